Source: an optimization exercise on an open RTL-to-GDS flow (aim: small area, a short achievable clock period and few clock cycles per item). Production flows keep margins and buffers that such runs may drop. RTL that was checked went through simulation tests only; none was proved equivalent to the original. Runs are listed by start time; runs that overlapped did not see each other's results, and the first one shown may already differ from the original design. The series may have gaps, and a smaller design here may also do less where the tests do not look. For runs 14 and 16, only the layout was checked, not whether the RTL still works.

`flow/config.mk`:
```
export PLATFORM = sky130hd
export DESIGN_NAME = poolReluPE
export DESIGN_NICKNAME = poolReluPE
export VERILOG_FILES = /design/flow/design.v
export SDC_FILE = /design/flow/constraint.sdc
export NUM_CORES = 4
export LEC_CHECK = 0
export CAP_MARGIN = 20
export CORE_MARGIN = 2
export CORE_UTILIZATION = 40
export SLEW_MARGIN = 20
```
`flow/constraint.sdc`:
```
create_clock -name core_clock -period 15.0 [get_ports {clock}]
set_input_delay 3.0000 -clock core_clock [delete_from_list [all_inputs] [get_ports {clock}]]
set_output_delay 3.0000 -clock core_clock [all_outputs]
set_load 0.01 [all_outputs]
```
`flow/design.v`:
```
package peTypes;
  localparam int dataWidth = 8;
  localparam int bufferDepth = 256;
  localparam int addressWidth = 8;
  localparam int requesterCount = 4;
  localparam logic [addressWidth-1:0] outputBase = 8'd128;
  localparam logic [dataWidth-1:0] opPool = 8'd2;
  localparam logic [dataWidth-1:0] opRelu = 8'd3;
  localparam int inputCredits = 2;
  localparam int outputCredits = 4;
  localparam logic signed [dataWidth-1:0] mostNegative = 8'sh80;
  typedef struct packed {
    logic valid;
    logic [dataWidth-1:0] data;
  } streamByte;
  typedef struct packed {
    logic valid;
    logic write;
    logic [addressWidth-1:0] address;
    logic [dataWidth-1:0] data;
  } bufferRequest;
  typedef struct packed {
    logic [7:0] opcode;
    logic [7:0] channels;
    logic [7:0] outRows;
    logic [7:0] outCols;
    logic [7:0] windowRows;
    logic [7:0] windowCols;
    logic [7:0] rowStride;
    logic [7:0] colStride;
    logic [15:0] inRows;
    logic [15:0] inCols;
    logic [15:0] inputSize;
    logic [15:0] outputSize;
  } layerConfig;
endpackage
`timescale 1ns/1ps
import peTypes::*;
module commandParser (
  input logic clock,
  input logic reset,
  input peTypes::streamByte inStream,
  output logic inCredit,
  input logic streamDone,
  output peTypes::bufferRequest request,
  input logic grant,
  output logic poolStart,
  output logic reluStart,
  output peTypes::layerConfig cfg
);
  typedef enum logic [2:0] {
    waitOpcode,
    readDims,
    sizeLayer,
    loadInputs,
    waitStream
  } parserState;
  parserState state;
  logic [dataWidth-1:0] fifoData [inputCredits];
  logic [$clog2(inputCredits)-1:0] writePtr;
  logic [$clog2(inputCredits)-1:0] readPtr;
  logic [$clog2(inputCredits):0] fifoCount;
  logic [dataWidth-1:0] popData;
  logic consume;
  logic pop;
  logic [2:0] dimIndex;
  logic [2:0] lastDim;
  logic [15:0] loadCount;
  logic [15:0] rowSpan;
  logic [15:0] colSpan;
  logic loadDone;
  assign popData = fifoData[readPtr];
  assign pop = fifoCount != '0 && consume;
  always_comb begin
    case (state)
      waitOpcode, readDims: consume = 1'b1;
      loadInputs: consume = !loadDone && (!request.valid || grant);
      default: consume = 1'b0;
    endcase
  end
  always_ff @(posedge clock) begin
    if (inStream.valid) begin
      fifoData[writePtr] <= inStream.data;
    end
  end
  always_ff @(posedge clock) begin
    if (reset) begin
      writePtr <= '0;
      readPtr <= '0;
      fifoCount <= '0;
      inCredit <= 1'b0;
    end else begin
      if (inStream.valid) begin
        writePtr <= writePtr + 1'b1;
      end
      if (pop) begin
        readPtr <= readPtr + 1'b1;
      end
      fifoCount <= fifoCount + 2'(inStream.valid) - 2'(pop);
      inCredit <= pop;
    end
  end
  assign lastDim = (cfg.opcode == opPool) ? 3'd6 : 3'd2;
  assign loadDone = loadCount == cfg.inputSize;
  assign rowSpan = 16'(cfg.outRows - 8'd1) * 16'(cfg.rowStride) + 16'(cfg.windowRows);
  assign colSpan = 16'(cfg.outCols - 8'd1) * 16'(cfg.colStride) + 16'(cfg.windowCols);
  always_ff @(posedge clock) begin
    if (reset) begin
      state <= waitOpcode;
      request.valid <= 1'b0;
      poolStart <= 1'b0;
      reluStart <= 1'b0;
    end else begin
      poolStart <= 1'b0;
      reluStart <= 1'b0;
      if (grant) begin
        request.valid <= 1'b0;
      end
      case (state)
        waitOpcode: begin
          dimIndex <= '0;
          if (pop) begin
            cfg.opcode <= popData;
            cfg.windowRows <= 8'd1;
            cfg.windowCols <= 8'd1;
            cfg.rowStride <= 8'd1;
            cfg.colStride <= 8'd1;
            if (popData == opPool || popData == opRelu) begin
              state <= readDims;
            end
          end
        end
        readDims: begin
          if (pop) begin
            dimIndex <= dimIndex + 3'd1;
            if (cfg.opcode == opPool) begin
              case (dimIndex)
                3'd0: cfg.channels <= popData;
                3'd1: cfg.outRows <= popData;
                3'd2: cfg.outCols <= popData;
                3'd3: cfg.windowRows <= popData;
                3'd4: cfg.windowCols <= popData;
                3'd5: cfg.rowStride <= popData;
                default: cfg.colStride <= popData;
              endcase
            end else begin
              case (dimIndex)
                3'd0: cfg.outRows <= popData;
                3'd1: cfg.outCols <= popData;
                default: cfg.channels <= popData;
              endcase
            end
            if (dimIndex == lastDim) begin
              state <= sizeLayer;
            end
          end
        end
        sizeLayer: begin
          cfg.inRows <= rowSpan;
          cfg.inCols <= colSpan;
          cfg.inputSize <= rowSpan * colSpan * 16'(cfg.channels);
          cfg.outputSize <= 16'(cfg.outRows) * 16'(cfg.outCols) * 16'(cfg.channels);
          loadCount <= '0;
          state <= loadInputs;
        end
        loadInputs: begin
          if (pop) begin
            request.valid <= 1'b1;
            request.write <= 1'b1;
            request.address <= loadCount[addressWidth-1:0];
            request.data <= popData;
            loadCount <= loadCount + 16'd1;
          end
          if (grant && loadDone) begin
            state <= waitStream;
            poolStart <= cfg.opcode == opPool;
            reluStart <= cfg.opcode == opRelu;
          end
        end
        waitStream: begin
          if (streamDone) begin
            state <= waitOpcode;
          end
        end
        default: state <= waitOpcode;
      endcase
    end
  end
endmodule
`timescale 1ns/1ps
import peTypes::*;
module activationBuffer (
  input logic clock,
  input logic reset,
  input peTypes::bufferRequest request0,
  input peTypes::bufferRequest request1,
  input peTypes::bufferRequest request2,
  input peTypes::bufferRequest request3,
  output logic [peTypes::requesterCount-1:0] grants,
  output logic signed [peTypes::dataWidth-1:0] readData
);
  logic signed [dataWidth-1:0] memory [bufferDepth];
  peTypes::bufferRequest selected;
  always_comb begin
    grants = '0;
    selected = '0;
    if (request0.valid) begin
      grants[0] = 1'b1;
      selected = request0;
    end else if (request1.valid) begin
      grants[1] = 1'b1;
      selected = request1;
    end else if (request2.valid) begin
      grants[2] = 1'b1;
      selected = request2;
    end else if (request3.valid) begin
      grants[3] = 1'b1;
      selected = request3;
    end
  end
  always_ff @(posedge clock) begin
    if (selected.valid) begin
      if (selected.write) begin
        memory[selected.address] <= selected.data;
      end else begin
        readData <= memory[selected.address];
      end
    end
  end
endmodule
`timescale 1ns/1ps
import peTypes::*;
module poolEngine (
  input logic clock,
  input logic reset,
  input logic start,
  input peTypes::layerConfig cfg,
  output peTypes::bufferRequest request,
  input logic grant,
  input logic signed [peTypes::dataWidth-1:0] readData,
  output logic computeDone
);
  typedef enum logic [1:0] {
    poolIdle,
    poolRead,
    poolWrite
  } poolState;
  poolState state;
  logic [7:0] windowCol;
  logic [7:0] windowRow;
  logic [7:0] outCol;
  logic [7:0] outRow;
  logic [7:0] channel;
  logic [15:0] channelBase;
  logic [15:0] inRow;
  logic [15:0] inCol;
  logic [15:0] inAddress;
  logic [addressWidth-1:0] outIndex;
  logic signed [dataWidth-1:0] runningMax;
  logic signed [dataWidth-1:0] updatedMax;
  logic pending;
  logic windowEnd;
  logic lastOutput;
  assign inRow = 16'(outRow) * 16'(cfg.rowStride) + 16'(windowRow);
  assign inCol = 16'(outCol) * 16'(cfg.colStride) + 16'(windowCol);
  assign inAddress = channelBase + inRow * cfg.inCols + inCol;
  assign updatedMax = (pending && readData > runningMax) ? readData : runningMax;
  assign windowEnd = windowCol == cfg.windowCols - 8'd1 && windowRow == cfg.windowRows - 8'd1;
  assign lastOutput = outCol == cfg.outCols - 8'd1 && outRow == cfg.outRows - 8'd1 &&
                      channel == cfg.channels - 8'd1;
  always_comb begin
    request.valid = state != poolIdle;
    request.write = state == poolWrite;
    request.address = (state == poolWrite) ? outputBase + outIndex
                                           : inAddress[addressWidth-1:0];
    request.data = updatedMax;
  end
  always_ff @(posedge clock) begin
    if (reset) begin
      state <= poolIdle;
      pending <= 1'b0;
      computeDone <= 1'b0;
    end else begin
      pending <= grant && state == poolRead;
      computeDone <= grant && state == poolWrite && lastOutput;
      case (state)
        poolIdle: begin
          if (start) begin
            state <= poolRead;
          end
        end
        poolRead: begin
          if (grant && windowEnd) begin
            state <= poolWrite;
          end
        end
        poolWrite: begin
          if (grant) begin
            state <= lastOutput ? poolIdle : poolRead;
          end
        end
        default: state <= poolIdle;
      endcase
    end
  end
  always_ff @(posedge clock) begin
    if (pending) begin
      runningMax <= updatedMax;
    end
    if (state == poolIdle && start) begin
      windowCol <= '0;
      windowRow <= '0;
      outCol <= '0;
      outRow <= '0;
      channel <= '0;
      channelBase <= '0;
      outIndex <= '0;
      runningMax <= mostNegative;
    end else if (state == poolRead && grant) begin
      if (windowCol == cfg.windowCols - 8'd1) begin
        windowCol <= '0;
        windowRow <= (windowRow == cfg.windowRows - 8'd1) ? 8'd0 : windowRow + 8'd1;
      end else begin
        windowCol <= windowCol + 8'd1;
      end
    end else if (state == poolWrite && grant) begin
      runningMax <= mostNegative;
      outIndex <= outIndex + 1'b1;
      if (outCol == cfg.outCols - 8'd1) begin
        outCol <= '0;
        if (outRow == cfg.outRows - 8'd1) begin
          outRow <= '0;
          channel <= channel + 8'd1;
          channelBase <= channelBase + cfg.inRows * cfg.inCols;
        end else begin
          outRow <= outRow + 8'd1;
        end
      end else begin
        outCol <= outCol + 8'd1;
      end
    end
  end
endmodule
`timescale 1ns/1ps
import peTypes::*;
module reluEngine (
  input logic clock,
  input logic reset,
  input logic start,
  input peTypes::layerConfig cfg,
  output peTypes::bufferRequest request,
  input logic grant,
  input logic signed [peTypes::dataWidth-1:0] readData,
  output logic computeDone
);
  typedef enum logic [1:0] {
    reluIdle,
    reluRead,
    reluWrite
  } reluState;
  reluState state;
  logic [addressWidth-1:0] elementIndex;
  logic fresh;
  logic signed [dataWidth-1:0] clamped;
  logic signed [dataWidth-1:0] heldValue;
  logic signed [dataWidth-1:0] writeValue;
  logic lastIndex;
  assign clamped = readData[dataWidth-1] ? '0 : readData;
  assign writeValue = fresh ? clamped : heldValue;
  assign lastIndex = 16'(elementIndex) == cfg.inputSize - 16'd1;
  always_comb begin
    request.valid = state != reluIdle;
    request.write = state == reluWrite;
    request.address = (state == reluWrite) ? outputBase + elementIndex : elementIndex;
    request.data = writeValue;
  end
  always_ff @(posedge clock) begin
    if (reset) begin
      state <= reluIdle;
      fresh <= 1'b0;
      computeDone <= 1'b0;
    end else begin
      fresh <= grant && state == reluRead;
      computeDone <= grant && state == reluWrite && lastIndex;
      case (state)
        reluIdle: begin
          if (start) begin
            state <= reluRead;
          end
        end
        reluRead: begin
          if (grant) begin
            state <= reluWrite;
          end
        end
        reluWrite: begin
          if (grant) begin
            state <= lastIndex ? reluIdle : reluRead;
          end
        end
        default: state <= reluIdle;
      endcase
    end
  end
  always_ff @(posedge clock) begin
    if (fresh) begin
      heldValue <= clamped;
    end
    if (state == reluIdle && start) begin
      elementIndex <= '0;
    end else if (state == reluWrite && grant) begin
      elementIndex <= elementIndex + 1'b1;
    end
  end
endmodule
`timescale 1ns/1ps
import peTypes::*;
module resultStreamer (
  input logic clock,
  input logic reset,
  input logic start,
  input peTypes::layerConfig cfg,
  output peTypes::bufferRequest request,
  input logic grant,
  input logic signed [peTypes::dataWidth-1:0] readData,
  output peTypes::streamByte outStream,
  input logic outCreditReturn,
  output logic streamDone
);
  typedef enum logic {
    streamIdle,
    streamRead
  } streamState;
  streamState state;
  logic [addressWidth-1:0] readIndex;
  logic [2:0] credits;
  logic pending;
  logic finalPending;
  logic lastRead;
  assign lastRead = 16'(readIndex) == cfg.outputSize - 16'd1;
  always_comb begin
    request.valid = state == streamRead && credits != 3'd0;
    request.write = 1'b0;
    request.address = outputBase + readIndex;
    request.data = '0;
  end
  always_comb begin
    outStream.valid = pending;
    outStream.data = readData;
  end
  always_ff @(posedge clock) begin
    if (reset) begin
      state <= streamIdle;
      credits <= 3'(outputCredits);
      pending <= 1'b0;
      finalPending <= 1'b0;
      streamDone <= 1'b0;
    end else begin
      pending <= grant;
      finalPending <= grant && lastRead;
      streamDone <= pending && finalPending;
      credits <= credits - 3'(grant) + 3'(outCreditReturn);
      case (state)
        streamIdle: begin
          if (start) begin
            state <= streamRead;
          end
        end
        default: begin
          if (grant && lastRead) begin
            state <= streamIdle;
          end
        end
      endcase
    end
  end
  always_ff @(posedge clock) begin
    if (state == streamIdle && start) begin
      readIndex <= '0;
    end else if (grant) begin
      readIndex <= readIndex + 1'b1;
    end
  end
endmodule
`timescale 1ns/1ps
import peTypes::*;
module processingElement (
  input logic clock,
  input logic reset,
  input peTypes::streamByte inStream,
  output logic inCredit,
  output peTypes::streamByte outStream,
  input logic outCreditReturn
);
  peTypes::bufferRequest request0;
  peTypes::bufferRequest request1;
  peTypes::bufferRequest request2;
  peTypes::bufferRequest request3;
  logic [requesterCount-1:0] grants;
  logic signed [dataWidth-1:0] readData;
  peTypes::layerConfig cfg;
  logic poolStart;
  logic reluStart;
  logic poolDone;
  logic reluDone;
  logic computeDone;
  logic streamDone;
  assign computeDone = poolDone | reluDone;
  commandParser parser (
    .clock(clock),
    .reset(reset),
    .inStream(inStream),
    .inCredit(inCredit),
    .streamDone(streamDone),
    .request(request0),
    .grant(grants[0]),
    .poolStart(poolStart),
    .reluStart(reluStart),
    .cfg(cfg)
  );
  activationBuffer buffer (
    .clock(clock),
    .reset(reset),
    .request0(request0),
    .request1(request1),
    .request2(request2),
    .request3(request3),
    .grants(grants),
    .readData(readData)
  );
  poolEngine pool (
    .clock(clock),
    .reset(reset),
    .start(poolStart),
    .cfg(cfg),
    .request(request1),
    .grant(grants[1]),
    .readData(readData),
    .computeDone(poolDone)
  );
  reluEngine relu (
    .clock(clock),
    .reset(reset),
    .start(reluStart),
    .cfg(cfg),
    .request(request2),
    .grant(grants[2]),
    .readData(readData),
    .computeDone(reluDone)
  );
  resultStreamer streamer (
    .clock(clock),
    .reset(reset),
    .start(computeDone),
    .cfg(cfg),
    .request(request3),
    .grant(grants[3]),
    .readData(readData),
    .outStream(outStream),
    .outCreditReturn(outCreditReturn),
    .streamDone(streamDone)
  );
endmodule
`timescale 1ns/1ps
module poolReluPE (
  input logic clock,
  input logic reset,
  input logic inValid,
  input logic [7:0] inData,
  output logic inCredit,
  output logic outValid,
  output logic [7:0] outData,
  input logic outCreditReturn
);
  peTypes::streamByte inStream;
  peTypes::streamByte outStream;
  assign inStream.valid = inValid;
  assign inStream.data = inData;
  assign outValid = outStream.valid;
  assign outData = outStream.data;
  processingElement core (
    .clock(clock),
    .reset(reset),
    .inStream(inStream),
    .inCredit(inCredit),
    .outStream(outStream),
    .outCreditReturn(outCreditReturn)
  );
endmodule
```
`flow/run.sh`:
```
#!/bin/bash
# synth_recipe.tcl (not shown) runs the flow's synth.tcl, then flattens the netlist and writes it again
# the make line also repeats each setting of config.mk as NAME=value (left out here)
make -C /OpenROAD-flow-scripts/flow DESIGN_CONFIG=/design/flow/config.mk WORK_HOME=/design/flow/orfs CLKGATE_MAP_FILE= SYNTH_SCRIPT=/design/flow/synth_recipe.tcl finish
```
==> results of run 1 <==
[layout by cell type, fill, tap and decap left out, types with 86 or more instances in the layout]
| master | instances |
|---|---|
| inv_1 | 598 |
| and3_1 | 86 |
| nor2_1 | 537 |
| edfxtp_1 | 2219 |
| clkbuf_16 | 245 |
| mux4_2 | 512 |
| xor2_1 | 120 |
| xnor2_1 | 224 |
| and2_1 | 313 |
| buf_4 | 116 |
| a21oi_1 | 159 |
| fa_1 | 433 |
| nand2_1 | 928 |
| dfxtp_1 | 115 |
| ha_1 | 334 |
| nand3_1 | 144 |
[logic make-up (layout without fill, tap and decap cells)]
logic type / after synthesis / after routing / share of synthesized area
AO/OA/AOI/OAI: 491 / 491 / 0.0282
XOR/XNOR: 356 / 356 / 0.0287
adder cells (fa/ha/maj): 767 / 767 / 0.112
buffers and inverters: 960 / 1193 / 0.0344
flip-flops: 2334 / 2334 / 0.602
multiplexers: 553 / 553 / 0.104
other: 0 / 2 / 0
AND/OR/NAND/NOR: 2276 / 2276 / 0.0903
[sequential cells by signal, indices dropped and copies added, names as in the netlist, 3 cells and up, named ones only]
register	count
core.relu.heldValue	8
core.streamer.credits	3
core.relu.elementIndex	8
core.pool.outRow	8
core.pool.windowRow	8
core.parser.loadCount	16
core.pool.outIndex	8
core.parser.request	17
core.streamer.readIndex	8
core.buffer.memory	2048
core.pool.outCol	8
core.pool.windowCol	8
core.pool.runningMax	8
core.buffer.readData	8
core.parser.cfg	112
core.pool.channel	8
core.parser.state	3
core.parser.fifoData	16
core.pool.channelBase	8
core.parser.dimIndex	3
[Yosys cell counts (all sizes together) (8+ instances only)]
cell type and n:
nor3 61, nand2b 33, nand4 29, xor2 120
nor2b 77, a21oi 161, o21ai 68, and2 313
o22ai 30, mux2i 28, a31oi 34, inv 598
ha 334, and3 86, nor2 539, xnor3 10
o31ai 8, mux2 13, edfxtp 2219, clkbuf 188
o21a 13, fa 433, xnor2 224, dfxtp 115
a311oi 38, buf 169, nand2 931, or3 19
a211oi 13, nand3 147, o21bai 15, nor4 15
o211ai 12, a221oi 8, a21boi 8, a21o 19
mux4 512
[per-stage QoR]
step,hold WS (ps),utilization,worst slack (ps),instance area (um2)
2_1_floorplan,395,-,1880,115000
3_3_place_gp,398,0.418,959,119000
3_5_place_dp,400,0.418,859,119000
4_1_cts,410,0.445,733,127000
5_1_grt,448,0.445,16.0,127000
6_report,411,0.445,818,127000
[cell type report]
class | instances | area share
Antenna cell | 2 | 0.0000395
Clock buffer | 301 | 0.0504
Inverter | 603 | 0.0179
Tap cell | 3762 | 0.0371
Clock inverter | 138 | 0.00996
Timing Repair Buffer | 151 | 0.0107
Sequential cell | 2334 | 0.544
Multi-Input combinational cell | 4443 | 0.330
[worst max-delay path by stage]
| stage | endpoint | from | cells after the start | slack (ps) |
|---|---|---|---|---|
| 2_1_floorplan | core.parser.cfg[31] | core.parser.cfg[104] | 45 | 1880 |
| 3_3_place_gp | core.parser.cfg[31] | core.parser.cfg[104] | 44 | 960 |
| 3_5_place_dp | core.parser.cfg[31] | core.parser.cfg[104] | 44 | 860 |
| 4_1_cts | core.parser.cfg[31] | core.parser.cfg[104] | 44 | 730 |
| 5_1_grt | core.parser.cfg[31] | core.parser.cfg[104] | 43 | 20 |
| 6_report | core.parser.cfg[31] | core.parser.cfg[104] | 44 | 820 |
[metal layers]
layer,vias to the layer above,global-route usage,share of wire
li1,28088,-,-
met1,33823,0.269,0.41
met2,2235,0.343,0.49
met3,518,0.0277,0.062
met4,4,0.0732,0.039
met5,-,0,0.000087
[tightest hold or removal path, delay by kind of cell, from the launching register on]
kind | cells | cell delay [ps]
DFF | 1 | 300
and+or+nand+nor | 2 | 80
==> out/qor.yml, run 1 <==
cts_buffer_depth: 4
cts_tree: "built"
path_clk_slew_ps: 60
slew_violations: 0
fin_skew_ps: 131
gp_congestion: 0.860
die-area_um2: 291000
path_max_fanout: 21
worstPathRequired_ps: 15620
holdBufCountCts: 0
synthCells: 7737
wl_per_cell_um: 25.4
yosysTopAreaCellShare: 0.582
path_class: "reg2reg"
crit_path_frequent_cell: "fa_1"
fin_cells: 11734
multiInputGateArea_um2: 41900
drc_errors: 0
drive_gt1_frac: 0.129
die_h_um: 539
ys_seq_elements: 2334
synth_edf_count: 2219
cap_violations: 0
hold_depth: 2
seqCellArea_um2: 68900
synth_ff_type: "edfxtp_1"
startpoint_type: "register"
r2r_slack_ps: 820
worstHoldEndpoint: "core.streamer.streamDone"
crit_slowest_cell: "xnor2_1"
status: "timing/DRC/antenna clean"
syn_to_final_growth_pct: 10.7
max_freq_ghz: 0.0705
htreeDepth: 4
synthArstFlopShare: 0
place_inst: 11293
critPathCaptureType: "register"
syn_nets: 8516
drt-total-wl_mm: 298
post-route-min-period_ps: 14180
vias: 64668
dieWidth_um: 539
maxSlewHeadroom: 0.214
grt_util_all_layers: 0.203
cts_sinks: 2334
critical_path_buf_inv_count: 5
synthDistinctLibCells: 81
worst-r2r-cell-count: 44
synth_top_area_cell: "edfxtp_1"
tns_ps: 0
vias_per_cell: 5.51
cp_slowest_stage_delay_ps: 800
yosysWarnings: 5
ys_seq_area_frac: 0.602
pin_count: 22
cts_buffers: 245
num-nets-final: 8557
synth_area_leaders: "edfxtp_1, mux4_2, fa_1"
detail_route.iter0.violations: 6265
arrival_ps: 14800
grt_max_degree: 115
io_buffers: 21
grt_pass1_wl_mm: 443
clock-root-buffer: "clkbuf_16"
synth.cell_area_um2: 115000
post_cts_resized: 0
core_um2: 285000
gr-total-overflow: 0
first_global_vias: 66515
clk_latency_ps: 930
cp_top_family: "adder cells"
tightest_slew_ps: 1170
nFillCells: 25183
antenna_found_initial: 4
grt_setup_unrepaired: "no"
hold_path.class: "reg2reg"
start_util: 0.402
avgSynthCellArea_um2: 14.8
detail-route-antenna-nets: 0
hold_viol_final: 0
first_pass_iters: 6
cts_setup_buffers: 0
place_hpwl_mm: 193
reg2reg_from: "core.parser.cfg[104]"
rows: 196
finalSetupViolCount: 0
r2r-end: "core.parser.cfg[31]"
hp-start: "core.streamer.finalPending"
post-route-period-util: 0.945
Testbench counts, summed over its fixed seeds: cycles 31,148, outputs 4,525.
Power of run 1 is left out: the tool's default activity adds up to more than one toggle a clock period on the data nets, which glitch-free logic cannot reach.
==> inputs of run 2 (changes only) <==
==> flow/design.v (replaced) <==
package peTypes;
  localparam int dataWidth = 8;
  localparam int bufferDepth = 256;
  localparam int addressWidth = 8;
  localparam int requesterCount = 4;
  localparam logic [addressWidth-1:0] outputBase = 8'd128;
  localparam logic [dataWidth-1:0] opPool = 8'd2;
  localparam logic [dataWidth-1:0] opRelu = 8'd3;
  localparam int inputCredits = 2;
  localparam int outputCredits = 4;
  localparam logic signed [dataWidth-1:0] mostNegative = 8'sh80;
  typedef struct packed {
    logic valid;
    logic [dataWidth-1:0] data;
  } streamByte;
  typedef struct packed {
    logic valid;
    logic write;
    logic [addressWidth-1:0] address;
    logic [dataWidth-1:0] data;
  } bufferRequest;
  typedef struct packed {
    logic [7:0] opcode;
    logic [7:0] channels;
    logic [7:0] outRows;
    logic [7:0] outCols;
    logic [7:0] windowRows;
    logic [7:0] windowCols;
    logic [7:0] rowStride;
    logic [7:0] colStride;
    logic [15:0] inRows;
    logic [15:0] inCols;
    logic [15:0] inputSize;
    logic [15:0] outputSize;
  } layerConfig;
endpackage
`timescale 1ns/1ps
module poolReluPE (
  input logic clock,
  input logic reset,
  input logic inValid,
  input logic [7:0] inData,
  output logic inCredit,
  output logic outValid,
  output logic [7:0] outData,
  input logic outCreditReturn
);
  logic [7:0] fifo0, fifo1;
  logic wrPtr, rdPtr;
  logic [1:0] fifoCount;
  logic pop;
  logic [7:0] x;
  assign x = rdPtr ? fifo1 : fifo0;
  always_ff @(posedge clock) begin
    if (inValid && !wrPtr) fifo0 <= inData;
    if (inValid && wrPtr) fifo1 <= inData;
  end
  always_ff @(posedge clock) begin
    if (reset) begin
      wrPtr <= 1'b0;
      rdPtr <= 1'b0;
      fifoCount <= 2'd0;
      inCredit <= 1'b0;
    end else begin
      if (inValid) wrPtr <= !wrPtr;
      if (pop) rdPtr <= !rdPtr;
      fifoCount <= fifoCount + 2'(inValid) - 2'(pop);
      inCredit <= pop;
    end
  end
  typedef enum logic [1:0] {
    waitOpcode,
    readDims,
    streamData
  } parserState;
  parserState state;
  logic isRelu;
  logic [2:0] dimIndex;
  logic [7:0] chM1, oRM1, oCM1, wRM1, wCM1, sRM1, sCM1;
  logic fast;
  logic lastDim;
  logic [7:0] xM1;
  logic [9:0] threeS;
  assign xM1 = x - 8'd1;
  assign threeS = {2'b0, x} + {1'b0, x, 1'b0};
  assign lastDim = isRelu ? dimIndex == 3'd2 : dimIndex == 3'd6;
  logic [7:0] rLo, rHi, rPh, rCd;
  logic [7:0] cLo, cHi, cPh, cCd;
  logic [7:0] chan;
  logic [5:0] rowBase;
  logic [1:0] slotLo, slotHi;
  logic rowOpens, rowCloses, rowCovered, rowEnd;
  logic colOpens, colCloses, colCovered, colEnd;
  logic chanEnd;
  assign rowOpens = rPh == 8'd0;
  assign rowCloses = rCd == 8'd0;
  assign rowCovered = rLo <= rHi;
  assign rowEnd = rowCloses && rLo == oRM1;
  assign colOpens = cPh == 8'd0;
  assign colCloses = cCd == 8'd0;
  assign colCovered = cLo <= cHi;
  assign colEnd = colCloses && cLo == oCM1;
  assign chanEnd = chan == chM1;
  logic signed [7:0] acc [3];
  logic signed [7:0] accNew [3];
  logic signed [7:0] xs;
  assign xs = (isRelu && x[7]) ? 8'sd0 : x;
  always_comb begin
    for (int j = 0; j < 3; j++) begin
      if (colOpens && slotHi == 2'(j)) accNew[j] = xs;
      else accNew[j] = (xs > acc[j]) ? xs : acc[j];
    end
  end
  logic [7:0] pk;           
  logic [7:0] pc;
  logic slowLastPc;
  logic wantItem;
  logic byteDone;
  logic loadItem;
  logic s2Ready;
  logic dataByte;
  assign pc = fast ? cLo : cLo + pk;
  assign slowLastPc = pc == cHi;
  assign dataByte = state == streamData && fifoCount != 2'd0;
  assign wantItem = rowCovered && (fast ? colCloses : colCovered);
  assign loadItem = dataByte && wantItem && s2Ready;
  assign byteDone = !wantItem || (s2Ready && (fast || slowLastPc));
  assign pop = fifoCount != 2'd0 && (state != streamData || byteDone);
  logic iv;
  logic signed [7:0] ival;
  logic [5:0] iaddr;
  logic [7:0] icnt;
  logic ifirst;
  logic ilast;
  logic [2:0] credits;
  logic signed [7:0] mem [64];
  logic signed [7:0] old;
  logic signed [7:0] newv;
  logic doEmit;
  logic advance;
  assign old = mem[iaddr];
  assign newv = (icnt == 8'd0 && ifirst) ? ival : ((ival > old) ? ival : old);
  assign doEmit = iv && ilast;
  assign advance = iv && (!ilast || credits != 3'd0);
  assign s2Ready = !iv || (advance && icnt == 8'd0);
  always_ff @(posedge clock) begin
    if (advance && !ilast) mem[iaddr] <= newv;
  end
  always_ff @(posedge clock) begin
    outData <= newv;
  end
  always_ff @(posedge clock) begin
    if (reset) begin
      iv <= 1'b0;
      outValid <= 1'b0;
      credits <= 3'd4;
    end else begin
      outValid <= advance && ilast;
      credits <= credits - 3'(advance && ilast) + 3'(outCreditReturn);
      if (loadItem) begin
        iv <= 1'b1;
      end else if (advance && icnt == 8'd0) begin
        iv <= 1'b0;
      end
    end
  end
  always_ff @(posedge clock) begin
    if (loadItem) begin
      ival <= fast ? accNew[slotLo] : xs;
      iaddr <= rowBase + pc[5:0];
      icnt <= rHi - rLo;
      ifirst <= rowOpens && (fast || (slowLastPc && colOpens));
      ilast <= rowCloses && (fast || (pk == 8'd0 && colCloses));
    end else if (advance) begin
      icnt <= icnt - 8'd1;
      iaddr <= iaddr + oCM1[5:0] + 6'd1;
      ilast <= 1'b0;
    end
  end
  always_ff @(posedge clock) begin
    if (reset) begin
      state <= waitOpcode;
    end else if (pop) begin
      case (state)
        waitOpcode: begin
          if (x == 8'd2 || x == 8'd3) state <= readDims;
        end
        readDims: begin
          if (lastDim) state <= streamData;
        end
        default: begin
          if (colEnd && rowEnd && chanEnd) state <= waitOpcode;
        end
      endcase
    end
  end
  always_ff @(posedge clock) begin
    if (pop && state == waitOpcode) begin
      isRelu <= x[0];
      dimIndex <= 3'd0;
      wRM1 <= 8'd0;
      wCM1 <= 8'd0;
      sRM1 <= 8'd0;
      sCM1 <= 8'd0;
      fast <= 1'b1;
    end
    if (pop && state == readDims) begin
      dimIndex <= dimIndex + 3'd1;
      if (isRelu) begin
        case (dimIndex)
          3'd0: oRM1 <= xM1;
          3'd1: oCM1 <= xM1;
          default: chM1 <= xM1;
        endcase
      end else begin
        case (dimIndex)
          3'd0: chM1 <= xM1;
          3'd1: oRM1 <= xM1;
          3'd2: oCM1 <= xM1;
          3'd3: wRM1 <= xM1;
          3'd4: wCM1 <= xM1;
          3'd5: sRM1 <= xM1;
          default: begin
            sCM1 <= xM1;
            fast <= {2'b0, wCM1} < threeS;
          end
        endcase
      end
    end
  end
  always_ff @(posedge clock) begin
    if (pop && state == readDims && lastDim) begin
      chan <= 8'd0;
    end else if (pop && state == streamData && colEnd && rowEnd) begin
      chan <= chan + 8'd1;
    end
  end
  always_ff @(posedge clock) begin
    if ((pop && state == readDims && lastDim) ||
        (pop && state == streamData && colEnd && rowEnd)) begin
      rLo <= 8'd0;
      rHi <= 8'd0;
      rPh <= 8'd0;
      rCd <= wRM1;
      rowBase <= 6'd0;
    end else if (pop && state == streamData && colEnd) begin
      if (rHi != oRM1 && rPh == sRM1) begin
        rHi <= rHi + 8'd1;
        rPh <= 8'd0;
      end else if (rHi == oRM1) begin
        rPh <= 8'd1;
      end else begin
        rPh <= rPh + 8'd1;
      end
      if (rowCloses) begin
        rLo <= rLo + 8'd1;
        rCd <= sRM1;
        rowBase <= rowBase + oCM1[5:0] + 6'd1;
      end else begin
        rCd <= rCd - 8'd1;
      end
    end
  end
  always_ff @(posedge clock) begin
    if ((pop && state == readDims && lastDim) || (pop && state == streamData && colEnd)) begin
      cLo <= 8'd0;
      cHi <= 8'd0;
      cPh <= 8'd0;
      cCd <= wCM1;
      slotLo <= 2'd0;
      slotHi <= 2'd0;
    end else if (pop && state == streamData) begin
      if (cHi != oCM1 && cPh == sCM1) begin
        cHi <= cHi + 8'd1;
        cPh <= 8'd0;
        slotHi <= (slotHi == 2'd2) ? 2'd0 : slotHi + 2'd1;
      end else if (cHi == oCM1) begin
        cPh <= 8'd1;
      end else begin
        cPh <= cPh + 8'd1;
      end
      if (colCloses) begin
        cLo <= cLo + 8'd1;
        cCd <= sCM1;
        slotLo <= (slotLo == 2'd2) ? 2'd0 : slotLo + 2'd1;
      end else begin
        cCd <= cCd - 8'd1;
      end
    end
  end
  always_ff @(posedge clock) begin
    if (reset || pop) begin
      pk <= 8'd0;
    end else if (loadItem) begin
      pk <= pk + 8'd1;
    end
  end
  always_ff @(posedge clock) begin
    if (dataByte && byteDone) begin
      for (int j = 0; j < 3; j++) acc[j] <= accNew[j];
    end
  end
endmodule
==> out/qor.yml, run 2 <==
post_cts_resized: 0  # unchanged
vias_per_cell: 5.60  # +1.6%
startpoint_type: "register"
dr.max_layer_used: "met4"
cts_tree: "built"
path_max_fanout: 74  # +250%
detail-route-antenna-nets: 0  # unchanged
synth_edf_count: 620  # -72%
holdBufCountCts: 0  # unchanged
grt_max_degree: 75  # -35%
mostFrequentLayoutCell: "edfxtp_1"
yosysTopAreaCellShare: 0.540  # -0.0420
vias: 20442  # -68%
clock-root-buffer: "clkbuf_16"
post-route-min-period_ps: 6390  # -7790 ps
cts_buffer_depth: 3  # -1
synth_ff_type: "edfxtp_1"
largest_register_ffs: 512  # -75%
yosysWarnings: 3  # -2
hold_path.class: "reg2reg"
antenna_found_initial: 0  # -4
wl_per_cell_um: 22.2  # -13%
r2r-end: "mem[43][5]"
first_pass_iters: 6  # unchanged
synth_common_cells: "edfxtp_1, mux4_2, nor2_1"
grt_setup_unrepaired: "no"
synth_area_leaders: "edfxtp_1, mux4_2, dfxtp_1"
start_util: 0.404  # +0.00256
cts_buffers: 78  # -68%
grt_util_all_layers: 0.183  # -0.0204
dr_wl_met2_mm: 40.9  # -72%
dieWidth_um: 298  # -45%
cap_violations: 0  # unchanged
path_clk_slew_ps: 60  # about the same
die_h_um: 298  # -45%
clk_latency_ps: 630  # -300 ps
ys_seq_elements: 753  # -68%
synth_top_area_cell: "edfxtp_1"
ys_seq_area_frac: 0.617  # +0.0150
cts_setup_buffers: 0  # unchanged
syn_to_final_growth_pct: 12.0
drt-total-wl_mm: 81.1  # -73%
slew_violations: 0  # unchanged
detail_route.iter0.violations: 2028  # -68%
hp-start: "wRM1[0]"
maxSlewHeadroom: 0.238  # +0.0236
first_global_vias: 20611  # -69%
hold_depth: 2  # unchanged
grt_pass1_wl_mm: 125  # -72%
synthArstFlopShare: 0  # unchanged
yosysMostFrequentCell: "edfxtp_1"
wl_met3_mm: 4.37  # -76%
fin_skew_ps: 30.8  # -99.8 ps
synthCells: 2410  # -69%
max_freq_ghz: 0.157  # +120%
arrival_ps: 6710  # -8090 ps
die-area_um2: 88600  # -70%
finalSetupViolCount: 0  # unchanged
io_buffers: 21  # unchanged
wl_met1_mm: 33.8  # -72%
cts_sinks: 753  # -68%
synthDistinctLibCells: 78  # -3.7%
core_um2: 85300  # -70%
num-nets-final: 2582  # -70%
drive_gt1_frac: 0.151  # +0.0224
gr-total-overflow: 0  # unchanged
gp_congestion: 0.880  # +2.4%
worstHoldEndpoint: "wRM1[0]"
pin_count: 22  # unchanged
htreeDepth: 3  # -1
place_hpwl_mm: 53.0  # -73%
drc_errors: 0  # unchanged
r2r_slack_ps: 8610  # +7790 ps
status: "timing/DRC/antenna clean"
reg_top3: "mem: 512 flops, acc: 24 flops"
tns_ps: 0  # unchanged
avgSynthCellArea_um2: 14.3  # -3.3%
largest_register: "mem"
hold_viol_final: 0  # unchanged
rows: 107  # -45%
post-route-period-util: 0.426  # -0.520
synth.cell_area_um2: 34500  # -70%
critPathCaptureType: "register"
worstPathRequired_ps: 15320  # -300 ps
tightest_slew_ps: 1140  # -27.3 ps
final_cell_mix: "edfxtp_1, mux4_2, nor2_1"
path_class: "reg2reg"
syn_nets: 2551  # -70%
worst-r2r-cell-count: 14  # -68%
## run 2: cell count changes in the layout (fill, tap and decap cells not counted), moves of 86 or more
| cell | before | now |
|---|---|---|
| edfxtp_1 | 2219 | 620 |
| mux4_2 | 512 | 168 |
| nor2_1 | 537 | 147 |
| buf_4 | 116 | 30 |
| fa_1 | 433 | 7 |
| xnor2_1 | 224 | 68 |
| clkbuf_16 | 245 | 82 |
| nand2_1 | 928 | 114 |
| inv_1 | 598 | 125 |
| ha_1 | 334 | 122 |
| and2_1 | 313 | 9 |
## run 2: worst max-delay path by stage
stage,startpoint,to,slack [ps],cells past startpoint
after floorplan,register,mem[0][0],9950,15
after global placement,register,mem[42][7],8510,14
after detailed placement,register,mem[12][5],8410,14
after CTS,register,mem[42][5],8410,14
after global routing,register,mem[42][5],8260,14
final,register,mem[43][5],8610,14
## run 2: kinds of logic after synthesis
group,after synthesis,synth area share
xor gates and xnor gates,134,0.0340
muxes,221,0.126
and+or+nand+nor,575,0.0835
buffers and inverters,229,0.0255
AOI/OAI and AO/OA,369,0.0657
adders and majority gates,129,0.0483
DFF,753,0.617
## run 2: layer usage
metal  up-vias  GRT usage
li1       9326          -
met1     10356      0.237
met2       618      0.318
met3       142     0.0302
met4         0     0.0489
met5         -          0
## run 2: stage by stage
step / std cells / setup slack, ps / hold WS (ps) / cell area [um2] / utilization
2_1_floorplan: 2410 / 9950 / 438 / 34500 / -
3_3_place_gp: 3503 / 8510 / 456 / 36000 / 0.422
3_5_place_dp: 3503 / 8410 / 474 / 36000 / 0.422
4_1_cts: 3646 / 8410 / 487 / 38600 / 0.452
5_1_grt: 3648 / 8260 / 512 / 38600 / 0.453
6_report: 3649 / 8610 / 483 / 38600 / 0.453
## run 2: area by class of cell
class / count / area (um2)
sequential: 753 / 21300
tap: 1144 / 1430
inverter: 128 / 480
fill: 7486 / 46600
antenna: 1 / 2.50
clock inverter: 31 / 367
multi-input combinational: 1428 / 12400
timing repair buffer: 52 / 447
clock buffer: 112 / 2210
## run 2: worst max-delay path, stage by stage (launching register included)
cell     delay, ps
dfxtp_4        890
buf_4          930
mux4_2         430
mux4_2         500
mux4_2         490
inv_1           80
ha_1           240
nor2b_1        150
o21a_1         160
o21a_1         160
o21a_1         170
o21ai_0        150
a21oi_1         90
nor2_1         760
mux2_4         780
Testbench counts for the RTL of run 2, summed over its fixed seeds: cycles 9,988, outputs 4,525.
Power of run 2 is not shown: the default activity estimate is doubtful for this run.
==> inputs of run 3 (changes only) <==
--- a/flow/config.mk
+++ b/flow/config.mk
@@ -5,6 +5,7 @@
 export SDC_FILE = /design/flow/constraint.sdc
 export NUM_CORES = 4
 export LEC_CHECK = 0
+export ABC_CLOCK_PERIOD_IN_PS = 4000
 export CAP_MARGIN = 20
 export CORE_MARGIN = 2
 export CORE_UTILIZATION = 40
==> out/qor.yml, run 3 <==
synth.cell_area_um2: 34500  # unchanged
vias: 20442  # unchanged
grt_setup_unrepaired: "no"
vias_per_cell: 5.60  # unchanged
die_h_um: 298  # unchanged
slew_violations: 0  # unchanged
syn_to_final_growth_pct: 12.0  # unchanged
gr-total-overflow: 0  # unchanged
path_clk_slew_ps: 60  # about the same
post_cts_resized: 0  # unchanged
drc_errors: 0  # unchanged
critical_path_buf_inv_count: 2  # unchanged
hold_depth: 2  # unchanged
dieWidth_um: 298  # unchanged
seqCellArea_um2: 21300  # unchanged
worstHoldEndpoint: "wRM1[0]"
startpoint_type: "register"
antenna_found_initial: 0  # unchanged
reg_top3: "mem: 512 flops, acc: 24 flops"
place_area_um2: 36000  # unchanged
critPathCaptureType: "register"
wl_per_cell_um: 22.2  # unchanged
final_cell_area_um2: 38600  # unchanged
tightest_slew_ps: 1140  # unchanged
maxSlewHeadroom: 0.238  # unchanged
yosysMostFrequentCell: "edfxtp_1"
r2r_slack_ps: 8610  # about the same
cts_buffers: 78  # unchanged
max_freq_ghz: 0.157  # unchanged
synth_common_cells: "edfxtp_1, mux4_2, nor2_1"
first_pass_iters: 6  # unchanged
path_max_fanout: 74  # unchanged
cts_buffer_depth: 3  # unchanged
htreeDepth: 3  # unchanged
post-route-min-period_ps: 6390  # unchanged
ys_seq_elements: 753  # unchanged
grt_max_degree: 75  # unchanged
pin_count: 22  # unchanged
synthCells: 2410  # unchanged
hp-start: "wRM1[0]"
grt_util_all_layers: 0.183  # unchanged
fin_skew_ps: 30.8  # unchanged
clock-root-buffer: "clkbuf_16"
holdWs_ps: 483  # unchanged
worstPathRequired_ps: 15320  # about the same
hold_path.class: "reg2reg"
grt_pass1_wl_mm: 125  # unchanged
cts_tree: "built"
synth_top_area_cell: "edfxtp_1"
detail_route.iter0.violations: 2028  # unchanged
clk_latency_ps: 630  # about the same
drt-total-wl_mm: 81.1  # unchanged
hold_viol_final: 0  # unchanged
cts_sinks: 753  # unchanged
tns_ps: 0  # unchanged
ys_seq_area_frac: 0.617  # unchanged
holdBufCountCts: 0  # unchanged
path_cells: "buf_4 -> mux4_2 -> mux4_2 -> mux4_2 -> inv_1 -> ha_1 -> nor2b_1 -> o21a_1 -> o21a_1 -> o21a_1 -> o21ai_0 -> a21oi_1 -> nor2_1 -> mux2_4"
gp_congestion: 0.880  # unchanged
synth_ff_type: "edfxtp_1"
nFillCells: 7486  # unchanged
detail-route-antenna-nets: 0  # unchanged
cp_slowest_stage_delay_ps: 930  # about the same
num-nets-final: 2582  # unchanged
cap_violations: 0  # unchanged
status: "timing/DRC/antenna clean"
yosysTopAreaCellShare: 0.540  # unchanged
finalSetupViolCount: 0  # unchanged
io_buffers: 21  # unchanged
first_global_vias: 20611  # unchanged
worst-r2r-cell-count: 14  # unchanged
yosysWarnings: 3  # unchanged
place_hpwl_mm: 53.0  # unchanged
mostFrequentLayoutCell: "edfxtp_1"
largest_register: "mem"
syn_nets: 2551  # unchanged
synthDistinctLibCells: 78  # unchanged
cp_top_family: "multiplexers"
rows: 107  # unchanged
path_class: "reg2reg"
cts_setup_buffers: 0  # unchanged
largest_register_ffs: 512  # unchanged
multiInputGateArea_um2: 12400  # unchanged
die-area_um2: 88600  # unchanged
core_um2: 85300  # unchanged
drive_gt1_frac: 0.151  # unchanged
post-route-period-util: 0.426  # unchanged
r2r-end: "mem[43][5]"
synth_edf_count: 620  # unchanged
synth_area_leaders: "edfxtp_1, mux4_2, dfxtp_1"
start_util: 0.404  # unchanged
final_cell_mix: "edfxtp_1, mux4_2, nor2_1"
arrival_ps: 6710  # about the same
synthArstFlopShare: 0  # unchanged
avgSynthCellArea_um2: 14.3  # unchanged
crit_slowest_cell: "buf_4"
[run 3: final cells by class]
| cell class | instances | area share |
|---|---|---|
| Tap cell | 1144 | 0.0370 |
| Multi-Input combinational cell | 1428 | 0.321 |
| Timing Repair Buffer | 52 | 0.0116 |
| Inverter | 128 | 0.0124 |
| Antenna cell | 1 | 0.0000647 |
| Clock inverter | 31 | 0.00949 |
| Sequential cell | 753 | 0.551 |
| Clock buffer | 112 | 0.0573 |
[run 3: per-layer routing]
metal | global-route usage | routed length [um]
met4 | 0.0489 | 2070
met1 | 0.237 | 33800
met3 | 0.0302 | 4370
met5 | 0 | 0
met2 | 0.318 | 40900
[run 3: how the worst max path moves through the flow]
stage	endpoint	cells after the start
2_1_floorplan	mem[0][0]	15
3_3_place_gp	mem[42][7]	14
3_5_place_dp	mem[12][5]	14
4_1_cts	mem[42][5]	14
5_1_grt	mem[42][5]	14
6_report	mem[43][5]	14
[run 3: logic make-up (layout without fill, tap and decap cells)]
family | Yosys count | in the layout | share of synthesized area
xor gates and xnor gates | 134 | 134 | 0.0340
buffers and inverters | 229 | 323 | 0.0255
other | 0 | 1 | 0
DFF | 753 | 753 | 0.617
and+or+nand+nor | 575 | 575 | 0.0835
adders and majority gates | 129 | 129 | 0.0483
AOI/OAI and AO/OA | 369 | 369 | 0.0657
muxes | 221 | 221 | 0.126
[run 3: per-stage QoR]
| stage | cells | util | setup WS, ps |
|---|---|---|---|
| floorplan | 2410 | - | 9950 |
| global placement | 3503 | 0.422 | 8510 |
| detailed placement | 3503 | 0.422 | 8410 |
| CTS | 3646 | 0.452 | 8410 |
| global route | 3648 | 0.453 | 8260 |
| finish | 3649 | 0.453 | 8610 |
[run 3: worst min-delay path, delay by kind of cell, from the launching register on]
family          cells  cell delay (ps)
flops               1              330
compound gates      1               70
simple gates        1               60
Power of run 3 is not shown: the default activity estimate is doubtful for this run.
==> inputs of run 4 (changes only) <==
==> flow/config.mk (replaced) <==
export PLATFORM = sky130hd
export DESIGN_NAME = poolReluPE
export DESIGN_NICKNAME = poolReluPE
export VERILOG_FILES = /design/flow/design.v
export SDC_FILE = /design/flow/constraint.sdc
export NUM_CORES = 4
export LEC_CHECK = 0
export CAP_MARGIN = 50
export CORE_MARGIN = 2
export CORE_UTILIZATION = 40
export SLEW_MARGIN = 70
==> out/qor.yml, run 4 <==
status: "timing/DRC/antenna clean"
core_um2: 85300  # unchanged
grt_max_degree: 66  # -12%
antennaDiodeCount: 0  # -1
place_inst: 3564  # +1.7%
cp_slowest_stage_delay_ps: 520  # -410 ps
drive_gt1_frac: 0.224  # +0.0725
r2r_slack_ps: 9400  # +780 ps
yosysMostFrequentCell: "edfxtp_1"
path_cells: "buf_16 -> buf_16 -> buf_8 -> buf_12 -> mux4_2 -> mux4_2 -> mux4_2 -> inv_1 -> ha_1 -> nor2b_1 -> o21a_1 -> o21a_1 -> o21a_1 -> o21ai_0 -> a21oi_1 -> nor2_4 -> buf_6 -> mux2_8 -> buf_12"
fin_cells: 3726  # +2.1%
pin_count: 22  # unchanged
path_clk_slew_ps: 60  # about the same
cp_top_family: "multiplexers"
synthCells: 2410  # unchanged
critPathCaptureType: "register"
synthArstFlopShare: 0  # unchanged
cts_buffer_depth: 3  # unchanged
final_cell_mix: "edfxtp_1, mux4_2, o21ai_0"
detail_route.iter0.violations: 1855  # -8.5%
yosysTopAreaCellShare: 0.540  # unchanged
synth_common_cells: "edfxtp_1, mux4_2, nor2_1"
first_global_vias: 20695  # +0.41%
rows: 107  # unchanged
startpoint_type: "register"
htreeDepth: 3  # unchanged
num-nets-final: 2655  # +2.8%
post-route-min-period_ps: 5600  # -785 ps
worstPathRequired_ps: 15350  # +30 ps
cap_violations: 0  # unchanged
syn_to_final_growth_pct: 17.5
tightest_slew_ps: 464  # -674 ps
worst-r2r-cell-count: 19  # +5
synth_ff_type: "edfxtp_1"
cts_setup_buffers: 0  # unchanged
finalSetupViolCount: 0  # unchanged
crit_slowest_cell: "dfxtp_4"
cts_sinks: 753  # unchanged
grt_util_all_layers: 0.185  # +0.00194
drc_errors: 0  # unchanged
die-area_um2: 88600  # unchanged
detail-route-antenna-nets: 0  # unchanged
slew_violations: 0  # unchanged
first_pass_iters: 5  # -1
synth.cell_area_um2: 34500  # unchanged
cts_tree: "built"
synth_area_leaders: "edfxtp_1, mux4_2, dfxtp_1"
hold_viol_final: 0  # unchanged
grt_setup_unrepaired: "no"
wl_per_cell_um: 22.1  # -0.37%
arrival_ps: 5960  # -750 ps
clk_latency_ps: 640  # about the same
path_class: "reg2reg"
reg_top3: "mem: 512 flops, acc: 24 flops"
drt-total-wl_mm: 82.5  # +1.7%
dieWidth_um: 298  # unchanged
tns_ps: 0  # unchanged
grt_pass1_wl_mm: 126  # +0.93%
start_util: 0.404  # unchanged
largest_register: "mem"
gr-total-overflow: 0  # unchanged
post_cts_resized: 0  # unchanged
path_max_fanout: 48  # -35%
max_freq_ghz: 0.178  # +14%
crit_path_end: "mem[40][5]"
synth_edf_count: 620  # unchanged
maxSlewHeadroom: 0.690  # +0.452
vias: 20759  # +1.6%
critical_path_buf_inv_count: 7  # +5
r2r-end: "mem[40][5]"
hold_path.class: "reg2reg"
cp.depth: 19  # +5
gp_congestion: 0.880  # unchanged
io_buffers: 21  # unchanged
antenna_found_initial: 1  # +1
post-route-period-util: 0.374  # -0.0523
fin_skew_ps: 29.1  # -1.71 ps
syn_nets: 2551  # unchanged
holdBufCountCts: 0  # unchanged
yosysWarnings: 3  # unchanged
mostFrequentLayoutCell: "edfxtp_1"
ys_seq_area_frac: 0.617  # unchanged
largest_register_ffs: 512  # unchanged
holdWs_ps: 482  # -0.999 ps
cts_buffers: 80  # +2.6%
avgSynthCellArea_um2: 14.3  # unchanged
vias_per_cell: 5.57  # -0.55%
place_hpwl_mm: 55.8  # +5.2%
synthDistinctLibCells: 78  # unchanged
die_h_um: 298  # unchanged
synth_top_area_cell: "edfxtp_1"
clock-root-buffer: "clkbuf_16"
ys_seq_elements: 753  # unchanged
## run 4: changes by cell type in the layout (fill, tap and decap cells not counted), sizes merged
cell           previous run  this run
bufinv                    6        10
diode                     1         0
inv                     128       134
clkbuf                  112       100
clkinvlp                  0         4
clkinv                   25        32
clkdlybuf4s25             0         1
buf                      31       100
clkdlybuf4s50            21        20
## run 4: cell families (layout without fill, tap and decap cells)
| group | Yosys count | count (layout) | synth area share |
|---|---|---|---|
| muxes | 221 | 221 | 0.126 |
| buffers and inverters | 229 | 401 | 0.0255 |
| and+or+nand+nor | 575 | 575 | 0.0835 |
| AOI/OAI and AO/OA | 369 | 369 | 0.0657 |
| adders and majority gates | 129 | 129 | 0.0483 |
| xor gates and xnor gates | 134 | 134 | 0.0340 |
| DFF | 753 | 753 | 0.617 |
## run 4: tightest hold or removal path: stages, from the launching register on
cell     delay [ps]
dfxtp_1         320
nand3_1          60
o21ai_0          70
## run 4: worst min path at each step
stage | startpoint | depth (start not counted) | endpoint | slack, ps
global route | wRM1[0] | 2 | wRM1[0] | 510
detailed placement | wRM1[2] | 2 | wRM1[2] | 470
finish | wRM1[2] | 2 | wRM1[2] | 480
global placement | wRM1[0] | 2 | wRM1[0] | 460
floorplan | wRM1[0] | 2 | wRM1[0] | 440
CTS | wRM1[2] | 2 | wRM1[2] | 480
## run 4: area by class of cell
class | count | area, um2
Clock buffer | 98 | 2190
Clock inverter | 52 | 629
Fill cell | 7216 | 44800
Inverter | 128 | 483
Multi-Input combinational cell | 1428 | 13300
Sequential cell | 753 | 21300
Tap cell | 1144 | 1430
Timing Repair Buffer | 123 | 1140
## run 4: per-layer routing
layer	routed length, um	track usage	vias to the layer above
met4	2180	0.0550	0
met5	0	0	-
met1	34600	0.242	10536
li1	-	-	9475
met2	41700	0.318	607
met3	3980	0.0273	141
## run 4: through the flow
stage | utilization | worst slack [ps] | cell area, um2
CTS | 0.472 | 9450 | 40300
detailed placement | 0.439 | 9460 | 37500
global route | 0.475 | 9120 | 40500
finish | 0.475 | 9400 | 40500
global placement | 0.422 | 8510 | 36000
floorplan | - | 9950 | 34500
Power of run 4 is not shown: the default activity estimate is doubtful for this run.
==> inputs of run 5 (changes only) <==
==> flow/design.v (replaced) <==
package peTypes;
  localparam int dataWidth = 8;
  localparam int bufferDepth = 256;
  localparam int addressWidth = 8;
  localparam int requesterCount = 4;
  localparam logic [addressWidth-1:0] outputBase = 8'd128;
  localparam logic [dataWidth-1:0] opPool = 8'd2;
  localparam logic [dataWidth-1:0] opRelu = 8'd3;
  localparam int inputCredits = 2;
  localparam int outputCredits = 4;
  localparam logic signed [dataWidth-1:0] mostNegative = 8'sh80;
  typedef struct packed {
    logic valid;
    logic [dataWidth-1:0] data;
  } streamByte;
  typedef struct packed {
    logic valid;
    logic write;
    logic [addressWidth-1:0] address;
    logic [dataWidth-1:0] data;
  } bufferRequest;
  typedef struct packed {
    logic [7:0] opcode;
    logic [7:0] channels;
    logic [7:0] outRows;
    logic [7:0] outCols;
    logic [7:0] windowRows;
    logic [7:0] windowCols;
    logic [7:0] rowStride;
    logic [7:0] colStride;
    logic [15:0] inRows;
    logic [15:0] inCols;
    logic [15:0] inputSize;
    logic [15:0] outputSize;
  } layerConfig;
endpackage
`timescale 1ns/1ps
module poolReluPE (
  input logic clock,
  input logic reset,
  input logic inValid,
  input logic [7:0] inData,
  output logic inCredit,
  output logic outValid,
  output logic [7:0] outData,
  input logic outCreditReturn
);
  logic hv, tv;
  logic [7:0] hd, td;
  logic pop;
  logic [7:0] x;
  assign x = hd;
  always_ff @(posedge clock) begin
    if (reset) begin
      hv <= 1'b0;
      tv <= 1'b0;
      inCredit <= 1'b0;
    end else begin
      inCredit <= pop;
      if (pop) begin
        hv <= tv || inValid;
        tv <= tv && inValid;
      end else if (!hv) begin
        hv <= inValid;
      end else if (inValid) begin
        tv <= 1'b1;
      end
    end
  end
  always_ff @(posedge clock) begin
    if (pop) begin
      hd <= tv ? td : inData;
    end else if (!hv) begin
      hd <= inData;
    end
    if (inValid && (pop ? tv : hv)) begin
      td <= inData;
    end
  end
  typedef enum logic [1:0] {
    waitOpcode,
    readDims,
    streamData
  } parserState;
  parserState state;
  logic isRelu;
  logic [2:0] dimIndex;
  logic [6:0] chM1, oRM1, oCM1, wRM1, wCM1, sRM1, sCM1;
  logic fast;
  logic lastDim;
  logic [6:0] xM1;
  logic [9:0] threeS;
  assign xM1 = 7'(x - 8'd1);
  assign threeS = {2'b0, x} + {1'b0, x, 1'b0};
  assign lastDim = isRelu ? dimIndex == 3'd2 : dimIndex == 3'd6;
  logic [6:0] rLo, rHi, rPh, rCd;
  logic [6:0] cLo, cHi, cPh, cCd;
  logic [6:0] chan;
  logic [5:0] rowBase;
  logic [1:0] slotLo, slotHi;
  logic rowOpens, rowCloses, rowCovered, rowEnd;
  logic colOpens, colCloses, colCovered, colEnd;
  logic chanEnd;
  assign rowOpens = rPh == 7'd0;
  assign rowCloses = rCd == 7'd0;
  assign rowCovered = rLo <= rHi;
  assign rowEnd = rowCloses && rLo == oRM1;
  assign colOpens = cPh == 7'd0;
  assign colCloses = cCd == 7'd0;
  assign colCovered = cLo <= cHi;
  assign colEnd = colCloses && cLo == oCM1;
  assign chanEnd = chan == chM1;
  logic signed [7:0] acc [3];
  logic signed [7:0] accNew [3];
  logic signed [7:0] accLo;
  logic signed [7:0] xs;
  assign xs = (isRelu && x[7]) ? 8'sd0 : x;
  assign accLo = acc[slotLo];
  always_comb begin
    for (int j = 0; j < 3; j++) begin
      if (colOpens && slotHi == 2'(j)) accNew[j] = xs;
      else accNew[j] = (xs > acc[j]) ? xs : acc[j];
    end
  end
  logic [5:0] pk;           
  logic [6:0] pc;
  logic slowLastPc;
  logic wantItem;
  logic byteDone;
  logic loadItem;
  logic aReady;
  logic dataByte;
  assign pc = fast ? cLo : cLo + 7'(pk);
  assign slowLastPc = pc == cHi;
  assign dataByte = state == streamData && hv;
  assign wantItem = rowCovered && (fast ? colCloses : colCovered);
  assign loadItem = dataByte && wantItem && aReady;
  assign byteDone = !wantItem || (aReady && (fast || slowLastPc));
  assign pop = hv && (state != streamData || byteDone);
  logic aV;
  logic signed [7:0] aVal;
  logic [5:0] aAddr;
  logic [5:0] aCnt;
  logic aFirst;
  logic aLast;
  logic aGo;
  logic bV;
  logic signed [7:0] bVal;
  logic signed [7:0] bOld;
  logic [5:0] bAddr;
  logic bFirst;
  logic bLast;
  logic bGo;
  logic bWrite;
  logic signed [7:0] newv;
  logic [2:0] credits;
  logic signed [7:0] mem [64];
  assign bGo = bV && (!bLast || credits != 3'd0);
  assign bWrite = bGo && !bLast;
  assign aGo = aV && (!bV || bGo);
  assign aReady = !aV || (aGo && aCnt == 6'd0);
  always_ff @(posedge clock) begin
    if (reset) begin
      aV <= 1'b0;
    end else if (loadItem) begin
      aV <= 1'b1;
    end else if (aGo && aCnt == 6'd0) begin
      aV <= 1'b0;
    end
  end
  always_ff @(posedge clock) begin
    if (loadItem) begin
      aVal <= fast ? accNew[slotLo] : xs;
      aAddr <= rowBase + pc[5:0];
      aCnt <= 6'(rHi - rLo);
      aFirst <= rowOpens && (fast || (slowLastPc && colOpens));
      aLast <= rowCloses && (fast || (pk == 6'd0 && colCloses));
    end else if (aGo) begin
      aCnt <= aCnt - 6'd1;
      aAddr <= aAddr + oCM1[5:0] + 6'd1;
      aLast <= 1'b0;
    end
  end
  assign newv = bFirst ? bVal : ((bVal > bOld) ? bVal : bOld);
  always_ff @(posedge clock) begin
    if (reset) begin
      bV <= 1'b0;
    end else if (aGo) begin
      bV <= 1'b1;
    end else if (bGo) begin
      bV <= 1'b0;
    end
  end
  always_ff @(posedge clock) begin
    if (aGo) begin
      bVal <= aVal;
      bAddr <= aAddr;
      bFirst <= aFirst && aCnt == 6'd0;
      bLast <= aLast;
      bOld <= (bWrite && bAddr == aAddr) ? newv : mem[aAddr];
    end
  end
  always_ff @(posedge clock) begin
    if (bWrite) mem[bAddr] <= newv;
  end
  always_ff @(posedge clock) begin
    outData <= newv;
  end
  always_ff @(posedge clock) begin
    if (reset) begin
      outValid <= 1'b0;
      credits <= 3'd4;
    end else begin
      outValid <= bGo && bLast;
      credits <= credits - 3'(bGo && bLast) + 3'(outCreditReturn);
    end
  end
  always_ff @(posedge clock) begin
    if (reset) begin
      state <= waitOpcode;
    end else if (pop) begin
      case (state)
        waitOpcode: begin
          if (x == 8'd2 || x == 8'd3) state <= readDims;
        end
        readDims: begin
          if (lastDim) state <= streamData;
        end
        default: begin
          if (colEnd && rowEnd && chanEnd) state <= waitOpcode;
        end
      endcase
    end
  end
  always_ff @(posedge clock) begin
    if (pop && state == waitOpcode) begin
      isRelu <= x[0];
      dimIndex <= 3'd0;
      wRM1 <= 7'd0;
      wCM1 <= 7'd0;
      sRM1 <= 7'd0;
      sCM1 <= 7'd0;
      fast <= 1'b1;
    end
    if (pop && state == readDims) begin
      dimIndex <= dimIndex + 3'd1;
      if (isRelu) begin
        case (dimIndex)
          3'd0: oRM1 <= xM1;
          3'd1: oCM1 <= xM1;
          default: chM1 <= xM1;
        endcase
      end else begin
        case (dimIndex)
          3'd0: chM1 <= xM1;
          3'd1: oRM1 <= xM1;
          3'd2: oCM1 <= xM1;
          3'd3: wRM1 <= xM1;
          3'd4: wCM1 <= xM1;
          3'd5: sRM1 <= xM1;
          default: begin
            sCM1 <= xM1;
            fast <= {3'b0, wCM1} < threeS;
          end
        endcase
      end
    end
  end
  always_ff @(posedge clock) begin
    if (pop && state == readDims && lastDim) begin
      chan <= 7'd0;
    end else if (pop && state == streamData && colEnd && rowEnd) begin
      chan <= chan + 7'd1;
    end
  end
  always_ff @(posedge clock) begin
    if ((pop && state == readDims && lastDim) ||
        (pop && state == streamData && colEnd && rowEnd)) begin
      rLo <= 7'd0;
      rHi <= 7'd0;
      rPh <= 7'd0;
      rCd <= wRM1;
      rowBase <= 6'd0;
    end else if (pop && state == streamData && colEnd) begin
      if (rHi != oRM1 && rPh == sRM1) begin
        rHi <= rHi + 7'd1;
        rPh <= 7'd0;
      end else if (rHi == oRM1) begin
        rPh <= 7'd1;
      end else begin
        rPh <= rPh + 7'd1;
      end
      if (rowCloses) begin
        rLo <= rLo + 7'd1;
        rCd <= sRM1;
        rowBase <= rowBase + oCM1[5:0] + 6'd1;
      end else begin
        rCd <= rCd - 7'd1;
      end
    end
  end
  always_ff @(posedge clock) begin
    if ((pop && state == readDims && lastDim) || (pop && state == streamData && colEnd)) begin
      cLo <= 7'd0;
      cHi <= 7'd0;
      cPh <= 7'd0;
      cCd <= wCM1;
      slotLo <= 2'd0;
      slotHi <= 2'd0;
    end else if (pop && state == streamData) begin
      if (cHi != oCM1 && cPh == sCM1) begin
        cHi <= cHi + 7'd1;
        cPh <= 7'd0;
        slotHi <= (slotHi == 2'd2) ? 2'd0 : slotHi + 2'd1;
      end else if (cHi == oCM1) begin
        cPh <= 7'd1;
      end else begin
        cPh <= cPh + 7'd1;
      end
      if (colCloses) begin
        cLo <= cLo + 7'd1;
        cCd <= sCM1;
        slotLo <= (slotLo == 2'd2) ? 2'd0 : slotLo + 2'd1;
      end else begin
        cCd <= cCd - 7'd1;
      end
    end
  end
  always_ff @(posedge clock) begin
    if (reset || pop) begin
      pk <= 6'd0;
    end else if (loadItem) begin
      pk <= pk + 6'd1;
    end
  end
  always_ff @(posedge clock) begin
    if (dataByte && byteDone) begin
      for (int j = 0; j < 3; j++) acc[j] <= accNew[j];
    end
  end
endmodule
==> out/qor.yml, run 5 <==
reg2reg_from: "cLo[0]"
holdBufCountCts: 0  # unchanged
antenna_found_initial: 0  # -1
path_max_fanout: 1  # -98%
cts_sinks: 750  # -0.40%
crit_start: "outValid"
yosysTopAreaCellShare: 0.561  # +0.0209
io_buffers: 21  # unchanged
largest_register_ffs: 512  # unchanged
startpoint_type: "register"
start_util: 0.402  # -0.00248
maxSlewHeadroom: 0.702  # +0.0119
mostFrequentLayoutCell: "edfxtp_1"
syn_nets: 2463  # -3.4%
cp.depth: 1  # -18
synthMuxAreaShare: 0.132  # +0.00592
r2r_slack_ps: 10820  # +1420 ps
synthCells: 2324  # -3.6%
synth_comb_area_leader: "multiplexers"
final_cell_area_um2: 39800  # -1.8%
critical_path_buf_inv_count: 1  # -6
ys_seq_area_frac: 0.627  # +0.00997
yosysWarnings: 3  # unchanged
drive_gt1_frac: 0.224  # +0.000509
fin_skew_ps: 34.3  # +5.26 ps
cp_top_family: "buffers and inverters"
synth-simple-area-share: 0.0760  # -0.00752
synth_area_leaders: "edfxtp_1, mux4_2, dfxtp_1"
synth_xor_area_frac: 0.0321  # -0.00194
detail-route-antenna-nets: 0  # unchanged
cap_violations: 0  # unchanged
antennaDiodeCount: 0  # unchanged
gp_congestion: 0.873  # -0.83%
synthArstFlopShare: 0  # unchanged
synthDistinctLibCells: 72  # -7.7%
path_cells: "clkdlybuf4s50_1"
synth_edf_count: 637  # +2.7%
crit_path_end: "outValid"
place_inst: 3478  # -2.4%
grt_util_all_layers: 0.184  # -0.000997
vias_per_cell: 5.53  # -0.66%
clock-root-buffer: "clkbuf_16"
gr-total-overflow: 0  # unchanged
yosysMostFrequentCell: "edfxtp_1"
htreeDepth: 3  # unchanged
detail_route.iter0.violations: 1639  # -12%
pin_count: 22  # unchanged
syn_to_final_growth_pct: 16.6
grt_setup_unrepaired: "no"
status: "timing/DRC/antenna clean"
core_um2: 84900  # -0.47%
place_hpwl_mm: 53.9  # -3.3%
synthAdderAreaFrac: 0.0481  # -0.000205
die-area_um2: 87700  # -1.1%
slew_violations: 0  # unchanged
hp-start: "aLast"
cts_setup_buffers: 0  # unchanged
rows: 107  # unchanged
cts_buffers: 81  # +1.3%
synth.cell_area_um2: 34100  # -1.1%
grt_pass1_wl_mm: 123  # -2.7%
hold_depth: 0  # -2
clk_latency_ps: 640  # about the same
cp_slowest_stage_delay_ps: 580  # +60 ps
r2r-end: "td[7]"
place_area_um2: 36900  # -1.4%
avgSynthCellArea_um2: 14.7  # +2.6%
synth_ff_type: "edfxtp_1"
reg_top3: "mem: 512 flops, acc: 24 flops"
drc_errors: 0  # unchanged
path_class: "reg2out"
num-nets-final: 2561  # -3.5%
fin_cells: 3631  # -2.5%
post-route-period-util: 0.310  # -0.0638
vias: 20096  # -3.2%
worstPathRequired_ps: 12000  # -3350 ps
tightest_slew_ps: 445  # -20.0 ps
hold_viol_final: 0  # unchanged
cts_tree: "built"
ys_seq_elements: 750  # -0.40%
hold_path.class: "reg2reg"
arrival_ps: 1650  # -4310 ps
finalSetupViolCount: 0  # unchanged
synth_top_area_cell: "edfxtp_1"
worst-r2r-cell-count: 11  # -8
synth_compound_area_frac: 0.0599  # -0.00577
first_pass_iters: 6  # +1
cts_buffer_depth: 3  # unchanged
fin_util: 0.469  # -0.00623
first_global_vias: 20204  # -2.4%
synth_common_cells: "edfxtp_1, mux4_2, nor2_1"
post-route-min-period_ps: 4650  # -957 ps
wl_per_cell_um: 22.0  # -0.52%
largest_register: "mem"
max_freq_ghz: 0.215  # +21%
crit_slowest_cell: "clkdlybuf4s50_1"
post_cts_resized: 0  # unchanged
grt_max_degree: 67  # +1.5%
drt-total-wl_mm: 80.0  # -3.1%
critPathCaptureType: "primary output"
dieWidth_um: 296  # -0.53%
path_clk_slew_ps: 60  # about the same
final_cell_mix: "edfxtp_1, mux4_2, inv_1"
die_h_um: 296  # -0.53%
tns_ps: 0  # unchanged
==> run 5: changes by cell type after synthesis, moves of 7 or more <==
cell and change:
xor2_1 -13, or3_1 -15, nor3b_1 -7, nand2_1 +25, mux2_2 +12, a21o_1 +9, a21oi_1 -16, o211ai_1 -9
nor4_1 -19, dfxtp_1 -20, a211oi_1 +11, o21ai_0 -26, clkbuf_1 -12, edfxtp_1 +17
==> run 5: worst min-delay path by stage <==
| stage | endpoint | slack, ps |
|---|---|---|
| 6_report | bLast | 420 |
| 5_1_grt | bLast | 430 |
| 4_1_cts | bLast | 420 |
| 3_5_place_dp | bLast | 400 |
| 3_3_place_gp | bVal[0] | 420 |
| 2_1_floorplan | bLast | 400 |
==> run 5: per-layer routing <==
metal  global-route usage  vias to the layer above  wire length, um
met3               0.0269                      114             4140
met4               0.0516                        0             1620
met5                    0                        -                0
met2                0.302                      562            38800
met1                0.255                    10279            35500
li1                     -                     9141                -
==> run 5: layout make-up <==
| type | instances | area [um2] |
|---|---|---|
| Fill cell | 7306 | 45100 |
| Timing Repair Buffer | 102 | 987 |
| Sequential cell | 750 | 21400 |
| Clock buffer | 103 | 2140 |
| Clock inverter | 45 | 507 |
| Inverter | 134 | 509 |
| Tap cell | 1144 | 1430 |
| Multi-Input combinational cell | 1353 | 12800 |
==> run 5: worst register-to-register path: stages (launching register included) <==
cell and delay [ps]:
dfxtp_1 440, ha_1 250, inv_1 70, fa_1 400
nand2b_1 190, a2111o_1 490, a31oi_4 180, o221ai_2 130
or4_2 800, nand3_1 290, nand3_2 280, a21boi_4 360
==> run 5: per-stage QoR <==
stage / setup slack (ps) / hold WS, ps
after global placement: 10260 / 420
after CTS: 10260 / 418
after detailed placement: 10440 / 405
final: 10350 / 418
after global routing: 10270 / 427
after floorplan: 10950 / 400
==> run 5: logic make-up after synthesis <==
group / Yosys count
AND/OR/NAND/NOR: 542
AO/OA/AOI/OAI: 324
flip-flops: 750
XOR/XNOR: 125
multiplexers: 235
adder cells (fa/ha/maj): 127
buffers and inverters: 221
Testbench counts for the RTL of run 5, summed over its fixed seeds: cycles 9,996, outputs 4,525.
Power of run 5 is not shown: the default activity estimate is doubtful for this run.
==> inputs of run 6 (changes only) <==
--- a/flow/config.mk
+++ b/flow/config.mk
@@ -5,7 +5,7 @@
 export SDC_FILE = /design/flow/constraint.sdc
 export NUM_CORES = 4
 export LEC_CHECK = 0
-export CAP_MARGIN = 50
+export CAP_MARGIN = 20
 export CORE_MARGIN = 2
 export CORE_UTILIZATION = 40
-export SLEW_MARGIN = 70
+export SLEW_MARGIN = 20
==> out/qor.yml, run 6 <==
fin_ws_ps: 10300  # -51.4 ps
vias_per_cell: 5.51  # -0.53%
cp_top_family: "buffers and inverters"
detail_route.iter0.violations: 1676  # +2.3%
gr-total-overflow: 0  # unchanged
mostFrequentLayoutCell: "edfxtp_1"
largest_register: "mem"
antenna_found_initial: 0  # unchanged
critical_path_buf_inv_count: 1  # unchanged
core_um2: 84900  # unchanged
post_cts_resized: 0  # unchanged
io_buffers: 21  # unchanged
fin_cells: 3583  # -1.3%
drt-total-wl_mm: 79.1  # -1.1%
grt_util_all_layers: 0.182  # -0.00144
pin_count: 22  # unchanged
path_max_fanout: 1  # unchanged
fin_skew_ps: 36.5  # +2.13 ps
cts_sinks: 750  # unchanged
reg_top3: "mem: 512 flops, acc: 24 flops"
vias: 19725  # -1.8%
path_class: "reg2out"
holdBufCountCts: 0  # unchanged
finalSetupViolCount: 0  # unchanged
cts_setup_buffers: 0  # unchanged
maxSlewHeadroom: 0.232  # -0.470
tightest_slew_ps: 1140  # +698 ps
path_cells: "clkdlybuf4s50_1"
max_freq_ghz: 0.213  # -1.1%
final_cell_area_um2: 38500  # -3.3%
die_h_um: 296  # unchanged
dieWidth_um: 296  # unchanged
cap_violations: 0  # unchanged
synthCells: 2324  # unchanged
grt_setup_unrepaired: "no"
startpoint_type: "register"
place_hpwl_mm: 51.9  # -3.7%
critPathCaptureType: "primary output"
die-area_um2: 87700  # unchanged
rows: 107  # unchanged
wl_per_cell_um: 22.1  # +0.27%
gp_congestion: 0.873  # unchanged
avgSynthCellArea_um2: 14.7  # unchanged
yosysWarnings: 3  # unchanged
crit_slowest_cell: "clkdlybuf4s50_1"
clk_latency_ps: 650  # about the same
antennaDiodeCount: 0  # unchanged
worstPathRequired_ps: 12000  # about the same
detail-route-antenna-nets: 0  # unchanged
cts_tree: "built"
yosysMostFrequentCell: "edfxtp_1"
yosysTopAreaCellShare: 0.561  # unchanged
synth_area_leaders: "edfxtp_1, mux4_2, dfxtp_1"
drive_gt1_frac: 0.164  # -0.0604
syn_nets: 2463  # unchanged
drc_errors: 0  # unchanged
cp_slowest_stage_delay_ps: 590  # about the same
post-route-period-util: 0.313  # +0.00343
synth_common_cells: "edfxtp_1, mux4_2, nor2_1"
cts_buffers: 81  # unchanged
first_pass_iters: 6  # unchanged
arrival_ps: 1700  # +50 ps
final_cell_mix: "edfxtp_1, mux4_2, nor2_1"
status: "timing/DRC/antenna clean"
slew_violations: 0  # unchanged
synth.cell_area_um2: 34100  # unchanged
pre_cts_slack_ps: 10070  # -369 ps
largest_register_ffs: 512  # unchanged
first_global_vias: 19899  # -1.5%
tns_ps: 0  # unchanged
synth_edf_count: 637  # unchanged
grt_max_degree: 67  # unchanged
ys_seq_elements: 750  # unchanged
place_area_um2: 35700  # -3.5%
ys_seq_area_frac: 0.627  # unchanged
synthArstFlopShare: 0  # unchanged
hold_viol_final: 0  # unchanged
hold_path.class: "reg2reg"
place_inst: 3433  # -1.3%
synth_ff_type: "edfxtp_1"
syn_to_final_growth_pct: 12.8
htreeDepth: 3  # unchanged
synthDistinctLibCells: 72  # unchanged
post-route-min-period_ps: 4700  # +51.4 ps
clock-root-buffer: "clkbuf_16"
cts_buffer_depth: 3  # unchanged
start_util: 0.402  # unchanged
grt_pass1_wl_mm: 121  # -0.96%
num-nets-final: 2512  # -1.9%
path_clk_slew_ps: 60  # about the same
synth_top_area_cell: "edfxtp_1"
==> run 6: cell count changes in the layout (fill, tap and decap cells not counted), sizes merged, moves of 2 or more <==
cell / delta
bufinv: +3
clkinvlp: +8
buf: -47
clkbuf: -13
clkdlybuf4s15: -2
==> run 6: logic make-up (layout without fill, tap and decap cells) <==
logic type	count (synthesis)	in the layout	share of synthesized area
DFF	750	750	0.627
and+or+nand+nor	542	542	0.0760
AOI/OAI and AO/OA	324	324	0.0599
muxes	235	235	0.132
buffers and inverters	221	336	0.0251
adders and majority gates	127	127	0.0481
xor gates and xnor gates	125	125	0.0321
==> run 6: final cells by class <==
cell class	count	area [um2]
clock buffers	91	2070
clock inverters	58	723
fillers	7456	46400
inverters	134	503
multi-input cells	1353	11900
flip-flops and latches	750	21400
well taps	1144	1430
repair buffers	53	470
==> run 6: path summary, 6_finish.rpt <==
check	startpoint	end	cells after the start	slack, ps
worst max register to register	fast	td[5]	8	10360
worst max-delay path	outValid	outValid	1	10300
worst min-delay path	aVal[1]	bVal[1]	0	420
worst min register to register	aVal[1]	bVal[1]	0	420
==> run 6: through the flow <==
step | hold slack (ps) | utilization
after global placement | 420 | 0.420
final | 424 | 0.454
after detailed placement | 411 | 0.420
after CTS | 426 | 0.453
after floorplan | 400 | -
after global routing | 445 | 0.454
==> run 6: worst reg2reg max path, cell delays in order (launching register included) <==
cell      delay, ps
dfxtp_1         780
clkinv_1        520
mux2i_1         500
xnor2_1         170
nand4_1         210
or4_1           880
nand3_1         330
nand3_2         260
a21boi_1        630
==> run 6: metal layers <==
metal | routed length (um) | track usage | up-vias
met2 | 38500 | 0.301 | 511
met1 | 35300 | 0.255 | 10118
met3 | 4040 | 0.0255 | 85
li1 | - | - | 9011
met5 | 0 | 0 | -
met4 | 1250 | 0.0475 | 0
Power of run 6 is not shown: the default activity estimate is doubtful for this run.
==> inputs of run 7 (changes only) <==
==> flow/flow/run.sh (new file) <==
#!/bin/bash
# Standard layout, with repair_timing asked to leave extra setup slack so the
# layout runs faster than the 15 ns the clock allows (the SDC is unchanged).
set -euo pipefail
bash standard.sh SETUP_SLACK_MARGIN=11 finish > standard_flow.log 2>&1
==> flow/standard.sh (new file) <==
#!/bin/bash
# synth_recipe.tcl (not shown) runs the flow's synth.tcl, then flattens the netlist and writes it again
# the make line also repeats each setting of config.mk as NAME=value (left out here)
make -C /OpenROAD-flow-scripts/flow DESIGN_CONFIG=/design/flow/config.mk WORK_HOME=/design/flow/orfs CLKGATE_MAP_FILE= SYNTH_SCRIPT=/design/flow/synth_recipe.tcl "${@:-finish}"
removed: flow/run.sh
==> out/qor.yml, run 7 <==
status: "timing/DRC/antenna clean"
drive_gt1_frac: 0.179  # +0.0147
drt-total-wl_mm: 80.2  # +1.3%
first_pass_iters: 5  # -1
synth_xor_area_frac: 0.0321  # unchanged
gp_congestion: 0.858  # -1.7%
pre_cts_slack_ps: 10210  # +137 ps
ys_seq_elements: 750  # unchanged
synth_area_leaders: "edfxtp_1, mux4_2, dfxtp_1"
start_util: 0.402  # unchanged
antennaDiodeCount: 0  # unchanged
largest_register_ffs: 512  # unchanged
num-nets-final: 2527  # +0.60%
fin_ws_ps: 10850  # +549 ps
grt_setup_unrepaired: "yes"
clock-root-buffer: "clkbuf_16"
synthCells: 2324  # unchanged
synthAdderAreaFrac: 0.0481  # unchanged
hold_path.class: "reg2reg"
yosysWarnings: 3  # unchanged
wl_per_cell_um: 22.3  # +0.83%
slew_violations: 0  # unchanged
core_um2: 84900  # unchanged
critical_path_buf_inv_count: 1  # unchanged
post-route-min-period_ps: 4150  # -549 ps
synth_comb_area_leader: "multiplexers"
reg_top3: "mem: 512 flops, acc: 24 flops"
synth.cell_area_um2: 34100  # unchanged
detail-route-antenna-nets: 0  # unchanged
fin_skew_ps: 49.9  # +13.4 ps
pin_count: 22  # unchanged
maxSlewHeadroom: 0.263  # +0.0305
crit_slowest_cell: "dfxtp_4"
cts_sinks: 750  # unchanged
path_cells: "buf_6"
place_area_um2: 35700  # about the same
detail_route.iter0.violations: 1509  # -10%
first_global_vias: 19748  # -0.76%
startpoint_type: "register"
io_buffers: 21  # unchanged
vias: 19938  # +1.1%
cap_violations: 0  # unchanged
synth_edf_count: 637  # unchanged
grt_max_degree: 69  # +3.0%
tightest_slew_ps: 1110  # -37.0 ps
syn_to_final_growth_pct: 13.3
path_class: "reg2out"
cts_buffers: 83  # +2.5%
synth-simple-area-share: 0.0760  # unchanged
path_max_fanout: 1  # unchanged
ys_seq_area_frac: 0.627  # unchanged
synthArstFlopShare: 0  # unchanged
largest_register: "mem"
synth_compound_area_frac: 0.0599  # unchanged
grt_util_all_layers: 0.184  # +0.00169
arrival_ps: 1150  # -550 ps
drc_errors: 0  # unchanged
die-area_um2: 87700  # unchanged
gr-total-overflow: 0  # unchanged
finalSetupViolCount: 0  # unchanged
path_clk_slew_ps: 60  # about the same
synth_top_area_cell: "edfxtp_1"
synthMuxAreaShare: 0.132  # unchanged
synth_ff_type: "edfxtp_1"
post-route-period-util: 0.277  # -0.0366
cp_top_family: "flip-flops"
worstPathRequired_ps: 12000  # about the same
max_freq_ghz: 0.241  # +13%
place_hpwl_mm: 52.5  # +1.2%
mostFrequentLayoutCell: "edfxtp_1"
tns_ps: 0  # unchanged
place_inst: 3437  # +0.12%
cts_buffer_depth: 3  # unchanged
final_cell_area_um2: 38600  # +0.39%
hold_viol_final: 0  # unchanged
htreeDepth: 3  # unchanged
synth_common_cells: "edfxtp_1, mux4_2, nor2_1"
syn_nets: 2463  # unchanged
clk_latency_ps: 650  # about the same
avgSynthCellArea_um2: 14.7  # unchanged
grt_pass1_wl_mm: 122  # +0.35%
die_h_um: 296  # unchanged
antenna_found_initial: 0  # unchanged
yosysMostFrequentCell: "edfxtp_1"
rows: 107  # unchanged
fin_cells: 3601  # +0.50%
synthDistinctLibCells: 72  # unchanged
holdBufCountCts: 0  # unchanged
final_cell_mix: "edfxtp_1, mux4_2, nor2_1"
vias_per_cell: 5.54  # +0.57%
cp_slowest_stage_delay_ps: 390  # -200 ps
dieWidth_um: 296  # unchanged
critPathCaptureType: "primary output"
cts_tree: "built"
yosysTopAreaCellShare: 0.561  # unchanged
[run 7: what timing repair did]
| action | CTS | global route |
|---|---|---|
| endpoints found under the setup margin | 136 | 251 |
| endpoints found under the hold margin | 0 | 0 |
| setup buffers | 1 | 9 |
| pin swaps | 1 | 3 |
| gates resized for setup | 61 | 23 |
[run 7: through the flow]
step / utilization / hold slack [ps]
after floorplan: - / 400
after detailed placement: 0.420 / 417
after global placement: 0.420 / 406
after CTS: 0.453 / 419
after global routing: 0.455 / 443
final: 0.455 / 424
[run 7: path summary, 6_finish.rpt]
path,end,slack (ps),from,cells past startpoint
worst max-delay path,outValid,10850,outValid,1
worst max register to register,bOld[5],11080,bOld[1],11
worst min register to register,bVal[5],420,aVal[5],0
worst min-delay path,bVal[5],420,aVal[5],0
[run 7: kinds of logic (layout without fill, tap and decap cells)]
kind of cell | Yosys count | count (layout)
AOI/OAI and AO/OA | 324 | 324
xor gates and xnor gates | 125 | 125
adders and majority gates | 127 | 127
buffers and inverters | 221 | 354
DFF | 750 | 750
muxes | 235 | 235
and+or+nand+nor | 542 | 542
[run 7: routing by layer]
| layer | GRT usage | up-vias | share of wire |
|---|---|---|---|
| met5 | 0 | - | 0 |
| met4 | 0.0617 | 0 | 0.026 |
| met3 | 0.0291 | 126 | 0.058 |
| met2 | 0.293 | 621 | 0.47 |
| met1 | 0.259 | 10146 | 0.44 |
| li1 | - | 9045 | - |
[run 7: area by class of cell]
type | count | area (um2)
fill | 7447 | 46200
timing repair buffer | 66 | 549
clock inverter | 52 | 582
multi-input combinational | 1353 | 12000
sequential | 750 | 21400
tap | 1144 | 1430
clock buffer | 102 | 2180
inverter | 134 | 509
Power of run 7 is not shown: the default activity estimate is doubtful for this run.
==> inputs of run 8 (changes only) <==
--- a/flow/config.mk
+++ b/flow/config.mk
@@ -7,5 +7,6 @@
 export LEC_CHECK = 0
 export CAP_MARGIN = 20
 export CORE_MARGIN = 2
-export CORE_UTILIZATION = 40
+export CORE_UTILIZATION = 65
+export PLACE_DENSITY = 0.75
 export SLEW_MARGIN = 20
==> out/qor.yml, run 8 <==
status: "timing/DRC/antenna clean"
path_clk_slew_ps: 60  # about the same
grtUsageMet2: 0.473  # +0.180
finalSetupViolCount: 0  # unchanged
final_cell_area_um2: 37900  # -1.9%
vias_per_cell: 6.57  # +19%
synth_top_area_cell: "edfxtp_1"
cts_tree: "built"
ys_seq_area_frac: 0.627  # unchanged
startpoint_type: "register"
cp.depth: 1  # unchanged
place_hpwl_mm: 50.7  # -3.4%
cts_buffers: 75  # -9.6%
met3_usage: 0.0718  # +0.0427
synthDistinctLibCells: 72  # unchanged
num-nets-final: 2522  # -0.20%
pin_count: 22  # unchanged
grt_setup_unrepaired: "yes"
ys_seq_elements: 750  # unchanged
cp_slowest_stage_delay_ps: 360  # -30 ps
gr-total-overflow: 0  # unchanged
io_buffers: 21  # unchanged
cp_top_family: "flip-flops"
tns_ps: 0  # unchanged
hold_viol_final: 0  # unchanged
first_pass_iters: 7  # +2
detail_route.iter0.violations: 2608  # +73%
synthArstFlopShare: 0  # unchanged
syn_to_final_growth_pct: 11.1
yosysMostFrequentCell: "edfxtp_1"
start_util: 0.661  # +0.259
die-area_um2: 54300  # -38%
pre_cts_slack_ps: 9980  # -231 ps
drive_gt1_frac: 0.181  # +0.00244
reg_top3: "mem: 512 flops, acc: 24 flops"
post-route-min-period_ps: 4100  # -50.4 ps
avgSynthCellArea_um2: 14.7  # unchanged
use_met1: 0.454  # +0.195
path_class: "reg2out"
place_area_um2: 35100  # -1.7%
wl_per_cell_um: 26.2  # +18%
multiInputGateArea_um2: 12100  # +0.48%
crit_path_end: "outValid"
synthCells: 2324  # unchanged
max_freq_ghz: 0.244  # +1.2%
core_um2: 51600  # -39%
path_max_fanout: 1  # unchanged
clock-root-buffer: "clkbuf_16"
hold_path.class: "reg2reg"
cts_buffer_depth: 3  # unchanged
fin_ws_ps: 10900  # +50.4 ps
r2r-end: "td[7]"
vias: 20558  # +3.1%
largest_register_ffs: 512  # unchanged
rows: 83  # -22%
fin_skew_ps: 21.9  # -28.0 ps
reg2reg_from: "cLo[0]"
worst-r2r-cell-count: 13  # +2
grt_max_degree: 72  # +4.3%
yosysTopAreaCellShare: 0.561  # unchanged
htreeDepth: 3  # unchanged
synth_ff_type: "edfxtp_1"
critical_path_buf_inv_count: 1  # unchanged
dieWidth_um: 233  # -21%
fin_util: 0.734  # +0.279
synth_area_leaders: "edfxtp_1, mux4_2, dfxtp_1"
slew_violations: 0  # unchanged
syn_nets: 2463  # unchanged
synth_common_cells: "edfxtp_1, mux4_2, nor2_1"
mostFrequentLayoutCell: "edfxtp_1"
synth_edf_count: 637  # unchanged
first_global_vias: 20001  # +1.3%
die_h_um: 233  # -21%
crit_start: "outValid"
arrival_ps: 1100  # -50 ps
detail-route-antenna-nets: 0  # unchanged
synth.cell_area_um2: 34100  # unchanged
tightest_slew_ps: 1050  # -53.9 ps
path_cells: "buf_6"
r2r_slack_ps: 11170  # +90 ps
hold_depth: 0  # unchanged
clk_latency_ps: 640  # about the same
grt_pass1_wl_mm: 123  # +1.3%
grt_util_all_layers: 0.310  # +0.126
antenna_found_initial: 2  # +2
cap_violations: 0  # unchanged
nFillCells: 3171  # -57%
busiest_layer: "met2"
drc_errors: 0  # unchanged
final_cell_mix: "edfxtp_1, mux4_2, nor2_1"
cts_sinks: 750  # unchanged
maxSlewHeadroom: 0.296  # +0.0333
seqCellArea_um2: 21400  # about the same
post-route-period-util: 0.273  # -0.00336
drt-total-wl_mm: 82.1  # +2.4%
crit_slowest_cell: "dfxtp_4"
yosysWarnings: 3  # unchanged
worstPathRequired_ps: 12000  # about the same
critPathCaptureType: "primary output"
gp_congestion: 0.893  # +4.1%
largest_register: "mem"
## run 8: changes by cell type in the layout (fill, tap and decap cells not counted), moves of 3 or more
| cell | change |
|---|---|
| nand2_2 | +3 |
| dfxtp_1 | -4 |
| buf_8 | +3 |
| clkbuf_16 | -9 |
| buf_4 | -3 |
| dfxtp_2 | +4 |
## run 8: worst reg2reg max path, cell delays in order, from the launching register on
cell	delay, ps
dfxtp_2	380
ha_1	210
inv_1	70
fa_1	390
nand2b_1	200
a2111o_1	450
a31oi_4	170
o221ai_2	140
or4_4	680
buf_4	200
nand3_4	140
nand3_4	150
a21boi_4	210
buf_12	140
## run 8: worst min-delay path by stage
stage | from | to | slack, ps
detailed placement | aVal[2] | bVal[2] | 410
finish | aVal[2] | bVal[2] | 410
CTS | aVal[2] | bVal[2] | 420
floorplan | aLast | bLast | 400
global route | aVal[2] | bVal[2] | 440
global placement | aVal[5] | bVal[5] | 400
## run 8: repair_timing
item,4_1_cts,5_1_grt
cloned,0,1
setup endpoints to repair,144,104
pin swaps,2,5
hold buffers,0,0
setup buffers,2,12
gates resized for setup,71,30
## run 8: area by class of cell
cell class | count | share of cell area
sequential | 750 | 0.565
tap | 680 | 0.0224
timing repair buffer | 68 | 0.0165
clock inverter | 48 | 0.0135
multi-input combinational | 1354 | 0.318
inverter | 134 | 0.0136
antenna | 1 | 0.0000660
clock buffer | 92 | 0.0512
## run 8: cell families (layout without fill, tap and decap cells)
family / after synthesis / in the layout / share of synthesized area
other cells: 0 / 1 / 0
compound gates: 324 / 324 / 0.0599
simple gates: 542 / 543 / 0.0760
mux: 235 / 235 / 0.132
xor+xnor: 125 / 125 / 0.0321
fa+ha+maj: 127 / 127 / 0.0481
flops: 750 / 750 / 0.627
buf+inv: 221 / 342 / 0.0251
## run 8: routing by layer
metal | wire (um) | vias up
met5 | 0 | -
met4 | 2110 | 0
met3 | 8220 | 156
met1 | 33500 | 10325
li1 | - | 9032
met2 | 38200 | 1045
## run 8: per-stage QoR
step / hold WS, ps / cells
floorplan: 400 / 2324
global placement: 402 / 2970
detailed placement: 410 / 2970
CTS: 420 / 3112
global route: 437 / 3126
finish: 414 / 3127
Power of run 8 is not shown: the default activity estimate is doubtful for this run.
==> inputs of run 9 (changes only) <==
--- a/flow/config.mk
+++ b/flow/config.mk
@@ -7,6 +7,7 @@
 export LEC_CHECK = 0
 export CAP_MARGIN = 20
 export CORE_MARGIN = 2
-export CORE_UTILIZATION = 65
-export PLACE_DENSITY = 0.75
+export CORE_UTILIZATION = 40
+export CTS_CLUSTER_DIAMETER = 60
+export CTS_CLUSTER_SIZE = 28
 export SLEW_MARGIN = 20
==> out/qor.yml, run 9 <==
status: "timing/DRC/antenna clean"
mostFrequentLayoutCell: "edfxtp_1"
die-area_um2: 87700  # +61%
synth_top_area_cell: "edfxtp_1"
critical_path_buf_inv_count: 1  # unchanged
synth_edf_count: 637  # unchanged
path_clk_slew_ps: 90  # +30 ps
detail_route.iter0.violations: 1476  # -43%
vias_per_cell: 5.52  # -16%
yosysMostFrequentCell: "edfxtp_1"
gr-total-overflow: 0  # unchanged
cts_sinks: 750  # unchanged
clock-root-buffer: "clkbuf_16"
synth_area_leaders: "edfxtp_1, mux4_2, dfxtp_1"
post-route-period-util: 0.277  # +0.00333
path_class: "reg2out"
antennaDiodeCount: 0  # -1
cap_violations: 0  # unchanged
gp_congestion: 0.858  # -4.0%
drc_errors: 0  # unchanged
place_hpwl_mm: 52.5  # +3.5%
largest_register_ffs: 512  # unchanged
antenna_found_initial: 0  # -2
die_h_um: 296  # +27%
arrival_ps: 1150  # +50 ps
synthDistinctLibCells: 72  # unchanged
rows: 107  # +29%
yosysTopAreaCellShare: 0.561  # unchanged
synth_ff_type: "edfxtp_1"
cp_top_family: "flip-flops"
synth_common_cells: "edfxtp_1, mux4_2, nor2_1"
avgSynthCellArea_um2: 14.7  # unchanged
crit_start: "outValid"
crit_path_end: "outValid"
nFillCells: 7493  # +140%
slew_violations: 0  # unchanged
cts_tree: "built"
cp_slowest_stage_delay_ps: 400  # +40 ps
htreeDepth: 2  # -1
detail-route-antenna-nets: 0  # unchanged
grt_max_degree: 69  # -4.2%
worstPathRequired_ps: 12000  # about the same
num-nets-final: 2498  # -0.95%
multiInputGateArea_um2: 12000  # -0.37%
tns_ps: 0  # unchanged
dieWidth_um: 296  # +27%
synthCells: 2324  # unchanged
grt_setup_unrepaired: "yes"
wl_per_cell_um: 22.3  # -15%
maxSlewHeadroom: 0.265  # -0.0316
cp.depth: 1  # unchanged
ys_seq_elements: 750  # unchanged
startpoint_type: "register"
r2r-end: "td[5]"
max_freq_ghz: 0.241  # -1.2%
grt_pass1_wl_mm: 120  # -2.7%
drive_gt1_frac: 0.173  # -0.00848
vias: 19593  # -4.7%
start_util: 0.402  # -0.259
hold_viol_final: 0  # unchanged
synthArstFlopShare: 0  # unchanged
critPathCaptureType: "primary output"
crit_slowest_cell: "dfxtp_4"
reg_top3: "mem: 512 flops, acc: 24 flops"
place_area_um2: 35700  # +1.7%
first_pass_iters: 5  # -2
path_cells: "buf_6"
reg2reg_from: "cLo[0]"
pin_count: 22  # unchanged
drt-total-wl_mm: 79.1  # -3.6%
core_um2: 84900  # +64%
finalSetupViolCount: 0  # unchanged
clk_latency_ps: 660  # +20 ps
fin_skew_ps: 45.0  # +23.1 ps
syn_nets: 2463  # unchanged
largest_register: "mem"
ys_seq_area_frac: 0.627  # unchanged
path_max_fanout: 1  # unchanged
cts_buffer_depth: 3  # unchanged
hold_path.class: "reg2reg"
final_cell_mix: "edfxtp_1, mux4_2, nor2_1"
io_buffers: 21  # unchanged
holdBufCountCts: 0  # unchanged
seqCellArea_um2: 21400  # about the same
r2r_slack_ps: 11220  # +50 ps
post-route-min-period_ps: 4150  # +50.0 ps
yosysWarnings: 3  # unchanged
worst-r2r-cell-count: 11  # -2
first_global_vias: 19351  # -3.2%
tightest_slew_ps: 1100  # +51.3 ps
cts_buffers: 53  # -29%
syn_to_final_growth_pct: 11.2
synth.cell_area_um2: 34100  # unchanged
grt_util_all_layers: 0.181  # -0.129
final_cell_area_um2: 38000  # +0.13%
## run 9: how the worst min path moves through the flow
stage,slack [ps],cells past startpoint,endpoint,from
after floorplan,400,0,bLast,aLast
after global placement,410,0,bLast,aLast
after detailed placement,420,0,bLast,aLast
after CTS,440,0,bVal[3],aVal[3]
after global routing,460,0,bVal[3],aVal[3]
final,440,0,bVal[3],aVal[3]
## run 9: per-stage QoR
step | utilization | setup slack (ps) | std cells | hold WS, ps
finish | 0.447 | 10850 | 3548 | 442
global route | 0.447 | 10800 | 3548 | 457
CTS | 0.445 | 10820 | 3539 | 441
detailed placement | 0.420 | 10210 | 3437 | 417
global placement | 0.420 | 10380 | 3437 | 406
floorplan | - | 11020 | 2324 | 400
## run 9: layout make-up
class | instances | share of cell area
Timing Repair Buffer | 67 | 0.0147
Inverter | 134 | 0.0134
Multi-Input combinational cell | 1353 | 0.316
Clock inverter | 45 | 0.0183
Sequential cell | 750 | 0.564
Tap cell | 1144 | 0.0377
Clock buffer | 55 | 0.0357
## run 9: timing repair
item	CTS	global route
setup buffers	2	9
gates resized for setup	61	25
pin swaps	1	4
endpoints found under the setup margin	144	228
## run 9: per-layer routing
| layer | track usage | wire, um |
|---|---|---|
| met5 | 0 | 0 |
| met1 | 0.257 | 35400 |
| met3 | 0.0248 | 4150 |
| met4 | 0.0493 | 1890 |
| met2 | 0.292 | 37600 |
## run 9: logic make-up after synthesis
group,share of synthesized area
XOR/XNOR,0.0321
AO/OA/AOI/OAI,0.0599
buffers and inverters,0.0251
multiplexers,0.132
adder cells (fa/ha/maj),0.0481
AND/OR/NAND/NOR,0.0760
flip-flops,0.627
## run 9: worst reg2reg max path, cell delays in order (launching register included)
cell and delay (ps):
dfxtp_1 440, ha_1 230, inv_1 70, fa_1 410, nand2b_1 210, a2111o_1 500, a31oi_4 180, o221ai_2 140
or4_4 590, nand3_2 180, nand3_4 180, a21boi_4 350
Power of run 9 is not shown: the default activity estimate is doubtful for this run.
==> inputs of run 10 (changes only) <==
--- a/flow/design.v
+++ b/flow/design.v
@@ -85,31 +85,30 @@
   parserState state;
   logic isRelu;
   logic [2:0] dimIndex;
-  logic [6:0] chM1, oRM1, oCM1, wRM1, wCM1, sRM1, sCM1;
+  logic [6:0] oRM1, oCM1, wRM1, wCM1, sRM1, sCM1;
   logic fast;
   logic lastDim;
   logic [6:0] xM1;
-  logic [9:0] threeS;
   assign xM1 = 7'(x - 8'd1);
-  assign threeS = {2'b0, x} + {1'b0, x, 1'b0};
   assign lastDim = isRelu ? dimIndex == 3'd2 : dimIndex == 3'd6;
-  logic [6:0] rLo, rHi, rPh, rCd;
-  logic [6:0] cLo, cHi, cPh, cCd;
-  logic [6:0] chan;
+  logic [6:0] rLoLeft, rHiLeft, rPd, rCd;
+  logic [6:0] cLo, cHi, cPd, cCd;
+  logic rOpen, cOpen;
+  logic [6:0] chanLeft;
   logic [5:0] rowBase;
   logic [1:0] slotLo, slotHi;
   logic rowOpens, rowCloses, rowCovered, rowEnd;
   logic colOpens, colCloses, colCovered, colEnd;
   logic chanEnd;
-  assign rowOpens = rPh == 7'd0;
+  assign rowOpens = rOpen;
   assign rowCloses = rCd == 7'd0;
-  assign rowCovered = rLo <= rHi;
-  assign rowEnd = rowCloses && rLo == oRM1;
-  assign colOpens = cPh == 7'd0;
+  assign rowCovered = rLoLeft >= rHiLeft;
+  assign rowEnd = rowCloses && rLoLeft == 7'd0;
+  assign colOpens = cOpen;
   assign colCloses = cCd == 7'd0;
   assign colCovered = cLo <= cHi;
   assign colEnd = colCloses && cLo == oCM1;
-  assign chanEnd = chan == chM1;
+  assign chanEnd = chanLeft == 7'd0;
   logic signed [7:0] acc [3];
   logic signed [7:0] accNew [3];
   logic signed [7:0] accLo;
@@ -155,6 +154,13 @@
   logic signed [7:0] newv;
   logic [2:0] credits;
   logic signed [7:0] mem [64];
+  logic signed [7:0] rdData;
+  always_comb begin
+    rdData = '0;
+    for (int i = 0; i < 64; i++) begin
+      rdData = rdData | (mem[i] & {8{aAddr == 6'(i)}});
+    end
+  end
   assign bGo = bV && (!bLast || credits != 3'd0);
   assign bWrite = bGo && !bLast;
   assign aGo = aV && (!bV || bGo);
@@ -172,7 +178,7 @@
     if (loadItem) begin
       aVal <= fast ? accNew[slotLo] : xs;
       aAddr <= rowBase + pc[5:0];
-      aCnt <= 6'(rHi - rLo);
+      aCnt <= 6'(rLoLeft - rHiLeft);
       aFirst <= rowOpens && (fast || (slowLastPc && colOpens));
       aLast <= rowCloses && (fast || (pk == 6'd0 && colCloses));
     end else if (aGo) begin
@@ -197,7 +203,7 @@
       bAddr <= aAddr;
       bFirst <= aFirst && aCnt == 6'd0;
       bLast <= aLast;
-      bOld <= (bWrite && bAddr == aAddr) ? newv : mem[aAddr];
+      bOld <= (bWrite && bAddr == aAddr) ? newv : rdData;
     end
   end
   always_ff @(posedge clock) begin
@@ -248,50 +254,51 @@
         case (dimIndex)
           3'd0: oRM1 <= xM1;
           3'd1: oCM1 <= xM1;
-          default: chM1 <= xM1;
+          default: ;
         endcase
       end else begin
         case (dimIndex)
-          3'd0: chM1 <= xM1;
+          3'd0: ;
           3'd1: oRM1 <= xM1;
           3'd2: oCM1 <= xM1;
           3'd3: wRM1 <= xM1;
-          3'd4: wCM1 <= xM1;
-          3'd5: sRM1 <= xM1;
-          default: begin
-            sCM1 <= xM1;
-            fast <= {3'b0, wCM1} < threeS;
+          3'd4: begin
+            wCM1 <= xM1;
+            fast <= x <= 8'd3;
           end
+          3'd5: sRM1 <= xM1;
+          default: sCM1 <= xM1;
         endcase
       end
     end
   end
   always_ff @(posedge clock) begin
-    if (pop && state == readDims && lastDim) begin
-      chan <= 7'd0;
+    if (pop && state == readDims && (isRelu ? dimIndex == 3'd2 : dimIndex == 3'd0)) begin
+      chanLeft <= xM1;
     end else if (pop && state == streamData && colEnd && rowEnd) begin
-      chan <= chan + 7'd1;
+      chanLeft <= chanLeft - 7'd1;
     end
   end
   always_ff @(posedge clock) begin
     if ((pop && state == readDims && lastDim) ||
         (pop && state == streamData && colEnd && rowEnd)) begin
-      rLo <= 7'd0;
-      rHi <= 7'd0;
-      rPh <= 7'd0;
+      rLoLeft <= oRM1;
+      rHiLeft <= oRM1;
+      rOpen <= 1'b1;
+      rPd <= sRM1;
       rCd <= wRM1;
       rowBase <= 6'd0;
     end else if (pop && state == streamData && colEnd) begin
-      if (rHi != oRM1 && rPh == sRM1) begin
-        rHi <= rHi + 7'd1;
-        rPh <= 7'd0;
-      end else if (rHi == oRM1) begin
-        rPh <= 7'd1;
+      if (rPd == 7'd0 && rHiLeft != 7'd0) begin
+        rHiLeft <= rHiLeft - 7'd1;
+        rOpen <= 1'b1;
+        rPd <= sRM1;
       end else begin
-        rPh <= rPh + 7'd1;
+        rOpen <= 1'b0;
+        rPd <= rPd - 7'd1;
       end
       if (rowCloses) begin
-        rLo <= rLo + 7'd1;
+        rLoLeft <= rLoLeft - 7'd1;
         rCd <= sRM1;
         rowBase <= rowBase + oCM1[5:0] + 6'd1;
       end else begin
@@ -303,19 +310,20 @@
     if ((pop && state == readDims && lastDim) || (pop && state == streamData && colEnd)) begin
       cLo <= 7'd0;
       cHi <= 7'd0;
-      cPh <= 7'd0;
+      cOpen <= 1'b1;
+      cPd <= (state == readDims) ? (isRelu ? 7'd0 : xM1) : sCM1;
       cCd <= wCM1;
       slotLo <= 2'd0;
       slotHi <= 2'd0;
     end else if (pop && state == streamData) begin
-      if (cHi != oCM1 && cPh == sCM1) begin
+      if (cPd == 7'd0 && cHi != oCM1) begin
         cHi <= cHi + 7'd1;
-        cPh <= 7'd0;
+        cOpen <= 1'b1;
+        cPd <= sCM1;
         slotHi <= (slotHi == 2'd2) ? 2'd0 : slotHi + 2'd1;
-      end else if (cHi == oCM1) begin
-        cPh <= 7'd1;
       end else begin
-        cPh <= cPh + 7'd1;
+        cOpen <= 1'b0;
+        cPd <= cPd - 7'd1;
       end
       if (colCloses) begin
         cLo <= cLo + 7'd1;
--- a/flow/config.mk
+++ b/flow/config.mk
@@ -7,7 +7,8 @@
 export LEC_CHECK = 0
 export CAP_MARGIN = 20
 export CORE_MARGIN = 2
-export CORE_UTILIZATION = 40
+export CORE_UTILIZATION = 65
 export CTS_CLUSTER_DIAMETER = 60
 export CTS_CLUSTER_SIZE = 28
+export PLACE_DENSITY = 0.75
 export SLEW_MARGIN = 20
==> out/qor.yml, run 10 <==
status: "timing/DRC/antenna clean"
detail_route.iter0.violations: 2986  # +100%
start_util: 0.658  # +0.255
worstPathRequired_ps: 12000  # about the same
post-route-period-util: 0.276  # -0.000853
vias: 21674  # +11%
place_inst: 3060  # -11%
drive_gt1_frac: 0.119  # -0.0541
grt_setup_unrepaired: "yes"
vias_per_cell: 6.87  # +24%
hold_path.class: "reg2reg"
clock-root-buffer: "clkbuf_16"
crit_slowest_cell: "dfxtp_1"
r2r_slack_ps: 11040  # -180 ps
synth.cell_area_um2: 32200  # -5.7%
grt_max_degree: 67  # -2.9%
num-nets-final: 2566  # +2.7%
hp-start: "aLast"
drt-total-wl_mm: 100  # +26%
cts_buffer_depth: 3  # unchanged
fin_skew_ps: 53.1  # +8.14 ps
mostFrequentLayoutCell: "edfxtp_1"
cp_slowest_stage_delay_ps: 370  # -30 ps
clk_latency_ps: 640  # -20 ps
startpoint_type: "register"
synth_area_leaders: "edfxtp_1, a22oi_1, dfxtp_1"
rows: 81  # -24%
first_pass_iters: 8  # +3
pre_cts_slack_ps: 10430  # +227 ps
path_cells: "clkbuf_2"
cts_sinks: 745  # -0.67%
drc_errors: 0  # unchanged
synthDistinctLibCells: 76  # +5.6%
syn_to_final_growth_pct: 9.69
avgSynthCellArea_um2: 13.6  # -7.6%
gr-total-overflow: 0  # unchanged
critPathCaptureType: "primary output"
slew_violations: 0  # unchanged
synth_common_cells: "edfxtp_1, a22oi_1, nor2_1"
tightest_slew_ps: 1220  # +115 ps
fin_cells: 3154  # -11%
ys_seq_elements: 745  # -0.67%
critical_path_buf_inv_count: 1  # unchanged
path_max_fanout: 1  # unchanged
maxSlewHeadroom: 0.167  # -0.0979
synth_ff_type: "edfxtp_1"
antenna_found_initial: 4  # +4
path_clk_slew_ps: 100  # about the same
ys_seq_area_frac: 0.670  # +0.0433
finalSetupViolCount: 0  # unchanged
cts_tree: "built"
reg_top3: "mem: 512 flops, acc: 24 flops"
cp_top_family: "flip-flops"
gp_congestion: 1.02  # +19%
cts_buffers: 45  # -15%
r2r-end: "bOld[0]"
yosysTopAreaCellShare: 0.620  # +0.0599
grt_pass1_wl_mm: 142  # +18%
grt_util_all_layers: 0.395  # +0.214
max_freq_ghz: 0.242  # +0.31%
reg2reg_from: "aAddr[4]"
die_h_um: 227  # -23%
first_global_vias: 20649  # +6.7%
yosysMostFrequentCell: "edfxtp_1"
path_class: "reg2out"
hold_viol_final: 0  # unchanged
htreeDepth: 2  # unchanged
synth_top_area_cell: "edfxtp_1"
synthCells: 2372  # +2.1%
synth_edf_count: 665  # +4.4%
io_buffers: 21  # unchanged
worstHoldEndpoint: "bLast"
tns_ps: 0  # unchanged
detail-route-antenna-nets: 0  # unchanged
yosysWarnings: 3  # unchanged
largest_register_ffs: 512  # unchanged
synthArstFlopShare: 0  # unchanged
fin_ws_ps: 10860  # +12.8 ps
place_hpwl_mm: 68.2  # +30%
hold_depth: 0  # unchanged
largest_register: "mem"
arrival_ps: 1140  # about the same
post-route-min-period_ps: 4140  # -12.8 ps
syn_nets: 2486  # +0.93%
final_cell_mix: "edfxtp_1, a22oi_1, nor2_1"
dieWidth_um: 227  # -23%
wl_per_cell_um: 31.7  # +42%
worst-r2r-cell-count: 7  # -4
pin_count: 22  # unchanged
die-area_um2: 51300  # -41%
crit_start: "inCredit"
cap_violations: 0  # unchanged
core_um2: 49000  # -42%
==> run 10: cell types whose count changed after synthesis, sizes merged, moves of 32 or more <==
cell   before  now
a22oi       0  261
mux4      168    0
nor2      162  215
dfxtp     113   80
nand3      86   54
nand4      23   55
==> run 10: cell families (layout without fill, tap and decap cells) <==
kind of cell / after synthesis / in the layout / synth area share
adder cells (fa/ha/maj): 102 / 102 / 0.0411
XOR/XNOR: 95 / 95 / 0.0259
multiplexers: 84 / 84 / 0.0293
AND/OR/NAND/NOR: 641 / 642 / 0.0981
flip-flops: 745 / 745 / 0.670
buffers and inverters: 177 / 293 / 0.0220
other: 0 / 1 / 0
AO/OA/AOI/OAI: 528 / 528 / 0.114
==> run 10: metal layers <==
metal	global-route usage	routed length, um	vias up
met5	0	51	-
met4	0.270	8750	8
met3	0.0886	11200	368
met2	0.626	45800	1449
met1	0.486	34100	10546
li1	-	-	9303
==> run 10: worst max path at each step <==
stage                             to  cells after the start
after CTS                   inCredit                      1
after global routing        inCredit                      1
after global placement    credits[2]                      7
after detailed placement       td[5]                      3
final                       inCredit                      1
after floorplan           credits[2]                      6
==> run 10: area by class of cell <==
cell class | count | area [um2]
Sequential cell | 745 | 21600
Fill cell | 3280 | 13600
Multi-Input combinational cell | 1451 | 10100
Clock buffer | 50 | 1190
Tap cell | 664 | 831
Timing Repair Buffer | 98 | 762
Clock inverter | 34 | 430
Inverter | 111 | 422
Antenna cell | 1 | 2.50
==> run 10: worst reg2reg max path: cells and delay by family (launching register included) <==
| family | cells | cell delay (ps) |
|---|---|---|
| AOI/OAI and AO/OA | 3 | 1760 |
| DFF | 1 | 570 |
| and+or+nand+nor | 4 | 1400 |
==> run 10: metrics by stage <==
stage / area [um2] / hold slack, ps / utilization
6_report: 35300 / 392 / 0.721
5_1_grt: 35300 / 419 / 0.721
4_1_cts: 35200 / 399 / 0.718
3_5_place_dp: 33500 / 406 / 0.685
3_3_place_gp: 33500 / 402 / 0.684
2_1_floorplan: 32200 / 400 / -
==> run 10: what timing repair did <==
item,CTS,global route
gates resized for setup,50,16
hold buffers,0,0
cloned,0,1
pin swaps,0,5
setup buffers,0,6
endpoints found under the setup margin,115,89
Testbench counts for the RTL of run 10, summed over its fixed seeds: cycles 9,996, outputs 4,525.
Power of run 10 is not shown: the default activity estimate is doubtful for this run.
==> inputs of run 11 (changes only) <==
--- a/flow/config.mk
+++ b/flow/config.mk
@@ -8,7 +8,5 @@
 export CAP_MARGIN = 20
 export CORE_MARGIN = 2
 export CORE_UTILIZATION = 65
-export CTS_CLUSTER_DIAMETER = 60
-export CTS_CLUSTER_SIZE = 28
 export PLACE_DENSITY = 0.75
 export SLEW_MARGIN = 20
==> out/qor.yml, run 11 <==
finalSetupViolCount: 0  # unchanged
max_freq_ghz: 0.247  # +2.1%
tightest_slew_ps: 1280  # +57.6 ps
cts_tree: "built"
rows: 81  # unchanged
maxSlewHeadroom: 0.146  # -0.0206
arrival_ps: 1050  # -90 ps
die_h_um: 227  # unchanged
largest_register: "mem"
path_clk_slew_ps: 60  # -40 ps
synthArstFlopShare: 0  # unchanged
syn_to_final_growth_pct: 12.2
grt_pass1_wl_mm: 143  # +0.79%
first_pass_iters: 6  # -2
clock-root-buffer: "clkbuf_16"
synthCells: 2372  # unchanged
synth.cell_area_um2: 32200  # unchanged
hp-start: "aLast"
hold_depth: 0  # unchanged
gr-total-overflow: 0  # unchanged
ys_seq_elements: 745  # unchanged
clk_latency_ps: 640  # about the same
hold_viol_final: 0  # unchanged
crit_start: "outData[5]"
synth_area_leaders: "edfxtp_1, a22oi_1, dfxtp_1"
yosysMostFrequentCell: "edfxtp_1"
syn_nets: 2486  # unchanged
cts_buffers: 75  # +67%
gp_congestion: 1.02  # unchanged
core_um2: 49000  # unchanged
fin_skew_ps: 40.4  # -12.7 ps
vias: 21982  # +1.4%
synth_ff_type: "edfxtp_1"
dieWidth_um: 227  # unchanged
hold_path.class: "reg2reg"
pin_count: 22  # unchanged
post-route-period-util: 0.270  # -0.00575
worstHoldEndpoint: "bLast"
synth_common_cells: "edfxtp_1, a22oi_1, nor2_1"
reg_top3: "mem: 512 flops, acc: 24 flops"
vias_per_cell: 6.85  # -0.29%
grt_setup_unrepaired: "yes"
htreeDepth: 3  # +1
path_max_fanout: 1  # unchanged
place_hpwl_mm: 68.2  # unchanged
cts_sinks: 745  # unchanged
die-area_um2: 51300  # unchanged
first_global_vias: 21035  # +1.9%
final_cell_mix: "edfxtp_1, a22oi_1, nor2_1"
path_class: "reg2out"
mostFrequentLayoutCell: "edfxtp_1"
status: "timing/DRC/antenna clean"
critical_path_buf_inv_count: 1  # unchanged
grt_max_degree: 67  # unchanged
final_cell_area_um2: 36100  # +2.3%
io_buffers: 21  # unchanged
holdWs_ps: 412  # +20.5 ps
avgSynthCellArea_um2: 13.6  # unchanged
critPathCaptureType: "primary output"
antenna_found_initial: 2  # -2
drc_errors: 0  # unchanged
wl_per_cell_um: 31.4  # -0.85%
place_area_um2: 33500  # unchanged
slew_violations: 0  # unchanged
detail-route-antenna-nets: 0  # unchanged
worst-r2r-cell-count: 7  # unchanged
drive_gt1_frac: 0.127  # +0.00889
r2r_slack_ps: 10980  # -60 ps
tns_ps: 0  # unchanged
post-route-min-period_ps: 4050  # -86.2 ps
largest_register_ffs: 512  # unchanged
synthDistinctLibCells: 76  # unchanged
reg2reg_from: "aAddr[0]"
cp_top_family: "flip-flops"
ys_seq_area_frac: 0.670  # unchanged
startpoint_type: "register"
crit_slowest_cell: "dfxtp_2"
worstPathRequired_ps: 12000  # about the same
num-nets-final: 2595  # +1.1%
yosysTopAreaCellShare: 0.620  # unchanged
cap_violations: 0  # unchanged
holdBufCountCts: 0  # unchanged
start_util: 0.658  # unchanged
synth_top_area_cell: "edfxtp_1"
cp_slowest_stage_delay_ps: 320  # -50 ps
detail_route.iter0.violations: 3087  # +3.4%
synth_edf_count: 665  # unchanged
grt_util_all_layers: 0.398  # +0.00321
r2r-end: "bOld[4]"
cts_buffer_depth: 3  # unchanged
yosysWarnings: 3  # unchanged
drt-total-wl_mm: 101  # +0.85%
path_cells: "buf_6"
fin_ws_ps: 10950  # +86.2 ps
pre_cts_slack_ps: 10430  # unchanged
## run 11: cell counts after synthesis
No cell type changed its count.
## run 11: cells by family (layout without fill, tap and decap cells)
family | after synthesis | after routing | synth area share
adders and majority gates | 102 | 102 | 0.0411
DFF | 745 | 745 | 0.670
other | 0 | 1 | 0
xor gates and xnor gates | 95 | 95 | 0.0259
and+or+nand+nor | 641 | 643 | 0.0981
buffers and inverters | 177 | 346 | 0.0220
muxes | 84 | 84 | 0.0293
AOI/OAI and AO/OA | 528 | 528 | 0.114
## run 11: cell type report
| cell class | count | area, um2 |
|---|---|---|
| repair buffers | 96 | 749 |
| well taps | 664 | 831 |
| diodes | 1 | 2.50 |
| fillers | 3187 | 12800 |
| flip-flops and latches | 745 | 21600 |
| clock buffers | 107 | 2140 |
| inverters | 111 | 422 |
| clock inverters | 32 | 293 |
| multi-input cells | 1452 | 10100 |
## run 11: layer usage
| metal | vias up | wire length [um] | global-route usage |
|---|---|---|---|
| met3 | 389 | 11000 | 0.0803 |
| met1 | 10652 | 34600 | 0.491 |
| met4 | 4 | 8980 | 0.278 |
| met5 | - | 23 | 0 |
| met2 | 1540 | 46200 | 0.635 |
| li1 | 9397 | - | - |
## run 11: stage by stage
stage          utilization  std cells
2_1_floorplan            -       2372
3_3_place_gp         0.684       3057
3_5_place_dp         0.685       3060
4_1_cts              0.735       3199
5_1_grt              0.738       3207
6_report             0.738       3208
## run 11: worst max-delay path by stage
| stage | endpoint | slack (ps) | cells past startpoint |
|---|---|---|---|
| 2_1_floorplan | credits[2] | 11020 | 6 |
| 3_3_place_gp | credits[2] | 10400 | 7 |
| 3_5_place_dp | td[5] | 10430 | 3 |
| 4_1_cts | inCredit | 10880 | 1 |
| 5_1_grt | outData[3] | 10940 | 1 |
| 6_report | outData[5] | 10950 | 1 |
## run 11: repair_timing
item                                    4_1_cts  5_1_grt
pin swaps                                     0        3
endpoints found under the hold margin         0        0
gates resized for setup                      53       15
setup buffers                                 0        6
gates cloned                                  0        2
endpoints found under the setup margin      114       64
Power of run 11 is not shown: the default activity estimate is doubtful for this run.
==> inputs of run 12 (changes only) <==
==> flow/flow/run.sh (replaced) <==
#!/bin/bash
# Standard layout, with repair_timing asked to leave extra setup slack so the
# layout runs faster than the 15 ns the clock allows (the SDC is unchanged).
set -euo pipefail
bash standard.sh SETUP_SLACK_MARGIN=11.4 finish > standard_flow.log 2>&1
--- a/flow/config.mk
+++ b/flow/config.mk
@@ -8,5 +8,7 @@
 export CAP_MARGIN = 20
 export CORE_MARGIN = 2
 export CORE_UTILIZATION = 65
+export CTS_CLUSTER_DIAMETER = 60
+export CTS_CLUSTER_SIZE = 28
 export PLACE_DENSITY = 0.75
 export SLEW_MARGIN = 20
==> out/qor.yml, run 12 <==
first_global_vias: 21075  # +0.19%
critPathCaptureType: "primary output"
cts_tree: "built"
grt_max_degree: 67  # unchanged
cap_violations: 0  # unchanged
maxSlewHeadroom: 0.145  # -0.000830
tns_ps: 0  # unchanged
hold_depth: 0  # unchanged
post-route-min-period_ps: 4070  # +16.8 ps
htreeDepth: 2  # -1
hold_viol_final: 0  # unchanged
cp_slowest_stage_delay_ps: 320  # about the same
max_freq_ghz: 0.246  # -0.41%
synth_area_leaders: "edfxtp_1, a22oi_1, dfxtp_1"
path_class: "reg2out"
cts_sinks: 745  # unchanged
drive_gt1_frac: 0.140  # +0.0123
worstHoldEndpoint: "bVal[0]"
core_um2: 49000  # unchanged
holdBufCountCts: 0  # unchanged
avgSynthCellArea_um2: 13.6  # unchanged
die-area_um2: 51300  # unchanged
synth_ff_type: "edfxtp_1"
io_buffers: 21  # unchanged
hold_path.class: "reg2reg"
place_area_um2: 33600  # +0.28%
finalSetupViolCount: 0  # unchanged
antennaDiodeCount: 0  # -1
gp_congestion: 1.03  # +0.14%
yosysTopAreaCellShare: 0.620  # unchanged
critical_path_buf_inv_count: 1  # unchanged
start_util: 0.658  # unchanged
detail-route-antenna-nets: 0  # unchanged
slew_violations: 0  # unchanged
pre_cts_slack_ps: 10460  # +22.8 ps
vias: 22160  # +0.81%
status: "timing/DRC/antenna clean"
cp_top_family: "flip-flops"
fin_skew_ps: 39.5  # -0.898 ps
tightest_slew_ps: 1280  # +1.24 ps
syn_to_final_growth_pct: 11.4
reg_top3: "mem: 512 flops, acc: 24 flops"
cts_buffers: 47  # -37%
first_pass_iters: 6  # unchanged
mostFrequentLayoutCell: "edfxtp_1"
grt_util_all_layers: 0.405  # +0.00694
yosysWarnings: 3  # unchanged
yosysMostFrequentCell: "edfxtp_1"
rows: 81  # unchanged
num-nets-final: 2610  # +0.58%
reg2reg_from: "aAddr[4]"
synthDistinctLibCells: 76  # unchanged
gr-total-overflow: 0  # unchanged
synth_common_cells: "edfxtp_1, a22oi_1, nor2_1"
worst-r2r-cell-count: 8  # +1
cts_buffer_depth: 3  # unchanged
clk_latency_ps: 640  # about the same
arrival_ps: 1070  # +20 ps
path_clk_slew_ps: 90  # +30 ps
crit_slowest_cell: "dfxtp_1"
detail_route.iter0.violations: 3220  # +4.3%
drt-total-wl_mm: 103  # +2.1%
clock-root-buffer: "clkbuf_16"
path_max_fanout: 1  # unchanged
synthArstFlopShare: 0  # unchanged
syn_nets: 2486  # unchanged
startpoint_type: "register"
vias_per_cell: 6.93  # +1.1%
path_cells: "buf_2"
r2r_slack_ps: 11260  # +280 ps
synth.cell_area_um2: 32200  # unchanged
wl_per_cell_um: 32.2  # +2.4%
worstPathRequired_ps: 12000  # about the same
synthCells: 2372  # unchanged
post-route-period-util: 0.271  # +0.00112
final_cell_mix: "edfxtp_1, a22oi_1, nor2_1"
hp-start: "aVal[0]"
fin_ws_ps: 10930  # -16.8 ps
place_hpwl_mm: 69.1  # +1.3%
synth_edf_count: 665  # unchanged
dieWidth_um: 227  # unchanged
ys_seq_elements: 745  # unchanged
antenna_found_initial: 2  # unchanged
r2r-end: "bOld[1]"
pin_count: 22  # unchanged
largest_register: "mem"
ys_seq_area_frac: 0.670  # unchanged
drc_errors: 0  # unchanged
grt_pass1_wl_mm: 145  # +0.99%
grt_setup_unrepaired: "yes"
die_h_um: 227  # unchanged
final_cell_area_um2: 35900  # -0.72%
largest_register_ffs: 512  # unchanged
synth_top_area_cell: "edfxtp_1"
## run 12: cell counts after synthesis
Identical to the previous run, type by type.
## run 12: timing repair
| action | in CTS | in global routing |
|---|---|---|
| endpoints found under the setup margin | 204 | 124 |
| setup buffers | 16 | 20 |
| pin swaps | 6 | 9 |
| cloned | 2 | 0 |
| resized for setup | 76 | 17 |
## run 12: layer usage
| metal | part of all wire | vias up | wire, um | global-route usage |
|---|---|---|---|---|
| met5 | 0.00026 | - | 27 | 0 |
| met4 | 0.089 | 4 | 9190 | 0.288 |
| met3 | 0.12 | 412 | 12300 | 0.0987 |
| met2 | 0.46 | 1554 | 47400 | 0.647 |
| met1 | 0.33 | 10794 | 34000 | 0.485 |
| li1 | - | 9396 | - | - |
## run 12: cell type report
| cell class | count | area, um2 |
|---|---|---|
| clock buffers | 53 | 1260 |
| fillers | 3238 | 13100 |
| flip-flops and latches | 745 | 21600 |
| inverters | 111 | 424 |
| clock inverters | 34 | 468 |
| repair buffers | 139 | 1060 |
| well taps | 664 | 831 |
| multi-input cells | 1452 | 10200 |
## run 12: stage by stage
step | util | std cells | hold WS (ps)
after floorplan | - | 2372 | 400
after global placement | 0.686 | 3071 | 404
after detailed placement | 0.687 | 3072 | 405
after CTS | 0.727 | 3177 | 416
after global routing | 0.732 | 3198 | 433
final | 0.732 | 3198 | 411
## run 12: how the worst max path moves through the flow
stage / cells past startpoint / slack (ps) / endpoint / startpoint
4_1_cts: 1 / 10910 / inCredit / inCredit
5_1_grt: 1 / 10900 / outData[7] / outData[7]
2_1_floorplan: 6 / 11050 / credits[2] / outCreditReturn
3_3_place_gp: 7 / 10430 / credits[2] / outCreditReturn
6_report: 1 / 10930 / outData[5] / outData[5]
3_5_place_dp: 7 / 10460 / credits[2] / outCreditReturn
## run 12: logic make-up after synthesis
| logic type | synth area share |
|---|---|
| xor gates and xnor gates | 0.0259 |
| buffers and inverters | 0.0220 |
| adders and majority gates | 0.0411 |
| and+or+nand+nor | 0.0981 |
| muxes | 0.0293 |
| DFF | 0.670 |
| AOI/OAI and AO/OA | 0.114 |
Power of run 12 is not shown: the default activity estimate is doubtful for this run.
==> inputs of run 13 (changes only) <==
--- a/flow/design.v
+++ b/flow/design.v
@@ -96,7 +96,7 @@
   logic rOpen, cOpen;
   logic [6:0] chanLeft;
   logic [5:0] rowBase;
-  logic [1:0] slotLo, slotHi;
+  logic slotLo, slotHi;
   logic rowOpens, rowCloses, rowCovered, rowEnd;
   logic colOpens, colCloses, colCovered, colEnd;
   logic chanEnd;
@@ -109,18 +109,17 @@
   assign colCovered = cLo <= cHi;
   assign colEnd = colCloses && cLo == oCM1;
   assign chanEnd = chanLeft == 7'd0;
-  logic signed [7:0] acc [3];
-  logic signed [7:0] accNew [3];
-  logic signed [7:0] accLo;
+  logic signed [7:0] acc [2];
+  logic signed [7:0] accMax [2];
+  logic signed [7:0] hval;
   logic signed [7:0] xs;
   assign xs = (isRelu && x[7]) ? 8'sd0 : x;
-  assign accLo = acc[slotLo];
   always_comb begin
-    for (int j = 0; j < 3; j++) begin
-      if (colOpens && slotHi == 2'(j)) accNew[j] = xs;
-      else accNew[j] = (xs > acc[j]) ? xs : acc[j];
+    for (int j = 0; j < 2; j++) begin
+      accMax[j] = (xs > acc[j]) ? xs : acc[j];
     end
   end
+  assign hval = (wCM1 == 7'd0) ? xs : accMax[slotLo];
   logic [5:0] pk;           
   logic [6:0] pc;
   logic slowLastPc;
@@ -176,7 +175,7 @@
   end
   always_ff @(posedge clock) begin
     if (loadItem) begin
-      aVal <= fast ? accNew[slotLo] : xs;
+      aVal <= fast ? hval : xs;
       aAddr <= rowBase + pc[5:0];
       aCnt <= 6'(rLoLeft - rHiLeft);
       aFirst <= rowOpens && (fast || (slowLastPc && colOpens));
@@ -313,14 +312,14 @@
       cOpen <= 1'b1;
       cPd <= (state == readDims) ? (isRelu ? 7'd0 : xM1) : sCM1;
       cCd <= wCM1;
-      slotLo <= 2'd0;
-      slotHi <= 2'd0;
+      slotLo <= 1'b0;
+      slotHi <= 1'b0;
     end else if (pop && state == streamData) begin
       if (cPd == 7'd0 && cHi != oCM1) begin
         cHi <= cHi + 7'd1;
         cOpen <= 1'b1;
         cPd <= sCM1;
-        slotHi <= (slotHi == 2'd2) ? 2'd0 : slotHi + 2'd1;
+        slotHi <= !slotHi;
       end else begin
         cOpen <= 1'b0;
         cPd <= cPd - 7'd1;
@@ -328,7 +327,7 @@
       if (colCloses) begin
         cLo <= cLo + 7'd1;
         cCd <= sCM1;
-        slotLo <= (slotLo == 2'd2) ? 2'd0 : slotLo + 2'd1;
+        slotLo <= !slotLo;
       end else begin
         cCd <= cCd - 7'd1;
       end
@@ -343,7 +342,9 @@
   end
   always_ff @(posedge clock) begin
     if (dataByte && byteDone) begin
-      for (int j = 0; j < 3; j++) acc[j] <= accNew[j];
+      for (int j = 0; j < 2; j++) begin
+        acc[j] <= (colOpens && slotHi == 1'(j)) ? xs : accMax[j];
+      end
     end
   end
 endmodule
==> flow/flow/run.sh (replaced) <==
#!/bin/bash
# Standard layout, with repair_timing asked to leave extra setup slack so the
# layout runs faster than the 15 ns the clock allows (the SDC is unchanged).
set -euo pipefail
bash standard.sh SETUP_SLACK_MARGIN=11 finish > standard_flow.log 2>&1
==> out/qor.yml, run 13 <==
grt_util_all_layers: 0.406  # +0.00136
tightest_slew_ps: 1330  # +57.7 ps
yosysMostFrequentCell: "edfxtp_1"
io_buffers: 21  # unchanged
grt_pass1_wl_mm: 145  # +0.46%
first_global_vias: 21357  # +1.3%
cts_tree: "built"
start_util: 0.657  # about the same
post-route-period-util: 0.278  # +0.00663
cts_sinks: 735  # -1.3%
ys_seq_area_frac: 0.663  # -0.00698
synth_common_cells: "edfxtp_1, nor2_1, a22oi_1"
drive_gt1_frac: 0.117  # -0.0226
holdBufCountCts: 0  # unchanged
cts_buffer_depth: 3  # unchanged
avgSynthCellArea_um2: 13.4  # -1.1%
largest_register_ffs: 512  # unchanged
core_um2: 48800  # -0.21%
crit_slowest_cell: "nor4_1"
dieWidth_um: 226  # -0.13%
fin_util: 0.727  # -0.00588
status: "timing/DRC/antenna clean"
synth_top_area_cell: "edfxtp_1"
htreeDepth: 2  # unchanged
first_pass_iters: 7  # +1
detail_route.iter0.violations: 3303  # +2.6%
fin_skew_ps: 28.7  # -10.8 ps
largest_register: "mem"
tns_ps: 0  # unchanged
synth_ff_type: "edfxtp_1"
wl_per_cell_um: 32.5  # +0.94%
synth_area_leaders: "edfxtp_1, dfxtp_1, a22oi_1"
synthCells: 2391  # +0.80%
critical_path_buf_inv_count: 2  # +1
path_max_fanout: 12  # +11
startpoint_type: "register"
drt-total-wl_mm: 102  # -0.48%
yosysWarnings: 3  # unchanged
cap_violations: 0  # unchanged
gr-total-overflow: 0  # unchanged
rows: 81  # unchanged
fin_cells: 3153  # -1.4%
synthArstFlopShare: 0  # unchanged
finalSetupViolCount: 0  # unchanged
cp_top_family: "simple AND/OR/NAND/NOR gates"
pin_count: 22  # unchanged
synthAdderAreaFrac: 0.0365  # -0.00457
mostFrequentLayoutCell: "edfxtp_1"
slew_violations: 0  # unchanged
hold_viol_final: 0  # unchanged
synth_xor_area_frac: 0.0254  # -0.000478
max_freq_ghz: 0.240  # -2.4%
synth-simple-area-share: 0.103  # +0.00517
clock-root-buffer: "clkbuf_16"
synth_compound_area_frac: 0.114  # about the same
synth.cell_area_um2: 32100  # -0.26%
antenna_found_initial: 5  # +3
drc_errors: 0  # unchanged
r2r_slack_ps: 10830  # -430 ps
die-area_um2: 51200  # -0.26%
synthMuxAreaShare: 0.0305  # +0.00125
maxSlewHeadroom: 0.102  # -0.0435
die_h_um: 226  # -0.13%
path_clk_slew_ps: 90  # about the same
reg_top3: "mem: 512 flops, acc: 16 flops"
path_class: "reg2reg"
hold_path.class: "reg2reg"
cts_buffers: 45  # -4.3%
synthDistinctLibCells: 79  # +3.9%
vias_per_cell: 7.12  # +2.8%
final_cell_mix: "edfxtp_1, nor2_1, a22oi_1"
worstPathRequired_ps: 15300  # +3300 ps
cp_slowest_stage_delay_ps: 1150  # +830 ps
synth_edf_count: 657  # -1.2%
post-route-min-period_ps: 4170  # +99.5 ps
num-nets-final: 2551  # -2.3%
syn_nets: 2493  # +0.28%
syn_to_final_growth_pct: 10.6
path_cells: "buf_4 -> nor4b_2 -> buf_4 -> and2_1 -> a22oi_1 -> nand4_1 -> nor4_1 -> a22oi_1"
grt_setup_unrepaired: "yes"
ys_seq_elements: 735  # -1.3%
detail-route-antenna-nets: 0  # unchanged
synth_comb_area_leader: "compound AO/OA/AOI/OAI gates"
yosysTopAreaCellShare: 0.615  # -0.00586
clk_latency_ps: 630  # about the same
vias: 22464  # +1.4%
gp_congestion: 1.01  # -2.0%
place_inst: 3049  # -0.75%
grt_max_degree: 66  # -1.5%
critPathCaptureType: "register"
arrival_ps: 4470  # +3400 ps
place_hpwl_mm: 69.2  # +0.20%
run 13: cells by family after synthesis:
group                    Yosys count
AND/OR/NAND/NOR                  644
AO/OA/AOI/OAI                    510
adder cells (fa/ha/maj)           90
multiplexers                      93
XOR/XNOR                          93
flip-flops                       735
buffers and inverters            226
run 13: area by class of cell:
cell class              count  area (um2)
multi-input cells        1431       10200
inverters                 114         432
fillers                  3253       13400
diodes                      3        7.51
flip-flops and latches    735       21300
clock inverters            37         538
repair buffers            122        1000
clock buffers              47        1180
well taps                 664         831
run 13: final timing paths:
path         startpoint  endpoint  cells after the start
min reg2reg       aLast     bLast                      0
min               aLast     bLast                      0
max            aAddr[1]   bOld[5]                      8
max reg2reg    aAddr[1]   bOld[5]                      8
run 13: per-layer routing:
layer  track usage  wire, um  up-vias
met5             0        45        -
met1         0.508     34700    10894
li1              -         -     9420
met2         0.623     45500     1682
met4         0.278      8910        8
met3         0.108     13300      460
run 13: what timing repair did:
action / CTS / global route
pin swaps: 2 / 3
setup buffers: 7 / 6
gates cloned: 2 / 0
setup endpoints to repair: 131 / 92
gates resized for setup: 56 / 13
run 13: metrics by stage:
step,setup WS (ps),area (um2),hold slack [ps]
3_5_place_dp,10110,33500,408
2_1_floorplan,9900,32100,400
3_3_place_gp,10210,33500,408
4_1_cts,10910,35400,423
6_report,10830,35500,419
5_1_grt,10920,35500,440
Testbench counts for the RTL of run 13, summed over its fixed seeds: cycles 9,996, outputs 4,525.
Power of run 13 is not shown: the default activity estimate is doubtful for this run.
==> inputs of run 14 (changes only) <==
--- a/flow/design.v
+++ b/flow/design.v
@@ -153,11 +153,14 @@
   logic signed [7:0] newv;
   logic [2:0] credits;
   logic signed [7:0] mem [64];
+  logic [5:0] aAddrNext;
+  logic [3:0] aSel0, aSel1, aSel2;
   logic signed [7:0] rdData;
+  assign aAddrNext = loadItem ? rowBase + pc[5:0] : aAddr + oCM1[5:0] + 6'd1;
   always_comb begin
     rdData = '0;
     for (int i = 0; i < 64; i++) begin
-      rdData = rdData | (mem[i] & {8{aAddr == 6'(i)}});
+      rdData = rdData | (mem[i] & {8{aSel0[i % 4] && aSel1[(i / 4) % 4] && aSel2[i / 16]}});
     end
   end
   assign bGo = bV && (!bLast || credits != 3'd0);
@@ -174,15 +177,21 @@
     end
   end
   always_ff @(posedge clock) begin
+    if (loadItem || aGo) begin
+      aAddr <= aAddrNext;
+      aSel0 <= 4'b0001 << aAddrNext[1:0];
+      aSel1 <= 4'b0001 << aAddrNext[3:2];
+      aSel2 <= 4'b0001 << aAddrNext[5:4];
+    end
+  end
+  always_ff @(posedge clock) begin
     if (loadItem) begin
       aVal <= fast ? hval : xs;
-      aAddr <= rowBase + pc[5:0];
       aCnt <= 6'(rLoLeft - rHiLeft);
       aFirst <= rowOpens && (fast || (slowLastPc && colOpens));
       aLast <= rowCloses && (fast || (pk == 6'd0 && colCloses));
     end else if (aGo) begin
       aCnt <= aCnt - 6'd1;
-      aAddr <= aAddr + oCM1[5:0] + 6'd1;
       aLast <= 1'b0;
     end
   end
==> out/qor.yml, run 14 <==
io_buffers: 21  # unchanged
synth_top_area_cell: "edfxtp_1"
htreeDepth: 2  # unchanged
vias_per_cell: 6.96  # -2.3%
worstHoldEndpoint: "bVal[4]"
synth_common_cells: "edfxtp_1, nor2_1, a22oi_1"
gp_congestion: 0.988  # -1.7%
cts_buffer_depth: 3  # unchanged
yosysTopAreaCellShare: 0.628  # +0.0131
post-route-period-util: 0.273  # -0.00482
drt-total-wl_mm: 95.5  # -6.8%
cts_tree: "built"
synth.cell_area_um2: 32000  # -0.30%
synth_area_leaders: "edfxtp_1, dfxtp_1, a22oi_1"
drc_errors: 0  # unchanged
worstPathRequired_ps: 15390  # +90 ps
synthDistinctLibCells: 75  # -5.1%
r2r-end: "bOld[5]"
startpoint_type: "register"
mostFrequentLayoutCell: "edfxtp_1"
start_util: 0.657  # about the same
die-area_um2: 51000  # -0.30%
synth_edf_count: 669  # +1.8%
detail_route.iter0.violations: 3418  # +3.5%
synth_ff_type: "edfxtp_1"
grt_util_all_layers: 0.377  # -0.0288
num-nets-final: 2456  # -3.7%
first_global_vias: 20064  # -6.1%
ys_seq_elements: 747  # +1.6%
hold_path.class: "reg2reg"
clock-root-buffer: "clkbuf_16"
path_max_fanout: 24  # +12
cts_sinks: 747  # +1.6%
syn_nets: 2455  # -1.5%
core_um2: 48700  # -0.21%
path_class: "reg2reg"
cts_buffers: 46  # +2.2%
path_clk_slew_ps: 100  # about the same
first_pass_iters: 9  # +2
grt_max_degree: 67  # +1.5%
antennaDiodeCount: 0  # -3
final_cell_mix: "edfxtp_1, nor2_1, a22oi_1"
place_hpwl_mm: 63.9  # -7.6%
status: "timing/DRC/antenna clean"
avgSynthCellArea_um2: 13.6  # +1.3%
wl_per_cell_um: 31.3  # -3.8%
max_freq_ghz: 0.244  # +1.8%
post-route-min-period_ps: 4090  # -72.3 ps
pre_cts_slack_ps: 10500  # +391 ps
synthCells: 2353  # -1.6%
reg_top3: "mem: 512 flops, acc: 16 flops"
gr-total-overflow: 0  # unchanged
arrival_ps: 4480  # about the same
fin_skew_ps: 46.4  # +17.8 ps
largest_register: "mem"
finalSetupViolCount: 0  # unchanged
vias: 21271  # -5.3%
critPathCaptureType: "register"
r2r_slack_ps: 10910  # +70 ps
detail-route-antenna-nets: 0  # unchanged
grt_setup_unrepaired: "yes"
largest_register_ffs: 512  # unchanged
ys_seq_area_frac: 0.676  # +0.0133
synthArstFlopShare: 0  # unchanged
holdBufCountCts: 0  # unchanged
rows: 81  # unchanged
reg2reg_from: "aSel2[1]"
yosysMostFrequentCell: "edfxtp_1"
grt_pass1_wl_mm: 136  # -6.7%
syn_to_final_growth_pct: 8.48
hold_viol_final: 0  # unchanged
worst-r2r-cell-count: 6  # -2
maxSlewHeadroom: 0.136  # +0.0340
drive_gt1_frac: 0.100  # -0.0167
cap_violations: 0  # unchanged
dieWidth_um: 226  # -0.15%
yosysWarnings: 3  # unchanged
tns_ps: 0  # unchanged
pin_count: 22  # unchanged
fin_ws_ps: 10910  # +72.3 ps
slew_violations: 0  # unchanged
hold_depth: 0  # unchanged
clk_latency_ps: 640  # about the same
antenna_found_initial: 1  # -4
die_h_um: 226  # -0.15%
hp-start: "aVal[4]"
tightest_slew_ps: 1290  # -43.5 ps
-- run 14: kinds of logic after synthesis --
logic type,after synthesis,share of synthesized area
flops,747,0.676
compound gates,479,0.106
buf+inv,229,0.0271
simple gates,622,0.0978
xor+xnor,100,0.0278
fa+ha+maj,90,0.0366
mux,86,0.0287
-- run 14: final cells by class --
cell class / count / area, um2
Timing Repair Buffer: 79 / 629
Clock buffer: 53 / 1210
Fill cell: 3323 / 14000
Clock inverter: 32 / 378
Tap cell: 664 / 831
Multi-Input combinational cell: 1377 / 9620
Sequential cell: 747 / 21700
Inverter: 103 / 392
-- run 14: critical path: stages (launching register included) --
cell,delay [ps]
edfxtp_1,870
and3_1,660
a22oi_1,640
nand4_1,490
nor4_1,690
nand2_1,190
mux2_2,310
-- run 14: how the worst max path moves through the flow --
stage	depth (start not counted)	startpoint	to
finish	6	aSel2[1]	bOld[5]
global route	1	outValid	outValid
CTS	1	inCredit	inCredit
detailed placement	3	reset	tv
global placement	3	reset	tv
floorplan	5	outCreditReturn	credits[2]
-- run 14: metal layers --
metal / global-route usage / up-vias / wire length, um
li1: - / 9037 / -
met1: 0.464 / 10263 / 31700
met2: 0.609 / 1587 / 44400
met3: 0.0885 / 382 / 11700
met4: 0.232 / 2 / 7590
met5: 0 / - / 13
-- run 14: timing repair --
action,CTS,global route
resized for setup,46,16
setup endpoints to repair,40,82
cloned,0,0
setup buffers,0,3
pin swaps,0,1
endpoints found under the hold margin,0,0
-- run 14: through the flow --
step | hold slack (ps) | utilization | area (um2) | std cells
after floorplan | 400 | - | 32000 | 2353
final | 418 | 0.712 | 34700 | 3055
after CTS | 421 | 0.709 | 34600 | 3049
after global placement | 401 | 0.677 | 33000 | 2963
after detailed placement | 406 | 0.677 | 33000 | 2964
after global routing | 427 | 0.712 | 34700 | 3055
Power of run 14 is not shown: the default activity estimate is doubtful for this run.
==> inputs of run 15 (changes only) <==
--- a/flow/design.v
+++ b/flow/design.v
@@ -153,14 +153,11 @@
   logic signed [7:0] newv;
   logic [2:0] credits;
   logic signed [7:0] mem [64];
-  logic [5:0] aAddrNext;
-  logic [3:0] aSel0, aSel1, aSel2;
   logic signed [7:0] rdData;
-  assign aAddrNext = loadItem ? rowBase + pc[5:0] : aAddr + oCM1[5:0] + 6'd1;
   always_comb begin
     rdData = '0;
     for (int i = 0; i < 64; i++) begin
-      rdData = rdData | (mem[i] & {8{aSel0[i % 4] && aSel1[(i / 4) % 4] && aSel2[i / 16]}});
+      rdData = rdData | (mem[i] & {8{aAddr == 6'(i)}});
     end
   end
   assign bGo = bV && (!bLast || credits != 3'd0);
@@ -177,21 +174,15 @@
     end
   end
   always_ff @(posedge clock) begin
-    if (loadItem || aGo) begin
-      aAddr <= aAddrNext;
-      aSel0 <= 4'b0001 << aAddrNext[1:0];
-      aSel1 <= 4'b0001 << aAddrNext[3:2];
-      aSel2 <= 4'b0001 << aAddrNext[5:4];
-    end
-  end
-  always_ff @(posedge clock) begin
     if (loadItem) begin
       aVal <= fast ? hval : xs;
+      aAddr <= rowBase + pc[5:0];
       aCnt <= 6'(rLoLeft - rHiLeft);
       aFirst <= rowOpens && (fast || (slowLastPc && colOpens));
       aLast <= rowCloses && (fast || (pk == 6'd0 && colCloses));
     end else if (aGo) begin
       aCnt <= aCnt - 6'd1;
+      aAddr <= aAddr + oCM1[5:0] + 6'd1;
       aLast <= 1'b0;
     end
   end
==> flow/flow/run.sh (replaced) <==
#!/bin/bash
# Standard layout, with repair_timing asked to leave extra setup slack so the
# layout runs faster than the 15 ns the clock allows (the SDC is unchanged),
# and clock tree synthesis without dummy balancing loads.
set -euo pipefail
bash standard.sh SETUP_SLACK_MARGIN=11 \
  "CTS_ARGS=-sink_clustering_enable -repair_clock_nets -sink_clustering_size 28 -sink_clustering_max_diameter 60 -dont_use_dummy_load" \
  finish > standard_flow.log 2>&1
==> out/qor.yml, run 15 <==
gp_congestion: 1.01  # +1.8%
ys_seq_elements: 735  # -1.6%
synth_common_cells: "edfxtp_1, nor2_1, a22oi_1"
wl_per_cell_um: 33.0  # +5.5%
yosysTopAreaCellShare: 0.615  # -0.0131
maxSlewHeadroom: 0.0968  # -0.0391
rows: 81  # unchanged
clk_latency_ps: 620  # -20 ps
synth_edf_count: 657  # -1.8%
antenna_found_initial: 7  # +6
holdBufCountCts: 0  # unchanged
synth_area_leaders: "edfxtp_1, dfxtp_1, a22oi_1"
crit_slowest_cell: "dfxtp_1"
path_class: "reg2out"
critical_path_buf_inv_count: 1  # +1
drt-total-wl_mm: 103  # +7.5%
grt_pass1_wl_mm: 145  # +7.2%
vias_per_cell: 7.13  # +2.4%
fin_cells: 3113  # +1.9%
tightest_slew_ps: 1350  # +58.4 ps
cp_slowest_stage_delay_ps: 320  # -550 ps
synthCells: 2391  # +1.6%
mostFrequentLayoutCell: "edfxtp_1"
first_pass_iters: 7  # -2
core_um2: 48800  # +0.21%
critPathCaptureType: "primary output"
detail-route-antenna-nets: 0  # unchanged
cts_tree: "built"
detail_route.iter0.violations: 3325  # -2.7%
syn_to_final_growth_pct: 8.71
syn_nets: 2493  # +1.5%
path_max_fanout: 1  # -96%
status: "timing/DRC/antenna clean"
synthMuxAreaShare: 0.0305  # +0.00182
path_clk_slew_ps: 80  # -20 ps
pin_count: 22  # unchanged
hold_path.class: "reg2reg"
avgSynthCellArea_um2: 13.4  # -1.3%
synthDistinctLibCells: 79  # +5.3%
io_buffers: 21  # unchanged
fin_skew_ps: 49.9  # +3.47 ps
die-area_um2: 51200  # +0.30%
start_util: 0.657  # about the same
synth_comb_area_leader: "compound AO/OA/AOI/OAI gates"
post-route-period-util: 0.268  # -0.00456
grt_util_all_layers: 0.407  # +0.0299
htreeDepth: 2  # unchanged
die_h_um: 226  # +0.15%
hold_viol_final: 0  # unchanged
synth.cell_area_um2: 32100  # +0.30%
synth_top_area_cell: "edfxtp_1"
first_global_vias: 21273  # +6.0%
reg_top3: "mem: 512 flops, acc: 16 flops"
max_freq_ghz: 0.248  # +1.7%
ys_seq_area_frac: 0.663  # -0.0133
yosysWarnings: 3  # unchanged
fin_ws_ps: 10970  # +68.4 ps
clock-root-buffer: "clkbuf_16"
grt_max_degree: 66  # -1.5%
path_cells: "buf_2"
drc_errors: 0  # unchanged
synthAdderAreaFrac: 0.0365  # -0.000111
cts_buffers: 45  # -2.2%
largest_register: "mem"
cts_buffer_depth: 3  # unchanged
slew_violations: 0  # unchanged
largest_register_ffs: 512  # unchanged
worstPathRequired_ps: 12000  # -3390 ps
place_inst: 3049  # +2.9%
drive_gt1_frac: 0.104  # +0.00355
cap_violations: 0  # unchanged
synthArstFlopShare: 0  # unchanged
nFillCells: 3333  # +0.30%
final_cell_mix: "edfxtp_1, nor2_1, a22oi_1"
vias: 22201  # +4.4%
grt_setup_unrepaired: "yes"
synth_ff_type: "edfxtp_1"
synth_xor_area_frac: 0.0254  # -0.00242
cp_top_family: "flip-flops"
cts_sinks: 735  # -1.6%
arrival_ps: 1030  # -3450 ps
synth_compound_area_frac: 0.114  # +0.00802
startpoint_type: "register"
gr-total-overflow: 0  # unchanged
yosysMostFrequentCell: "edfxtp_1"
synth-simple-area-share: 0.103  # +0.00551
finalSetupViolCount: 0  # unchanged
num-nets-final: 2548  # +3.7%
tns_ps: 0  # unchanged
place_hpwl_mm: 69.2  # +8.2%
pre_cts_slack_ps: 10110  # -391 ps
post-route-min-period_ps: 4030  # -68.4 ps
dieWidth_um: 226  # +0.15%
## run 15: changes by cell type in the layout (fill, tap and decap cells not counted), sizes merged, moves of 17 or more
cell   before  now
and3       67   20
a32oi       8   51
buf        67  107
a22o       47   15
nand2      86  115
nor2      189  165
and2        9   31
a32o        0   18
nor3       35   52
or4         2   19
## run 15: what timing repair did
item / in CTS / in global routing
endpoints found under the setup margin: 134 / 94
setup buffers: 6 / 6
gates cloned: 2 / 0
gates resized for setup: 56 / 15
hold endpoints to repair: 0 / 0
pin swaps: 2 / 5
## run 15: per-layer routing
layer,vias up,share of wire,GRT usage
met5,-,0.00055,0
met4,8,0.087,0.285
met3,422,0.13,0.114
met2,1650,0.44,0.615
met1,10743,0.34,0.511
li1,9378,-,-
## run 15: layout make-up
class | count | area, um2 | area share
Multi-Input combinational cell | 1431 | 10200 | 0.293
Antenna cell | 5 | 12.5 | 0.000359
Inverter | 114 | 432 | 0.0124
Tap cell | 664 | 831 | 0.0238
Timing Repair Buffer | 119 | 981 | 0.0281
Clock buffer | 45 | 1130 | 0.0323
Sequential cell | 735 | 21300 | 0.610
## run 15: logic make-up (layout without fill, tap and decap cells)
group / after synthesis / in the layout
AOI/OAI and AO/OA: 510 / 511
xor gates and xnor gates: 93 / 93
adders and majority gates: 90 / 90
buffers and inverters: 226 / 278
DFF: 735 / 735
muxes: 93 / 93
other: 0 / 5
and+or+nand+nor: 644 / 644
## run 15: final timing paths
path,from,end,slack [ps],cells past startpoint
worst max-delay path,outData[0],outData[0],10970,1
worst min-delay path,aLast,bLast,420,0
worst min register to register,aLast,bLast,420,0
worst max register to register,aAddr[1],bOld[5],11030,8
## run 15: metrics by stage
stage	hold slack, ps	area, um2	utilization
final	419	34900	0.714
after global routing	435	34900	0.714
after CTS	415	34800	0.712
after detailed placement	408	33500	0.686
after global placement	408	33500	0.686
after floorplan	400	32100	-
Testbench counts for the RTL of run 15, summed over its fixed seeds: cycles 9,996, outputs 4,525.
Power of run 15 is not shown: the default activity estimate is doubtful for this run.
==> inputs of run 16 (changes only) <==
--- a/flow/design.v
+++ b/flow/design.v
@@ -153,11 +153,14 @@
   logic signed [7:0] newv;
   logic [2:0] credits;
   logic signed [7:0] mem [64];
+  logic [5:0] aAddrNext;
+  logic [3:0] aSel0, aSel1, aSel2;
   logic signed [7:0] rdData;
+  assign aAddrNext = loadItem ? rowBase + pc[5:0] : aAddr + oCM1[5:0] + 6'd1;
   always_comb begin
     rdData = '0;
     for (int i = 0; i < 64; i++) begin
-      rdData = rdData | (mem[i] & {8{aAddr == 6'(i)}});
+      rdData = rdData | (mem[i] & {8{aSel0[i % 4] && aSel1[(i / 4) % 4] && aSel2[i / 16]}});
     end
   end
   assign bGo = bV && (!bLast || credits != 3'd0);
@@ -174,15 +177,21 @@
     end
   end
   always_ff @(posedge clock) begin
+    if (loadItem || aGo) begin
+      aAddr <= aAddrNext;
+      aSel0 <= 4'b0001 << aAddrNext[1:0];
+      aSel1 <= 4'b0001 << aAddrNext[3:2];
+      aSel2 <= 4'b0001 << aAddrNext[5:4];
+    end
+  end
+  always_ff @(posedge clock) begin
     if (loadItem) begin
       aVal <= fast ? hval : xs;
-      aAddr <= rowBase + pc[5:0];
       aCnt <= 6'(rLoLeft - rHiLeft);
       aFirst <= rowOpens && (fast || (slowLastPc && colOpens));
       aLast <= rowCloses && (fast || (pk == 6'd0 && colCloses));
     end else if (aGo) begin
       aCnt <= aCnt - 6'd1;
-      aAddr <= aAddr + oCM1[5:0] + 6'd1;
       aLast <= 1'b0;
     end
   end
==> out/qor.yml, run 16 <==
synth_ff_type: "edfxtp_1"
detail-route-antenna-nets: 0  # unchanged
gr-total-overflow: 0  # unchanged
antennaDiodeCount: 0  # -5
num-nets-final: 2456  # -3.6%
htreeDepth: 2  # unchanged
vias_per_cell: 7.00  # -1.9%
synth_top_area_cell: "edfxtp_1"
synth_edf_count: 669  # +1.8%
clk_latency_ps: 630  # about the same
die_h_um: 226  # -0.15%
cts_sinks: 747  # +1.6%
synthArstFlopShare: 0  # unchanged
drt-total-wl_mm: 95.3  # -7.2%
detail_route.iter0.violations: 3338  # +0.39%
vias: 21100  # -5.0%
synth_common_cells: "edfxtp_1, nor2_1, a22oi_1"
first_global_vias: 19958  # -6.2%
wl_per_cell_um: 31.6  # -4.3%
synthDistinctLibCells: 75  # -5.1%
multiInputGateArea_um2: 9620  # -5.9%
tightest_slew_ps: 1260  # -88.6 ps
avgSynthCellArea_um2: 13.6  # +1.3%
ys_seq_area_frac: 0.676  # +0.0133
path_max_fanout: 24  # +23
post-route-period-util: 0.276  # +0.00719
ys_seq_elements: 747  # +1.6%
syn_nets: 2455  # -1.5%
gp_congestion: 0.988  # -1.7%
hold_path.class: "reg2reg"
grt_max_degree: 67  # +1.5%
path_clk_slew_ps: 70  # about the same
reg_top3: "mem: 512 flops, acc: 16 flops"
synth.cell_area_um2: 32000  # -0.30%
fin_skew_ps: 54.9  # +4.98 ps
tns_ps: 0  # unchanged
first_pass_iters: 6  # -1
yosysMostFrequentCell: "edfxtp_1"
nFillCells: 3370  # +1.1%
synthCells: 2353  # -1.6%
syn_to_final_growth_pct: 7.10
critical_path_buf_inv_count: 0  # -1
synth_area_leaders: "edfxtp_1, dfxtp_1, a22oi_1"
grt_pass1_wl_mm: 135  # -7.2%
path_cells: "and3_1 -> a221oi_1 -> nand3_1 -> nor4_1 -> nand2_1 -> mux2_2"
drc_errors: 0  # unchanged
finalSetupViolCount: 0  # unchanged
place_hpwl_mm: 63.9  # -7.6%
arrival_ps: 4480  # +3450 ps
holdWs_ps: 415  # -3.26 ps
slew_violations: 0  # unchanged
start_util: 0.657  # about the same
yosysWarnings: 3  # unchanged
path_class: "reg2reg"
clock-root-buffer: "clkbuf_16"
yosysTopAreaCellShare: 0.628  # +0.0131
final_cell_mix: "edfxtp_1, nor2_1, a22oi_1"
status: "timing/DRC/antenna clean"
cts_buffer_depth: 3  # unchanged
max_freq_ghz: 0.242  # -2.6%
post-route-min-period_ps: 4130  # +108 ps
startpoint_type: "register"
core_um2: 48700  # -0.21%
pin_count: 22  # unchanged
cp_slowest_stage_delay_ps: 860  # +540 ps
dieWidth_um: 226  # -0.15%
holdBufCountCts: 0  # unchanged
seqCellArea_um2: 21700  # +1.7%
cap_violations: 0  # unchanged
maxSlewHeadroom: 0.156  # +0.0593
die-area_um2: 51000  # -0.30%
cts_tree: "built"
hold_viol_final: 0  # unchanged
cts_buffers: 46  # +2.2%
mostFrequentLayoutCell: "edfxtp_1"
largest_register: "mem"
worstPathRequired_ps: 15350  # +3350 ps
drive_gt1_frac: 0.0884  # -0.0155
crit_slowest_cell: "edfxtp_1"
io_buffers: 21  # unchanged
critPathCaptureType: "register"
grt_util_all_layers: 0.375  # -0.0317
antenna_found_initial: 1  # -6
grt_setup_unrepaired: "yes"
largest_register_ffs: 512  # unchanged
cp_top_family: "simple AND/OR/NAND/NOR gates"
rows: 81  # unchanged
==> run 16: per-stage QoR <==
step	instances	area, um2	setup slack [ps]	utilization
after global placement	2963	33000	10550	0.677
after global routing	3016	34300	10940	0.703
final	3016	34300	10870	0.703
after CTS	3010	34100	10840	0.700
after floorplan	2353	32000	11120	-
after detailed placement	2964	33000	10500	0.677
==> run 16: worst paths after layout <==
kind | slack, ps | to | startpoint | depth (start not counted)
min reg2reg | 420 | bVal[4] | aVal[4] | 0
max | 10870 | bOld[1] | aSel2[1] | 6
min | 420 | bVal[4] | aVal[4] | 0
max reg2reg | 10870 | bOld[1] | aSel2[1] | 6
==> run 16: layer usage <==
layer,vias up,share of wire,track usage
li1,8968,-,-
met5,-,0.00015,0
met2,1549,0.47,0.609
met4,2,0.076,0.223
met1,10240,0.33,0.463
met3,341,0.12,0.0872
==> run 16: logic make-up after synthesis <==
logic type	share of synthesized area
XOR/XNOR	0.0278
buffers and inverters	0.0271
adder cells (fa/ha/maj)	0.0366
AO/OA/AOI/OAI	0.106
flip-flops	0.676
multiplexers	0.0287
AND/OR/NAND/NOR	0.0978
==> run 16: worst reg2reg max path, cell delays in order (launching register included) <==
cell and delay (ps):
edfxtp_1 860, and3_1 700, a221oi_1 820, nand3_1 400, nor4_1 600, nand2_1 220
mux2_2 310
==> run 16: area by class of cell <==
cell class                 count  area share
clock buffer                  46      0.0336
inverter                     103      0.0114
multi-input combinational   1377       0.281
sequential                   747       0.632
tap                          664      0.0242
timing repair buffer          79      0.0184
==> run 16: what timing repair did <==
action,CTS,global route
setup endpoints to repair,45,88
gates resized for setup,46,17
cloned,0,0
pin swaps,0,2
setup buffers,0,3
Power of run 16 is not shown: the default activity estimate is doubtful for this run.
==> inputs of run 17 (changes only) <==
--- a/flow/design.v
+++ b/flow/design.v
@@ -153,14 +153,11 @@
   logic signed [7:0] newv;
   logic [2:0] credits;
   logic signed [7:0] mem [64];
-  logic [5:0] aAddrNext;
-  logic [3:0] aSel0, aSel1, aSel2;
   logic signed [7:0] rdData;
-  assign aAddrNext = loadItem ? rowBase + pc[5:0] : aAddr + oCM1[5:0] + 6'd1;
   always_comb begin
     rdData = '0;
     for (int i = 0; i < 64; i++) begin
-      rdData = rdData | (mem[i] & {8{aSel0[i % 4] && aSel1[(i / 4) % 4] && aSel2[i / 16]}});
+      rdData = rdData | (mem[i] & {8{aAddr == 6'(i)}});
     end
   end
   assign bGo = bV && (!bLast || credits != 3'd0);
@@ -177,21 +174,15 @@
     end
   end
   always_ff @(posedge clock) begin
-    if (loadItem || aGo) begin
-      aAddr <= aAddrNext;
-      aSel0 <= 4'b0001 << aAddrNext[1:0];
-      aSel1 <= 4'b0001 << aAddrNext[3:2];
-      aSel2 <= 4'b0001 << aAddrNext[5:4];
-    end
-  end
-  always_ff @(posedge clock) begin
     if (loadItem) begin
       aVal <= fast ? hval : xs;
+      aAddr <= rowBase + pc[5:0];
       aCnt <= 6'(rLoLeft - rHiLeft);
       aFirst <= rowOpens && (fast || (slowLastPc && colOpens));
       aLast <= rowCloses && (fast || (pk == 6'd0 && colCloses));
     end else if (aGo) begin
       aCnt <= aCnt - 6'd1;
+      aAddr <= aAddr + oCM1[5:0] + 6'd1;
       aLast <= 1'b0;
     end
   end
==> flow/flow/run.sh (replaced) <==
#!/bin/bash
# Standard layout, with repair_timing asked to leave extra setup slack so the
# layout runs faster than the 15 ns the clock allows (the SDC is unchanged),
# and clock tree synthesis without dummy balancing loads.
set -euo pipefail
bash standard.sh SETUP_SLACK_MARGIN=11 \
  "CTS_ARGS=-sink_clustering_enable -repair_clock_nets -sink_clustering_size 36 -sink_clustering_max_diameter 50 -dont_use_dummy_load" \
  finish > standard_flow.log 2>&1
==> out/qor.yml, run 17 <==
wl_per_cell_um: 33.1  # +4.6%
syn_to_final_growth_pct: 9.81
synth-simple-area-share: 0.103  # +0.00551
grt_pass1_wl_mm: 146  # +8.3%
syn_nets: 2493  # +1.5%
final_cell_mix: "edfxtp_1, nor2_1, a22oi_1"
synthDistinctLibCells: 79  # +5.3%
synthAdderAreaFrac: 0.0365  # -0.000111
path_max_fanout: 1  # -96%
drive_gt1_frac: 0.109  # +0.0203
yosysWarnings: 3  # unchanged
die-area_um2: 51200  # +0.30%
crit_slowest_cell: "dfxtp_1"
synth_common_cells: "edfxtp_1, nor2_1, a22oi_1"
vias_per_cell: 7.16  # +2.3%
start_util: 0.657  # about the same
antenna_found_initial: 3  # +2
cts_sinks: 735  # -1.6%
synth_comb_area_leader: "compound AO/OA/AOI/OAI gates"
die_h_um: 226  # +0.15%
cp_top_family: "flip-flops"
first_pass_iters: 6  # unchanged
synth_edf_count: 657  # -1.8%
path_class: "reg2out"
critical_path_buf_inv_count: 1  # +1
mostFrequentLayoutCell: "edfxtp_1"
tightest_slew_ps: 1280  # +17.9 ps
pin_count: 22  # unchanged
max_freq_ghz: 0.246  # +1.8%
finalSetupViolCount: 0  # unchanged
drc_errors: 0  # unchanged
grt_max_degree: 66  # -1.5%
holdBufCountCts: 0  # unchanged
gp_congestion: 1.01  # +1.8%
largest_register_ffs: 512  # unchanged
path_clk_slew_ps: 70  # about the same
htreeDepth: 2  # unchanged
cts_tree: "built"
synthCells: 2391  # +1.6%
fin_ws_ps: 10940  # +73.4 ps
startpoint_type: "register"
tns_ps: 0  # unchanged
ys_seq_area_frac: 0.663  # -0.0133
largest_register: "mem"
synth_compound_area_frac: 0.114  # +0.00802
synthMuxAreaShare: 0.0305  # +0.00182
post-route-period-util: 0.271  # -0.00489
gr-total-overflow: 0  # unchanged
grt_setup_unrepaired: "yes"
path_cells: "buf_2"
core_um2: 48800  # +0.21%
worstPathRequired_ps: 12000  # -3350 ps
hold_path.class: "reg2reg"
maxSlewHeadroom: 0.144  # -0.0120
cts_buffers: 59  # +28%
ys_seq_elements: 735  # -1.6%
synth_xor_area_frac: 0.0254  # -0.00242
arrival_ps: 1060  # -3420 ps
fin_skew_ps: 91.1  # +36.2 ps
drt-total-wl_mm: 103  # +8.3%
synthArstFlopShare: 0  # unchanged
critPathCaptureType: "primary output"
status: "timing/DRC/antenna clean"
synth_top_area_cell: "edfxtp_1"
slew_violations: 0  # unchanged
detail-route-antenna-nets: 0  # unchanged
cts_buffer_depth: 3  # unchanged
synth.cell_area_um2: 32100  # +0.30%
yosysTopAreaCellShare: 0.615  # -0.0131
reg_top3: "mem: 512 flops, acc: 16 flops"
post-route-min-period_ps: 4060  # -73.4 ps
detail_route.iter0.violations: 3328  # -0.30%
clock-root-buffer: "clkbuf_16"
cap_violations: 0  # unchanged
pre_cts_slack_ps: 10110  # -391 ps
avgSynthCellArea_um2: 13.4  # -1.3%
synth_area_leaders: "edfxtp_1, dfxtp_1, a22oi_1"
yosysMostFrequentCell: "edfxtp_1"
cp_slowest_stage_delay_ps: 310  # -550 ps
dieWidth_um: 226  # +0.15%
num-nets-final: 2559  # +4.2%
rows: 81  # unchanged
synth_ff_type: "edfxtp_1"
hold_viol_final: 0  # unchanged
grt_util_all_layers: 0.409  # +0.0338
place_hpwl_mm: 69.2  # +8.2%
clk_latency_ps: 670  # +40 ps
vias: 22350  # +5.9%
first_global_vias: 21443  # +7.4%
io_buffers: 21  # unchanged
run 17: cell types whose count changed after synthesis, moves of 16 or more:
cell      previous run  this run
clkbuf_1           113        85
nor3_1              35        52
or4_1                2        19
and3_1              67        20
and2_1               8        25
xor2_1              51        35
a22o_1              47        15
nand2_1             86       115
nor2_1             188       164
a32oi_1              8        51
a32o_1               0        18
a22oi_1            157       141
run 17: metal layers:
layer  routed length, um  share of wire  track usage
met1               35000           0.34        0.510
met2               46500           0.45        0.625
met3               13200           0.13        0.110
met4                8490          0.082        0.290
met5                  27        0.00026            0
run 17: final cells by class:
cell class | count | area (um2)
antenna | 3 | 7.51
clock buffer | 59 | 1480
fill | 3253 | 13600
inverter | 114 | 432
multi-input combinational | 1431 | 10200
sequential | 735 | 21300
tap | 664 | 831
timing repair buffer | 116 | 968
run 17: repair_timing:
item | 4_1_cts | 5_1_grt
pin swaps | 5 | 6
setup endpoints to repair | 127 | 110
setup buffers | 5 | 2
cloned | 2 | 0
gates resized for setup | 54 | 20
run 17: final timing paths:
check,start,to,slack [ps],cells past startpoint
worst max-delay path,outData[7],outData[7],10940,1
worst min register to register,aLast,bLast,400,0
worst min-delay path,aLast,bLast,400,0
worst max register to register,aAddr[1],bOld[5],10980,8
run 17: metrics by stage:
step,util,cells,hold WS (ps),area [um2]
2_1_floorplan,-,2391,400,32100
3_3_place_gp,0.686,3049,408,33500
3_5_place_dp,0.686,3049,408,33500
4_1_cts,0.719,3115,393,35100
5_1_grt,0.722,3120,406,35200
6_report,0.722,3122,396,35300
run 17: cell families (layout without fill, tap and decap cells):
logic type	Yosys count	after routing
xor gates and xnor gates	93	93
muxes	93	93
buffers and inverters	226	289
AOI/OAI and AO/OA	510	511
other	0	3
DFF	735	735
and+or+nand+nor	644	644
adders and majority gates	90	90
Testbench counts for the RTL of run 17, summed over its fixed seeds: cycles 9,996, outputs 4,525.
Power of run 17 is not shown: the default activity estimate is doubtful for this run.
==> inputs of run 18 (changes only) <==
==> flow/flow/run.sh (replaced) <==
#!/bin/bash
# Standard layout, with repair_timing asked to leave extra setup slack so the
# layout runs faster than the 15 ns the clock allows (the SDC is unchanged),
# and clock tree synthesis without dummy balancing loads.
set -euo pipefail
bash standard.sh SETUP_SLACK_MARGIN=11 \
  "CTS_ARGS=-sink_clustering_enable -repair_clock_nets -sink_clustering_size 28 -sink_clustering_max_diameter 60 -dont_use_dummy_load -sink_clustering_levels 1" \
  finish > standard_flow.log 2>&1
==> out/qor.yml, run 18 <==
ys_seq_elements: 735  # unchanged
io_buffers: 21  # unchanged
start_util: 0.657  # unchanged
grt_max_degree: 66  # unchanged
synth_ff_type: "edfxtp_1"
detail_route.iter0.violations: 3325  # -0.090%
synth_top_area_cell: "edfxtp_1"
dr_wl_met2_mm: 45.6  # -1.9%
crit_slowest_cell: "dfxtp_1"
largest_register_ffs: 512  # unchanged
post-route-period-util: 0.268  # -0.00230
drt-total-wl_mm: 103  # -0.47%
worstPathRequired_ps: 12000  # about the same
vias: 22201  # -0.67%
detail-route-antenna-nets: 0  # unchanged
cts_buffers: 45  # -24%
path_clk_slew_ps: 80  # about the same
mostFrequentLayoutCell: "edfxtp_1"
cts_buffer_depth: 3  # unchanged
tns_ps: 0  # unchanged
dr.max_layer_used: "met5"
finalSetupViolCount: 0  # unchanged
clk_latency_ps: 620  # -50 ps
first_pass_iters: 7  # +1
gr-total-overflow: 0  # unchanged
yosysWarnings: 3  # unchanged
status: "timing/DRC/antenna clean"
wl_met3_mm: 13.3  # +1.4%
grt_util_all_layers: 0.407  # -0.00213
rows: 81  # unchanged
maxSlewHeadroom: 0.0968  # -0.0473
drc_errors: 0  # unchanged
gp_congestion: 1.01  # unchanged
tightest_slew_ps: 1350  # +70.8 ps
reg_top3: "mem: 512 flops, acc: 16 flops"
place_area_um2: 33500  # unchanged
critical_path_buf_inv_count: 1  # unchanged
htreeDepth: 2  # unchanged
cp_top_family: "flip-flops"
synth_area_leaders: "edfxtp_1, dfxtp_1, a22oi_1"
synth.cell_area_um2: 32100  # unchanged
wl_per_cell_um: 33.0  # -0.19%
cts_tree: "built"
max_freq_ghz: 0.248  # +0.86%
synthArstFlopShare: 0  # unchanged
num-nets-final: 2548  # -0.43%
path_class: "reg2out"
hold_path.class: "reg2reg"
critPathCaptureType: "primary output"
cp_slowest_stage_delay_ps: 320  # about the same
hold_viol_final: 0  # unchanged
ys_seq_area_frac: 0.663  # unchanged
holdWs_ps: 419  # +22.3 ps
synthDistinctLibCells: 79  # unchanged
drive_gt1_frac: 0.104  # -0.00483
cts_sinks: 735  # unchanged
die_h_um: 226  # unchanged
clock-root-buffer: "clkbuf_16"
yosysMostFrequentCell: "edfxtp_1"
yosysTopAreaCellShare: 0.615  # unchanged
final_cell_area_um2: 34900  # -1.0%
post-route-min-period_ps: 4030  # -34.5 ps
synthCells: 2391  # unchanged
arrival_ps: 1030  # -30 ps
syn_nets: 2493  # unchanged
wl_met1_mm: 34.8  # -0.75%
antenna_found_initial: 7  # +4
place_hpwl_mm: 69.2  # unchanged
dieWidth_um: 226  # unchanged
grt_pass1_wl_mm: 145  # -0.50%
fin_skew_ps: 49.9  # -41.2 ps
die-area_um2: 51200  # unchanged
path_cells: "buf_2"
vias_per_cell: 7.13  # -0.38%
synth_common_cells: "edfxtp_1, nor2_1, a22oi_1"
largest_register: "mem"
cap_violations: 0  # unchanged
synth_edf_count: 657  # unchanged
slew_violations: 0  # unchanged
path_max_fanout: 1  # unchanged
first_global_vias: 21273  # -0.79%
core_um2: 48800  # unchanged
grt_setup_unrepaired: "yes"
final_cell_mix: "edfxtp_1, nor2_1, a22oi_1"
syn_to_final_growth_pct: 8.71
pin_count: 22  # unchanged
avgSynthCellArea_um2: 13.4  # unchanged
startpoint_type: "register"
==> run 18: changes by cell type in the layout (fill, tap and decap cells not counted), sizes merged <==
cell / change
clkbuf: -14
dlymetal6s2s: -1
clkdlybuf4s50: +1
diode: +2
buf: +3
==> run 18: through the flow <==
stage                util  setup WS, ps  instances
floorplan               -          9900       2391
global placement    0.686         10210       3049
detailed placement  0.686         10110       3049
CTS                 0.712         10950       3102
global route        0.714         10950       3108
finish              0.714         10970       3113
==> run 18: cell families after synthesis <==
group                    synth area share
XOR/XNOR                           0.0254
flip-flops                          0.663
AND/OR/NAND/NOR                     0.103
buffers and inverters              0.0276
AO/OA/AOI/OAI                       0.114
adder cells (fa/ha/maj)            0.0365
multiplexers                       0.0305
==> run 18: layout make-up <==
cell class | count | area (um2)
Sequential cell | 735 | 21300
Fill cell | 3333 | 13900
Multi-Input combinational cell | 1431 | 10200
Clock buffer | 45 | 1130
Timing Repair Buffer | 119 | 981
Tap cell | 664 | 831
Inverter | 114 | 432
Antenna cell | 5 | 12.5
==> run 18: worst paths after layout <==
check	depth (start not counted)	endpoint	slack (ps)	start
setup reg to reg	8	bOld[5]	11030	aAddr[1]
setup / recovery	1	outData[0]	10970	outData[0]
hold reg to reg	0	bLast	420	aLast
hold / removal	0	bLast	420	aLast
==> run 18: routing by layer <==
metal	vias up	GRT usage
li1	9378	-
met1	10743	0.511
met2	1650	0.615
met3	422	0.114
met4	8	0.285
met5	-	0
==> run 18: timing repair <==
item                                    in CTS  in global routing
endpoints found under the setup margin     134                 94
cloned                                       2                  0
setup buffers                                6                  6
pin swaps                                    2                  5
hold buffers                                 0                  0
gates resized for setup                     56                 15
Power of run 18 is not shown: the default activity estimate is doubtful for this run.

## static timing again, ports no longer ideal
In the flow no input, the clock included, has a driving cell. The finished layouts below were timed again as built, in two steps.
Step 1 assumes that a clkbuf_16 drives the clock port and a buf_2 every other input.
Step 2 times the ports against the registers' clock, not the clock port: input delays grow and output delays shrink by t, the midpoint of the rising clock arrivals with the driver on.
Slacks: ideal ports / drivers / drivers and shift; pairs: ideal ports / drivers.
run | t (ns) | slack for setup (ns) | latest minus earliest clock arrival (ns)
run 1 | 0.968 | 0.818 / 0.818 / 0.818 | 0.131 / 0.130
run 2 | 0.680 | 8.611 / 8.611 / 8.611 | 0.031 / 0.031
run 3 | 0.680 | 8.611 / 8.611 / 8.611 | 0.031 / 0.031
run 4 | 0.694 | 9.395 / 9.395 / 9.395 | 0.032 / 0.031
run 5 | 0.691 | 10.353 / 10.285 / 10.451 | 0.038 / 0.038
run 6 | 0.701 | 10.301 / 10.235 / 10.355 | 0.040 / 0.040
run 7 | 0.699 | 10.851 / 10.781 / 10.447 | 0.050 / 0.050
run 8 | 0.686 | 10.901 / 10.840 / 10.455 | 0.022 / 0.022
run 9 | 0.708 | 10.851 / 10.782 / 10.455 | 0.049 / 0.050
run 10 | 0.673 | 10.864 / 10.802 / 10.450 | 0.058 / 0.059
run 11 | 0.679 | 10.950 / 10.889 / 10.461 | 0.043 / 0.043
run 12 | 0.679 | 10.933 / 10.866 / 10.892 | 0.045 / 0.046
run 13 | 0.674 | 10.834 / 10.834 / 10.397 | 0.030 / 0.030
run 14 | 0.666 | 10.906 / 10.905 / 10.469 | 0.048 / 0.049
run 15 | 0.657 | 10.974 / 10.916 / 10.417 | 0.051 / 0.051
run 16 | 0.649 | 10.866 / 10.866 / 10.473 | 0.067 / 0.067
run 17 | 0.683 | 10.940 / 10.880 / 10.463 | 0.101 / 0.101
run 18 | 0.657 | 10.974 / 10.916 / 10.417 | 0.051 / 0.051
After both steps every run listed still meets setup and hold.
